This is an optimization exercise on Yosys and OpenROAD, whose aim is small area, not a production implementation. Where RTL was checked, it was by simulation tests only, not by an equivalence proof against the original. Order is by start time. A run may have started before the one above it ended, and the first run may already hold edits. Not every run is shown, and edits may drop behaviour that the tests do not exercise. No functional check of the RTL was part of runs 2 and 3. Power figures rest on the tool's default switching activity, not on a simulated workload.

===== flow/run.sh =====
#!/bin/bash
# synth_recipe.tcl (not shown) runs the flow's synth.tcl, then flattens the netlist and writes it again
# the make line also repeats each setting of config.mk as NAME=value (left out here)
make -C /OpenROAD-flow-scripts/flow DESIGN_CONFIG=/design/flow/config.mk WORK_HOME=/design/flow/orfs CLKGATE_MAP_FILE= SYNTH_SCRIPT=/design/flow/synth_recipe.tcl finish

===== flow/config.mk =====
export PLATFORM = sky130hd
export DESIGN_NAME = nmea_rmc_sentence_parser_top
export DESIGN_NICKNAME = nmea_rmc_sentence_parser_top
export VERILOG_FILES = /design/flow/design.v
export SDC_FILE = /design/flow/constraint.sdc
export NUM_CORES = 4
export LEC_CHECK = 0
export CAP_MARGIN = 20
export CORE_MARGIN = 2
export CORE_UTILIZATION = 40
export SLEW_MARGIN = 20

===== flow/constraint.sdc =====
create_clock -name core_clock -period 10.0 [get_ports {clk}]
set_input_delay 2.0000 -clock core_clock [delete_from_list [all_inputs] [get_ports {clk}]]
set_output_delay 2.0000 -clock core_clock [all_outputs]
set_load 0.01 [all_outputs]

===== flow/design.v =====
package nrmc_pkg;
  localparam logic [7:0] START_CHAR_RST = 8'd36;
  localparam logic [7:0] END_CHAR_RST   = 8'd42;
  localparam logic [7:0] BYTE_COMMA     = 8'd44;
  localparam logic [7:0] BYTE_DOT       = 8'd46;
  localparam int REC_W = 4 + 42 + 24 + 27 + 30;
endpackage
module nrmc_front (
  input  logic                      clk,
  input  logic                      rst_n,
  input  logic                      cfg_we,
  input  logic [1:0]                cfg_index,
  input  logic [7:0]                cfg_wdata,
  input  logic                      byte_vld_i,
  input  logic [7:0]                byte_i,
  output logic                      rec_push_o,
  output logic [nrmc_pkg::REC_W-1:0] rec_o
);
  localparam logic [24:0] L_MAX = 25'd1666665;    
  logic [7:0] start_r, end_r;
  logic       port_en_r;
  always_ff @(posedge clk) begin
    if (!rst_n) begin
      start_r   <= nrmc_pkg::START_CHAR_RST;
      end_r     <= nrmc_pkg::END_CHAR_RST;
      port_en_r <= 1'b1;
    end else if (cfg_we) begin
      case (cfg_index)
        2'd0: start_r   <= cfg_wdata;
        2'd1: end_r     <= cfg_wdata;
        2'd2: port_en_r <= cfg_wdata[0];
        default: ;
      endcase
    end
  end
  logic        in_sent_r;
  logic [3:0]  pos_r;       
  logic [3:0]  comma_r;     
  logic [2:0]  cif_r;       
  logic [6:0]  td_r [0:5];
  logic [7:0]  stat_r, ns_r, ew_r;
  logic [3:0]  spd_r;
  logic [27:0] lat_r;       
  logic [30:0] lon_r;       
  logic [1:0]  r_r;         
  logic        seen_r;      
  logic [2:0]  fdc_r;       
  logic act, is_end, is_start, clr, upd;
  assign act      = byte_vld_i && port_en_r;
  assign is_end   = in_sent_r && (byte_i == end_r);
  assign is_start = !is_end && (byte_i == start_r);
  assign clr      = act && is_start;
  assign upd      = act && in_sent_r && !is_end && !is_start;
  assign rec_push_o = act && is_end;
  logic [3:0] d;
  assign d = (byte_i >= 8'd48 && byte_i <= 8'd57) ? byte_i[3:0] : 4'd0;
  logic is_comma, is_dot;
  assign is_comma = (byte_i == nrmc_pkg::BYTE_COMMA);
  assign is_dot   = (byte_i == nrmc_pkg::BYTE_DOT);
  always_ff @(posedge clk) begin
    if (!rst_n) in_sent_r <= 1'b0;
    else if (act) begin
      if (is_end) in_sent_r <= 1'b0;
      else if (is_start) in_sent_r <= 1'b1;
    end
  end
  logic [3:0] pos_inc;
  assign pos_inc = (pos_r == 4'd15) ? pos_r : pos_r + 4'd1;
  always_ff @(posedge clk) begin
    if (clr) begin
      pos_r   <= '0;
      comma_r <= '0;
      cif_r   <= '0;
    end else if (upd) begin
      pos_r <= pos_inc;
      if (is_comma) begin
        if (comma_r != 4'd15) comma_r <= comma_r + 4'd1;
        cif_r <= '0;
      end else if (cif_r != 3'd7) begin
        cif_r <= cif_r + 3'd1;
      end
    end
  end
  logic       t_hit;
  logic [1:0] tk;
  logic       dt_hit;
  logic [1:0] dk;
  assign t_hit  = (pos_inc >= 4'd7) && (pos_inc <= 4'd12);
  assign tk     = 2'((pos_inc - 4'd7) >> 1);
  assign dt_hit = !is_comma && (comma_r == 4'd9) && (cif_r < 3'd6);
  assign dk     = cif_r[2:1];
  for (genvar k = 0; k < 6; k++) begin : g_td
    logic hit;
    if (k < 3) begin : g_t
      assign hit = t_hit && (tk == 2'(k));
    end else begin : g_d
      assign hit = dt_hit && (dk == 2'(k - 3));
    end
    always_ff @(posedge clk) begin
      if (clr) td_r[k] <= '0;
      else if (upd && hit) td_r[k] <= 7'(td_r[k][3:0] * 4'd10) + 7'(d);
    end
  end
  logic cap0;
  assign cap0 = upd && !is_comma && (cif_r == 3'd0);
  always_ff @(posedge clk) begin
    if (clr) begin
      stat_r <= '0;
      ns_r   <= '0;
      ew_r   <= '0;
      spd_r  <= '0;
    end else if (cap0) begin
      if (comma_r == 4'd2) stat_r <= byte_i;
      if (comma_r == 4'd4) ns_r   <= byte_i;
      if (comma_r == 4'd6) ew_r   <= byte_i;
      if (comma_r == 4'd7) spd_r  <= d;
    end
  end
  logic        fld_lat, fld_lon, in_coord, deg_ph;
  logic [9:0]  cdeg;
  logic [20:0] cl;
  assign fld_lat  = (comma_r == 4'd3);
  assign fld_lon  = (comma_r == 4'd5);
  assign in_coord = fld_lat || fld_lon;
  assign cdeg     = fld_lon ? lon_r[30:21] : {3'b0, lat_r[27:21]};
  assign cl       = fld_lon ? lon_r[20:0] : lat_r[20:0];
  assign deg_ph   = fld_lon ? (cif_r < 3'd3) : (cif_r < 3'd2);
  logic [9:0] deg_new;
  assign deg_new = 10'(cdeg[6:0] * 4'd10) + 10'(d);
  logic [4:0]  u;
  logic [2:0]  uq;
  logic [1:0]  ur;
  logic [14:0] kd;
  logic [24:0] wide;
  logic        l_take, sat;
  logic [20:0] l_new;
  logic [1:0]  r_new;
  assign u  = 5'(r_r) + 5'({d, 1'b0});
  assign uq = 3'(u / 5'd3);
  assign ur = 2'(u % 5'd3);
  always_comb begin
    case (fdc_r)
      3'd0:    kd = 15'(d * 11'd1666);
      3'd1:    kd = 15'(d * 8'd166);
      3'd2:    kd = 15'(d * 5'd16);
      default: kd = 15'(d);
    endcase
    if (!seen_r)
      wide = 25'(cl * 4'd10) + 25'(d * 15'd16666) + 25'(r_r * 2'd3) + 25'(uq);
    else
      wide = 25'(cl) + 25'(kd) + 25'(uq);
  end
  assign l_take = !seen_r || (fdc_r < 3'd4);
  assign sat    = (wide > L_MAX);
  assign l_new  = sat ? 21'(L_MAX) : wide[20:0];
  assign r_new  = sat ? 2'd0 : ur;
  logic [29:0] conv;
  assign conv = {24'({cdeg, 14'b0}) - 24'({cdeg, 10'b0}) + 24'({cdeg, 8'b0}) +
                 24'({cdeg, 3'b0}) + 24'(cdeg) + 24'(cl[20:6]), cl[5:0]};
  logic c_close, c_deg, c_dot, c_min;
  assign c_close = upd && in_coord && is_comma;
  assign c_deg   = upd && in_coord && !is_comma && deg_ph;
  assign c_dot   = upd && in_coord && !is_comma && !deg_ph && is_dot && !seen_r;
  assign c_min   = upd && in_coord && !is_comma && !deg_ph && !(is_dot && !seen_r) && l_take;
  always_ff @(posedge clk) begin
    if (clr) begin
      lat_r <= '0;
      lon_r <= '0;
    end else begin
      if (fld_lat) begin
        if (c_close)    lat_r        <= {1'b0, conv[26:0]};
        else if (c_deg) lat_r[27:21] <= deg_new[6:0];
        else if (c_min) lat_r[20:0]  <= l_new;
      end
      if (fld_lon) begin
        if (c_close)    lon_r        <= {1'b0, conv};
        else if (c_deg) lon_r[30:21] <= deg_new;
        else if (c_min) lon_r[20:0]  <= l_new;
      end
    end
  end
  always_ff @(posedge clk) begin
    if (clr || (upd && is_comma)) begin
      r_r    <= '0;
      seen_r <= 1'b0;
      fdc_r  <= '0;
    end else begin
      if (c_dot) seen_r <= 1'b1;
      if (c_min) begin
        r_r <= r_new;
        if (seen_r) fdc_r <= fdc_r + 3'd1;
      end
    end
  end
  logic valid;
  assign valid = (comma_r >= 4'd12);
  assign rec_o = valid ?
                 {spd_r, td_r[0], td_r[1], td_r[2], td_r[3], td_r[4], td_r[5],
                  stat_r, ns_r, ew_r, lat_r[26:0], lon_r[29:0]} :
                 {4'b1010, 123'b0};
endmodule
module nrmc_queue #(
  parameter int WIDTH = 8
) (
  input  logic             clk,
  input  logic             rst_n,
  input  logic             push_i,    
  input  logic [WIDTH-1:0] data_i,
  output logic             full_o,
  input  logic             pop_i,
  output logic [WIDTH-1:0] data_o,
  output logic             empty_o
);
  logic [WIDTH-1:0] mem [0:3];
  logic [1:0]       wr_r, rd_r;
  logic [2:0]       cnt_r;
  logic             do_pop;
  assign full_o  = cnt_r[2];
  assign empty_o = (cnt_r == 3'd0);
  assign do_pop  = pop_i && !empty_o;
  assign data_o  = mem[rd_r];
  always_ff @(posedge clk) begin
    if (push_i) mem[wr_r] <= data_i;
  end
  always_ff @(posedge clk) begin
    if (!rst_n) begin
      wr_r  <= '0;
      rd_r  <= '0;
      cnt_r <= '0;
    end else begin
      if (push_i) wr_r <= wr_r + 2'd1;
      if (do_pop) rd_r <= rd_r + 2'd1;
      cnt_r <= cnt_r + 3'(push_i) - 3'(do_pop);
    end
  end
endmodule
module nrmc_back (
  input  logic                       clk,
  input  logic                       rst_n,
  input  logic                       vld_i,
  input  logic [nrmc_pkg::REC_W-1:0] rec_i,
  output logic                       rdy_o,
  output logic                       out_empty,
  input  logic                       out_pop,
  output logic                       out_valid_res,
  output logic [6:0]                 out_utc_hour,
  output logic [6:0]                 out_utc_minute,
  output logic [6:0]                 out_utc_second,
  output logic [6:0]                 out_day_of_month,
  output logic [6:0]                 out_month_number,
  output logic [11:0]                out_full_year,
  output logic [7:0]                 out_fix_status,
  output logic [26:0]                out_latitude_micro_deg,
  output logic [29:0]                out_longitude_micro_deg,
  output logic [15:0]                out_hemispheres,
  output logic [3:0]                 out_speed_digit
);
  logic v1_r, v2_r, v3_r;
  logic rdy1, rdy2, rdy3;
  assign rdy3  = !v3_r || out_pop;
  assign rdy2  = !v2_r || rdy3;
  assign rdy1  = !v1_r || rdy2;
  assign rdy_o = rdy1;
  assign out_empty = !v3_r;
  always_ff @(posedge clk) begin
    if (!rst_n) begin
      v1_r <= 1'b0;
      v2_r <= 1'b0;
      v3_r <= 1'b0;
    end else begin
      if (rdy1) v1_r <= vld_i;
      if (rdy2) v2_r <= v1_r;
      if (rdy3) v3_r <= v2_r;
    end
  end
  logic [nrmc_pkg::REC_W-1:0] s1_r, s2_r, s3_r;
  always_ff @(posedge clk) begin
    if (rdy1) s1_r <= rec_i;
    if (rdy2) s2_r <= s1_r;
    if (rdy3) s3_r <= s2_r;
  end
  logic [3:0] spd;
  logic [6:0] yy;
  logic       valid;
  assign spd   = s3_r[126:123];
  assign valid = !(spd[3] && spd[1]);
  assign yy    = s3_r[87:81];
  assign out_valid_res           = valid;
  assign out_speed_digit         = {spd[3] && !spd[1], spd[2], spd[1] && !spd[3], spd[0]};
  assign out_utc_hour            = s3_r[122:116];
  assign out_utc_minute          = s3_r[115:109];
  assign out_utc_second          = s3_r[108:102];
  assign out_day_of_month        = s3_r[101:95];
  assign out_month_number        = s3_r[94:88];
  assign out_full_year           = valid ? {8'(7'd125 + {4'b0, yy[6:4]}), yy[3:0]} : 12'd0;
  assign out_fix_status          = s3_r[80:73];
  assign out_hemispheres         = s3_r[72:57];
  assign out_latitude_micro_deg  = s3_r[56:30];
  assign out_longitude_micro_deg = s3_r[29:0];
endmodule
module nmea_rmc_sentence_parser_top (
  input  logic        clk,
  input  logic        rst_n,
  input  logic        cfg_we,
  input  logic [1:0]  cfg_index,
  input  logic [7:0]  cfg_wdata,
  input  logic        in_push,
  output logic        in_full,
  input  logic [7:0]  in_rx_byte,
  output logic        out_empty,
  input  logic        out_pop,
  output logic        out_valid_res,
  output logic [6:0]  out_utc_hour,
  output logic [6:0]  out_utc_minute,
  output logic [6:0]  out_utc_second,
  output logic [6:0]  out_day_of_month,
  output logic [6:0]  out_month_number,
  output logic [11:0] out_full_year,
  output logic [7:0]  out_fix_status,
  output logic [26:0] out_latitude_micro_deg,
  output logic [29:0] out_longitude_micro_deg,
  output logic [15:0] out_hemispheres,
  output logic [3:0]  out_speed_digit
);
  logic                       rec_push, q_empty, back_rdy;
  logic [nrmc_pkg::REC_W-1:0] rec_f, rec_b;
  nrmc_front u_front (
    .clk        (clk),
    .rst_n      (rst_n),
    .cfg_we     (cfg_we),
    .cfg_index  (cfg_index),
    .cfg_wdata  (cfg_wdata),
    .byte_vld_i (in_push && !in_full),
    .byte_i     (in_rx_byte),
    .rec_push_o (rec_push),
    .rec_o      (rec_f)
  );
  nrmc_queue #(
    .WIDTH (nrmc_pkg::REC_W)
  ) u_queue (
    .clk     (clk),
    .rst_n   (rst_n),
    .push_i  (rec_push),
    .data_i  (rec_f),
    .full_o  (in_full),
    .pop_i   (back_rdy),
    .data_o  (rec_b),
    .empty_o (q_empty)
  );
  nrmc_back u_back (
    .clk                     (clk),
    .rst_n                   (rst_n),
    .vld_i                   (!q_empty),
    .rec_i                   (rec_b),
    .rdy_o                   (back_rdy),
    .out_empty               (out_empty),
    .out_pop                 (out_pop),
    .out_valid_res           (out_valid_res),
    .out_utc_hour            (out_utc_hour),
    .out_utc_minute          (out_utc_minute),
    .out_utc_second          (out_utc_second),
    .out_day_of_month        (out_day_of_month),
    .out_month_number        (out_month_number),
    .out_full_year           (out_full_year),
    .out_fix_status          (out_fix_status),
    .out_latitude_micro_deg  (out_latitude_micro_deg),
    .out_longitude_micro_deg (out_longitude_micro_deg),
    .out_hemispheres         (out_hemispheres),
    .out_speed_digit         (out_speed_digit)
  );
endmodule

==> summary.txt, run 1 <==
Status:
- The flow ran to the end and the layout has no timing, DRC or antenna violations.

Critical path:
- The library cell contributing the largest single delay on the critical path is clkdlybuf4s50_1.
- In this run the worst setup path begins at in_rx_byte[5].
- In this design, the stage delay of the slowest critical-path cell is 0.60 ns.
- The number of buffers and inverters on the critical path is 4.
- The worst setup path is captured at a register.
- The cell repeated most along the worst path is ha_1.
- Of all nets on the critical path, the largest fanout is 10.
- For the worst setup path, the data required time is 10.58 ns.
- Data arrives at the worst endpoint at 10.12 ns.
- The worst setup path is of the in2reg kind.
- Broken down by cell family, the worst path's largest delay share belongs to compound AO/OA/AOI/OAI gates.
- The worst register-to-register path begins at u_front.comma_r[2]$_SDFFE_PP0P_.
- STA classifies the critical path startpoint as an input pin.

Power and ir drop:
- The part of the power in registers is 51.5%.
- The power density normalized to cell area is 172.6 mW/mm^2.
- The maximum VDD drop is 0.0001260 V.
- After layout, the design draws a total of 9.562 mW.
- Summed over all cells, the static leakage comes to 23.03 nW.
- Of the total power, the share spent switching nets is 22.18%.
- The switching power is 2.120 mW.
- The part of the total power dissipated in combinational logic is 7.2%.
- The internal power of the cells is 7.441 mW.
- The share of power burned in the clock network is 41.4%.

Final layout:
- The most common library cell in the layout ignoring fill and taps is edfxtp_1.
- After the last flow step, the layout net total stands at 3837.
- The library cells used most frequently in the layout, excluding fill and tap cells, are edfxtp_1 (889), ha_1 (257), nor2_1 (186).
- The layout cell share with drive strength beyond 1 is 13.87%.
- The area growth from synthesis to layout is 14.71%.
- After the flow finishes, the layout carries non-filler instances totaling 5211.
- The fill cell total of the finished layout is 10.56k.

Placement:
- The estimated wirelength of the detail-placed design is 71780 um.
- The number of placed instances with taps included is 5017.
- At the end of routability-driven placement, the weighted congestion stood at 0.8776.
- The number of port buffers is 157.

Synth:
- The synthesized design devotes to its leading area cell type 55.28% of total area.
- The share of the synthesized area in compound gates (AO/OA/AOI/OAI) is 6.617%.
- After synthesis, the largest family of logic cells by area is adder cells.
- By area the synthesized netlist is led by edfxtp_1 (55%), dfxtp_1 (7.2%), ha_1 (6.7%), mux4_2 (5.9%), xnor2_1 (2.1%).
- The count of distinct cell types in the synthesized netlist is 81.
- The xor/xnor share of the synthesized area is 2.993%.
- The share of flip-flops with an asynchronous set or reset after synthesis is 0%.
- The net count of the mapped netlist is 3656.
- In this run the cell area of the synthesized design comes to 0.04829 sq mm.
- In the synthesized netlist the dominant register cell turns out to be edfxtp_1.
- The cell count after synthesis came out at 3330.
- After Yosys synthesis, full adders, half adders and majority gates account for 8.566% of the synthesized area.
- The average size of a mapped cell is 14.50 sq um.
- The mux contribution to synthesized area is 7.654%.
- The proportion of synthesized chip area in sequential cells is 62.49%.
- The simple-gate share of the synthesized area is 7.799%.
- The flip-flop and latch count after synthesis is 1063.
- The post-synthesis cell type with the largest combined area is edfxtp_1.
- The number of flops mapped to enable cells by yosys is 889.
- During synthesis, Yosys emitted a total of 4 warnings.

Hold path:
- The startpoint identified for the worst hold timing path is u_back.s2_r[51]$_DFFE_PP_.
- The worst hold path belongs to the class reg2reg.

Global route:
- The number of antenna violations at the first check in global routing was 8.
- Entering global routing, the biggest net connects 97 pins.
- For this run, the total global-route usage over all layers was measured as 17.27%.
- The final global-route overflow total is 0.
- The first global-routing pass estimated 162900 um of wire.
- The via count of the first global-routing pass is 27.03k.

Floorplanning:
- 158 I/O pins were placed.
- The initial cell density of the core is 40.31%.
- The floorplan step defined a core boundary enclosing 0.1198 sq mm.
- The die area is 0.1235 sq mm.
- The die is 351.5 um wide.
- The die is 351.5 um tall.
- After floorplanning, the core was divided into 127 placement rows.

Clock network:
- The number of setup buffers added after CTS is 0.
- The clock reaches the later pin of the worst-skew pair after 0.71 ns.
- The clock tree synthesis step divided the H-tree into 3 levels.
- The maximum buffer depth of the clock tree is 3.
- Clock-pin slew was measured on the worst setup and hold paths at 0.06 ns.
- The total CTS buffers is 104.
- The CTS tree is done.
- The clock sink count is 1063.
- The tree is rooted in a clkbuf_16.
- After clock tree synthesis, the flow added hold-fix buffers numbering 0.

STA:
- The worst clock skew is 0.02823 ns.
- The number of max-slew violations in the final report is 0.
- The final worst hold slack is 0.4053 ns.
- The number of hold violations in the final report is 0.
- The maximum clock frequency is 104.8 MHz.
- Setup repair after global routing left no endpoint under its margin.
- The shortest clock period the worst path allows after layout is 9.544 ns.
- The relative slew slack is 28.39%.
- At the pin with the least slew margin, the transition time is 1.044 ns.
- Setup violations remaining at the end of the flow were counted as 0.
- After layout, the worst path uses 95.44% of the clock period.

Route:
- The number of detailed-routing iterations run before antenna repair is 5.
- The detailed router finished its first iteration with 2188 violations.
- The total via count in the routed design is 27.26k.
- After detailed routing, the average wire length per cell comes to 20.41 um.
- The routed design has 106400 um of wire.
- The DRC violation count after routing is 0.
- The residual antenna-violating net count after detailed routing is 0.
- The vias per cell is 5.230.

Flow run:
- The number of max-capacitance violations reported is 0.
-- power groups by stage --
stage / clock (mW) / sequential (mW) / combinational [mW]
floorplan: 0 / 4.95 / 0.556
global placement: 0 / 5.02 / 0.699
detailed placement: 0 / 5.02 / 0.703
CTS: 4.06 / 4.93 / 0.705
global route: 4.23 / 4.94 / 0.747
finish: 3.96 / 4.92 / 0.684
-- state kept, by name, indices dropped and copies added (netlist names), 2 cells and up --
register,count
u_back.s1_r,127
u_back.s2_r,127
u_back.s3_r,127
u_front.cif_r,3
u_front.comma_r,4
u_front.end_r,8
u_front.ew_r,8
u_front.fdc_r,3
u_front.lat_r,28
u_front.lon_r,31
u_front.ns_r,8
u_front.pos_r,4
u_front.r_r,2
u_front.spd_r,4
u_front.start_r,8
u_front.stat_r,8
u_front.td_r,42
u_queue.cnt_r,3
u_queue.mem,508
u_queue.rd_r,2
u_queue.wr_r,2
-- final cells by class --
class	count	area [sq um]	area share, %
antenna	1	2.502	0.004517
clock buffer	135	2800	5.055
clock inverter	58	698.2	1.260
inverter	129	489.2	0.8832
multi-input combinational	1891	16330	29.48
sequential	1063	30190	54.51
tap	1612	2017	3.641
timing repair buffer	322	2864	5.170
-- through the flow --
| stage | util [%] | setup slack, ns | area, sq um | TNS (ns) |
|---|---|---|---|---|
| final | 46.23 | 0.4564 | 55390 | 0 |
| after global routing | 46.23 | 0.03335 | 55390 | 0 |
| after CTS | 46.20 | 0.09240 | 55360 | 0 |
| after detailed placement | 43.28 | -0.6311 | 51860 | -19.71 |
| after global placement | 43.27 | -0.5052 | 51850 | -15.23 |
| after floorplan | - | 0.02049 | 48290 | 0 |
-- logic make-up after synthesis --
kind of cell / count (synthesis)
mux: 210
xor+xnor: 165
flops: 1063
fa+ha+maj: 303
simple gates: 742
compound gates: 471
buf+inv: 376
-- path summary, 6_finish.rpt --
path,to,slack (ns),cells after the start
max,u_front.lat_r[13]$_SDFFE_PP0P_,0.46,33
min,u_back.s3_r[51]$_DFFE_PP_,0.41,0
max reg2reg,u_front.lon_r[16]$_SDFFE_PP0P_,1.84,28
min reg2reg,u_back.s3_r[51]$_DFFE_PP_,0.41,0
-- per-layer routing --
layer | global-route usage (%) | routed length, um | vias up
met5 | 0 | 41 | -
met3 | 2.537 | 5600 | 134
li1 | - | - | 12860
met1 | 24.75 | 49370 | 13610
met4 | 5.564 | 2683 | 6
met2 | 27.08 | 48680 | 647
-- repair_timing --
| action | CTS | global route |
|---|---|---|
| endpoints found under the setup margin | 0 | 40 |
| gates resized for setup | 0 | 8 |
| endpoints found under the hold margin | 0 | 0 |
-- cells in the mapped netlist (all sizes together), types with 12 or more instances --
master  instances
nor2          186
clkbuf        100
o21ai          78
edfxtp        889
a211oi         40
fa             46
nand2b         14
a311oi         12
buf           147
nor2b          43
nand3          66
a31o           12
o21a           18
and2           41
nand4          15
nor3           42
xor2           50
xnor2         115
ha            257
nand2         146
mux2i          79
a21oi         128
dfxtp         174
a31oi          25
and3          133
mux4          127
a21o           38
inv           128
==> run 2: changes to the inputs <==
--- a/flow/design.v
+++ b/flow/design.v
@@ -17,5 +17,4 @@
   output logic [nrmc_pkg::REC_W-1:0] rec_o
 );
-  localparam logic [24:0] L_MAX = 25'd1666665;    
   logic [7:0] start_r, end_r;
   logic       port_en_r;
@@ -43,5 +42,7 @@
   logic [27:0] lat_r;       
   logic [30:0] lon_r;       
+  logic [20:0] w_r;         
   logic [1:0]  r_r;         
+  logic        sat_r;       
   logic        seen_r;      
   logic [2:0]  fdc_r;       
@@ -118,49 +119,65 @@
   end
   logic        fld_lat, fld_lon, in_coord, deg_ph;
-  logic [9:0]  cdeg;
-  logic [20:0] cl;
+  logic [23:0] cd;
   assign fld_lat  = (comma_r == 4'd3);
   assign fld_lon  = (comma_r == 4'd5);
   assign in_coord = fld_lat || fld_lon;
-  assign cdeg     = fld_lon ? lon_r[30:21] : {3'b0, lat_r[27:21]};
-  assign cl       = fld_lon ? lon_r[20:0] : lat_r[20:0];
+  assign cd       = fld_lon ? lon_r[23:0] : {3'b0, lat_r[20:0]};
   assign deg_ph   = fld_lon ? (cif_r < 3'd3) : (cif_r < 3'd2);
-  logic [9:0] deg_new;
-  assign deg_new = 10'(cdeg[6:0] * 4'd10) + 10'(d);
   logic [4:0]  u;
   logic [2:0]  uq;
   logic [1:0]  ur;
-  logic [14:0] kd;
-  logic [24:0] wide;
-  logic        l_take, sat;
-  logic [20:0] l_new;
-  logic [1:0]  r_new;
   assign u  = 5'(r_r) + 5'({d, 1'b0});
   assign uq = 3'(u / 5'd3);
   assign ur = 2'(u % 5'd3);
-  always_comb begin
-    case (fdc_r)
-      3'd0:    kd = 15'(d * 11'd1666);
-      3'd1:    kd = 15'(d * 8'd166);
-      3'd2:    kd = 15'(d * 5'd16);
-      default: kd = 15'(d);
-    endcase
-    if (!seen_r)
-      wide = 25'(cl * 4'd10) + 25'(d * 15'd16666) + 25'(r_r * 2'd3) + 25'(uq);
-    else
-      wide = 25'(cl) + 25'(kd) + 25'(uq);
-  end
-  assign l_take = !seen_r || (fdc_r < 3'd4);
-  assign sat    = (wide > L_MAX);
-  assign l_new  = sat ? 21'(L_MAX) : wide[20:0];
-  assign r_new  = sat ? 2'd0 : ur;
-  logic [29:0] conv;
-  assign conv = {24'({cdeg, 14'b0}) - 24'({cdeg, 10'b0}) + 24'({cdeg, 8'b0}) +
-                 24'({cdeg, 3'b0}) + 24'(cdeg) + 24'(cl[20:6]), cl[5:0]};
-  logic c_close, c_deg, c_dot, c_min;
+  logic c_close, c_deg, c_dot, c_min, sat;
   assign c_close = upd && in_coord && is_comma;
   assign c_deg   = upd && in_coord && !is_comma && deg_ph;
   assign c_dot   = upd && in_coord && !is_comma && !deg_ph && is_dot && !seen_r;
-  assign c_min   = upd && in_coord && !is_comma && !deg_ph && !(is_dot && !seen_r) && l_take;
+  assign c_min   = upd && in_coord && !is_comma && !deg_ph && !(is_dot && !seen_r) &&
+                   (!seen_r || (fdc_r < 3'd4 && !sat_r));
+  assign sat     = !seen_r && (sat_r || w_r >= 21'd166666);
+  logic [2:0] ph;           
+  logic [3:0] dd;
+  logic [23:0] kd;
+  assign ph = c_deg ? 3'd0 : !seen_r ? 3'd1 : 3'd2 + {1'b0, fdc_r[1:0]};
+  assign dd = (d > 4'd9) ? 4'd0 : d;
+  always_comb begin
+    kd = '0;
+    for (int i = 0; i < 10; i++) begin
+      if (dd == 4'(i)) begin
+        case (ph)
+          3'd0:    kd = 24'(i * 15625);
+          3'd1:    kd = 24'(i * 16666);
+          3'd2:    kd = 24'(i * 1666);
+          3'd3:    kd = 24'(i * 166);
+          3'd4:    kd = 24'(i * 16);
+          default: kd = 24'(i);
+        endcase
+      end
+    end
+  end
+  logic        mul10;
+  logic [23:0] opa, opb, wide;
+  logic [3:0]  opt;
+  always_comb begin
+    mul10 = 1'b0;
+    opa   = cd;
+    opb   = 24'(w_r[20:6]);
+    opt   = 4'd0;
+    if (c_deg) begin
+      mul10 = 1'b1;
+      opb   = kd;
+    end else if (!is_comma) begin
+      opa = 24'(w_r);
+      opt = 4'(uq);
+      opb = kd;
+      if (!seen_r) begin
+        mul10 = 1'b1;
+        opt   = 4'(uq) + 4'(r_r * 2'd3);
+      end
+    end
+    wide = (mul10 ? 24'({opa, 3'b0}) + 24'({opa, 1'b0}) : opa) + opb + 24'(opt);
+  end
   always_ff @(posedge clk) begin
     if (clr) begin
@@ -169,12 +186,10 @@
     end else begin
       if (fld_lat) begin
-        if (c_close)    lat_r        <= {1'b0, conv[26:0]};
-        else if (c_deg) lat_r[27:21] <= deg_new[6:0];
-        else if (c_min) lat_r[20:0]  <= l_new;
+        if (c_close)    lat_r        <= {1'b0, wide[20:0], w_r[5:0]};
+        else if (c_deg) lat_r[20:0]  <= wide[20:0];
       end
       if (fld_lon) begin
-        if (c_close)    lon_r        <= {1'b0, conv};
-        else if (c_deg) lon_r[30:21] <= deg_new;
-        else if (c_min) lon_r[20:0]  <= l_new;
+        if (c_close)    lon_r        <= {1'b0, wide, w_r[5:0]};
+        else if (c_deg) lon_r[23:0]  <= wide;
       end
     end
@@ -182,11 +197,20 @@
   always_ff @(posedge clk) begin
     if (clr || (upd && is_comma)) begin
+      w_r    <= '0;
       r_r    <= '0;
       seen_r <= 1'b0;
       fdc_r  <= '0;
+      sat_r  <= 1'b0;
     end else begin
       if (c_dot) seen_r <= 1'b1;
       if (c_min) begin
-        r_r <= r_new;
+        if (sat) begin
+          w_r   <= 21'd1666665;
+          r_r   <= 2'd0;
+          sat_r <= 1'b1;
+        end else begin
+          w_r <= wide[20:0];
+          r_r <= ur;
+        end
         if (seen_r) fdc_r <= fdc_r + 3'd1;
       end
--- a/flow/config.mk
+++ b/flow/config.mk
@@ -6,6 +6,9 @@
 export NUM_CORES = 4
 export LEC_CHECK = 0
+export ABC_AREA = 1
 export CAP_MARGIN = 20
 export CORE_MARGIN = 2
 export CORE_UTILIZATION = 40
+export CTS_BUF_LIST = sky130_fd_sc_hd__clkbuf_4
+export CTS_CLUSTER_SIZE = 20
 export SLEW_MARGIN = 20
==> run 2 against run 1 <==
Maximum frequency rose by 19%. Critical path depth rose by 6. Via count rose by 11%. Cell count rose by 15%. Hold slack got worse by 0.026 ns. Sequential share of layout area rose by 4.5 points. Setup slack improved by 1.5 ns. Still clean. Largest power group unchanged. Sequential cell count rose by 20. Clock skew rose by 0.082 ns. Non-clock buffer count fell by 121. Highest routed layer is now met4.
==> summary.txt, run 2 <==
Status:
- The run finished with no timing, DRC or antenna violations.

Global route:
- The number of antenna violations at the first check in global routing is 3 (-5).
- The global-route usage over all layers is 18.26% (+0.99 points).
- The maximum number of pins on one net before global-route repair was 120 (+24%).
- The global-route wire length before repair is 167000 um (+2.5%).
- The final global-route overflow total was 0 (unchanged).
- The via count of the first global-routing pass is 29.92k (+11%).

Route:
- The vias per cell was 5.080 (-2.9%).
- The first-iteration detailed-routing DRC count is 2389 (+9.2%).
- The met3 wire length came to 7035 um (+26%).
- The total via count in the routed design is 30.35k (+11%).
- The wire length per cell after detailed routing was 18.05 um (-12%).
- The residual antenna-violating net count after detailed routing was 0 (unchanged).
- The total met2 wirelength after detailed routing is 49330 um (+1.3%).
- The top routing layer in use is met4.
- The overall routed net length came to 107900 um (+1.4%).
- The DRC violation count after routing was 0 (unchanged).
- The number of detailed-routing iterations run before antenna repair is 6 (+1).
- The routed metal-1 wirelength is 48760 um (-1.2%).

Floorplanning:
- The die area came to 0.1177 sq mm (-4.7%).
- The horizontal die dimension was 343.1 um (-2.4%).
- The floorplan row count is 124 (-2.4%).
- The I/O pin count is 158 (unchanged).
- The initial cell density of the core is 40.29% (about the same).
- The vertical die dimension is 343.1 um (-2.4%).
- The area of the core region is 0.1142 sq mm (-4.7%).

Final layout:
- The layout cell share with drive strength beyond 1 is 12.85% (-1.0 points).
- Compared with the post-synthesis result, the final layout area differs by 12.73%.
- The final standard cell area without fillers is 0.05186 sq mm (-6.4%).
- The fill cell total of the finished layout came to 10.69k (+1.3%).
- The number of standard cells in the layout, taps in and fillers out came to 5975 (+15%).
- The share of the core filled with cells in the final layout was 45.42% (-0.82 points).
- The most common library cell in the layout ignoring fill and taps is edfxtp_1.
- The number of nets at the end of the flow is 4426 (+15%).
- The largest register by flop count is u_queue.mem.
- The number of flip-flops in the largest register was 508 (unchanged).
- Leaving out fill and tap cells, the most frequent cells in the layout are edfxtp_1 (889), nor2_1 (511), o21ai_0 (509).

STA:
- The count of final setup violators is 0 (unchanged).
- The relative slew slack is 15.99% (-12 points).
- The actual transition at the worst max-transition pin is 1.249 ns (+0.2043 ns).
- The final period utilization is 80.29% (-15 points).
- The shortest clock period the worst path allows after layout is 8.029 ns (-1.515 ns).
- The number of hold violations in the final report is 0 (unchanged).
- Setup repair after global routing left no endpoint under its margin.
- The worst clock skew is 0.1100 ns (+0.08180 ns).
- The setup TNS after final layout is 0 ns (unchanged).
- The number of max-slew violations in the final report is 0 (unchanged).
- The maximum clock frequency is 124.6 MHz (+19%).

Clock network:
- The clock latency of the later-clocked register in the worst-skew pair came to 1.14 ns (+0.43 ns).
- TritonCTS built the clock tree.
- The root buffer cell chosen for the clock tree is clkbuf_4.
- The clock edge transition at the registers on the reported setup and hold paths is 0.07 ns (about the same).
- The number of H-tree levels came to 5 (+2).
- The number of buffers added to fix hold violations after cts was 0 (unchanged).
- The clock sink count is 1083 (+1.9%).
- The setup fix buffers added after clock tree synthesis is 0 (unchanged).
- The quantity of gates resized following cts is 0 (unchanged).
- The maximum buffer depth of the clock tree came to 4 (+1).
- The total CTS buffers is 291 (+180%).

Synth:
- The flip-flop and latch count after synthesis is 1083 (+1.9%).
- The net count of the mapped netlist came to 4217 (+15%).
- The primary flip-flop cell chosen by synthesis mapping is edfxtp_1.
- The most frequent cell after synthesis is edfxtp_1.
- The share of the synthesized area in the top cell type is 58.03% (+2.7 points).
- The number of warnings printed during yosys synthesis was 4 (unchanged).
- The count of distinct cell types in the synthesized netlist is 59 (-27%).
- The synthesized design spends more area on one cell type than any other, namely edfxtp_1.
- The commonest cells after synthesis are edfxtp_1 (889), nor2_1 (516), o21ai_0 (509).
- After synthesis, the cell types taking the most area are edfxtp_1 (58%), dfxtp_1 (8.4%), o21ai_0 (5.5%), nor2_1 (4.2%), nand2_1 (3.6%).
- The share of flip-flops with an asynchronous set or reset after synthesis came to 0% (unchanged).
- The proportion of synthesized chip area in sequential cells is 66.47% (+4.0 points).
- The average size of a mapped cell is 11.33 sq um (-22%).
- The gate count after technology mapping is 4061 (+22%).
- The cell area after synthesis is 0.04601 sq mm (-4.7%).
- The number of flops mapped to enable cells by yosys came to 889 (unchanged).

Critical path:
- The critical path in this run is classified as in2reg.
- The library cell contributing the largest single delay on the critical path is clkdlybuf4s50_1.
- The data arrival time at the worst-slack endpoint is 9.00 ns (-1.12 ns).
- The critical path endpoint category is a register.
- The largest fanout on the critical path is 8 (-2).
- The worst setup path is launched from an input pin.
- The largest incremental delay on the critical path came to 0.71 ns (+0.11 ns).
- The required time of the critical path came to 10.97 ns (+0.39 ns).

Placement:
- The instance area after placement is 0.04832 sq mm (-6.8%).
- The number of port buffers was 157 (unchanged).
- The number of placed instances with taps included is 5489 (+9.4%).
- The final weighted congestion of routability-driven global placement was 0.9374 (+6.8%).
- The estimated wirelength of the detail-placed design is 67830 um (-5.5%).

Flow run:
- The number of max-capacitance violations reported is 0 (unchanged).

Hold path:
- The class of the tightest hold or removal check is reg2reg.

Power and ir drop:
- The power density normalized to cell area came to 243.6 mW/mm^2 (+41%).
- The static leakage is 19.86 nW (-14%).
- The maximum VDD drop was 0.0001576 V (+25%).
[run 2: cell count changes after synthesis, sizes merged, moves of 38 or more]
cell / delta
a21oi: +95
and2: -38
and3: -133
ha: -145
inv: +271
mux2i: -78
mux4: -127
nand2: +305
nor2: +340
nor2b: -43
o21ai: +455
o22ai: +129
xnor2: -95
[run 2: layer usage]
metal  track usage [%]  vias up
li1                  -    14660
met1             24.83    14510
met2             28.80      992
met3             3.829      188
met4             6.923        0
met5                 0        -
[run 2: critical path, delay by kind of cell]
family          cells  cell delay [ns]
simple gates       15             1.97
fa+ha+maj           8             2.30
compound gates      7             1.16
xor+xnor            2             0.41
buf+inv             7             1.13
[run 2: stage by stage]
step / setup WS, ns / hold WS (ns) / total power [mW]
2_1_floorplan: 1.386 / 0.4003 / 8.079
3_3_place_gp: 1.070 / 0.4006 / 8.982
3_5_place_dp: 0.9495 / 0.4045 / 9.034
4_1_cts: 2.130 / 0.3745 / 12.80
5_1_grt: 1.371 / 0.3795 / 13.36
6_report: 1.971 / 0.3790 / 12.63
[run 2: report_power, final]
group,total (mW),switching (mW),internal (mW)
Clock,3.73,1.69,2.04
Combinational,2.52,1.54,0.981
Sequential,6.38,0.334,6.05
[run 2: worst paths after layout]
path                                    from                              to  slack (ns)  cells past startpoint
max                            in_rx_byte[3]  u_front.lat_r[26]$_SDFFE_PP0P_        1.97                     39
min               u_back.s1_r[122]$_DFFE_PP_      u_back.s2_r[122]$_DFFE_PP_        0.38                      0
max reg2reg  u_front.comma_r[2]$_SDFFE_PP0P_  u_front.lon_r[21]$_SDFFE_PP0P_        3.21                     34
min reg2reg       u_back.s1_r[122]$_DFFE_PP_      u_back.s2_r[122]$_DFFE_PP_        0.38                      0
[run 2: area by class of cell]
class / count / area (sq um) / area share [%]
flip-flops and latches: 1083 / 30590 / 58.98
clock buffers: 420 / 3153 / 6.080
repair buffers: 201 / 1939 / 3.739
clock inverters: 61 / 377.9 / 0.7286
well taps: 1512 / 1892 / 3.648
diodes: 5 / 12.51 / 0.02413
inverters: 404 / 1538 / 2.965
multi-input cells: 2289 / 12360 / 23.84
[run 2: cell families after synthesis]
logic type      synth area share, %
compound gates                11.41
fa+ha+maj                     3.960
mux                         0.02176
buf+inv                       6.826
flops                         66.47
xor+xnor                      1.199
simple gates                  10.11
==> run 3: changes to the inputs <==
--- a/flow/config.mk
+++ b/flow/config.mk
@@ -7,8 +7,8 @@
 export LEC_CHECK = 0
 export ABC_AREA = 1
-export CAP_MARGIN = 20
+export CAP_MARGIN = 0
 export CORE_MARGIN = 2
-export CORE_UTILIZATION = 40
-export CTS_BUF_LIST = sky130_fd_sc_hd__clkbuf_4
-export CTS_CLUSTER_SIZE = 20
-export SLEW_MARGIN = 20
+export CORE_UTILIZATION = 60
+export CTS_BUF_LIST = sky130_fd_sc_hd__clkbuf_8
+export CTS_CLUSTER_SIZE = 30
+export SLEW_MARGIN = 0
==> run 3 against run 2 <==
Still clean on timing, DRC and antenna. Synthesized area unchanged. Cell count shrank 11%. Via count is 1.6% higher. First-iteration DRC count grew 26%.
==> summary.txt, run 3 <==
Status:
- The run finished with no timing, DRC or antenna violations.

Clock network:
- The maximum buffer depth of the clock tree is 3 (-1).
- The setup fix buffers added after clock tree synthesis is 0 (unchanged).
- The tree is rooted in a clkbuf_8.
- The number of buffers added to fix hold violations after cts is 0 (unchanged).
- The total CTS buffers is 168 (-42%).
- The number of H-tree levels is 4 (-1).
- The quantity of gates resized following cts was 0 (unchanged).
- The clock edge transition at the registers on the reported setup and hold paths is 0.06 ns (about the same).
- TritonCTS built the clock tree.
- The clock latency of the later-clocked register in the worst-skew pair is 0.83 ns (-0.31 ns).
- The clock sink count is 1083 (unchanged).

Global route:
- The final global-route overflow total is 0 (unchanged).
- The number of antenna violations at the first check in global routing is 3 (unchanged).
- The maximum number of pins on one net before global-route repair is 191 (+59%).
- The global-route wire length before repair came to 173000 um (+3.5%).
- The global-route usage over all layers is 28.95% (+11 points).
- The via count of the first global-routing pass is 30.50k (+1.9%).

Synth:
- The gate count after technology mapping is 4061 (unchanged).
- Ranked by total cell area, the synthesized netlist is headed by edfxtp_1 (58%), dfxtp_1 (8.4%), o21ai_0 (5.5%), nor2_1 (4.2%), nand2_1 (3.6%).
- The count of distinct cell types in the synthesized netlist is 59 (unchanged).
- The share of the synthesized area in the top cell type is 58.03% (unchanged).
- The proportion of synthesized chip area in sequential cells is 66.47% (unchanged).
- By instance count, the leading cell after synthesis is edfxtp_1.
- The share of flip-flops with an asynchronous set or reset after synthesis is 0% (unchanged).
- The synthesized design spends more area on one cell type than any other, namely edfxtp_1.
- The flip-flop and latch count after synthesis came to 1083 (unchanged).
- The net count of the mapped netlist is 4217 (unchanged).
- Sorting the synthesized cells by how often they occur yields edfxtp_1 (889), nor2_1 (516), o21ai_0 (509).
- The number of flops mapped to enable cells by yosys is 889 (unchanged).
- The cell area after synthesis was 0.04601 sq mm (unchanged).
- The average size of a mapped cell is 11.33 sq um (unchanged).
- The number of warnings printed during yosys synthesis is 4 (unchanged).
- The primary flip-flop cell chosen by synthesis mapping is edfxtp_1.

Critical path:
- The type of origin of the critical path is an input pin.
- The critical path endpoint category is a register.
- The setup path with the least slack is of type in2reg.
- The required time of the critical path is 10.66 ns (-0.31 ns).
- The largest incremental delay on the critical path is 0.73 ns (+0.02 ns).
- The largest fanout on the critical path came to 7 (-1).
- The minimum setup slack among reg-to-reg paths came to 3.05 ns (-0.16 ns).
- The endpoint identified for the worst register-to-register timing path is u_front.lon_r[21]$_SDFFE_PP0P_.
- The origin of the critical flop-to-flop path is u_front.comma_r[2]$_SDFFE_PP0P_.
- The data arrival time at the worst-slack endpoint is 9.29 ns (+0.29 ns).
- The number of cell instances on the worst register-to-register path is 36 (+5.9%).
- The cell repeated most along the worst path is nand2_1.
- For this design, the slowest cell found on the critical path is clkdlybuf4s50_1.

Placement:
- The final weighted congestion of routability-driven global placement is 0.9124 (-2.7%).
- The number of placed instances with taps included is 5016 (-8.6%).
- The minimum setup slack after placement came to 0.7491 ns (-0.2004 ns).
- The instance area after placement is 0.04776 sq mm (-1.1%).
- The number of port buffers was 157 (unchanged).
- The estimated wirelength of the detail-placed design is 73330 um (+8.1%).

Route:
- The residual antenna-violating net count after detailed routing is 0 (unchanged).
- The DRC violation count after routing is 0 (unchanged).
- The wire length per cell after detailed routing was 21.39 um (+19%).
- The total via count in the routed design was 30.84k (+1.6%).
- The overall routed net length was 114100 um (+5.7%).
- The first-iteration detailed-routing DRC count is 3007 (+26%).
- The number of detailed-routing iterations run before antenna repair came to 8 (+2).
- The vias per cell is 5.784 (+14%).

Final layout:
- The largest register by flop count is u_queue.mem.
- The number of standard cells in the layout, taps in and fillers out is 5332 (-11%).
- The area growth from synthesis to layout is 10.97%.
- Leaving out fill and tap cells, the most frequent cell in the layout is edfxtp_1.
- The share of the core filled with cells in the final layout is 67.22% (+22 points).
- The number of nets at the end of the flow came to 4312 (-2.6%).
- The library cells used most frequently in the layout, excluding fill and tap cells, are edfxtp_1 (889), nor2_1 (512), o21ai_0 (509).
- The number of flip-flops in the largest register is 508 (unchanged).
- The layout cell share with drive strength beyond 1 came to 8.140% (-4.7 points).
- The final standard cell area without fillers came to 0.05105 sq mm (-1.6%).

STA:
- The count of final setup violators came to 0 (unchanged).
- The final worst-path setup slack was 1.368 ns (-0.6031 ns).
- The maximum clock frequency came to 115.8 MHz (-7.0%).
- The actual transition at the worst max-transition pin is 1.100 ns (-0.1490 ns).
- The final period utilization is 86.32% (+6.0 points).
- The relative slew slack is 26.69% (+11 points).
- Setup repair after global routing left no endpoint under its margin.
- The final worst hold slack was 0.3971 ns (+0.01808 ns).
- The number of hold violations in the final report is 0 (unchanged).
- The worst clock skew is 0.04018 ns (-0.06984 ns).
- The setup TNS after final layout is 0 ns (unchanged).
- The number of max-slew violations in the final report is 0 (unchanged).
- The shortest clock period the worst path allows after layout is 8.632 ns (+0.6031 ns).

Floorplanning:
- The die area is 0.07891 sq mm (-33%).
- The floorplan row count is 101 (-19%).
- The initial cell density of the core is 60.57% (+20 points).
- The area of the core region is 0.07595 sq mm (-33%).
- The horizontal die dimension is 280.9 um (-18%).
- The I/O pin count is 158 (unchanged).
- The vertical die dimension is 280.9 um (-18%).

Power and ir drop:
- The power density normalized to cell area was 244.6 mW/mm^2 (+0.44%).
- The static leakage is 19.74 nW (-0.62%).
- The maximum VDD drop is 0.0001709 V (+8.4%).
- The total power after layout is 12.49 mW (-1.1%).

Hold path:
- The worst hold path terminates at u_back.s2_r[79]$_DFFE_PP_.
- In this run the worst hold path is classified as reg2reg.
- The hold path startpoint is u_back.s1_r[79]$_DFFE_PP_.
- The worst hold path cell count was 0 (unchanged).

Flow run:
- The number of max-capacitance violations reported came to 0 (unchanged).
run 3: worst max-delay path by stage:
stage	to	cells past startpoint	slack [ns]	startpoint
after floorplan	u_queue.mem[0][0]$_DFFE_PP_	6	1.39	in_rx_byte[0]
after global placement	u_front.lon_r[17]$_SDFFE_PP0P_	37	0.99	in_rx_byte[3]
after detailed placement	u_front.lon_r[17]$_SDFFE_PP0P_	39	0.75	in_rx_byte[2]
after CTS	u_front.lon_r[17]$_SDFFE_PP0P_	39	1.59	in_rx_byte[2]
after global routing	u_front.w_r[20]$_SDFFE_PP0P_	39	0.91	in_rx_byte[3]
final	u_front.lon_r[17]$_SDFFE_PP0P_	37	1.37	in_rx_byte[2]
run 3: critical path, delay by kind of cell:
family,cells,cell delay (ns)
adders and majority gates,8,2.67
AOI/OAI and AO/OA,9,1.44
and+or+nand+nor,12,1.41
buffers and inverters,6,1.13
xor gates and xnor gates,2,0.62
run 3: where the power goes:
part	internal [mW]	switching, mW	leakage, nW
combinational	0.986	1.53	7.65
clock	1.82	1.73	1.95
sequential	6.05	0.373	10.1
total	8.86	3.63	19.7
run 3: final cells by class:
type | instances | area (sq um)
Timing Repair Buffer | 210 | 1994
Multi-Input combinational cell | 2289 | 12360
Clock inverter | 131 | 765.7
Tap cell | 1030 | 1289
Antenna cell | 2 | 5.005
Fill cell | 5570 | 24900
Inverter | 404 | 1536
Clock buffer | 183 | 2519
Sequential cell | 1083 | 30590
run 3: metal layers:
metal,global-route usage [%],up-vias,part of all wire [%]
li1,-,14250,-
met1,40.90,15090,43
met2,45.79,1249,46
met3,4.514,247,7.4
met4,10.63,0,3.1
met5,0,-,0
run 3: logic make-up (layout without fill, tap and decap cells):
family | after synthesis | count (layout) | synth area share (%)
flops | 1083 | 1083 | 66.47
simple gates | 1125 | 1125 | 10.11
mux | 1 | 1 | 0.02176
other cells | 0 | 2 | 0
compound gates | 967 | 967 | 11.41
fa+ha+maj | 133 | 133 | 3.960
xor+xnor | 63 | 63 | 1.199
buf+inv | 689 | 928 | 6.826
==> run 4: changes to the inputs <==
--- a/flow/design.v
+++ b/flow/design.v
@@ -7,12 +7,13 @@
 endpackage
 module nrmc_front (
-  input  logic                      clk,
-  input  logic                      rst_n,
-  input  logic                      cfg_we,
-  input  logic [1:0]                cfg_index,
-  input  logic [7:0]                cfg_wdata,
-  input  logic                      byte_vld_i,
-  input  logic [7:0]                byte_i,
-  output logic                      rec_push_o,
+  input  logic                       clk,
+  input  logic                       rst_n,
+  input  logic                       cfg_we,
+  input  logic [1:0]                 cfg_index,
+  input  logic [7:0]                 cfg_wdata,
+  input  logic                       byte_vld_i,
+  input  logic [7:0]                 byte_i,
+  output logic                       rec_push_o,
+  output logic [nrmc_pkg::REC_W-1:0] rec_we_o,
   output logic [nrmc_pkg::REC_W-1:0] rec_o
 );
@@ -37,9 +38,7 @@
   logic [3:0]  comma_r;     
   logic [2:0]  cif_r;       
-  logic [6:0]  td_r [0:5];
-  logic [7:0]  stat_r, ns_r, ew_r;
+  logic [3:0]  prev_r;      
   logic [3:0]  spd_r;
-  logic [27:0] lat_r;       
-  logic [30:0] lon_r;       
+  logic [23:0] deg_r;       
   logic [20:0] w_r;         
   logic [1:0]  r_r;         
@@ -47,5 +46,5 @@
   logic        seen_r;      
   logic [2:0]  fdc_r;       
-  logic act, is_end, is_start, clr, upd;
+  logic act, is_end, is_start, clr, upd, push;
   assign act      = byte_vld_i && port_en_r;
   assign is_end   = in_sent_r && (byte_i == end_r);
@@ -53,5 +52,6 @@
   assign clr      = act && is_start;
   assign upd      = act && in_sent_r && !is_end && !is_start;
-  assign rec_push_o = act && is_end;
+  assign push     = act && is_end;
+  assign rec_push_o = push;
   logic [3:0] d;
   assign d = (byte_i >= 8'd48 && byte_i <= 8'd57) ? byte_i[3:0] : 4'd0;
@@ -83,45 +83,25 @@
     end
   end
-  logic       t_hit;
-  logic [1:0] tk;
-  logic       dt_hit;
-  logic [1:0] dk;
+  always_ff @(posedge clk) begin
+    if (upd) prev_r <= d;
+  end
+  logic       t_hit, dt_hit;
+  logic [1:0] tk, dk;
+  logic [6:0] pair, t_val, dt_val;
   assign t_hit  = (pos_inc >= 4'd7) && (pos_inc <= 4'd12);
   assign tk     = 2'((pos_inc - 4'd7) >> 1);
   assign dt_hit = !is_comma && (comma_r == 4'd9) && (cif_r < 3'd6);
   assign dk     = cif_r[2:1];
-  for (genvar k = 0; k < 6; k++) begin : g_td
-    logic hit;
-    if (k < 3) begin : g_t
-      assign hit = t_hit && (tk == 2'(k));
-    end else begin : g_d
-      assign hit = dt_hit && (dk == 2'(k - 3));
-    end
-    always_ff @(posedge clk) begin
-      if (clr) td_r[k] <= '0;
-      else if (upd && hit) td_r[k] <= 7'(td_r[k][3:0] * 4'd10) + 7'(d);
-    end
-  end
-  logic cap0;
-  assign cap0 = upd && !is_comma && (cif_r == 3'd0);
+  assign pair   = 7'(prev_r * 4'd10) + 7'(d);
+  assign t_val  = pos_inc[0] ? 7'(d) : pair;
+  assign dt_val = cif_r[0] ? pair : 7'(d);
   always_ff @(posedge clk) begin
-    if (clr) begin
-      stat_r <= '0;
-      ns_r   <= '0;
-      ew_r   <= '0;
-      spd_r  <= '0;
-    end else if (cap0) begin
-      if (comma_r == 4'd2) stat_r <= byte_i;
-      if (comma_r == 4'd4) ns_r   <= byte_i;
-      if (comma_r == 4'd6) ew_r   <= byte_i;
-      if (comma_r == 4'd7) spd_r  <= d;
-    end
+    if (clr) spd_r <= '0;
+    else if (upd && !is_comma && cif_r == 3'd0 && comma_r == 4'd7) spd_r <= d;
   end
   logic        fld_lat, fld_lon, in_coord, deg_ph;
-  logic [23:0] cd;
   assign fld_lat  = (comma_r == 4'd3);
   assign fld_lon  = (comma_r == 4'd5);
   assign in_coord = fld_lat || fld_lon;
-  assign cd       = fld_lon ? lon_r[23:0] : {3'b0, lat_r[20:0]};
   assign deg_ph   = fld_lon ? (cif_r < 3'd3) : (cif_r < 3'd2);
   logic [4:0]  u;
@@ -138,13 +118,11 @@
                    (!seen_r || (fdc_r < 3'd4 && !sat_r));
   assign sat     = !seen_r && (sat_r || w_r >= 21'd166666);
-  logic [2:0] ph;           
-  logic [3:0] dd;
+  logic [2:0]  ph;          
   logic [23:0] kd;
   assign ph = c_deg ? 3'd0 : !seen_r ? 3'd1 : 3'd2 + {1'b0, fdc_r[1:0]};
-  assign dd = (d > 4'd9) ? 4'd0 : d;
   always_comb begin
     kd = '0;
     for (int i = 0; i < 10; i++) begin
-      if (dd == 4'(i)) begin
+      if (d == 4'(i)) begin
         case (ph)
           3'd0:    kd = 24'(i * 15625);
@@ -163,5 +141,5 @@
   always_comb begin
     mul10 = 1'b0;
-    opa   = cd;
+    opa   = deg_r;
     opb   = 24'(w_r[20:6]);
     opt   = 4'd0;
@@ -181,20 +159,6 @@
   end
   always_ff @(posedge clk) begin
-    if (clr) begin
-      lat_r <= '0;
-      lon_r <= '0;
-    end else begin
-      if (fld_lat) begin
-        if (c_close)    lat_r        <= {1'b0, wide[20:0], w_r[5:0]};
-        else if (c_deg) lat_r[20:0]  <= wide[20:0];
-      end
-      if (fld_lon) begin
-        if (c_close)    lon_r        <= {1'b0, wide, w_r[5:0]};
-        else if (c_deg) lon_r[23:0]  <= wide;
-      end
-    end
-  end
-  always_ff @(posedge clk) begin
     if (clr || (upd && is_comma)) begin
+      deg_r  <= '0;
       w_r    <= '0;
       r_r    <= '0;
@@ -203,4 +167,5 @@
       sat_r  <= 1'b0;
     end else begin
+      if (c_deg) deg_r <= wide;
       if (c_dot) seen_r <= 1'b1;
       if (c_min) begin
@@ -217,10 +182,32 @@
     end
   end
-  logic valid;
+  logic valid, zap;
+  logic [29:0] coord;
   assign valid = (comma_r >= 4'd12);
-  assign rec_o = valid ?
-                 {spd_r, td_r[0], td_r[1], td_r[2], td_r[3], td_r[4], td_r[5],
-                  stat_r, ns_r, ew_r, lat_r[26:0], lon_r[29:0]} :
-                 {4'b1010, 123'b0};
+  assign zap   = clr || (push && !valid);
+  assign coord = {wide, w_r[5:0]};
+  logic cap0;
+  assign cap0 = upd && !is_comma && (cif_r == 3'd0);
+  always_comb begin
+    rec_we_o = '0;
+    rec_o    = '0;
+    rec_we_o[126:123] = {4{push}};
+    rec_o[126:123]    = valid ? spd_r : 4'b1010;
+    for (int k = 0; k < 6; k++) begin
+      rec_we_o[122 - 7*k -: 7] = {7{zap || (upd && (k < 3 ? (t_hit && tk == 2'(k))
+                                                          : (dt_hit && dk == 2'(k - 3))))}};
+      rec_o[122 - 7*k -: 7]    = zap ? 7'd0 : (k < 3 ? t_val : dt_val);
+    end
+    rec_we_o[80:73] = {8{zap || (cap0 && comma_r == 4'd2)}};
+    rec_we_o[72:65] = {8{zap || (cap0 && comma_r == 4'd4)}};
+    rec_we_o[64:57] = {8{zap || (cap0 && comma_r == 4'd6)}};
+    rec_o[80:73]    = zap ? 8'd0 : byte_i;
+    rec_o[72:65]    = zap ? 8'd0 : byte_i;
+    rec_o[64:57]    = zap ? 8'd0 : byte_i;
+    rec_we_o[56:30] = {27{zap || (c_close && fld_lat)}};
+    rec_we_o[29:0]  = {30{zap || (c_close && fld_lon)}};
+    rec_o[56:30]    = zap ? 27'd0 : coord[26:0];
+    rec_o[29:0]     = zap ? 30'd0 : coord;
+  end
 endmodule
 module nrmc_queue #(
@@ -230,4 +217,5 @@
   input  logic             rst_n,
   input  logic             push_i,    
+  input  logic [WIDTH-1:0] we_i,
   input  logic [WIDTH-1:0] data_i,
   output logic             full_o,
@@ -244,6 +232,10 @@
   assign do_pop  = pop_i && !empty_o;
   assign data_o  = mem[rd_r];
-  always_ff @(posedge clk) begin
-    if (push_i) mem[wr_r] <= data_i;
+  for (genvar e = 0; e < 4; e++) begin : g_e
+    for (genvar b = 0; b < WIDTH; b++) begin : g_b
+      always_ff @(posedge clk) begin
+        if (we_i[b] && wr_r == 2'(e)) mem[e][b] <= data_i[b];
+      end
+    end
   end
   always_ff @(posedge clk) begin
@@ -348,5 +340,5 @@
 );
   logic                       rec_push, q_empty, back_rdy;
-  logic [nrmc_pkg::REC_W-1:0] rec_f, rec_b;
+  logic [nrmc_pkg::REC_W-1:0] rec_we, rec_f, rec_b;
   nrmc_front u_front (
     .clk        (clk),
@@ -358,4 +350,5 @@
     .byte_i     (in_rx_byte),
     .rec_push_o (rec_push),
+    .rec_we_o   (rec_we),
     .rec_o      (rec_f)
   );
@@ -366,4 +359,5 @@
     .rst_n   (rst_n),
     .push_i  (rec_push),
+    .we_i    (rec_we),
     .data_i  (rec_f),
     .full_o  (in_full),
--- a/flow/config.mk
+++ b/flow/config.mk
@@ -7,8 +7,9 @@
 export LEC_CHECK = 0
 export ABC_AREA = 1
-export CAP_MARGIN = 0
+export CAP_MARGIN = 20
 export CORE_MARGIN = 2
-export CORE_UTILIZATION = 60
-export CTS_BUF_LIST = sky130_fd_sc_hd__clkbuf_8
-export CTS_CLUSTER_SIZE = 30
-export SLEW_MARGIN = 0
+export CORE_UTILIZATION = 40
+export CTS_BUF_LIST = sky130_fd_sc_hd__clkbuf_16
+export CTS_CLUSTER_DIAMETER = 80
+export CTS_CLUSTER_SIZE = 25
+export SLEW_MARGIN = 20
==> run 4 against run 3 <==
Sequential share of layout area is 4.6 points higher. Setup slack worse by 0.60 ns. Clock power is 39% lower. Wire length is 20% lower. Hold slack better by 0.018 ns. Sequential power is 9.2% lower. Synthesized cell count is 21% lower. Sequential cell count is 95 lower.
==> summary.txt, run 4 <==
STA:
- The relative slew slack is 28.51% (+1.8 points).
- The number of hold violations in the final report is 0 (unchanged).
- The shortest clock period the worst path allows after layout is 9.232 ns (+0.5996 ns).
- Setup repair after global routing left no endpoint under its margin.
- The worst clock skew is 0.02523 ns (-0.01495 ns).
- The setup TNS after final layout came to 0 ns (unchanged).
- The number of max-slew violations in the final report is 0 (unchanged).
- The final worst hold slack is 0.4152 ns (+0.01807 ns).
- The actual transition at the worst max-transition pin came to 1.068 ns (-0.03130 ns).
- The maximum clock frequency is 108.3 MHz (-6.5%).
- The final period utilization came to 92.32% (+6.0 points).
- The final worst-path setup slack was 0.7684 ns (-0.5997 ns).
- The count of final setup violators is 0 (unchanged).

Power and ir drop:
- The switching power came to 2.846 mW (-22%).
- The part of the total power dissipated in combinational logic is 21.6% (+1.4 points).
- The maximum VDD drop is 0.0002270 V (+33%).
- The part of the power in registers is 57.1% (+5.7 points).
- The internal power of the cells was 7.369 mW (-17%).
- The total power after layout is 10.21 mW (-18%).
- The power density normalized to cell area is 229.3 mW/mm^2 (-6.3%).
- The net switching fraction of the power is 27.86% (-1.2 points).
- The share of power burned in the clock network was 21.3% (-7.1 points).
- The static leakage was 16.84 nW (-15%).

Clock network:
- The CTS tree is done.
- The clock latency of the later-clocked register in the worst-skew pair is 0.63 ns (-0.20 ns).
- The number of buffers added to fix hold violations after cts was 0 (unchanged).
- The clock edge transition at the registers on the reported setup and hold paths is 0.10 ns (+0.04 ns).
- The quantity of gates resized following cts was 0 (unchanged).
- The cell sitting at the root of the clock tree is a clkbuf_16.
- The number of H-tree levels is 2 (-2).
- The clock sink count came to 988 (-8.8%).
- The total CTS buffers came to 48 (-71%).
- The maximum buffer depth of the clock tree was 3 (unchanged).
- The setup fix buffers added after clock tree synthesis is 0 (unchanged).

Final layout:
- The number of standard cells in the layout, taps in and fillers out is 4630 (-13%).
- Leaving out fill and tap cells, the most frequent cell in the layout is edfxtp_1.
- The fill cell total of the finished layout is 9213 (+65%).
- The number of flip-flops in the largest register came to 508 (unchanged).
- The library cells used most frequently in the layout, excluding fill and tap cells, are edfxtp_1 (893), nand2_1 (480), o21ai_0 (292).
- More flip-flops sit in one register than any other, and that register is u_queue.mem.
- The final standard cell area without fillers is 0.04455 sq mm (-13%).
- The share of the core filled with cells in the final layout is 44.35% (-23 points).
- The number of nets at the end of the flow is 3352 (-22%).
- The layout cell share with drive strength beyond 1 came to 5.014% (-3.1 points).
- The area growth from synthesis to layout is 9.507%.

Route:
- The total via count in the routed design is 23.53k (-24%).
- The overall routed net length is 90960 um (-20%).
- The first-iteration detailed-routing DRC count is 2018 (-33%).
- The wire length per cell after detailed routing is 19.65 um (-8.2%).
- The vias per cell is 5.082 (-12%).
- The residual antenna-violating net count after detailed routing is 0 (unchanged).
- The number of detailed-routing iterations run before antenna repair is 7 (-1).
- The DRC violation count after routing is 0 (unchanged).

Critical path:
- The required time of the critical path was 10.37 ns (-0.29 ns).
- The cell repeated most along the worst path is nand2_1.
- The startpoint-to-endpoint class of the critical path is in2reg.
- The data arrival time at the worst-slack endpoint was 9.60 ns (+0.31 ns).
- The most critical setup path has its startpoint at in_rx_byte[4].
- The origin of the critical flop-to-flop path is u_front.r_r[1]$_SDFFE_PP0P_.
- The largest incremental delay on the critical path is 0.59 ns (-0.14 ns).
- STA classifies the critical path endpoint as a register.
- The largest fanout on the critical path was 8 (+1).
- The worst setup path is launched from an input pin.
- The number of cell instances on the worst register-to-register path is 36 (unchanged).
- The minimum setup slack among reg-to-reg paths is 2.92 ns (-0.13 ns).
- In this run the critical register-to-register path is captured at u_queue.mem[1][25]$_DFFE_PP_.
- The library cell contributing the largest single delay on the critical path is clkdlybuf4s50_1.

Synth:
- The average size of a mapped cell came to 12.66 sq um (+12%).
- The most used flip-flop cell after synthesis is edfxtp_1.
- The flip-flop and latch count after synthesis is 988 (-8.8%).
- The gate count after technology mapping is 3212 (-21%).
- The largest total area in the synthesized netlist belongs to edfxtp_1.
- The net count of the mapped netlist was 3332 (-21%).
- The cell area after synthesis was 0.04068 sq mm (-12%).
- The share of flip-flops with an asynchronous set or reset after synthesis was 0% (unchanged).
- The most common cell in the synthesized netlist is edfxtp_1.
- Sorting the synthesized cells by how often they occur yields edfxtp_1 (893), nand2_1 (481), o21ai_0 (292).
- The number of warnings printed during yosys synthesis was 4 (unchanged).
- The share of the synthesized area in the top cell type is 65.92% (+7.9 points).
- The proportion of synthesized chip area in sequential cells is 70.60% (+4.1 points).
- The number of flops mapped to enable cells by yosys is 893 (+0.45%).
- The count of distinct cell types in the synthesized netlist came to 60 (+1.7%).
- Ranked by total cell area, the synthesized netlist is headed by edfxtp_1 (66%), dfxtp_1 (4.7%), nand2_1 (4.4%), o21ai_0 (3.6%), a21oi_1 (3.3%).

Placement:
- The instance area after placement was 0.04308 sq mm (-9.8%).
- The estimated wirelength of the detail-placed design was 61530 um (-16%).
- The minimum setup slack after placement is 0.1945 ns (-0.5546 ns).
- The number of placed instances with taps included is 4539 (-9.5%).
- The final weighted congestion of routability-driven global placement came to 0.9285 (+1.8%).
- The number of port buffers is 157 (unchanged).

Floorplanning:
- The horizontal die dimension is 322.9 um (+15%).
- The vertical die dimension is 322.9 um (+15%).
- The area of the core region is 0.1004 sq mm (+32%).
- The initial cell density of the core is 40.50% (-20 points).
- The floorplan row count is 116 (+15%).
- The die area is 0.1043 sq mm (+32%).
- The I/O pin count was 158 (unchanged).

Hold path:
- The worst hold path cell count is 0 (unchanged).
- The capture endpoint of the worst hold path is u_back.s2_r[123]$_DFFE_PP_.
- The class of the tightest hold or removal check is reg2reg.
- The hold path startpoint is u_back.s1_r[123]$_DFFE_PP_.

Global route:
- The global-route usage over all layers came to 17.26% (-12 points).
- The via count of the first global-routing pass is 22.72k (-25%).
- The global-route wire length before repair is 137600 um (-20%).
- The number of antenna violations at the first check in global routing came to 3 (unchanged).
- The maximum number of pins on one net before global-route repair came to 197 (+3.1%).
- The final global-route overflow total was 0 (unchanged).

Status:
- The run finished with no timing, DRC or antenna violations.

Flow run:
- The number of max-capacitance violations reported came to 0 (unchanged).
## run 4: per-layer routing
layer	track usage (%)	part of all wire, %	routed length (um)
met1	23.41	44	40250
met2	28.14	47	42570
met3	2.598	5.1	4678
met4	6.460	3.8	3437
met5	0	0.020	18
## run 4: kinds of logic after synthesis
group | share of synthesized area, %
AOI/OAI and AO/OA | 11.16
xor gates and xnor gates | 0.9689
adders and majority gates | 3.187
buffers and inverters | 5.795
DFF | 70.60
muxes | 0.04921
and+or+nand+nor | 8.243
## run 4: worst max path at each step
stage | end | slack, ns | cells past startpoint
2_1_floorplan | u_queue.mem[0][25]$_DFFE_PP_ | 1.47 | 40
3_3_place_gp | u_queue.mem[0][25]$_DFFE_PP_ | 0.42 | 42
3_5_place_dp | u_queue.mem[1][25]$_DFFE_PP_ | 0.19 | 42
4_1_cts | u_queue.mem[1][25]$_DFFE_PP_ | 0.87 | 42
5_1_grt | u_queue.mem[1][25]$_DFFE_PP_ | 0.1 | 42
6_report | u_queue.mem[1][25]$_DFFE_PP_ | 0.77 | 41
## run 4: final cells by class
| class | count | area [sq um] | share of cell area [%] |
|---|---|---|---|
| clock inverter | 41 | 256.5 | 0.5758 |
| multi-input combinational | 1727 | 9734 | 21.85 |
| timing repair buffer | 204 | 1937 | 4.348 |
| antenna | 2 | 5.005 | 0.01124 |
| tap | 1357 | 1698 | 3.811 |
| clock buffer | 48 | 1201 | 2.696 |
| inverter | 263 | 997.2 | 2.239 |
| sequential | 988 | 28720 | 64.47 |
## run 4: worst max-delay path, delay by kind of cell
kind	cells	cell delay, ns
AOI/OAI and AO/OA	5	1.02
xor gates and xnor gates	2	0.46
adders and majority gates	8	2.51
buffers and inverters	4	0.76
and+or+nand+nor	22	2.84
## run 4: power groups by stage
| stage | sequential [mW] | combinational, mW | clock [mW] |
|---|---|---|---|
| global placement | 5.93 | 2.22 | 0 |
| floorplan | 5.80 | 1.51 | 0 |
| detailed placement | 5.94 | 2.23 | 0 |
| CTS | 5.85 | 2.24 | 2.25 |
| global route | 5.92 | 2.43 | 2.39 |
| finish | 5.83 | 2.21 | 2.18 |
==> run 5: changes to the inputs <==
--- a/flow/config.mk
+++ b/flow/config.mk
@@ -7,5 +7,5 @@
 export LEC_CHECK = 0
 export ABC_AREA = 1
-export CAP_MARGIN = 20
+export CAP_MARGIN = 0
 export CORE_MARGIN = 2
 export CORE_UTILIZATION = 40
@@ -13,3 +13,3 @@
 export CTS_CLUSTER_DIAMETER = 80
 export CTS_CLUSTER_SIZE = 25
-export SLEW_MARGIN = 20
+export SLEW_MARGIN = 0
==> run 5 against run 4 <==
Still clean on timing, DRC and antenna. Count of clock-buffer cells in the layout is 1 higher. Cell count about the same. First-iteration DRC count barely moved. Die area did not move. Via count barely moved. Synthesized cell count is the same. Critical endpoint unchanged. Largest cell class unchanged.
==> summary.txt, run 5 <==
Power and ir drop:
- The net switching fraction of the power is 27.84% (about the same).
- The part of the power in registers is 57.0% (about the same).
- The share of power burned in the clock network is 21.5% (+0.2 points).
- The internal power of the cells is 7.385 mW (+0.22%).
- The part of the total power dissipated in combinational logic was 21.6% (about the same).
- The power density normalized to cell area was 229.7 mW/mm^2 (+0.18%).
- The static leakage was 16.84 nW (about the same).
- The switching power is 2.849 mW (+0.12%).
- The maximum VDD drop is 0.0002256 V (-0.60%).

Floorplanning:
- The vertical die dimension came to 322.9 um (unchanged).
- The area of the core region came to 0.1004 sq mm (unchanged).
- The die area is 0.1043 sq mm (unchanged).
- The floorplan row count came to 116 (unchanged).
- The horizontal die dimension is 322.9 um (unchanged).
- The I/O pin count is 158 (unchanged).
- The initial cell density of the core was 40.50% (unchanged).

Critical path:
- The largest fanout on the critical path came to 8 (unchanged).
- The minimum setup slack among reg-to-reg paths is 2.98 ns (+0.06 ns).
- The data arrival time at the worst-slack endpoint is 9.56 ns (-0.04 ns).
- The largest incremental delay on the critical path came to 0.59 ns (about the same).
- The cell that appears most often on the critical path is nand2_1.
- The required time of the critical path is 10.38 ns (about the same).
- The library cell contributing the largest single delay on the critical path is clkdlybuf4s50_1.
- The critical path is of the in2reg type.
- The type of origin of the critical path is an input pin.
- The critical path endpoint category is a register.

Route:
- The DRC violation count after routing is 0 (unchanged).
- The total via count in the routed design came to 23.52k (-0.030%).
- The number of detailed-routing iterations run before antenna repair is 6 (-1).
- The wire length per cell after detailed routing was 19.70 um (+0.28%).
- The vias per cell was 5.081 (about the same).
- The first-iteration detailed-routing DRC count is 2016 (-0.099%).
- The residual antenna-violating net count after detailed routing is 0 (unchanged).
- The overall routed net length came to 91200 um (+0.26%).

Clock network:
- The clock latency of the later-clocked register in the worst-skew pair is 0.64 ns (about the same).
- The clock edge transition at the registers on the reported setup and hold paths was 0.10 ns (about the same).
- The maximum buffer depth of the clock tree is 3 (unchanged).
- The clock sink count is 988 (unchanged).
- The setup fix buffers added after clock tree synthesis was 0 (unchanged).
- The CTS tree is done.
- The quantity of gates resized following cts is 0 (unchanged).
- The total CTS buffers was 48 (unchanged).
- The tree is rooted in a clkbuf_16.
- The number of H-tree levels is 2 (unchanged).
- The number of buffers added to fix hold violations after cts was 0 (unchanged).

STA:
- Setup repair after global routing left no endpoint under its margin.
- The setup TNS after final layout is 0 ns (unchanged).
- The maximum clock frequency was 108.9 MHz (+0.58%).
- The relative slew slack is 17.67% (-11 points).
- The actual transition at the worst max-transition pin is 1.228 ns (+0.1598 ns).
- The number of hold violations in the final report is 0 (unchanged).
- The worst clock skew is 0.03226 ns (+0.007026 ns).
- The final period utilization is 91.79% (-0.53 points).
- The count of final setup violators is 0 (unchanged).
- The final worst hold slack is 0.4185 ns (+0.003302 ns).
- The number of max-slew violations in the final report came to 0 (unchanged).
- The shortest clock period the worst path allows after layout is 9.179 ns (-0.05287 ns).

Global route:
- The global-route usage over all layers is 17.33% (+0.070 points).
- The global-route wire length before repair came to 138100 um (+0.40%).
- The maximum number of pins on one net before global-route repair is 197 (unchanged).
- The via count of the first global-routing pass is 22.83k (+0.47%).
- The number of antenna violations at the first check in global routing is 2 (-1).
- The final global-route overflow total is 0 (unchanged).

Final layout:
- The layout cell share with drive strength beyond 1 was 4.983% (-0.031 points).
- The fill cell total of the finished layout is 9159 (-0.59%).
- The number of nets at the end of the flow is 3352 (unchanged).
- The area growth from synthesis to layout is 9.520% (about the same).
- Leaving out fill and tap cells, the most frequent cells in the layout are edfxtp_1 (893), nand2_1 (480), o21ai_0 (292).
- The final standard cell area without fillers is 0.04455 sq mm (about the same).
- The share of the core filled with cells in the final layout is 44.36% (about the same).
- The largest register by flop count is u_queue.mem.
- The number of flip-flops in the largest register is 508 (unchanged).
- The most common library cell in the layout ignoring fill and taps is edfxtp_1.

Synth:
- The number of flops mapped to enable cells by yosys was 893 (unchanged).
- The net count of the mapped netlist is 3332 (unchanged).
- The flip-flop and latch count after synthesis is 988 (unchanged).
- The share of flip-flops with an asynchronous set or reset after synthesis came to 0% (unchanged).
- The most used flip-flop cell after synthesis is edfxtp_1.
- The count of distinct cell types in the synthesized netlist is 60 (unchanged).
- The number of warnings printed during yosys synthesis came to 4 (unchanged).
- The proportion of synthesized chip area in sequential cells is 70.60% (unchanged).
- The share of the synthesized area in the top cell type came to 65.92% (unchanged).
- The average size of a mapped cell came to 12.66 sq um (unchanged).
- Of all cell types, the one taking the most synthesized area is edfxtp_1.
- The gate count after technology mapping is 3212 (unchanged).
- The most frequent cell after synthesis is edfxtp_1.
- By area the synthesized netlist is led by edfxtp_1 (66%), dfxtp_1 (4.7%), nand2_1 (4.4%), o21ai_0 (3.6%), a21oi_1 (3.3%).
- The cell area after synthesis is 0.04068 sq mm (unchanged).
- By count the netlist is led by edfxtp_1 (893), nand2_1 (481), o21ai_0 (292).

Placement:
- The number of port buffers is 157 (unchanged).
- The instance area after placement is 0.04307 sq mm (about the same).
- The final weighted congestion of routability-driven global placement came to 0.9285 (unchanged).
- The estimated wirelength of the detail-placed design was 61600 um (+0.11%).

Status:
- The run finished with no timing, DRC or antenna violations.

Hold path:
- The class of the tightest hold or removal check is reg2reg.

Flow run:
- The number of max-capacitance violations reported is 0 (unchanged).
-- run 5: cell count changes in the layout (fill, tap and decap cells not counted), sizes merged --
cell,change
clkbuf,+1
diode,-1
inv,-1
-- run 5: power groups by stage --
stage | logic [mW] | registers [mW] | clock network [mW]
after floorplan | 1.51 | 5.80 | 0
after global placement | 2.22 | 5.93 | 0
after detailed placement | 2.24 | 5.94 | 0
after CTS | 2.24 | 5.85 | 2.26
after global routing | 2.43 | 5.92 | 2.41
final | 2.21 | 5.83 | 2.20
-- run 5: final cells by class --
type	instances	area [sq um]	area share [%]
sequential	988	28720	64.46
multi-input combinational	1727	9722	21.82
timing repair buffer	204	1937	4.347
tap	1357	1698	3.811
clock buffer	49	1226	2.752
inverter	263	997.2	2.238
clock inverter	40	251.5	0.5645
antenna	1	2.502	0.005617
-- run 5: critical path: cells and delay by family --
kind / cells / cell delay (ns)
simple gates: 22 / 2.82
fa+ha+maj: 8 / 2.52
xor+xnor: 2 / 0.46
compound gates: 5 / 0.99
buf+inv: 4 / 0.77
-- run 5: routing by layer --
metal,wire (um),vias up,GRT usage (%)
met1,39930,11430,23.44
li1,-,11370,-
met3,5098,111,2.623
met5,0,-,0
met4,2958,0,5.654
met2,43200,612,28.70
-- run 5: final timing paths --
kind,start,endpoint,cells after the start
worst max-delay path,in_rx_byte[4],u_queue.mem[1][25]$_DFFE_PP_,41
worst min-delay path,u_back.s2_r[121]$_DFFE_PP_,u_back.s3_r[121]$_DFFE_PP_,0
worst max register to register,u_front.r_r[1]$_SDFFE_PP0P_,u_queue.mem[1][25]$_DFFE_PP_,36
worst min register to register,u_back.s2_r[121]$_DFFE_PP_,u_back.s3_r[121]$_DFFE_PP_,0
-- run 5: through the flow --
| stage | cells | total power, mW | setup slack [ns] |
|---|---|---|---|
| floorplan | 3212 | 7.306 | 1.467 |
| global placement | 4539 | 8.148 | 0.4179 |
| detailed placement | 4539 | 8.180 | 0.1978 |
| CTS | 4628 | 10.36 | 0.8688 |
| global route | 4628 | 10.76 | 0.03479 |
| finish | 4629 | 10.23 | 0.8213 |
-- run 5: kinds of logic (layout without fill, tap and decap cells) --
family	Yosys count	count (layout)	synth area share (%)
buffers and inverters	497	556	5.795
DFF	988	988	70.60
xor gates and xnor gates	45	45	0.9689
and+or+nand+nor	817	817	8.243
muxes	2	2	0.04921
other	0	1	0
adders and majority gates	97	97	3.187
AOI/OAI and AO/OA	766	766	11.16
==> run 6: changes to the inputs <==
==> flow/flow/run.sh (new file) <==
#!/bin/bash
# Standard ORFS layout with two changes: the port buffers use the smallest buffer cell, and
# clock tree synthesis uses larger sink clusters without dummy loads.
set -euo pipefail
export BUFFER_PORTS_ARGS="-buffer_cell sky130_fd_sc_hd__buf_1"
export CTS_ARGS="-sink_clustering_enable -repair_clock_nets -dont_use_dummy_load -buf_list sky130_fd_sc_hd__clkbuf_16 -sink_clustering_size 25 -sink_clustering_max_diameter 80"
bash standard.sh > standard_flow.log 2>&1
==> flow/standard.sh (new file) <==
#!/bin/bash
# synth_recipe.tcl (not shown) runs the flow's synth.tcl, then flattens the netlist and writes it again
# the make line also repeats each setting of config.mk as NAME=value (left out here)
make -C /OpenROAD-flow-scripts/flow DESIGN_CONFIG=/design/flow/config.mk WORK_HOME=/design/flow/orfs CLKGATE_MAP_FILE= SYNTH_SCRIPT=/design/flow/synth_recipe.tcl "${@:-finish}"
--- a/flow/config.mk
+++ b/flow/config.mk
@@ -7,9 +7,6 @@
 export LEC_CHECK = 0
 export ABC_AREA = 1
-export CAP_MARGIN = 0
+export CAP_MARGIN = 20
 export CORE_MARGIN = 2
 export CORE_UTILIZATION = 40
-export CTS_BUF_LIST = sky130_fd_sc_hd__clkbuf_16
-export CTS_CLUSTER_DIAMETER = 80
-export CTS_CLUSTER_SIZE = 25
-export SLEW_MARGIN = 0
+export SLEW_MARGIN = 20
removed: flow/run.sh
==> run 6 against run 5 <==
Sequential share of layout area grew 1.9 points. Register-to-register slack lost 0.16 ns. Synthesized cell count is the same. Still clean. Wire length grew 0.17%.
==> summary.txt, run 6 <==
Critical path:
- The required time of the critical path is 10.34 ns (-0.04 ns).
- The number of cell instances on the worst register-to-register path was 33 (-8.3%).
- The data arrival time at the worst-slack endpoint came to 9.05 ns (-0.51 ns).
- The startpoint-to-endpoint class of the critical path is in2reg.
- The critical path endpoint category is a register.
- The type of origin of the critical path is an input pin.
- The largest fanout on the critical path came to 8 (unchanged).
- The largest incremental delay on the critical path is 0.54 ns (-0.05 ns).
- The destination of the worst register-to-register timing path is u_queue.mem[0][26]$_DFFE_PP_.
- The cell repeated most along the worst path is nand2_1.
- The critical path capture point is u_queue.mem[1][55]$_DFFE_PP_.
- The start point of the critical path is in_rx_byte[4].
- The library cell contributing the largest single delay on the critical path is fa_1.
- The origin of the critical flop-to-flop path is u_front.comma_r[1]$_SDFFE_PP0P_.
- The minimum setup slack among reg-to-reg paths is 2.82 ns (-0.16 ns).

Floorplanning:
- The area of the core region came to 0.1004 sq mm (unchanged).
- The vertical die dimension is 322.9 um (unchanged).
- The die area was 0.1043 sq mm (unchanged).
- The initial cell density of the core is 40.50% (unchanged).
- The floorplan row count is 116 (unchanged).
- The I/O pin count is 158 (unchanged).
- The horizontal die dimension is 322.9 um (unchanged).

STA:
- Setup repair after global routing left no endpoint under its margin.
- The number of max-slew violations in the final report is 0 (unchanged).
- The relative slew slack is 29.49% (+12 points).
- The number of hold violations in the final report is 0 (unchanged).
- The worst clock skew was 0.07409 ns (+0.04183 ns).
- The actual transition at the worst max-transition pin is 1.054 ns (-0.1745 ns).
- The shortest clock period the worst path allows after layout came to 8.713 ns (-0.4654 ns).
- The count of final setup violators is 0 (unchanged).
- The setup TNS after final layout was 0 ns (unchanged).
- The final period utilization is 87.13% (-4.7 points).
- The maximum clock frequency is 114.8 MHz (+5.3%).

Global route:
- The final global-route overflow total was 0 (unchanged).
- The via count of the first global-routing pass is 22.35k (-2.1%).
- The global-route wire length before repair is 137100 um (-0.76%).
- The maximum number of pins on one net before global-route repair is 193 (-2.0%).
- The number of antenna violations at the first check in global routing was 0 (-2).
- The global-route usage over all layers came to 17.25% (-0.078 points).

Clock network:
- The clock edge transition at the registers on the reported setup and hold paths is 0.09 ns (about the same).
- The number of H-tree levels is 2 (unchanged).
- The number of buffers added to fix hold violations after cts is 0 (unchanged).
- The total CTS buffers is 49 (+2.1%).
- The setup fix buffers added after clock tree synthesis is 0 (unchanged).
- The quantity of gates resized following cts is 0 (unchanged).
- The clock root buffer is clkbuf_16.
- The clock latency of the later-clocked register in the worst-skew pair is 0.64 ns (about the same).
- The maximum buffer depth of the clock tree was 3 (unchanged).
- The clock sink count is 988 (unchanged).
- TritonCTS built the clock tree.

Final layout:
- The fill cell total of the finished layout is 9245 (+0.94%).
- The most common library cell in the layout ignoring fill and taps is edfxtp_1.
- More flip-flops sit in one register than any other, and that register is u_queue.mem.
- The number of nets at the end of the flow is 3348 (-0.12%).
- The share of the core filled with cells in the final layout was 43.11% (-1.2 points).
- The layout cell share with drive strength beyond 1 is 4.681% (-0.30 points).
- Leaving out fill and tap cells, the most frequent cells in the layout are edfxtp_1 (893), nand2_1 (480), o21ai_0 (292).
- The number of flip-flops in the largest register is 508 (unchanged).
- The count of inserted antenna diode cells came to 0 (-1).
- Compared with the post-synthesis result, the final layout area differs by 6.441%.

Route:
- The wire length per cell after detailed routing is 19.93 um (+1.2%).
- The residual antenna-violating net count after detailed routing is 0 (unchanged).
- The number of detailed-routing iterations run before antenna repair is 5 (-1).
- The overall routed net length is 91350 um (+0.17%).
- The DRC violation count after routing is 0 (unchanged).
- The total via count in the routed design is 23.42k (-0.45%).
- The first-iteration detailed-routing DRC count is 1984 (-1.6%).
- The vias per cell was 5.109 (+0.55%).

Synth:
- The net count of the mapped netlist is 3332 (unchanged).
- The flip-flop and latch count after synthesis came to 988 (unchanged).
- The proportion of synthesized chip area in sequential cells was 70.60% (unchanged).
- The post-synthesis cell type with the largest combined area is edfxtp_1.
- The share of the synthesized area in the top cell type was 65.92% (unchanged).
- The average size of a mapped cell is 12.66 sq um (unchanged).
- The cell area after synthesis is 0.04068 sq mm (unchanged).
- The gate count after technology mapping came to 3212 (unchanged).
- The number of flops mapped to enable cells by yosys is 893 (unchanged).
- By count the netlist is led by edfxtp_1 (893), nand2_1 (481), o21ai_0 (292).
- The count of distinct cell types in the synthesized netlist is 60 (unchanged).
- The primary flip-flop cell chosen by synthesis mapping is edfxtp_1.
- Ranked by total cell area, the synthesized netlist is headed by edfxtp_1 (66%), dfxtp_1 (4.7%), nand2_1 (4.4%), o21ai_0 (3.6%), a21oi_1 (3.3%).
- The number of warnings printed during yosys synthesis is 4 (unchanged).
- The share of flip-flops with an asynchronous set or reset after synthesis is 0% (unchanged).
- In the post-synthesis netlist, the cell with the most instances is edfxtp_1.

Power and ir drop:
- The static leakage is 16.19 nW (-3.9%).
- The power density normalized to cell area is 224.8 mW/mm^2 (-2.1%).
- The maximum VDD drop was 0.0001371 V (-39%).
- The total power after layout is 9.733 mW (-4.9%).

Flow run:
- The number of max-capacitance violations reported came to 0 (unchanged).

Placement:
- The estimated wirelength of the detail-placed design was 62110 um (+0.83%).
- The final weighted congestion of routability-driven global placement came to 0.9601 (+3.4%).
- The number of port buffers is 157 (unchanged).

Hold path:
- The class of the tightest hold or removal check is reg2reg.

Status:
- The flow ran to the end and the layout has no timing, DRC or antenna violations.
-- run 6: cell counts after synthesis --
No cell type changed its count.
-- run 6: layer usage --
| metal | wire length, um | GRT usage (%) | up-vias | share of wire, % |
|---|---|---|---|---|
| met5 | 0 | 0 | - | 0 |
| met4 | 2849 | 5.592 | 0 | 3.1 |
| met3 | 4381 | 2.054 | 126 | 4.8 |
| met2 | 43190 | 28.45 | 597 | 47 |
| met1 | 40930 | 23.83 | 11390 | 45 |
| li1 | - | - | 11310 | - |
-- run 6: cell type report --
class | count | area (sq um) | area share (%)
multi-input combinational | 1727 | 9731 | 22.47
sequential | 988 | 28720 | 66.32
inverter | 263 | 997.2 | 2.303
clock buffer | 49 | 1226 | 2.832
tap | 1357 | 1698 | 3.921
timing repair buffer | 199 | 929.6 | 2.147
-- run 6: critical path, delay by kind of cell --
family / cells / cell delay [ns]
and+or+nand+nor: 22 / 2.84
AOI/OAI and AO/OA: 5 / 0.75
buffers and inverters: 5 / 0.51
adders and majority gates: 8 / 2.49
xor gates and xnor gates: 2 / 0.42
-- run 6: worst min path at each step --
stage / startpoint / to / slack, ns / cells past startpoint
2_1_floorplan: u_back.s1_r[0]$_DFFE_PP_ / u_back.s2_r[0]$_DFFE_PP_ / 0.40 / 0
3_3_place_gp: u_back.s2_r[78]$_DFFE_PP_ / u_back.s3_r[78]$_DFFE_PP_ / 0.40 / 0
3_5_place_dp: u_back.s1_r[47]$_DFFE_PP_ / u_back.s2_r[47]$_DFFE_PP_ / 0.40 / 0
4_1_cts: u_back.s1_r[98]$_DFFE_PP_ / u_back.s2_r[98]$_DFFE_PP_ / 0.40 / 0
5_1_grt: u_back.s1_r[98]$_DFFE_PP_ / u_back.s2_r[98]$_DFFE_PP_ / 0.41 / 0
6_report: u_back.s1_r[98]$_DFFE_PP_ / u_back.s2_r[98]$_DFFE_PP_ / 0.40 / 0
-- run 6: cells by family after synthesis --
kind of cell | count (synthesis) | share of synthesized area [%]
flops | 988 | 70.60
fa+ha+maj | 97 | 3.187
compound gates | 766 | 11.16
simple gates | 817 | 8.243
buf+inv | 497 | 5.795
mux | 2 | 0.04921
xor+xnor | 45 | 0.9689
-- run 6: stage by stage --
stage	setup slack, ns	area [sq um]	instances	hold WS, ns
6_report	1.287	43300	4583	0.3996
5_1_grt	0.5650	43300	4583	0.4069
4_1_cts	1.390	43300	4583	0.4016
3_5_place_dp	0.7556	42070	4534	0.4045
3_3_place_gp	0.9079	42060	4533	0.4012
2_1_floorplan	1.467	40680	3212	0.4003
-- run 6: report_power, final --
group | internal, mW | leakage, nW | switching, mW
sequential | 5.57 | 9.76 | 0.255
clock | 0.873 | 0.604 | 1.18
combinational | 0.544 | 5.83 | 1.31
total | 6.99 | 16.2 | 2.75
==> run 7: changes to the inputs <==
--- a/flow/design.v
+++ b/flow/design.v
@@ -39,5 +39,4 @@
   logic [2:0]  cif_r;       
   logic [3:0]  prev_r;      
-  logic [3:0]  spd_r;
   logic [23:0] deg_r;       
   logic [20:0] w_r;         
@@ -96,8 +95,4 @@
   assign t_val  = pos_inc[0] ? 7'(d) : pair;
   assign dt_val = cif_r[0] ? pair : 7'(d);
-  always_ff @(posedge clk) begin
-    if (clr) spd_r <= '0;
-    else if (upd && !is_comma && cif_r == 3'd0 && comma_r == 4'd7) spd_r <= d;
-  end
   logic        fld_lat, fld_lon, in_coord, deg_ph;
   assign fld_lat  = (comma_r == 4'd3);
@@ -156,5 +151,5 @@
       end
     end
-    wide = (mul10 ? 24'({opa, 3'b0}) + 24'({opa, 1'b0}) : opa) + opb + 24'(opt);
+    wide = 24'({opa[20:0] & {21{mul10}}, 3'b0}) + (mul10 ? 24'({opa[20:0], 1'b0}) : opa) + opb + 24'(opt);
   end
   always_ff @(posedge clk) begin
@@ -192,6 +187,6 @@
     rec_we_o = '0;
     rec_o    = '0;
-    rec_we_o[126:123] = {4{push}};
-    rec_o[126:123]    = valid ? spd_r : 4'b1010;
+    rec_we_o[126:123] = {4{clr || (push && !valid) || (cap0 && comma_r == 4'd7)}};
+    rec_o[126:123]    = clr ? 4'd0 : push ? 4'b1010 : d;
     for (int k = 0; k < 6; k++) begin
       rec_we_o[122 - 7*k -: 7] = {7{zap || (upd && (k < 3 ? (t_hit && tk == 2'(k))
==> run 7 against run 6 <==
Sequential share of layout area up 1.2 points. Maximum frequency down 4.1%. Clock skew up 0.012 ns. Die area down 2.1%. Synthesized area down 2.1%. Final area down 2.0%. Hold slack worse by 0.015 ns. Register-to-register slack worse by 0.07 ns. Critical path type unchanged. First-iteration DRC count up 10%. Clock power up 3%. Sequential cell count down 4. Combinational power up 6%.
==> summary.txt, run 7 <==
Status:
- The run finished with no timing, DRC or antenna violations.

Critical path:
- Counting stages on the worst path, the most repeated cell is nand2_1.
- STA classifies the critical path startpoint as an input pin.
- By startpoint and endpoint, the worst setup path is classified as in2reg.
- The required time of the critical path was 10.37 ns (+0.03 ns).
- The data arrival time at the worst-slack endpoint was 9.46 ns (+0.41 ns).
- The largest incremental delay on the critical path is 0.57 ns (+0.03 ns).
- The largest fanout on the critical path is 8 (unchanged).
- The library cell contributing the largest single delay on the critical path is fa_1.
- The critical path endpoint category is a register.

Global route:
- The global-route wire length before repair is 135500 um (-1.1%).
- The maximum number of pins on one net before global-route repair is 109 (-44%).
- The via count of the first global-routing pass came to 21.28k (-4.8%).
- The final global-route overflow total is 0 (unchanged).
- The number of antenna violations at the first check in global routing is 4 (+4).
- The global-route usage over all layers was 17.52% (+0.27 points).

STA:
- The final period utilization came to 90.86% (+3.7 points).
- The shortest clock period the worst path allows after layout was 9.086 ns (+0.3728 ns).
- The number of max-slew violations in the final report is 0 (unchanged).
- The final worst-path setup slack was 0.9139 ns (-0.3728 ns).
- The relative slew slack is 23.90% (-5.6 points).
- Setup repair after global routing left no endpoint under its margin.
- The worst clock skew is 0.08586 ns (+0.01177 ns).
- The actual transition at the worst max-transition pin is 1.135 ns (+0.08163 ns).
- The count of final setup violators is 0 (unchanged).
- The setup TNS after final layout is 0 ns (unchanged).
- The maximum clock frequency is 110.1 MHz (-4.1%).
- The number of hold violations in the final report is 0 (unchanged).

Route:
- The vias per cell is 5.205 (+1.9%).
- The wire length per cell after detailed routing is 21.22 um (+6.4%).
- The overall routed net length is 91240 um (-0.13%).
- The first-iteration detailed-routing DRC count came to 2190 (+10%).
- The DRC violation count after routing is 0 (unchanged).
- The residual antenna-violating net count after detailed routing is 0 (unchanged).
- The total via count in the routed design was 22.38k (-4.4%).
- The number of detailed-routing iterations run before antenna repair is 6 (+1).

Clock network:
- TritonCTS built the clock tree.
- The quantity of gates resized following cts is 0 (unchanged).
- The clock sink count is 984 (-0.40%).
- The number of H-tree levels came to 2 (unchanged).
- The setup fix buffers added after clock tree synthesis came to 0 (unchanged).
- The number of buffers added to fix hold violations after cts is 0 (unchanged).
- The total CTS buffers is 51 (+4.1%).
- The clock latency of the later-clocked register in the worst-skew pair is 0.67 ns (+0.03 ns).
- The maximum buffer depth of the clock tree is 3 (unchanged).
- The clock edge transition at the registers on the reported setup and hold paths is 0.09 ns (about the same).
- The clock root buffer is clkbuf_16.

Synth:
- The number of warnings printed during yosys synthesis came to 4 (unchanged).
- The number of flops mapped to enable cells by yosys is 893 (unchanged).
- The average size of a mapped cell is 13.32 sq um (+5.2%).
- The gate count after technology mapping is 2990 (-6.9%).
- The cell area after synthesis is 0.03982 sq mm (-2.1%).
- In the synthesized netlist the dominant register cell turns out to be edfxtp_1.
- The flip-flop and latch count after synthesis came to 984 (-0.40%).
- The share of flip-flops with an asynchronous set or reset after synthesis is 0% (unchanged).
- The net count of the mapped netlist is 3121 (-6.3%).
- The proportion of synthesized chip area in sequential cells is 71.92% (+1.3 points).
- In the synthesized netlist, the cells that appear most often are edfxtp_1 (893), nand2_1 (371), a21oi_1 (241).
- The post-synthesis cell type with the largest combined area is edfxtp_1.
- The most frequent cell after synthesis is edfxtp_1.
- The count of distinct cell types in the synthesized netlist is 56 (-6.7%).
- The share of the synthesized area in the top cell type is 67.34% (+1.4 points).
- Ranked by total cell area, the synthesized netlist is headed by edfxtp_1 (67%), dfxtp_1 (4.6%), nand2_1 (3.5%), a21oi_1 (3.0%), o21ai_0 (2.9%).

Final layout:
- The count of inserted antenna diode cells came to 0 (unchanged).
- Leaving out fill and tap cells, the most frequent cells in the layout are edfxtp_1 (893), nand2_1 (370), a21oi_1 (241).
- The most common library cell in the layout ignoring fill and taps is edfxtp_1.
- The layout cell share with drive strength beyond 1 is 5.476% (+0.80 points).
- The number of nets at the end of the flow is 3146 (-6.0%).
- The area growth from synthesis to layout came to 6.526% (about the same).
- The number of flip-flops in the largest register is 508 (unchanged).
- The largest register by flop count is u_queue.mem.

Floorplanning:
- The floorplan row count is 115 (-0.86%).
- The horizontal die dimension is 319.5 um (-1.0%).
- The initial cell density of the core is 40.40% (-0.10 points).
- The vertical die dimension is 319.5 um (-1.0%).
- The die area was 0.1021 sq mm (-2.1%).
- The I/O pin count came to 158 (unchanged).
- The area of the core region is 0.09856 sq mm (-1.9%).

Placement:
- The number of port buffers came to 157 (unchanged).
- The estimated wirelength of the detail-placed design was 60220 um (-3.0%).
- The minimum setup slack after placement is 0.3163 ns (-0.4393 ns).
- The final weighted congestion of routability-driven global placement is 0.9037 (-5.9%).

Power and ir drop:
- The static leakage is 15.50 nW (-4.3%).
- The power density normalized to cell area is 235.1 mW/mm^2 (+4.6%).
- The maximum VDD drop is 0.0001383 V (+0.88%).

Hold path:
- The class of the tightest hold or removal check is reg2reg.

Flow run:
- The number of max-capacitance violations reported is 0 (unchanged).
==> run 7: cell count changes in the layout (fill, tap and decap cells not counted), sizes merged, moves of 6 or more <==
cell	previous run	this run
a21oi	270	243
a31oi	12	5
buf	199	206
fa	11	25
inv	260	221
nand2	486	376
nand3	53	38
nor2	214	228
o21a	3	9
o21ai	298	252
xor2	28	22
==> run 7: power by group <==
group	total [mW]	internal, mW	switching (mW)
sequential	5.89	5.60	0.293
combinational	1.97	0.570	1.40
clock	2.11	0.907	1.21
total	9.97	7.07	2.90
==> run 7: cells by family after synthesis <==
kind of cell / synth area share (%)
compound gates: 10.51
xor+xnor: 0.7918
fa+ha+maj: 3.865
buf+inv: 5.543
flops: 71.92
mux: 0.1006
simple gates: 7.277
==> run 7: layout make-up <==
type	instances	area [sq um]
Clock buffer	51	1276
Fill cell	8871	56140
Inverter	223	842.1
Multi-Input combinational cell	1549	9099
Sequential cell	984	28640
Tap cell	1287	1610
Timing Repair Buffer	206	954.7
==> run 7: path summary, 6_finish.rpt <==
| kind | end | slack [ns] | depth (start not counted) | from |
|---|---|---|---|---|
| worst max-delay path | u_queue.mem[1][56]$_DFFE_PP_ | 0.91 | 40 | in_rx_byte[7] |
| worst min-delay path | u_back.s2_r[6]$_DFFE_PP_ | 0.39 | 0 | u_back.s1_r[6]$_DFFE_PP_ |
| worst max register to register | u_queue.mem[1][56]$_DFFE_PP_ | 2.75 | 32 | u_front.r_r[1]$_SDFFE_PP0P_ |
| worst min register to register | u_back.s2_r[6]$_DFFE_PP_ | 0.39 | 0 | u_back.s1_r[6]$_DFFE_PP_ |
==> run 7: metrics by stage <==
| step | std cells | hold WS [ns] | total power [mW] | utilization [%] | area (sq um) |
|---|---|---|---|---|---|
| final | 4300 | 0.3851 | 9.971 | 43.04 | 42420 |
| after global routing | 4300 | 0.4027 | 10.48 | 43.04 | 42420 |
| after CTS | 4300 | 0.3871 | 10.08 | 43.03 | 42410 |
| after detailed placement | 4249 | 0.4045 | 7.990 | 41.74 | 41140 |
| after global placement | 4248 | 0.4018 | 7.963 | 41.73 | 41130 |
| after floorplan | 2990 | 0.4003 | 7.369 | - | 39820 |
==> run 7: worst max-delay path, delay by kind of cell <==
family / cells / cell delay [ns]
fa+ha+maj: 9 / 2.89
simple gates: 15 / 1.90
compound gates: 8 / 1.54
xor+xnor: 3 / 0.65
buf+inv: 5 / 0.47
==> run 7: layer usage <==
layer  track usage, %  wire [um]
met1            25.73      41770
met2            27.43      41580
met3            2.729       6066
met4            4.067       1817
met5                0          0
==> run 8: changes to the inputs <==
--- a/flow/config.mk
+++ b/flow/config.mk
@@ -9,4 +9,4 @@
 export CAP_MARGIN = 20
 export CORE_MARGIN = 2
-export CORE_UTILIZATION = 40
+export CORE_UTILIZATION = 70
 export SLEW_MARGIN = 20
==> run 8 against run 7 <==
Critical path depth is the same. Sequential share of layout area rose by 1.2 points. Synthesized cell count is the same. Highest routed layer is now met5. Register-to-register slack worse by 0.14 ns. Count of clock-buffer cells in the layout shrank 5. Largest power group unchanged. Critical endpoint is now u_queue.mem[3][54]$_DFFE_PP_.
==> summary.txt, run 8 <==
Clock network:
- TritonCTS built the clock tree.
- The clock sink count is 984 (unchanged).
- The number of H-tree levels came to 2 (unchanged).
- The clock latency of the later-clocked register in the worst-skew pair is 0.62 ns (-0.05 ns).
- The maximum buffer depth of the clock tree is 3 (unchanged).
- The total CTS buffers came to 46 (-9.8%).
- The quantity of gates resized following cts is 0 (unchanged).
- The setup fix buffers added after clock tree synthesis came to 0 (unchanged).
- The number of buffers added to fix hold violations after cts was 0 (unchanged).
- The cell sitting at the root of the clock tree is a clkbuf_16.
- The clock edge transition at the registers on the reported setup and hold paths is 0.09 ns (about the same).

Synth:
- The number of warnings printed during yosys synthesis is 4 (unchanged).
- The primary flip-flop cell chosen by synthesis mapping is edfxtp_1.
- The count of distinct cell types in the synthesized netlist was 56 (unchanged).
- The main combinational cell family by area after synthesis is compound AO/OA/AOI/OAI gates.
- The average size of a mapped cell is 13.32 sq um (unchanged).
- The mux contribution to synthesized area is 0.1005% (unchanged).
- The commonest cells after synthesis are edfxtp_1 (893), nand2_1 (371), a21oi_1 (241).
- The post-synthesis cell type with the largest combined area is edfxtp_1.
- The simple-gate share of the synthesized area is 7.277% (unchanged).
- The flip-flop and latch count after synthesis was 984 (unchanged).
- The share of flip-flops with an asynchronous set or reset after synthesis is 0% (unchanged).
- The gate count after technology mapping is 2990 (unchanged).
- The most frequent cell after synthesis is edfxtp_1.
- The cell area after synthesis is 0.03982 sq mm (unchanged).
- The number of flops mapped to enable cells by yosys was 893 (unchanged).
- Sorting the synthesized cells by area gives the leading types as edfxtp_1 (67%), dfxtp_1 (4.6%), nand2_1 (3.5%), a21oi_1 (3.0%), o21ai_0 (2.9%).
- The post-synthesis adder-cell area fraction is 3.865% (unchanged).
- The net count of the mapped netlist is 3121 (unchanged).
- The xor/xnor share of the synthesized area is 0.7918% (unchanged).
- The share of the synthesized area in the top cell type was 67.34% (unchanged).
- The share of the synthesized area in compound gates (AO/OA/AOI/OAI) is 10.51% (unchanged).
- The proportion of synthesized chip area in sequential cells was 71.92% (unchanged).

Final layout:
- The count of inserted antenna diode cells was 0 (unchanged).
- The number of nets at the end of the flow is 3142 (-0.13%).
- The number of flip-flops in the largest register is 508 (unchanged).
- The library cell used most frequently in the layout, excluding fill and tap cells, is edfxtp_1.
- The fill cell total of the finished layout is 3389 (-62%).
- Compared with the post-synthesis result, the final layout area differs by 4.722%.
- The share of the core filled with cells in the final layout was 74.10% (+31 points).
- The layout cell share with drive strength beyond 1 is 5.484% (+0.0073 points).
- The largest register by flop count is u_queue.mem.
- The area of combinational cells with multiple inputs is 0.009114 sq mm (+0.16%).
- The flip-flop and latch area was 0.02864 sq mm (unchanged).
- In the layout the commonest cells are edfxtp_1 (893), nand2_1 (369), a21oi_1 (241).

STA:
- The final worst hold slack came to 0.3943 ns (+0.009226 ns).
- The number of hold violations in the final report is 0 (unchanged).
- The relative slew slack is 19.28% (-4.6 points).
- The final period utilization is 93.66% (+2.8 points).
- The shortest clock period the worst path allows after layout is 9.366 ns (+0.2799 ns).
- The maximum clock frequency came to 106.8 MHz (-3.0%).
- The setup TNS after final layout came to 0 ns (unchanged).
- The worst clock skew came to 0.08758 ns (+0.001719 ns).
- The number of max-slew violations in the final report is 0 (unchanged).
- The actual transition at the worst max-transition pin is 1.209 ns (+0.07411 ns).
- The count of final setup violators is 0 (unchanged).
- Setup repair after global routing left no endpoint under its margin.
- The final worst-path setup slack is 0.6340 ns (-0.2799 ns).

Power and ir drop:
- The power density normalized to cell area is 236.7 mW/mm^2 (+0.69%).
- The maximum VDD drop is 0.0002070 V (+50%).
- The static leakage is 15.45 nW (-0.30%).
- The total power after layout is 9.870 mW (-1.0%).

Critical path:
- The startpoint-to-endpoint class of the critical path is in2reg.
- The critical path endpoint category is a register.
- The number of cell instances on the worst register-to-register path is 32 (unchanged).
- The number of buffers and inverters on the critical path is 7 (+2).
- The required time of the critical path is 10.30 ns (-0.07 ns).
- Counting stages on the worst path, the most repeated cell is nand2_1.
- The type of origin of the critical path is an input pin.
- The largest fanout on the critical path is 8 (unchanged).
- The minimum setup slack among reg-to-reg paths is 2.61 ns (-0.14 ns).
- The largest incremental delay on the critical path is 0.57 ns (about the same).
- The cell family contributing the most delay on the critical path is adder cells.
- The startpoint identified for the worst register-to-register timing path is u_front.r_r[1]$_SDFFE_PP0P_.
- The library cell contributing the largest single delay on the critical path is fa_1.
- The destination of the worst register-to-register timing path is u_queue.mem[3][54]$_DFFE_PP_.
- The data arrival time at the worst-slack endpoint is 9.67 ns (+0.21 ns).

Route:
- The residual antenna-violating net count after detailed routing is 0 (unchanged).
- The overall routed net length is 91890 um (+0.72%).
- The wire length per cell after detailed routing is 24.41 um (+15%).
- The first-iteration detailed-routing DRC count is 2859 (+31%).
- The vias per cell is 6.327 (+22%).
- The number of detailed-routing iterations run before antenna repair was 6 (unchanged).
- The DRC violation count after routing is 0 (unchanged).
- The total via count in the routed design is 23.82k (+6.4%).

Floorplanning:
- The area of the core region is 0.05628 sq mm (-43%).
- The floorplan row count is 87 (-24%).
- The horizontal die dimension is 242.5 um (-24%).
- The vertical die dimension came to 242.5 um (-24%).
- The I/O pin count came to 158 (unchanged).
- The initial cell density of the core is 70.76% (+30 points).
- The die area is 0.05881 sq mm (-42%).

Global route:
- The final global-route overflow total is 0 (unchanged).
- The global-route wire length before repair is 139800 um (+3.2%).
- The via count of the first global-routing pass is 23.42k (+10%).
- The number of antenna violations at the first check in global routing is 1 (-3).
- The global-route usage over all layers is 31.63% (+14 points).
- The maximum number of pins on one net before global-route repair came to 122 (+12%).

Placement:
- The final weighted congestion of routability-driven global placement is 0.9598 (+6.2%).
- The minimum setup slack after placement is 0.2737 ns (-0.04258 ns).
- The estimated wirelength of the detail-placed design was 60890 um (+1.1%).
- The number of port buffers came to 157 (unchanged).

Hold path:
- The capture endpoint of the worst hold path is u_back.s3_r[8]$_DFFE_PP_.
- The worst hold path begins at u_back.s2_r[8]$_DFFE_PP_.
- The min-delay analysis places its worst path in the category reg2reg.
- The worst hold path cell count is 0 (unchanged).

Flow run:
- The number of max-capacitance violations reported was 0 (unchanged).

Status:
- The flow ran to the end and the layout has no timing, DRC or antenna violations.
-- run 8: cell types whose count changed in the layout (fill, tap and decap cells not counted), moves of 2 or more --
cell and delta:
clkbuf_16 -5, nor2_1 -3, buf_12 +2, buf_4 -2
nor2_2 +2
-- run 8: cell families after synthesis --
logic type,count (synthesis)
multiplexers,4
AO/OA/AOI/OAI,695
buffers and inverters,457
AND/OR/NAND/NOR,706
adder cells (fa/ha/maj),108
flip-flops,984
XOR/XNOR,36
-- run 8: worst reg2reg max path: cells and delay by family (launching register included) --
family                   cells  cell delay (ns)
AO/OA/AOI/OAI                8             1.51
XOR/XNOR                     3             0.50
adder cells (fa/ha/maj)      9             2.92
buffers and inverters        3             0.35
flip-flops                   1             0.37
AND/OR/NAND/NOR              9             1.40
-- run 8: per-layer routing --
layer / part of all wire [%] / global-route usage, % / up-vias
met5: 0.014 / 0 / -
met1: 41 / 47.31 / 11720
met4: 2.8 / 9.132 / 2
met3: 9.8 / 5.040 / 153
li1: - / - / 10590
met2: 46 / 49.14 / 1358
-- run 8: power breakdown --
part	switching (mW)	internal, mW	total, mW
clock	1.14	0.823	1.96
combinational	1.43	0.573	2.01
sequential	0.305	5.60	5.90
total	2.88	6.99	9.87
-- run 8: how the worst max path moves through the flow --
stage                       start                           end  cells after the start
floorplan           in_rx_byte[7]  u_queue.mem[0][26]$_DFFE_PP_                     39
global placement    in_rx_byte[4]  u_queue.mem[0][26]$_DFFE_PP_                     41
detailed placement  in_rx_byte[6]  u_queue.mem[1][24]$_DFFE_PP_                     40
CTS                 in_rx_byte[6]  u_queue.mem[0][24]$_DFFE_PP_                     40
global route        in_rx_byte[4]  u_queue.mem[0][24]$_DFFE_PP_                     40
finish              in_rx_byte[6]  u_queue.mem[3][54]$_DFFE_PP_                     40
-- run 8: metrics by stage --
step,instance area (sq um),instances
finish,41700,3765
global route,41700,3765
CTS,41630,3763
detailed placement,40480,3717
global placement,40460,3716
floorplan,39820,2990
-- run 8: cell type report --
class	instances	area share (%)
tap	756	2.268
clock buffer	46	2.760
inverter	223	2.013
timing repair buffer	207	2.430
multi-input combinational	1549	21.85
sequential	984	68.67
==> run 9: changes to the inputs <==
==> flow/flow/run.sh (replaced) <==
#!/bin/bash
# Standard ORFS layout with three changes:
#  - after the standard synthesis, the combinational logic is mapped again by ABC with an
#    area-oriented script (flow/reopt.tcl, flow/reopt.abc); the sequential cells, their names
#    and cell types are left as the standard synthesis made them;
#  - the port buffers use the smallest buffer cell;
#  - clock tree synthesis uses larger sink clusters and no dummy loads.
# Each tool's output goes to a log file of its own in this folder (flow_*.log).
set -euo pipefail
HERE=$(pwd)
export BUFFER_PORTS_ARGS="-buffer_cell sky130_fd_sc_hd__buf_1"
export CTS_ARGS="-sink_clustering_enable -repair_clock_nets -dont_use_dummy_load -buf_list sky130_fd_sc_hd__clkbuf_16 -sink_clustering_size 25 -sink_clustering_max_diameter 80"

bash standard.sh synth > "$HERE/flow_1_synth.log" 2>&1

R="$HERE/orfs/results/$FLOW_PLATFORM/nmea_rmc_sentence_parser_top/base"
LIB="$FLOW_HOME/platforms/$FLOW_PLATFORM/lib/sky130_fd_sc_hd__tt_025C_1v80.lib"
cp "$R/1_2_yosys.v" "$R/1_2_yosys_std.v"
python3 "$HERE/flow/gen_models.py" "$LIB" > "$HERE/cell_models.v" 2> "$HERE/flow_2_models.log"
DONT_USE=$(sed -n '/^export DONT_USE_CELLS += /,/^#/p' "$FLOW_HOME/platforms/$FLOW_PLATFORM/config.mk" \
  | grep -o "sky130_fd_sc_hd__[a-z0-9_]*" | tr '\n' ' ')
YOSYS=$(command -v yosys || echo "$FLOW_HOME/../tools/install/yosys/bin/yosys")
REOPT_LIB="$LIB" REOPT_IN="$R/1_2_yosys_std.v" REOPT_OUT="$R/1_2_yosys_reopt.v" \
REOPT_TOP="$FLOW_TOP" REOPT_SCRIPT="$HERE/flow/reopt.abc" REOPT_MODELS="$HERE/cell_models.v" \
REOPT_DONT_USE="$DONT_USE" \
  "$YOSYS" -c "$HERE/flow/reopt.tcl" > "$HERE/flow_3_reopt.log" 2>&1
cp "$R/1_2_yosys_reopt.v" "$R/1_2_yosys.v"
rm -f "$R/1_synth.odb" "$R/1_synth.sdc"

bash standard.sh > "$HERE/flow_4_layout.log" 2>&1
==> flow/flow/gen_models.py (new file) <==
# Writes Verilog models (one assign per output pin) of the combinational cells of a liberty file.
import re, sys
txt = open(sys.argv[1]).read()
cells = [(m.start(), m.group(1)) for m in re.finditer(r'\n\s*cell\s*\(\s*"?(\w+)"?\s*\)', txt)]
out = []
for i, (pos, name) in enumerate(cells):
    body = txt[pos:cells[i + 1][0] if i + 1 < len(cells) else len(txt)]
    if re.search(r'\n\s*(ff|latch|statetable)\s*\(', body):
        continue
    pins = []
    for m in re.finditer(r'\n\s*pin\s*\(\s*"?(\w+)"?\s*\)\s*\{', body):
        start = m.end()
        depth, j = 1, start
        while depth:
            if body[j] == '{': depth += 1
            elif body[j] == '}': depth -= 1
            j += 1
        pb = body[start:j]
        d = re.search(r'direction\s*:\s*"?(\w+)"?', pb)
        f = re.search(r'\n\s*function\s*:\s*"([^"]*)"', pb)
        pins.append((m.group(1), d.group(1) if d else '', f.group(1) if f else None))
    outs = [p for p in pins if p[1] == 'output']
    if not outs or any(f is None for _, _, f in outs):
        continue
    if any(re.search(r'VPWR|VGND|KAPWR', f) for _, _, f in outs):
        continue
    ins = [p[0] for p in pins if p[1] == 'input']
    ports = ins + [p[0] for p in outs]
    out.append(f'module {name} ({", ".join(ports)});')
    for p in ins:
        out.append(f'  input {p};')
    for p, _, f in outs:
        out.append(f'  output {p};')
        out.append(f'  assign {p} = {f.replace("!", "~")};')
    out.append('endmodule')
print('\n'.join(out))
==> flow/flow/reopt.abc (new file) <==
strash
&get -n
&deepsyn -T 30
&put
dch -f
amap
topo
==> flow/flow/reopt.tcl (new file) <==
# Re-map the combinational logic of the standard synthesis netlist for area. Sequential cells
# stay as they are, with their names and cell types; combinational cells are expanded from
# their liberty functions (REOPT_MODELS) and mapped again by ABC (REOPT_SCRIPT).
set lib $::env(REOPT_LIB)
yosys read_liberty -lib $lib
yosys read_verilog $::env(REOPT_IN)
yosys hierarchy -top $::env(REOPT_TOP)
yosys techmap -map $::env(REOPT_MODELS)
yosys techmap
yosys opt -fast -purge
yosys stat -liberty $lib
set du {}
foreach c $::env(REOPT_DONT_USE) { lappend du -dont_use $c }
yosys abc -liberty $lib {*}$du -script $::env(REOPT_SCRIPT)
yosys splitnets
yosys opt_clean -purge
yosys hilomap -singleton -hicell sky130_fd_sc_hd__conb_1 HI -locell sky130_fd_sc_hd__conb_1 LO
yosys insbuf -buf sky130_fd_sc_hd__buf_4 A X
yosys check -assert -mapped
yosys stat -liberty $lib
yosys write_verilog -noattr -nohex -nodec $::env(REOPT_OUT)
--- a/flow/config.mk
+++ b/flow/config.mk
@@ -9,4 +9,4 @@
 export CAP_MARGIN = 20
 export CORE_MARGIN = 2
-export CORE_UTILIZATION = 70
+export CORE_UTILIZATION = 40
 export SLEW_MARGIN = 20
==> run 9 against run 8 <==
Global-route usage is 12 points lower. Register-to-register slack worse by 0.84 ns. Clock skew is 0.035 ns lower. Sequential share of layout area is 0.17 points higher. Wire length is 0.58% higher. Maximum frequency is 1.3% lower. First-iteration DRC count is 24% lower. Sequential cell count stayed put. Final area is 0.24% lower. Critical path type unchanged.
==> summary.txt, run 9 <==
Placement:
- The final weighted congestion of routability-driven global placement was 0.8900 (-7.3%).
- The minimum setup slack after placement was -0.7855 ns (-1.059 ns).
- The estimated wirelength of the detail-placed design is 58830 um (-3.4%).
- The number of port buffers is 157 (unchanged).

Synth:
- The gate count after technology mapping is 2490 (-17%).
- The cell area after synthesis was 0.03680 sq mm (-7.6%).
- The average size of a mapped cell is 14.78 sq um (+11%).
- The number of warnings printed during yosys synthesis is 4 (unchanged).
- The net count of the mapped netlist was 2513 (-19%).

Clock network:
- The clock sink count is 984 (unchanged).
- The clock latency of the later-clocked register in the worst-skew pair is 0.64 ns (+0.02 ns).
- The maximum buffer depth of the clock tree is 3 (unchanged).
- The total CTS buffers is 49 (+6.5%).
- The clock root buffer is clkbuf_16.
- The number of H-tree levels is 2 (unchanged).
- The number of buffers added to fix hold violations after cts is 0 (unchanged).
- The clock edge transition at the registers on the reported setup and hold paths is 0.09 ns (about the same).
- TritonCTS built the clock tree.

Power and ir drop:
- The maximum VDD drop is 0.0001064 V (-49%).
- The total power after layout is 7.923 mW (-20%).
- The power density normalized to cell area is 190.4 mW/mm^2 (-20%).
- The static leakage is 14.20 nW (-8.1%).

Floorplanning:
- The area of the core region was 0.09139 sq mm (+62%).
- The floorplan row count is 111 (+28%).
- The vertical die dimension was 307.3 um (+27%).
- The horizontal die dimension is 307.3 um (+27%).
- The initial cell density of the core is 40.27% (-30 points).
- The I/O pin count is 158 (unchanged).
- The die area is 0.09444 sq mm (+61%).

Hold path:
- The class of the tightest hold or removal check is reg2reg.
- The worst hold path cell count is 0 (unchanged).
- The worst hold path terminates at u_back.s2_r[103]$_DFFE_PP_.
- In this run the most critical hold path is launched from u_back.s1_r[103]$_DFFE_PP_.

Route:
- The total via count in the routed design is 22.19k (-6.9%).
- The residual antenna-violating net count after detailed routing is 0 (unchanged).
- The number of detailed-routing iterations run before antenna repair is 5 (-1).
- The wire length per cell after detailed routing is 23.06 um (-5.5%).
- The DRC violation count after routing was 0 (unchanged).
- The vias per cell is 5.534 (-13%).
- The first-iteration detailed-routing DRC count is 2160 (-24%).
- The overall routed net length came to 92430 um (+0.58%).

STA:
- The count of final setup violators is 0 (unchanged).
- The actual transition at the worst max-transition pin is 1.081 ns (-0.1288 ns).
- The relative slew slack is 27.96% (+8.7 points).
- The setup TNS after final layout was 0 ns (unchanged).
- The final worst-path setup slack was 0.5136 ns (-0.1204 ns).
- The final worst hold slack is 0.4100 ns (+0.01571 ns).
- The final period utilization is 94.86% (+1.2 points).
- The number of hold violations in the final report was 0 (unchanged).
- The worst clock skew came to 0.05267 ns (-0.03491 ns).
- The shortest clock period the worst path allows after layout is 9.486 ns (+0.1204 ns).
- The maximum clock frequency was 105.4 MHz (-1.3%).
- The number of max-slew violations in the final report was 0 (unchanged).

Critical path:
- The type of origin of the critical path is an input pin.
- The destination of the worst register-to-register timing path is u_queue.mem[1][29]$_DFFE_PP_.
- The data arrival time at the worst-slack endpoint is 9.84 ns (+0.17 ns).
- The origin of the critical flop-to-flop path is u_front.start_r[7]$_SDFFE_PN0P_.
- The largest incremental delay on the critical path is 0.57 ns (about the same).
- The required time of the critical path was 10.36 ns (+0.06 ns).
- The largest fanout on the critical path came to 6 (-2).
- The critical path in this run is classified as in2reg.
- STA classifies the critical path endpoint as a register.
- The minimum setup slack among reg-to-reg paths came to 1.77 ns (-0.84 ns).
- The library cell contributing the largest single delay on the critical path is or4_1.
- The number of cell instances on the worst register-to-register path is 57 (+78%).
- The cell repeated most along the worst path is nor2_2.

Final layout:
- The fill cell total of the finished layout came to 7967 (+140%).
- The share of the core filled with cells in the final layout came to 45.52% (-29 points).
- The layout cell share with drive strength beyond 1 is 14.49% (+9.0 points).
- The most common library cell in the layout ignoring fill and taps is edfxtp_1.
- The area growth from synthesis to layout is 13.06%.
- In the layout the commonest cells are edfxtp_1 (893), nor2_1 (313), buf_4 (242).
- The register with the most flip-flops in the final layout is u_queue.mem.
- The number of flip-flops in the largest register was 508 (unchanged).
- The number of nets at the end of the flow is 2847 (-9.4%).

Global route:
- The via count of the first global-routing pass is 22.09k (-5.7%).
- The number of antenna violations at the first check in global routing was 4 (+3).
- The final global-route overflow total is 0 (unchanged).
- The maximum number of pins on one net before global-route repair is 69 (-43%).
- The global-route wire length before repair is 137100 um (-2.0%).
- The global-route usage over all layers is 19.20% (-12 points).

Flow run:
- The number of max-capacitance violations reported was 0 (unchanged).

Status:
- The run finished with no timing, DRC or antenna violations.
-- run 9: worst max-delay path by stage --
stage / startpoint / end / slack, ns / depth (start not counted)
2_1_floorplan: in_rx_byte[1] / u_queue.mem[0][29]$_DFFE_PP_ / 0.0005 / 56
3_3_place_gp: in_rx_byte[7] / u_queue.mem[0][29]$_DFFE_PP_ / -0.60 / 57
3_5_place_dp: in_rx_byte[7] / u_queue.mem[1][29]$_DFFE_PP_ / -0.79 / 60
4_1_cts: in_rx_byte[5] / u_queue.mem[3][29]$_DFFE_PP_ / 0.002 / 60
5_1_grt: in_rx_byte[6] / u_queue.mem[1][29]$_DFFE_PP_ / -0.11 / 63
6_report: in_rx_byte[6] / u_queue.mem[1][29]$_DFFE_PP_ / 0.51 / 59
-- run 9: metal layers --
layer | up-vias | global-route usage, % | wire length [um]
li1 | 10120 | - | -
met1 | 11180 | 26.22 | 39740
met2 | 718 | 32.00 | 44490
met3 | 163 | 2.890 | 5692
met4 | 2 | 5.457 | 2491
met5 | - | 0 | 13
-- run 9: critical path: cells and delay by family --
kind,cells,cell delay (ns)
AND/OR/NAND/NOR,34,4.37
buffers and inverters,4,0.50
AO/OA/AOI/OAI,21,2.95
-- run 9: report_power, final --
part | switching (mW) | internal [mW] | total (mW)
logic | 0.689 | 0.365 | 1.05
registers | 0.0575 | 4.76 | 4.82
clock network | 1.18 | 0.873 | 2.05
total | 1.92 | 6.00 | 7.92
-- run 9: area by class of cell --
class | instances | area (sq um) | area share [%]
timing repair buffer | 404 | 2492 | 5.991
inverter | 146 | 564.3 | 1.356
multi-input combinational | 1239 | 7193 | 17.29
sequential | 984 | 28640 | 68.84
tap | 1186 | 1484 | 3.567
antenna | 1 | 2.502 | 0.006015
clock buffer | 49 | 1226 | 2.947
-- run 9: per-stage QoR --
| stage | cells | instance area [sq um] |
|---|---|---|
| global route | 4009 | 41600 |
| global placement | 3937 | 39840 |
| finish | 4009 | 41600 |
| floorplan | 2490 | 36880 |
| CTS | 3988 | 41100 |
| detailed placement | 3938 | 39870 |
-- run 9: repair_timing --
item	CTS	global route
setup buffers	1	21
resized for setup	2	93
endpoints found under the hold margin	0	0
setup endpoints to repair	5	41
pin swaps	2	36
==> run 10: changes to the inputs <==
--- a/flow/flow/run.sh
+++ b/flow/flow/run.sh
@@ -23,5 +23,5 @@
 REOPT_LIB="$LIB" REOPT_IN="$R/1_2_yosys_std.v" REOPT_OUT="$R/1_2_yosys_reopt.v" \
 REOPT_TOP="$FLOW_TOP" REOPT_SCRIPT="$HERE/flow/reopt.abc" REOPT_MODELS="$HERE/cell_models.v" \
-REOPT_DONT_USE="$DONT_USE" \
+REOPT_DONT_USE="$DONT_USE" REOPT_CONSTR="$HERE/abc.constr" \
   "$YOSYS" -c "$HERE/flow/reopt.tcl" > "$HERE/flow_3_reopt.log" 2>&1
 cp "$R/1_2_yosys_reopt.v" "$R/1_2_yosys.v"
==> flow/flow/reopt.abc (replaced) <==
strash
dch -f
amap
topo
buffer -c
dnsize -c
--- a/flow/flow/reopt.tcl
+++ b/flow/flow/reopt.tcl
@@ -1,5 +1,6 @@
 # Re-map the combinational logic of the standard synthesis netlist for area. Sequential cells
 # stay as they are, with their names and cell types; combinational cells are expanded from
-# their liberty functions (REOPT_MODELS) and mapped again by ABC (REOPT_SCRIPT).
+# their liberty functions (REOPT_MODELS) and mapped again by ABC (REOPT_SCRIPT), with the same
+# driving cell and load assumptions as the standard synthesis.
 set lib $::env(REOPT_LIB)
 yosys read_liberty -lib $lib
@@ -12,5 +13,9 @@
 set du {}
 foreach c $::env(REOPT_DONT_USE) { lappend du -dont_use $c }
-yosys abc -liberty $lib {*}$du -script $::env(REOPT_SCRIPT)
+set f [open $::env(REOPT_CONSTR) w]
+puts $f "set_driving_cell sky130_fd_sc_hd__buf_1"
+puts $f "set_load 5"
+close $f
+yosys abc -liberty $lib {*}$du -script $::env(REOPT_SCRIPT) -constr $::env(REOPT_CONSTR) -D 10000
 yosys splitnets
 yosys opt_clean -purge
==> run 10 against run 9 <==
Die area up 3.4%. Hold slack worse by 0.016 ns. Still clean on timing, DRC and antenna. Sequential cell count stayed put. Register-to-register slack better by 0.93 ns. Final area is 2.2% lower. Via count rose by 1.8%. Sequential power is 22% higher. Clock skew up 0.020 ns. Critical path type unchanged. Sequential share of layout area is 1.5 points higher. Largest power group unchanged. Maximum frequency up 5.5%. Setup slack better by 0.50 ns. Count of clock-buffer cells in the layout stayed put.
==> summary.txt, run 10 <==
Status:
- The run finished with no timing, DRC or antenna violations.

STA:
- The shortest clock period the worst path allows after layout is 8.990 ns (-0.4968 ns).
- The setup TNS after final layout is 0 ns (unchanged).
- Setup repair after global routing left no endpoint under its margin.
- The number of max-slew violations in the final report came to 0 (unchanged).
- The final period utilization is 89.90% (-5.0 points).
- The relative slew slack is 23.45% (-4.5 points).
- The maximum clock frequency came to 111.2 MHz (+5.5%).
- The final worst hold slack came to 0.3936 ns (-0.01646 ns).
- The worst clock skew is 0.07218 ns (+0.01951 ns).
- The count of final setup violators is 0 (unchanged).
- The actual transition at the worst max-transition pin is 1.148 ns (+0.06762 ns).
- The number of hold violations in the final report was 0 (unchanged).

Power and ir drop:
- The power density normalized to cell area was 231.3 mW/mm^2 (+21%).
- The total power after layout is 9.414 mW (+19%).
- The maximum VDD drop is 0.0001583 V (+49%).
- The static leakage is 13.65 nW (-3.9%).

Floorplanning:
- The die area is 0.09761 sq mm (+3.4%).
- The initial cell density of the core is 40.23% (about the same).
- The area of the core region is 0.09459 sq mm (+3.5%).
- The I/O pin count is 158 (unchanged).
- The vertical die dimension came to 312.4 um (+1.7%).
- The floorplan row count came to 113 (+1.8%).
- The horizontal die dimension is 312.4 um (+1.7%).

Critical path:
- The critical path in this run is classified as in2reg.
- The largest individual stage delay along the critical path comes from the cell o21ai_0.
- The cell class contributing the biggest share of worst-path delay is compound AO/OA/AOI/OAI gates.
- The required time of the critical path was 10.28 ns (-0.08 ns).
- STA classifies the critical path endpoint as a register.
- The type of origin of the critical path is an input pin.
- The largest incremental delay on the critical path came to 0.59 ns (+0.02 ns).
- The largest fanout on the critical path is 8 (+2).
- By instance count, the cell type seen most on the critical path is nor2_1.
- The data arrival time at the worst-slack endpoint came to 9.27 ns (-0.57 ns).
- The number of buffers and inverters on the critical path is 8 (+4).

Route:
- The vias per cell is 5.545 (+0.19%).
- The wire length per cell after detailed routing came to 21.90 um (-5.0%).
- The total via count in the routed design came to 22.60k (+1.8%).
- The number of detailed-routing iterations run before antenna repair came to 9 (+4).
- The DRC violation count after routing was 0 (unchanged).
- The overall routed net length came to 89250 um (-3.4%).
- The routed metal-1 wirelength is 40530 um (+2.0%).
- The residual antenna-violating net count after detailed routing is 0 (unchanged).
- The highest metal layer carrying signal wires in the routed design is met5.
- The first-iteration detailed-routing DRC count is 2641 (+22%).
- The met3 wire length came to 6236 um (+9.6%).
- The total met2 wirelength after detailed routing is 40950 um (-8.0%).

Final layout:
- The layout cell share with drive strength beyond 1 is 5.125% (-9.4 points).
- The count of inserted antenna diode cells is 0 (-1).
- The library cells used most frequently in the layout, excluding fill and tap cells, are edfxtp_1 (893), nor2_1 (349), o21ai_0 (276).
- The number of flip-flops in the largest register is 508 (unchanged).
- The most common library cell in the layout ignoring fill and taps is edfxtp_1.
- The number of nets at the end of the flow is 2835 (-0.42%).
- The largest register by flop count is u_queue.mem.
- The area growth from synthesis to layout is 6.974%.

Global route:
- The via count of the first global-routing pass is 21.75k (-1.5%).
- The global-route wire length before repair is 134900 um (-1.6%).
- The global-route usage over all layers is 17.91% (-1.3 points).
- The final global-route overflow total is 0 (unchanged).
- The maximum number of pins on one net before global-route repair came to 255 (+270%).
- The number of antenna violations at the first check in global routing was 3 (-1).

Synth:
- The average size of a mapped cell is 13.68 sq um (-7.4%).
- The cell area after synthesis is 0.03805 sq mm (+3.4%).
- The net count of the mapped netlist was 2805 (+12%).
- The gate count after technology mapping is 2782 (+12%).
- The number of warnings printed during yosys synthesis was 4 (unchanged).

Clock network:
- The number of H-tree levels was 2 (unchanged).
- The clock latency of the later-clocked register in the worst-skew pair is 0.64 ns (about the same).
- The clock edge transition at the registers on the reported setup and hold paths is 0.09 ns (about the same).
- The clock root buffer is clkbuf_16.
- The number of buffers added to fix hold violations after cts is 0 (unchanged).
- The CTS tree is done.
- The clock sink count was 984 (unchanged).
- The total CTS buffers is 49 (unchanged).
- The maximum buffer depth of the clock tree came to 3 (unchanged).

Flow run:
- The number of max-capacitance violations reported came to 0 (unchanged).

Placement:
- The estimated wirelength of the detail-placed design is 57760 um (-1.8%).
- The number of port buffers is 157 (unchanged).
- The final weighted congestion of routability-driven global placement was 0.8735 (-1.9%).

Hold path:
- In this run the worst hold path is classified as reg2reg.
-- run 10: layout make-up --
cell class                      count  area [sq um]
Fill cell                        8433         53880
Inverter                          139         525.5
Timing Repair Buffer              210          1032
Clock buffer                       49          1226
Multi-Input combinational cell   1428          7700
Sequential cell                   984         28640
Tap cell                         1265          1583
-- run 10: per-stage QoR --
stage	worst slack (ns)	area [sq um]	std cells	utilization, %
CTS	1.011	40640	4074	42.97
global route	0.03641	40700	4075	43.03
global placement	0.6084	39410	4025	41.67
finish	1.010	40700	4075	43.03
floorplan	0.6485	38050	2782	-
detailed placement	0.4305	39420	4025	41.67
-- run 10: what timing repair did --
| action | 4_1_cts | 5_1_grt |
|---|---|---|
| endpoints found under the setup margin | 0 | 43 |
| resized for setup | 0 | 4 |
| endpoints found under the hold margin | 0 | 0 |
| setup buffers | 0 | 0 |
-- run 10: power by group --
part	switching [mW]	internal, mW
Clock	1.18	0.873
Sequential	0.304	5.56
Combinational	1.08	0.416
-- run 10: routing by layer --
| layer | vias up | GRT usage [%] |
|---|---|---|
| li1 | 10450 | - |
| met1 | 11170 | 26.50 |
| met2 | 874 | 28.34 |
| met3 | 107 | 2.468 |
| met4 | 2 | 3.693 |
| met5 | - | 0 |
-- run 10: worst paths after layout --
kind | from | endpoint | slack (ns) | cells after the start
max | in_rx_byte[5] | u_queue.mem[2][20]$_DFFE_PP_ | 1.01 | 41
min | u_back.s2_r[66]$_DFFE_PP_ | u_back.s3_r[66]$_DFFE_PP_ | 0.39 | 0
max reg2reg | u_front.end_r[6]$_SDFFE_PN0P_ | u_queue.mem[2][27]$_DFFE_PP_ | 2.70 | 35
min reg2reg | u_back.s2_r[66]$_DFFE_PP_ | u_back.s3_r[66]$_DFFE_PP_ | 0.39 | 0
==> run 11: changes to the inputs <==
==> flow/flow/reopt.abc (replaced) <==
strash
ifraig
dc2
strash
dch -f
amap
strash
dch -f
amap
topo
buffer -c
dnsize -c
==> run 11 against run 10 <==
Synthesized area decreased by 1.5%. First-iteration DRC count decreased by 5.0%. Count of clock-buffer cells in the layout unchanged. Clock skew decreased by 0.014 ns. Combinational power increased by 19%. Via count decreased by 3.4%. Setup slack improved by 0.034 ns. Hold slack got worse by 0.011 ns. Clock power about the same. Sequential cell count unchanged. Cell count decreased by 1.4%. Synthesized cell count decreased by 3.0%.
==> summary.txt, run 11 <==
Status:
- The flow ran to the end and the layout has no timing, DRC or antenna violations.

Critical path:
- The setup path with the least slack is of type in2reg.
- The number of buffers and inverters on the critical path was 6 (-2).
- The largest incremental delay on the critical path is 0.32 ns (-0.27 ns).
- The cell that appears most often on the critical path is nor2_1.
- The largest individual stage delay along the critical path comes from the cell o31a_1.
- The cell family contributing the most delay on the critical path is compound AO/OA/AOI/OAI gates.
- The number of cell instances on the worst register-to-register path is 40 (+14%).
- The required time of the critical path is 10.30 ns (+0.02 ns).
- The type of origin of the critical path is an input pin.
- The origin of the critical flop-to-flop path is u_front.comma_r[2]$_SDFFE_PP0P_.
- The worst setup path is captured at a register.
- The data arrival time at the worst-slack endpoint is 9.26 ns (about the same).
- The largest fanout on the critical path came to 8 (unchanged).
- The minimum setup slack among reg-to-reg paths came to 2.02 ns (-0.68 ns).
- The worst register-to-register path ends at u_queue.mem[2][27]$_DFFE_PP_.

Synth:
- The average size of a mapped cell is 13.88 sq um (+1.5%).
- The gate count after technology mapping is 2699 (-3.0%).
- The net count of the mapped netlist is 2722 (-3.0%).
- The number of warnings printed during yosys synthesis is 4 (unchanged).
- The cell area after synthesis is 0.03747 sq mm (-1.5%).

Floorplanning:
- The die area was 0.09615 sq mm (-1.5%).
- The floorplan row count was 112 (-0.88%).
- The vertical die dimension is 310.1 um (-0.75%).
- The I/O pin count was 158 (unchanged).
- The initial cell density of the core is 40.27% (+0.046 points).
- The area of the core region is 0.09305 sq mm (-1.6%).
- The horizontal die dimension is 310.1 um (-0.75%).

Final layout:
- The count of inserted antenna diode cells came to 0 (unchanged).
- The largest register by flop count is u_queue.mem.
- The area growth from synthesis to layout is 7.766%.
- The number of nets at the end of the flow is 2789 (-1.6%).
- The library cells used most frequently in the layout, excluding fill and tap cells, are edfxtp_1 (893), nand2_1 (355), nor2_1 (338).
- Leaving out fill and tap cells, the most frequent cell in the layout is edfxtp_1.
- The layout cell share with drive strength beyond 1 is 5.680% (+0.56 points).
- The number of flip-flops in the largest register is 508 (unchanged).
- The number of standard cells in the layout, taps in and fillers out came to 4018 (-1.4%).

Global route:
- The maximum number of pins on one net before global-route repair is 72 (-72%).
- The global-route wire length before repair is 127300 um (-5.6%).
- The via count of the first global-routing pass was 20.74k (-4.7%).
- The final global-route overflow total is 0 (unchanged).
- The number of antenna violations at the first check in global routing came to 5 (+2).
- The global-route usage over all layers is 17.31% (-0.60 points).

Power and ir drop:
- The power density normalized to cell area is 241.4 mW/mm^2 (+4.4%).
- The maximum VDD drop came to 0.0001457 V (-8.0%).
- The total power after layout was 9.749 mW (+3.6%).
- The static leakage is 14.24 nW (+4.3%).

Placement:
- The number of port buffers is 157 (unchanged).
- The number of placed instances with taps included came to 3963 (-1.5%).
- The estimated wirelength of the detail-placed design came to 55730 um (-3.5%).
- The final weighted congestion of routability-driven global placement is 0.9514 (+8.9%).

Clock network:
- The clock edge transition at the registers on the reported setup and hold paths came to 0.09 ns (about the same).
- The total CTS buffers is 49 (unchanged).
- The clock sink count is 984 (unchanged).
- TritonCTS built the clock tree.
- The maximum buffer depth of the clock tree is 3 (unchanged).
- The number of H-tree levels is 2 (unchanged).
- The clock latency of the later-clocked register in the worst-skew pair came to 0.63 ns (about the same).
- The number of buffers added to fix hold violations after cts is 0 (unchanged).
- The clock root buffer is clkbuf_16.

STA:
- The relative slew slack is 28.35% (+4.9 points).
- The final period utilization is 89.56% (-0.34 points).
- The worst clock skew is 0.05831 ns (-0.01386 ns).
- The number of max-slew violations in the final report is 0 (unchanged).
- The actual transition at the worst max-transition pin is 1.072 ns (-0.07620 ns).
- The setup TNS after final layout is 0 ns (unchanged).
- The final worst hold slack is 0.3830 ns (-0.01051 ns).
- The maximum clock frequency is 111.7 MHz (+0.38%).
- The shortest clock period the worst path allows after layout came to 8.956 ns (-0.03393 ns).
- The count of final setup violators is 0 (unchanged).
- The number of hold violations in the final report was 0 (unchanged).

Route:
- The first-iteration detailed-routing DRC count is 2508 (-5.0%).
- The wire length per cell after detailed routing is 21.18 um (-3.3%).
- The vias per cell came to 5.431 (-2.1%).
- The residual antenna-violating net count after detailed routing came to 0 (unchanged).
- The DRC violation count after routing came to 0 (unchanged).
- The total via count in the routed design came to 21.82k (-3.4%).
- The number of detailed-routing iterations run before antenna repair is 6 (-3).
- The overall routed net length is 85090 um (-4.7%).

Hold path:
- The min-delay analysis places its worst path in the category reg2reg.
- The capture endpoint of the worst hold path is u_back.s3_r[12]$_DFFE_PP_.
- The hold path startpoint is u_back.s2_r[12]$_DFFE_PP_.
- The worst hold path cell count is 0 (unchanged).

Flow run:
- The number of max-capacitance violations reported is 0 (unchanged).
[run 11: layer usage]
layer	global-route usage (%)	part of all wire [%]
met1	25.32	45
met2	27.73	46
met3	2.350	7.3
met4	3.606	1.6
met5	0	0.015
[run 11: worst max-delay path by stage]
stage / from / to / slack, ns / cells after the start
5_1_grt: in_rx_byte[1] / u_queue.mem[1][26]$_DFFE_PP_ / -0.009 / 48
4_1_cts: in_rx_byte[7] / u_queue.mem[3][56]$_DFFE_PP_ / 0.71 / 52
6_report: in_rx_byte[7] / u_queue.mem[2][25]$_DFFE_PP_ / 1.04 / 51
3_5_place_dp: in_rx_byte[7] / u_queue.mem[3][56]$_DFFE_PP_ / 0.06 / 53
3_3_place_gp: in_rx_byte[3] / u_queue.mem[1][56]$_DFFE_PP_ / 0.15 / 52
2_1_floorplan: in_rx_byte[1] / u_queue.mem[0][26]$_DFFE_PP_ / 0.67 / 48
[run 11: what timing repair did]
| action | 4_1_cts | 5_1_grt |
|---|---|---|
| setup buffers | 0 | 3 |
| setup endpoints to repair | 0 | 60 |
| gates resized for setup | 0 | 15 |
[run 11: per-stage QoR]
step	util (%)	cell area, sq um	setup WS, ns
6_report	43.40	40390	1.044
5_1_grt	43.40	40390	-0.009483
4_1_cts	43.29	40280	0.7099
3_5_place_dp	41.97	39060	0.06125
3_3_place_gp	41.88	38970	0.1540
2_1_floorplan	-	37470	0.6738
[run 11: worst reg2reg max path, delay by kind of cell (launching register included)]
| kind | cells | cell delay [ns] |
|---|---|---|
| AO/OA/AOI/OAI | 20 | 3.91 |
| AND/OR/NAND/NOR | 16 | 2.90 |
| buffers and inverters | 4 | 0.50 |
| flip-flops | 1 | 0.39 |
[run 11: report_power, final]
| group | internal [mW] | total, mW | switching [mW] | leakage (nW) |
|---|---|---|---|---|
| Sequential | 5.63 | 5.92 | 0.287 | 9.50 |
| Combinational | 0.520 | 1.79 | 1.27 | 4.14 |
| Clock | 0.874 | 2.04 | 1.17 | 0.604 |
| Total | 7.03 | 9.75 | 2.72 | 14.2 |
[run 11: area by class of cell]
class | instances | area, sq um
inverters | 156 | 588.1
flip-flops and latches | 984 | 28640
clock buffers | 49 | 1226
well taps | 1254 | 1569
fillers | 8290 | 52660
repair buffers | 229 | 1212
multi-input cells | 1346 | 7152
==> run 12: changes to the inputs <==
--- a/flow/flow/run.sh
+++ b/flow/flow/run.sh
@@ -10,5 +10,5 @@
 HERE=$(pwd)
 export BUFFER_PORTS_ARGS="-buffer_cell sky130_fd_sc_hd__buf_1"
-export CTS_ARGS="-sink_clustering_enable -repair_clock_nets -dont_use_dummy_load -buf_list sky130_fd_sc_hd__clkbuf_16 -sink_clustering_size 25 -sink_clustering_max_diameter 80"
+export CTS_ARGS="-sink_clustering_enable -repair_clock_nets -dont_use_dummy_load -buf_list sky130_fd_sc_hd__clkbuf_16 -sink_clustering_size 30 -sink_clustering_max_diameter 80"
 
 bash standard.sh synth > "$HERE/flow_1_synth.log" 2>&1
==> flow/flow/reopt.abc (replaced) <==
strash
ifraig
dc2
dc2
strash
dch -f
amap
strash
dch -f
amap
topo
buffer -c
dnsize -c
==> run 12 against run 11 <==
Wire length shrank 2.3%. Highest routed layer is now met4. Still clean. Die area shrank 0.31%. Sequential share of layout area grew 0.50 points. Final area shrank 0.70%. First-iteration DRC count shrank 14%.
==> summary.txt, run 12 <==
Critical path:
- The largest fanout on the critical path is 11 (+3).
- By startpoint and endpoint, the worst setup path is classified as in2reg.
- The minimum setup slack among reg-to-reg paths is 2.26 ns (+0.24 ns).
- The destination of the worst register-to-register timing path is u_queue.mem[0][28]$_DFFE_PP_.
- The type of origin of the critical path is an input pin.
- The library cell contributing the largest single delay on the critical path is or2_2.
- The most numerous cell type found on the critical path is nand2_1.
- The startpoint identified for the worst register-to-register timing path is u_front.comma_r[2]$_SDFFE_PP0P_.
- The largest incremental delay on the critical path is 0.30 ns (-0.02 ns).
- The data arrival time at the worst-slack endpoint is 9.34 ns (+0.08 ns).
- The number of cell instances on the worst register-to-register path came to 46 (+15%).
- The required time of the critical path is 10.34 ns (+0.04 ns).
- The worst setup path is captured at a register.

Floorplanning:
- The vertical die dimension is 309.6 um (-0.15%).
- The floorplan row count is 112 (unchanged).
- The I/O pin count is 158 (unchanged).
- The initial cell density of the core came to 40.21% (-0.064 points).
- The die area came to 0.09586 sq mm (-0.31%).
- The area of the core region is 0.09291 sq mm (-0.15%).
- The horizontal die dimension is 309.6 um (-0.15%).

Final layout:
- The area growth from synthesis to layout is 7.348%.
- The final standard cell area without fillers is 0.04010 sq mm (-0.70%).
- The fill cell total of the finished layout is 8304 (+0.17%).
- The number of flip-flops in the largest register is 508 (unchanged).
- The layout cell share with drive strength beyond 1 is 5.758% (+0.078 points).
- Counting flops per register, the top entry is u_queue.mem.
- The count of inserted antenna diode cells came to 0 (unchanged).
- The number of nets at the end of the flow is 2769 (-0.72%).
- The library cell used most frequently in the layout, excluding fill and tap cells, is edfxtp_1.
- In the layout the commonest cells are edfxtp_1 (893), nand2_1 (357), nor2_1 (328).

STA:
- The final period utilization is 90.09% (+0.53 points).
- The number of max-slew violations in the final report is 0 (unchanged).
- The actual transition at the worst max-transition pin is 1.113 ns (+0.04100 ns).
- The final worst hold slack is 0.3856 ns (+0.002582 ns).
- The setup TNS after final layout is 0 ns (unchanged).
- The maximum clock frequency is 111.0 MHz (-0.59%).
- The count of final setup violators is 0 (unchanged).
- The worst clock skew came to 0.07874 ns (+0.02043 ns).
- The relative slew slack is 25.62% (-2.7 points).
- The shortest clock period the worst path allows after layout is 9.009 ns (+0.05348 ns).
- The number of hold violations in the final report is 0 (unchanged).

Placement:
- The instance area after placement came to 0.03895 sq mm (-0.27%).
- The final weighted congestion of routability-driven global placement is 0.9220 (-3.1%).
- The estimated wirelength of the detail-placed design is 54480 um (-2.2%).
- The number of port buffers was 157 (unchanged).

Route:
- The vias per cell is 5.369 (-1.1%).
- The wire length per cell after detailed routing is 20.79 um (-1.8%).
- The DRC violation count after routing is 0 (unchanged).
- The overall routed net length came to 83100 um (-2.3%).
- The number of detailed-routing iterations run before antenna repair is 8 (+2).
- The first-iteration detailed-routing DRC count is 2167 (-14%).
- The residual antenna-violating net count after detailed routing is 0 (unchanged).
- The total via count in the routed design is 21.46k (-1.6%).

Power and ir drop:
- The maximum VDD drop was 0.0001512 V (+3.8%).
- The power density normalized to cell area is 235.8 mW/mm^2 (-2.3%).
- The static leakage is 13.98 nW (-1.8%).

Flow run:
- The number of max-capacitance violations reported is 0 (unchanged).

Clock network:
- The clock sink count is 984 (unchanged).
- The clock edge transition at the registers on the reported setup and hold paths is 0.11 ns (+0.02 ns).
- The maximum buffer depth of the clock tree is 3 (unchanged).
- The number of H-tree levels is 2 (unchanged).
- The CTS tree is done.
- The number of buffers added to fix hold violations after cts was 0 (unchanged).
- The total CTS buffers is 44 (-10%).
- The clock latency of the later-clocked register in the worst-skew pair is 0.63 ns (about the same).
- The clock root buffer is clkbuf_16.

Hold path:
- The class of the tightest hold or removal check is reg2reg.
- The worst hold path cell count is 0 (unchanged).
- In this run the most critical hold path is launched from u_back.s2_r[26]$_DFFE_PP_.
- The capture endpoint of the worst hold path is u_back.s3_r[26]$_DFFE_PP_.

Synth:
- The net count of the mapped netlist is 2701 (-0.77%).
- The average size of a mapped cell is 13.95 sq um (+0.47%).
- The cell area after synthesis came to 0.03736 sq mm (-0.31%).
- The number of warnings printed during yosys synthesis came to 4 (unchanged).
- The gate count after technology mapping was 2678 (-0.78%).

Global route:
- The final global-route overflow total is 0 (unchanged).
- The maximum number of pins on one net before global-route repair is 81 (+13%).
- The number of antenna violations at the first check in global routing is 1 (-4).
- The met3 track demand over resource was 2.801% (+0.45 points).
- The global-route wire length before repair was 125000 um (-1.8%).
- The global-route usage over all layers came to 17.00% (-0.31 points).
- The via count of the first global-routing pass is 20.77k (+0.13%).
- The met1 track utilization from global routing is 24.21% (-1.1 points).
- The met2 routing resource usage after global routing came to 26.97% (-0.75 points).
- The highest-utilization routing layer at the global route stage is met2.

Status:
- The flow ran to the end and the layout has no timing, DRC or antenna violations.
-- run 12: metal layers --
layer  share of wire [%]  vias to the layer above
li1                    -                    10010
met3                 7.6                      115
met1                  44                    10520
met4                 2.6                        0
met2                  46                      819
met5                   0                        -
-- run 12: final cells by class --
class,instances,area [sq um],area share (%)
sequential,984,28640,71.41
multi-input combinational,1335,7043,17.56
tap,1254,1569,3.912
timing repair buffer,237,1210,3.017
clock buffer,44,1101,2.746
inverter,144,543.0,1.354
-- run 12: worst max path at each step --
stage                        startpoint                           end  slack [ns]  cells after the start
after floorplan                 out_pop   u_queue.cnt_r[2]$_SDFF_PN0_        0.82                      9
after global placement    in_rx_byte[6]  u_queue.mem[2][28]$_DFFE_PP_        0.39                     54
after detailed placement  in_rx_byte[6]  u_queue.mem[2][28]$_DFFE_PP_        0.03                     54
after CTS                 in_rx_byte[6]  u_queue.mem[2][28]$_DFFE_PP_        0.61                     54
after global routing      in_rx_byte[6]  u_queue.mem[3][29]$_DFFE_PP_       -0.14                     55
final                     in_rx_byte[6]  u_queue.mem[0][28]$_DFFE_PP_        0.99                     54
-- run 12: per-stage QoR --
step / instances / util, % / setup slack [ns] / power, mW
after floorplan: 2678 / - / 0.8229 / 7.181
after global placement: 3949 / 41.90 / 0.3854 / 7.620
after detailed placement: 3950 / 41.93 / 0.02737 / 7.654
after CTS: 3994 / 43.11 / 0.6129 / 9.552
after global routing: 3998 / 43.16 / -0.1438 / 9.927
final: 3998 / 43.16 / 0.9909 / 9.457
-- run 12: power by group --
| group | switching [mW] | leakage (nW) | internal (mW) | total [mW] |
|---|---|---|---|---|
| clock | 1.14 | 0.542 | 0.790 | 1.93 |
| sequential | 0.260 | 9.49 | 5.58 | 5.84 |
| combinational | 1.20 | 3.94 | 0.492 | 1.69 |
-- run 12: timing repair --
item | 4_1_cts | 5_1_grt
setup buffers | 0 | 4
setup endpoints to repair | 0 | 69
gates resized for setup | 0 | 14
-- run 12: critical path, delay by kind of cell --
kind | cells | cell delay, ns
AOI/OAI and AO/OA | 21 | 3.47
buffers and inverters | 4 | 0.61
and+or+nand+nor | 29 | 3.24

-- re-timing with driven ports --
No port has a modelled driver above. Below, the same layouts with a new extraction and two added sets of constraints.
Step 1: set_driving_cell puts a clkbuf_16 on clk and a buf_2 on each other input, an assumption about the parent block.
Step 2 moves the port delays by t, midway between the first and last clock arrival at a register: inputs arrive t later, outputs are due t later. That takes back most of the time a late clock gives input paths.
Slacks: ideal ports / drivers / drivers and shift; pairs: ideal ports / drivers.
run | t (ns) | slack for setup (ns) | clock arrival spread, ns | slew at the worst register clock pin (ns)
run 1 | 0.760 | 0.456 / 0.504 / -0.257 | 0.036 / 0.035 | 0.07 / 0.07
run 2 | 1.142 | 1.971 / 1.865 / 0.723 | 0.122 / 0.122 | 0.08 / 0.08
run 3 | 0.880 | 1.368 / 1.341 / 0.461 | 0.046 / 0.046 | 0.08 / 0.08
run 4 | 0.688 | 0.768 / 0.806 / 0.118 | 0.026 / 0.026 | 0.10 / 0.10
run 5 | 0.692 | 0.821 / 0.857 / 0.165 | 0.032 / 0.033 | 0.10 / 0.10
run 6 | 0.668 | 1.287 / 1.328 / 0.660 | 0.075 / 0.074 | 0.10 / 0.10
run 7 | 0.681 | 0.914 / 0.896 / 0.215 | 0.091 / 0.092 | 0.10 / 0.10
run 8 | 0.637 | 0.634 / 0.674 / 0.037 | 0.088 / 0.088 | 0.10 / 0.10
run 9 | 0.679 | 0.514 / 0.555 / -0.125 | 0.055 / 0.055 | 0.10 / 0.10
run 10 | 0.670 | 1.010 / 1.050 / 0.379 | 0.081 / 0.081 | 0.10 / 0.10
run 11 | 0.664 | 1.044 / 1.085 / 0.420 | 0.058 / 0.059 | 0.10 / 0.10
run 12 | 0.656 | 0.991 / 0.998 / 0.341 | 0.078 / 0.079 | 0.11 / 0.11
With both steps, setup timing fails in run 1 and run 9, where it was met with ideal ports. The setup slack of run 2, which loses most, moves by -0.106 ns with the drivers and by -1.248 ns with both steps.
